Background: an optimization exercise with open tools, aiming at small area, a short achievable clock period and few clock cycles per item. Do not read the settings as production practice. In this exercise RTL edits were held to simulation tests only and were not proved equivalent to the original. The runs stand in the order in which they began. Some may have run side by side, so a run need not build on the results above it, and the first need not be the original design. The series may have gaps, and a smaller design here may also do less where the tests do not look. Power and IR drop assume default switching activity.

==> constraint.sdc <==
create_clock -name core_clock -period 6.0 [get_ports {clk}]
set_input_delay 1.2000 -clock core_clock [delete_from_list [all_inputs] [get_ports {clk}]]
set_output_delay 1.2000 -clock core_clock [all_outputs]
set_load 0.01 [all_outputs]
==> design.v <==
package pred_geom_pkg;
    localparam int PIX_W = 8;
    localparam int BLK = 8;
    localparam int EDGE_W = BLK * PIX_W;
    localparam int BLOCK_W = BLK * BLK * PIX_W;
    localparam int POS_W = 10;
    localparam int SUM_W = PIX_W + 5;
    localparam int DC_SHIFT = 4;
    localparam int DC_DEFAULT = 128;
endpackage
package pred_ctrl_pkg;
    typedef enum logic [1:0] {
        MODE_DC = 2'd0,
        MODE_TM = 2'd1,
        MODE_V  = 2'd2,
        MODE_H  = 2'd3
    } pred_mode_e;
    typedef enum logic [2:0] {
        DC_IDLE,
        DC_BOTH,
        DC_TOP,
        DC_LEFT,
        DC_NONE,
        DC_ROUND
    } dc_state_e;
    typedef enum logic [1:0] {
        CT_IDLE,
        CT_WAIT_DC,
        CT_EMIT
    } ctrl_state_e;
endpackage
`timescale 1ns/100ps
module dc_pred_uv (
    input  logic                              clk,
    input  logic                              rst_n,
    input  logic                              start_i,
    input  logic [pred_geom_pkg::POS_W-1:0]   x_i,
    input  logic [pred_geom_pkg::POS_W-1:0]   y_i,
    input  logic [pred_geom_pkg::EDGE_W-1:0]  top_u_i,
    input  logic [pred_geom_pkg::EDGE_W-1:0]  top_v_i,
    input  logic [pred_geom_pkg::EDGE_W-1:0]  left_u_i,
    input  logic [pred_geom_pkg::EDGE_W-1:0]  left_v_i,
    output logic [pred_geom_pkg::PIX_W-1:0]   dc_u_o,
    output logic [pred_geom_pkg::PIX_W-1:0]   dc_v_o,
    output logic                              done_o
);
    localparam int PIX_W = pred_geom_pkg::PIX_W;
    localparam int SUM_W = pred_geom_pkg::SUM_W;
    typedef logic [pred_geom_pkg::PIX_W-1:0] pix_t;
    typedef logic [pred_geom_pkg::SUM_W-1:0] sum_t;
    pred_ctrl_pkg::dc_state_e state_q;
    pred_ctrl_pkg::dc_state_e state_d;
    logic [3:0] cnt_q;
    sum_t       sum_u_q;
    sum_t       sum_v_q;
    sum_t       add_u;
    sum_t       add_v;
    pix_t       top_u;
    pix_t       top_v;
    pix_t       left_u;
    pix_t       left_v;
    function automatic pix_t round_dc(input sum_t sum);
        sum_t rnd;
        rnd = SUM_W'(1 << (pred_geom_pkg::DC_SHIFT - 1));
        round_dc = PIX_W'((sum + rnd) >> pred_geom_pkg::DC_SHIFT);
    endfunction
    assign top_u  = top_u_i[cnt_q[2:0]*pred_geom_pkg::PIX_W +: pred_geom_pkg::PIX_W];
    assign top_v  = top_v_i[cnt_q[2:0]*pred_geom_pkg::PIX_W +: pred_geom_pkg::PIX_W];
    assign left_u = left_u_i[cnt_q[2:0]*pred_geom_pkg::PIX_W +: pred_geom_pkg::PIX_W];
    assign left_v = left_v_i[cnt_q[2:0]*pred_geom_pkg::PIX_W +: pred_geom_pkg::PIX_W];
    always_comb begin
        state_d = state_q;
        case (state_q)
            pred_ctrl_pkg::DC_IDLE: begin
                if (start_i) begin
                    if (x_i != '0 && y_i != '0) begin
                        state_d = pred_ctrl_pkg::DC_BOTH;
                    end else if (x_i != '0) begin
                        state_d = pred_ctrl_pkg::DC_LEFT;
                    end else if (y_i != '0) begin
                        state_d = pred_ctrl_pkg::DC_TOP;
                    end else begin
                        state_d = pred_ctrl_pkg::DC_NONE;
                    end
                end
            end
            pred_ctrl_pkg::DC_BOTH, pred_ctrl_pkg::DC_TOP, pred_ctrl_pkg::DC_LEFT: begin
                if (cnt_q == 4'(pred_geom_pkg::BLK - 1)) begin
                    state_d = pred_ctrl_pkg::DC_ROUND;
                end
            end
            pred_ctrl_pkg::DC_NONE:  state_d = pred_ctrl_pkg::DC_ROUND;
            pred_ctrl_pkg::DC_ROUND: state_d = pred_ctrl_pkg::DC_IDLE;
            default:                 state_d = pred_ctrl_pkg::DC_IDLE;
        endcase
    end
    always_comb begin
        add_u = '0;
        add_v = '0;
        case (state_q)
            pred_ctrl_pkg::DC_BOTH: begin
                add_u = SUM_W'(top_u) + SUM_W'(left_u);
                add_v = SUM_W'(top_v) + SUM_W'(left_v);
            end
            pred_ctrl_pkg::DC_TOP: begin
                add_u = SUM_W'(top_u) << 1;
                add_v = SUM_W'(top_v) << 1;
            end
            pred_ctrl_pkg::DC_LEFT: begin
                add_u = SUM_W'(left_u) << 1;
                add_v = SUM_W'(left_v) << 1;
            end
            default: ;
        endcase
    end
    always_ff @(posedge clk or negedge rst_n) begin
        if (!rst_n) begin
            state_q <= pred_ctrl_pkg::DC_IDLE;
            cnt_q   <= '0;
            done_o  <= 1'b0;
            dc_u_o  <= '0;
            dc_v_o  <= '0;
        end else begin
            state_q <= state_d;
            done_o  <= (state_q == pred_ctrl_pkg::DC_ROUND);
            if (state_q == pred_ctrl_pkg::DC_IDLE) begin
                cnt_q <= '0;
            end else begin
                cnt_q <= cnt_q + 4'd1;
            end
            if (state_q == pred_ctrl_pkg::DC_ROUND) begin
                dc_u_o <= round_dc(sum_u_q);
                dc_v_o <= round_dc(sum_v_q);
            end
        end
    end
    always_ff @(posedge clk) begin
        if (state_q == pred_ctrl_pkg::DC_IDLE) begin
            sum_u_q <= '0;
            sum_v_q <= '0;
        end else if (state_q == pred_ctrl_pkg::DC_NONE) begin
            sum_u_q <= SUM_W'(pred_geom_pkg::DC_DEFAULT << pred_geom_pkg::DC_SHIFT);
            sum_v_q <= SUM_W'(pred_geom_pkg::DC_DEFAULT << pred_geom_pkg::DC_SHIFT);
        end else begin
            sum_u_q <= sum_u_q + add_u;
            sum_v_q <= sum_v_q + add_v;
        end
    end
endmodule
`timescale 1ns/100ps
module pred_fill_uv (
    input  pred_ctrl_pkg::pred_mode_e           mode_i,
    input  logic [pred_geom_pkg::PIX_W-1:0]     dc_u_i,
    input  logic [pred_geom_pkg::PIX_W-1:0]     dc_v_i,
    input  logic [pred_geom_pkg::EDGE_W-1:0]    top_u_i,
    input  logic [pred_geom_pkg::EDGE_W-1:0]    top_v_i,
    input  logic [pred_geom_pkg::EDGE_W-1:0]    left_u_i,
    input  logic [pred_geom_pkg::EDGE_W-1:0]    left_v_i,
    input  logic [pred_geom_pkg::PIX_W-1:0]     corner_u_i,
    input  logic [pred_geom_pkg::PIX_W-1:0]     corner_v_i,
    output logic [pred_geom_pkg::BLOCK_W-1:0]   block_u_o,
    output logic [pred_geom_pkg::BLOCK_W-1:0]   block_v_o
);
    typedef logic [pred_geom_pkg::PIX_W-1:0]   pix_t;
    typedef logic [pred_geom_pkg::EDGE_W-1:0]  edge_t;
    typedef logic [pred_geom_pkg::BLOCK_W-1:0] plane_t;
    typedef logic signed [pred_geom_pkg::PIX_W+1:0] tm_t;
    function automatic pix_t clamp_pix(input tm_t val);
        pix_t res;
        if (val < 0) begin
            res = '0;
        end else if (val > $signed(10'd255)) begin
            res = '1;
        end else begin
            res = val[pred_geom_pkg::PIX_W-1:0];
        end
        clamp_pix = res;
    endfunction
    function automatic plane_t fill_plane(
        input pred_ctrl_pkg::pred_mode_e mode,
        input pix_t                      dc,
        input edge_t                     top,
        input edge_t                     left,
        input pix_t                      corner
    );
        plane_t plane;
        pix_t   top_px;
        pix_t   left_px;
        pix_t   px;
        tm_t    tm;
        plane = '0;
        for (int r = 0; r < pred_geom_pkg::BLK; r++) begin
            for (int c = 0; c < pred_geom_pkg::BLK; c++) begin
                top_px  = top[c*pred_geom_pkg::PIX_W +: pred_geom_pkg::PIX_W];
                left_px = left[r*pred_geom_pkg::PIX_W +: pred_geom_pkg::PIX_W];
                tm = $signed({2'b00, left_px}) + $signed({2'b00, top_px})
                     - $signed({2'b00, corner});
                case (mode)
                    pred_ctrl_pkg::MODE_V:  px = top_px;
                    pred_ctrl_pkg::MODE_H:  px = left_px;
                    pred_ctrl_pkg::MODE_TM: px = clamp_pix(tm);
                    default:                px = dc;
                endcase
                plane[(r*pred_geom_pkg::BLK + c)*pred_geom_pkg::PIX_W +: pred_geom_pkg::PIX_W] = px;
            end
        end
        fill_plane = plane;
    endfunction
    assign block_u_o = fill_plane(mode_i, dc_u_i, top_u_i, left_u_i,
                                  corner_u_i);
    assign block_v_o = fill_plane(mode_i, dc_v_i, top_v_i, left_v_i,
                                  corner_v_i);
endmodule
`timescale 1ns/100ps
module pred_mode_ctrl (
    input  logic                                 clk,
    input  logic                                 rst_n,
    input  logic                                 start_i,
    input  pred_ctrl_pkg::pred_mode_e            mode_i,
    input  logic                                 dc_done_i,
    input  logic [pred_geom_pkg::BLOCK_W-1:0]    block_u_i,
    input  logic [pred_geom_pkg::BLOCK_W-1:0]    block_v_i,
    output logic                                 dc_start_o,
    output pred_ctrl_pkg::pred_mode_e            mode_o,
    output logic                                 busy_o,
    output logic                                 done_o,
    output logic [2*pred_geom_pkg::BLOCK_W-1:0]  dst_o
);
    pred_ctrl_pkg::ctrl_state_e state_q;
    pred_ctrl_pkg::ctrl_state_e state_d;
    logic                       accept;
    assign busy_o = (state_q != pred_ctrl_pkg::CT_IDLE) || done_o;
    assign accept = start_i && !busy_o;
    assign dc_start_o = accept && (mode_i == pred_ctrl_pkg::MODE_DC);
    always_comb begin
        state_d = state_q;
        case (state_q)
            pred_ctrl_pkg::CT_IDLE: begin
                if (accept) begin
                    if (mode_i == pred_ctrl_pkg::MODE_DC) begin
                        state_d = pred_ctrl_pkg::CT_WAIT_DC;
                    end else begin
                        state_d = pred_ctrl_pkg::CT_EMIT;
                    end
                end
            end
            pred_ctrl_pkg::CT_WAIT_DC: begin
                if (dc_done_i) begin
                    state_d = pred_ctrl_pkg::CT_EMIT;
                end
            end
            pred_ctrl_pkg::CT_EMIT: state_d = pred_ctrl_pkg::CT_IDLE;
            default:                state_d = pred_ctrl_pkg::CT_IDLE;
        endcase
    end
    always_ff @(posedge clk or negedge rst_n) begin
        if (!rst_n) begin
            state_q <= pred_ctrl_pkg::CT_IDLE;
            mode_o  <= pred_ctrl_pkg::MODE_DC;
            done_o  <= 1'b0;
            dst_o   <= '0;
        end else begin
            state_q <= state_d;
            done_o  <= (state_q == pred_ctrl_pkg::CT_EMIT);
            if (accept) begin
                mode_o <= mode_i;
            end
            if (state_q == pred_ctrl_pkg::CT_EMIT) begin
                dst_o <= {block_v_i, block_u_i};
            end
        end
    end
endmodule
`timescale 1ns/100ps
module chroma_pred_top (
    input  logic                                 clk,
    input  logic                                 rst_n,
    input  logic                                 start_i,
    input  logic [1:0]                           mode_i,
    input  logic [pred_geom_pkg::POS_W-1:0]      x_i,
    input  logic [pred_geom_pkg::POS_W-1:0]      y_i,
    input  logic [pred_geom_pkg::EDGE_W-1:0]     top_u_i,
    input  logic [pred_geom_pkg::EDGE_W-1:0]     top_v_i,
    input  logic [pred_geom_pkg::EDGE_W-1:0]     left_u_i,
    input  logic [pred_geom_pkg::EDGE_W-1:0]     left_v_i,
    input  logic [pred_geom_pkg::PIX_W-1:0]      corner_u_i,
    input  logic [pred_geom_pkg::PIX_W-1:0]      corner_v_i,
    output logic                                 busy_o,
    output logic                                 done_o,
    output logic [2*pred_geom_pkg::BLOCK_W-1:0]  dst_o
);
    logic                              dc_start;
    logic                              dc_done;
    logic [pred_geom_pkg::PIX_W-1:0]   dc_u;
    logic [pred_geom_pkg::PIX_W-1:0]   dc_v;
    logic [pred_geom_pkg::BLOCK_W-1:0] block_u;
    logic [pred_geom_pkg::BLOCK_W-1:0] block_v;
    pred_ctrl_pkg::pred_mode_e         mode;
    pred_mode_ctrl u_ctrl (
        .clk        (clk),
        .rst_n      (rst_n),
        .start_i    (start_i),
        .mode_i     (mode_i),
        .dc_done_i  (dc_done),
        .block_u_i  (block_u),
        .block_v_i  (block_v),
        .dc_start_o (dc_start),
        .mode_o     (mode),
        .busy_o     (busy_o),
        .done_o     (done_o),
        .dst_o      (dst_o)
    );
    dc_pred_uv u_dc (
        .clk     (clk),
        .rst_n   (rst_n),
        .start_i (dc_start),
        .x_i     (x_i),
        .y_i     (y_i),
        .top_u_i  (top_u_i),
        .top_v_i  (top_v_i),
        .left_u_i (left_u_i),
        .left_v_i (left_v_i),
        .dc_u_o  (dc_u),
        .dc_v_o  (dc_v),
        .done_o  (dc_done)
    );
    pred_fill_uv u_fill (
        .mode_i    (mode),
        .dc_u_i    (dc_u),
        .dc_v_i    (dc_v),
        .top_u_i    (top_u_i),
        .top_v_i    (top_v_i),
        .left_u_i   (left_u_i),
        .left_v_i   (left_v_i),
        .corner_u_i (corner_u_i),
        .corner_v_i (corner_v_i),
        .block_u_o (block_u),
        .block_v_o (block_v)
    );
endmodule
==> run.sh <==
#!/bin/bash
# synth_recipe.tcl (not shown) runs the flow's synth.tcl, then flattens the netlist and writes it again
# the make line also repeats each setting of config.mk as NAME=value (left out here)
make -C /OpenROAD-flow-scripts/flow DESIGN_CONFIG=/design/flow/config.mk WORK_HOME=/design/flow/orfs CLKGATE_MAP_FILE= SYNTH_SCRIPT=/design/flow/synth_recipe.tcl finish
==> config.mk <==
export PLATFORM = sky130hd
export DESIGN_NAME = chroma_pred_top
export DESIGN_NICKNAME = chroma_pred_top
export VERILOG_FILES = /design/flow/design.v
export SDC_FILE = /design/flow/constraint.sdc
export NUM_CORES = 8
export LEC_CHECK = 0
export CAP_MARGIN = 20
export CORE_MARGIN = 2
export CORE_UTILIZATION = 30
export SLEW_MARGIN = 20
==> qor.yml, run 1 <==
maxCapViolCount: 0
antenna_left: 0
die_h_um: 675.8
maxSlewHeadroom_pct: 7.748
antenna_found_initial: 235
hp-class: "in2async"
synthXorXnorAreaFrac_pct: 8.771
ys.flop_type: "dfrtp_1"
via_per_inst: 6.216
synthArstFlopShare_pct: 97.77
post_cts_buffers: 0
synthAdderAreaFrac_pct: 23.15
met2_length_um: 359400
ir_drop_v: 0.0002835
initial_core_util_pct: 30.15
p_sw_uw: 42830
grt_max_degree: 187
pwr-share-seq_pct: 21.5
track_usage_pct: 39.21
grt_setup_unrepaired: "false"
vias: 155173
p_sw_share_pct: 52.64
yosysTopAreaCellShare_pct: 19.46
finalCritPeriodShare_pct: 87.49
cpLargestDelayFamily: "compound AO/OA/AOI/OAI gates"
drc_errors: 0
synth_top_cell_by_area: "dfrtp_1"
synth_compound_area_share_pct: 30.13
rows: 246
p_clk_share_pct: 12.8
skew_ps: 115.2
fin_nets: 21348
yosysWarnings: 3
crit_type: "in2reg"
syn2layout_area_growth_pct: 27.91
ys_types: 67
cp-start-kind: "primary input"
core_um2: 449100
dp_slack_ps: 49.88
clock_latency_ps: 960
clockBufferDepth: 4
ios: 1323
timing.fmax_mhz: 190.5
yosysSeqAreaShare_pct: 19.82
worstSetupPathDepth: 18
routed.top_layer: "met5"
powerDensity_nw_per_um2: 469.8
crit_slowest_cell: "clkdlybuf4s50_1"
mostFrequentLayoutCells: "2089 x ha_1, 2083 x nor2_1, 1490 x o21ai_0"
pwr-share-comb_pct: 65.7
synth.avg_cell_area_um2: 8.347
clkTransAtPathRegs_ps: 60
final_common_cell: "ha_1"
cts-hold-fix-buffers: 0
grt_pass1_wl_um: 1216000
place_hpwl_um: 718400
die_x_um: 675.8
cts-htree-levels: 4
ys_ff_latch: 1077
tightest_slew_ps: 1384
cts_tree: "built"
grt_pass1_vias: 140111
overflow: 0
synth_edf_count: 0
slew_viol_final: 0
setup_ws_ps: 750.9
path_cells: "clkdlybuf4s50_1, mux4_2, mux2_2, ha_1, a21oi_1, o21ai_0, o41ai_1, xnor2_1, nand2_1, a21oi_1, ha_1, nand2_1, nor2_1, a21oi_1, buf_4, nand2_1, xnor2_1, nor2_1"
synthTopCellsByArea: "dfrtp_1 19%, ha_1 19%, xnor2_1 6.1%"
die_area_um2: 456700
drive_gt1_share_pct: 10.05
drt-pass1-iter-count: 6
drt-total-wl_um: 937600
finalSetupTns_ps: 0
synthSimpleGateAreaFrac_pct: 13.79
critPathMaxStageDelay_ps: 1030
gp_congestion: 1.100
drt_iter0_drc: 22393
syn-num-nets: 18866
syn_inst: 16220
p_leak_uw: 0.07347
syn_area_um2: 135400
finalHoldViolations: 0
fin_crit_ps: 5249
muxShareOfSynthArea_pct: 1.431
cts_resized: 0
arrival_ps: 5940
cts_inserted_buffers: 160
crit_buf_inv: 2
path_max_fanout: 4
setup_viol: 0
finalNonFillerCells: 24963
r2r_cells: 19
outcome: "timing/DRC/antenna clean"
internal-power_uw: 38530
drt-met1-wl_um: 353500
cts-root-buf: "clkbuf_16"
synth_comb_area_leader: "compound AO/OA/AOI/OAI gates"
met3_length_um: 128000
dp.cells: 24487
worstPathRequired_ps: 6690
io_buffer_count: 1322
crit_path_end_kind: "flop"
clock-sinks: 1077
wl_per_cell_um: 37.56
whs_ps: 295.5
state kept, by name (all words and copies together) (netlist names):
name and flops:
u_dc.cnt_q 4, u_dc.sum_u_q 12, u_ctrl.dst_o 1024, u_dc.state_q 3, u_ctrl.state_q 2, u_dc.done_o 1, u_ctrl.done_o 1, u_dc.sum_v_q 12
u_dc.dc_u_o 8, u_ctrl.mode_o 2, u_dc.dc_v_o 8
stage by stage:
step / total power, uW / instance area (um2) / utilization (%)
6_report: 81360 / 173200 / 38.56
5_1_grt: 83540 / 172700 / 38.46
4_1_cts: 79070 / 172500 / 38.42
3_5_place_dp: 68450 / 167100 / 37.22
3_3_place_gp: 68400 / 167100 / 37.20
2_1_floorplan: 39220 / 135600 / -
cell type report:
cell class	instances	area [um2]
Sequential cell	1077	26850
Antenna cell	187	467.9
Fill cell	45783	275900
Clock buffer	213	4486
Multi-Input combinational cell	14099	105500
Timing Repair Buffer	2591	24580
Inverter	773	2948
Clock inverter	71	907.1
Tap cell	5952	7447
final timing paths:
check	start	to	slack [ps]
setup / recovery	top_u_i[2]	u_dc.sum_u_q[9]$_SDFF_PP0_	750
hold / removal	rst_n	u_ctrl.dst_o[298]$_DFFE_PN0P_	300
setup reg to reg	u_dc.cnt_q[0]$_DFF_PN0_	u_dc.sum_u_q[9]$_SDFF_PP0_	840
hold reg to reg	u_dc.done_o$_DFF_PN0_	u_ctrl.state_q[0]$_DFFE_PN0P_	470
max in group asynchronous	rst_n	u_ctrl.dst_o[474]$_DFFE_PN0P_	4040
min in group core_clock	u_dc.done_o$_DFF_PN0_	u_ctrl.state_q[0]$_DFFE_PN0P_	470
power by group through the flow:
stage          Combinational, uW  Clock (uW)  Sequential, uW
2_1_floorplan              24600           0           14700
3_3_place_gp               51300           0           17100
3_5_place_dp               51400           0           17100
4_1_cts                    51600       10400           17000
5_1_grt                    55900       10600           17000
6_report                   53500       10400           17500
Yosys cell counts, types with 207 or more instances:
cell / count
nor2_1: 2099
ha_1: 2089
o21ai_0: 1491
a21oi_1: 1278
dfrtp_1: 1053
o21a_1: 942
xnor2_1: 939
inv_1: 773
nand2_1: 599
a31oi_1: 529
a21o_1: 458
xor2_1: 415
nor2b_1: 393
nand2b_1: 333
fa_1: 260
a211oi_1: 240
o32a_1: 233
o31a_1: 216
clkbuf_1: 212
or3_1: 207
layer usage:
layer  vias to the layer above  global-route usage, %
met2                     11287                  52.64
li1                      65369                      -
met4                       105                  34.18
met5                         -                 0.2630
met3                      2836                  15.43
met1                     75576                  48.16
cells by family after synthesis:
kind of cell | Yosys count
flops | 1077
fa+ha+maj | 2349
mux | 109
buf+inv | 1044
simple gates | 4093
compound gates | 6193
xor+xnor | 1355
Testbench counts, summed over its fixed seeds: cycles 10,395, items 1,920.
==> run 2, diff against run 1 <==
==> design.v (replaced) <==
package pred_geom_pkg;
    localparam int PIX_W = 8;
    localparam int BLK = 8;
    localparam int EDGE_W = BLK * PIX_W;
    localparam int BLOCK_W = BLK * BLK * PIX_W;
    localparam int TRM_W = PIX_W + 1;
    localparam int ROW_W = BLK * TRM_W;
    localparam int POS_W = 10;
    localparam int SUM_W = PIX_W + 5;
    localparam int DC_SHIFT = 4;
    localparam int DC_DEFAULT = 128;
endpackage
package pred_ctrl_pkg;
    typedef enum logic [1:0] {
        MODE_DC = 2'd0,
        MODE_TM = 2'd1,
        MODE_V  = 2'd2,
        MODE_H  = 2'd3
    } pred_mode_e;
    typedef enum logic [2:0] {
        DC_IDLE,
        DC_BOTH,
        DC_TOP,
        DC_LEFT,
        DC_NONE,
        DC_ROUND
    } dc_state_e;
    typedef enum logic [1:0] {
        CT_IDLE,
        CT_WAIT_DC,
        CT_EMIT
    } ctrl_state_e;
endpackage
`timescale 1ns/100ps
module dc_pred_uv (
    input  logic [pred_geom_pkg::POS_W-1:0]   x_i,
    input  logic [pred_geom_pkg::POS_W-1:0]   y_i,
    input  logic [pred_geom_pkg::EDGE_W-1:0]  top_u_i,
    input  logic [pred_geom_pkg::EDGE_W-1:0]  top_v_i,
    input  logic [pred_geom_pkg::EDGE_W-1:0]  left_u_i,
    input  logic [pred_geom_pkg::EDGE_W-1:0]  left_v_i,
    output logic [pred_geom_pkg::PIX_W-1:0]   dc_u_o,
    output logic [pred_geom_pkg::PIX_W-1:0]   dc_v_o
);
    localparam int PIX_W = pred_geom_pkg::PIX_W;
    localparam int BLK   = pred_geom_pkg::BLK;
    logic has_left;
    logic has_top;
    assign has_left = (x_i != '0);
    assign has_top  = (y_i != '0);
    function automatic logic [PIX_W-1:0] dc_of(
        input logic [pred_geom_pkg::EDGE_W-1:0] top,
        input logic [pred_geom_pkg::EDGE_W-1:0] left,
        input logic                             left_ok,
        input logic                             top_ok
    );
        logic [PIX_W+2:0] sum_t;
        logic [PIX_W+2:0] sum_l;
        logic [PIX_W+2:0] a;
        logic [PIX_W+2:0] b;
        logic [PIX_W+3:0] s;
        sum_t = '0;
        sum_l = '0;
        for (int i = 0; i < BLK; i++) begin
            sum_t = sum_t + (PIX_W+3)'(top[i*PIX_W +: PIX_W]);
            sum_l = sum_l + (PIX_W+3)'(left[i*PIX_W +: PIX_W]);
        end
        a = top_ok  ? sum_t : sum_l;
        b = left_ok ? sum_l : sum_t;
        s = (PIX_W+4)'(a) + (PIX_W+4)'(b) + (PIX_W+4)'(1 << (pred_geom_pkg::DC_SHIFT - 1));
        if (left_ok || top_ok) begin
            dc_of = s[pred_geom_pkg::DC_SHIFT +: PIX_W];
        end else begin
            dc_of = PIX_W'(pred_geom_pkg::DC_DEFAULT);
        end
    endfunction
    assign dc_u_o = dc_of(top_u_i, left_u_i, has_left, has_top);
    assign dc_v_o = dc_of(top_v_i, left_v_i, has_left, has_top);
endmodule
`timescale 1ns/100ps
module pred_fill_uv (
    input  logic [pred_geom_pkg::ROW_W-1:0]     row_u_i,
    input  logic [pred_geom_pkg::ROW_W-1:0]     row_v_i,
    input  logic [pred_geom_pkg::EDGE_W-1:0]    col_u_i,
    input  logic [pred_geom_pkg::EDGE_W-1:0]    col_v_i,
    output logic [pred_geom_pkg::BLOCK_W-1:0]   block_u_o,
    output logic [pred_geom_pkg::BLOCK_W-1:0]   block_v_o
);
    localparam int PIX_W = pred_geom_pkg::PIX_W;
    localparam int BLK   = pred_geom_pkg::BLK;
    localparam int TRM_W = pred_geom_pkg::TRM_W;
    function automatic logic [PIX_W-1:0] pixel(
        input logic [TRM_W-1:0] row,
        input logic [PIX_W-1:0] col
    );
        logic [PIX_W:0] s;
        s = {1'b0, row[PIX_W-1:0]} + {1'b0, col};
        if (row[PIX_W] == s[PIX_W]) begin
            pixel = s[PIX_W-1:0];
        end else begin
            pixel = {PIX_W{s[PIX_W]}};
        end
    endfunction
    always_comb begin
        for (int r = 0; r < BLK; r++) begin
            for (int c = 0; c < BLK; c++) begin
                block_u_o[(r*BLK + c)*PIX_W +: PIX_W] =
                    pixel(row_u_i[r*TRM_W +: TRM_W], col_u_i[c*PIX_W +: PIX_W]);
                block_v_o[(r*BLK + c)*PIX_W +: PIX_W] =
                    pixel(row_v_i[r*TRM_W +: TRM_W], col_v_i[c*PIX_W +: PIX_W]);
            end
        end
    end
endmodule
`timescale 1ns/100ps
module pred_mode_ctrl (
    input  logic                                 clk,
    input  logic                                 rst_n,
    input  logic                                 start_i,
    input  pred_ctrl_pkg::pred_mode_e            mode_i,
    input  logic [pred_geom_pkg::PIX_W-1:0]      dc_u_i,
    input  logic [pred_geom_pkg::PIX_W-1:0]      dc_v_i,
    input  logic [pred_geom_pkg::EDGE_W-1:0]     top_u_i,
    input  logic [pred_geom_pkg::EDGE_W-1:0]     top_v_i,
    input  logic [pred_geom_pkg::EDGE_W-1:0]     left_u_i,
    input  logic [pred_geom_pkg::EDGE_W-1:0]     left_v_i,
    input  logic [pred_geom_pkg::PIX_W-1:0]      corner_u_i,
    input  logic [pred_geom_pkg::PIX_W-1:0]      corner_v_i,
    output logic [pred_geom_pkg::ROW_W-1:0]      row_u_o,
    output logic [pred_geom_pkg::ROW_W-1:0]      row_v_o,
    output logic [pred_geom_pkg::EDGE_W-1:0]     col_u_o,
    output logic [pred_geom_pkg::EDGE_W-1:0]     col_v_o,
    output logic                                 busy_o,
    output logic                                 done_o
);
    localparam int PIX_W = pred_geom_pkg::PIX_W;
    localparam int BLK   = pred_geom_pkg::BLK;
    localparam int TRM_W = pred_geom_pkg::TRM_W;
    logic [pred_geom_pkg::ROW_W-1:0]  row_u_d;
    logic [pred_geom_pkg::ROW_W-1:0]  row_v_d;
    logic [pred_geom_pkg::EDGE_W-1:0] col_u_d;
    logic [pred_geom_pkg::EDGE_W-1:0] col_v_d;
    function automatic logic [TRM_W-1:0] row_term(
        input pred_ctrl_pkg::pred_mode_e mode,
        input logic [PIX_W-1:0]          dc,
        input logic [PIX_W-1:0]          left_px,
        input logic [PIX_W-1:0]          corner
    );
        case (mode)
            pred_ctrl_pkg::MODE_TM: row_term = {1'b0, left_px} - {1'b0, corner};
            pred_ctrl_pkg::MODE_H:  row_term = {1'b0, left_px};
            pred_ctrl_pkg::MODE_V:  row_term = '0;
            default:                row_term = {1'b0, dc};
        endcase
    endfunction
    always_comb begin
        for (int i = 0; i < BLK; i++) begin
            row_u_d[i*TRM_W +: TRM_W] = row_term(mode_i, dc_u_i,
                left_u_i[i*PIX_W +: PIX_W], corner_u_i);
            row_v_d[i*TRM_W +: TRM_W] = row_term(mode_i, dc_v_i,
                left_v_i[i*PIX_W +: PIX_W], corner_v_i);
        end
        if (mode_i == pred_ctrl_pkg::MODE_TM || mode_i == pred_ctrl_pkg::MODE_V) begin
            col_u_d = top_u_i;
            col_v_d = top_v_i;
        end else begin
            col_u_d = '0;
            col_v_d = '0;
        end
    end
    assign busy_o = 1'b0;
    always_ff @(posedge clk or negedge rst_n) begin
        if (!rst_n) begin
            done_o  <= 1'b0;
            row_u_o <= '0;
            row_v_o <= '0;
            col_u_o <= '0;
            col_v_o <= '0;
        end else begin
            done_o <= start_i;
            if (start_i) begin
                row_u_o <= row_u_d;
                row_v_o <= row_v_d;
                col_u_o <= col_u_d;
                col_v_o <= col_v_d;
            end
        end
    end
endmodule
`timescale 1ns/100ps
module chroma_pred_top (
    input  logic                                 clk,
    input  logic                                 rst_n,
    input  logic                                 start_i,
    input  logic [1:0]                           mode_i,
    input  logic [pred_geom_pkg::POS_W-1:0]      x_i,
    input  logic [pred_geom_pkg::POS_W-1:0]      y_i,
    input  logic [pred_geom_pkg::EDGE_W-1:0]     top_u_i,
    input  logic [pred_geom_pkg::EDGE_W-1:0]     top_v_i,
    input  logic [pred_geom_pkg::EDGE_W-1:0]     left_u_i,
    input  logic [pred_geom_pkg::EDGE_W-1:0]     left_v_i,
    input  logic [pred_geom_pkg::PIX_W-1:0]      corner_u_i,
    input  logic [pred_geom_pkg::PIX_W-1:0]      corner_v_i,
    output logic                                 busy_o,
    output logic                                 done_o,
    output logic [2*pred_geom_pkg::BLOCK_W-1:0]  dst_o
);
    logic [pred_geom_pkg::PIX_W-1:0]   dc_u;
    logic [pred_geom_pkg::PIX_W-1:0]   dc_v;
    logic [pred_geom_pkg::ROW_W-1:0]   row_u;
    logic [pred_geom_pkg::ROW_W-1:0]   row_v;
    logic [pred_geom_pkg::EDGE_W-1:0]  col_u;
    logic [pred_geom_pkg::EDGE_W-1:0]  col_v;
    logic [pred_geom_pkg::BLOCK_W-1:0] block_u;
    logic [pred_geom_pkg::BLOCK_W-1:0] block_v;
    dc_pred_uv u_dc (
        .x_i      (x_i),
        .y_i      (y_i),
        .top_u_i  (top_u_i),
        .top_v_i  (top_v_i),
        .left_u_i (left_u_i),
        .left_v_i (left_v_i),
        .dc_u_o   (dc_u),
        .dc_v_o   (dc_v)
    );
    pred_mode_ctrl u_ctrl (
        .clk        (clk),
        .rst_n      (rst_n),
        .start_i    (start_i),
        .mode_i     (mode_i),
        .dc_u_i     (dc_u),
        .dc_v_i     (dc_v),
        .top_u_i    (top_u_i),
        .top_v_i    (top_v_i),
        .left_u_i   (left_u_i),
        .left_v_i   (left_v_i),
        .corner_u_i (corner_u_i),
        .corner_v_i (corner_v_i),
        .row_u_o    (row_u),
        .row_v_o    (row_v),
        .col_u_o    (col_u),
        .col_v_o    (col_v),
        .busy_o     (busy_o),
        .done_o     (done_o)
    );
    pred_fill_uv u_fill (
        .row_u_i   (row_u),
        .row_v_i   (row_v),
        .col_u_i   (col_u),
        .col_v_i   (col_v),
        .block_u_o (block_u),
        .block_v_o (block_v)
    );
    assign dst_o = {block_v, block_u};
endmodule
==> qor.yml, run 2 <==
grt_pass1_wl_um: 565700  # -53%
critPathMaxStageDelay_ps: 530  # -500 ps
ys.flop_type: "dfrtp_1"
wl_per_cell_um: 30.72  # -18%
synth.avg_cell_area_um2: 8.098  # -3.0%
rows: 177  # -28%
synth.most_common_cell: "ha_1"
final_common_cell: "clkdlybuf4s50_1"
hold_path_startpoint: "u_ctrl.col_v_o[8]$_DFFE_PN0P_"
io_buffer_count: 1321  # -0.076%
arrival_ps: 7440  # +1500 ps
antenna_found_initial: 72  # -69%
initial_core_util_pct: 30.24  # +0.095 points
vias: 74869  # -52%
yosysWarnings: 3  # unchanged
nFillCells: 23098  # -50%
finalCritPeriodShare_pct: 116.2  # +29 points
syn_inst: 8709  # -46%
maxSlewHeadroom_pct: 13.22  # +5.5 points
finalHoldViolations: 0  # unchanged
yosysTopAreaCellShare_pct: 22.80  # +3.3 points
drt-pass1-iter-count: 8  # +2
fin_nets: 12250  # -43%
register_area_um2: 6835  # -75%
grt_setup_unrepaired: "true"
syn-num-nets: 10591  # -44%
finalNonFillerCells: 13573  # -46%
grt_max_degree: 156  # -17%
cp_common_cell: "buf_4"
yosysSeqAreaShare_pct: 9.686  # -10 points
via_per_inst: 5.516  # -11%
hp-class: "reg2reg"
cp-start-kind: "primary input"
cts-hold-fix-buffers: 0  # unchanged
gp_congestion: 1.020  # -7.2%
place_hpwl_um: 346700  # -52%
tightest_slew_ps: 1302  # -82.06 ps
clock_latency_ps: 590  # -370 ps
setup_ws_ps: -972.7  # -1724 ps
die_h_um: 488.9  # -28%
synthArstFlopShare_pct: 100.0  # +2.2 points
die_area_um2: 239000  # -48%
maxCapViolCount: 0  # unchanged
drive_gt1_share_pct: 11.22  # +1.2 points
clkTransAtPathRegs_ps: 60  # about the same
ys_types: 66  # -1.5%
grt_pass1_vias: 73704  # -47%
setup_viol: 128  # +128
synthTopCellsByArea: "ha_1 23%, dfrtp_1 9.7%, fa_1 8.5%"
r2r-start: "u_ctrl.row_v_o[17]$_DFFE_PN0P_"
mostFrequentLayoutCells: "1282 x clkdlybuf4s50_1, 1231 x ha_1, 825 x a21oi_1"
cts_inserted_buffers: 37  # -77%
syn_area_um2: 70530  # -48%
overflow: 0  # unchanged
slew_viol_final: 0  # unchanged
dp_slack_ps: -2257  # -2306 ps
crit_type: "in2reg"
track_usage_pct: 33.53  # -5.7 points
drc_errors: 0  # unchanged
multi_input_area_um2: 61240  # -42%
synth_edf_count: 0  # unchanged
drt-total-wl_um: 416900  # -56%
drt_iter0_drc: 5986  # -73%
r2r_end: "u_ctrl.row_v_o[17]$_DFFE_PN0P_"
antenna_left: 0  # unchanged
die_x_um: 488.9  # -28%
skew_ps: 0  # -115.2 ps
synth_top_cell_by_area: "ha_1"
clock-sinks: 273  # -75%
so_faults: "negative setup slack"
cts-htree-levels: 2  # -2
ys_ff_latch: 273  # -75%
holdPathEnd: "u_ctrl.col_v_o[8]$_DFFE_PN0P_"
cts_tree: "built"
worstPathRequired_ps: 6470  # -220 ps
r2r_cells: 2  # -17
ios: 1323  # unchanged
crit_slowest_cell: "fa_1"
holdPathStages: 2
cts-root-buf: "clkbuf_16"
r2r_slack_ps: 3770  # +2930 ps
ys_top_cells_by_count: "1285 x ha_1, 853 x a21oi_1, 848 x inv_1, 566 x maj3_1, 520 x o21ai_0"
core_um2: 233200  # -48%
top_regs: "u_ctrl.row_u_o x72, u_ctrl.row_v_o x72"
crit_path_end_kind: "flop"
timing.fmax_mhz: 143.4  # -25%
outcome: "complete, but fails checks"
path_max_fanout: 8  # +4
syn2layout_area_growth_pct: 34.81
whs_ps: 536.2  # +240.7 ps
fin_crit_ps: 6973  # +1724 ps
clockBufferDepth: 3  # -1
dp.cells: 13406  # -45%
## run 2: cell count changes after synthesis, sizes merged, moves of 224 or more
cell | before | now
a211oi | 240 | 16
a21oi | 1279 | 857
a31oi | 530 | 29
dfrtp | 1053 | 273
ha | 2089 | 1285
maj3 | 0 | 566
nand2 | 599 | 370
nor2 | 2099 | 386
o21a | 942 | 95
o21ai | 1527 | 550
o32a | 233 | 0
xnor2 | 939 | 435
## run 2: worst max-delay path: cells and delay by family
kind	cells	cell delay (ps)
simple gates	7	880
fa+ha+maj	9	3360
xor+xnor	2	210
buf+inv	8	940
compound gates	6	860
## run 2: repair_timing
| action | 4_1_cts | 5_1_grt |
|---|---|---|
| setup buffers | 35 | 31 |
| gates resized for setup | 235 | 176 |
| gates cloned | 2 | 0 |
| pin swaps | 110 | 147 |
| endpoints found under the setup margin | 130 | 132 |
## run 2: layout make-up
class	instances	share of cell area (%)
antenna	44	0.1158
clock buffer	40	1.007
clock inverter	28	0.3540
inverter	855	3.393
multi-input combinational	7247	64.40
sequential	273	7.189
tap	3132	4.122
timing repair buffer	1954	19.42
## run 2: layer usage
metal,vias up,track usage [%],wire (um)
met5,-,0,84
met4,14,31.62,47170
met3,1266,5.655,31580
met2,3903,55.68,191300
met1,35847,36.23,146700
li1,33839,-,-
## run 2: logic make-up (layout without fill, tap and decap cells)
family                   Yosys count  after routing  share of synthesized area [%]
adder cells (fa/ha/maj)         2151           2151                          39.35
AO/OA/AOI/OAI                   2296           2296                          19.91
multiplexers                      16             16                         0.2342
buffers and inverters           1189           2877                          6.362
flip-flops                       273            273                          9.686
AND/OR/NAND/NOR                 1935           1935                          13.92
XOR/XNOR                         848            848                          10.53
other                              1             45                       0.005317
## run 2: worst max path at each step
stage	from	end	slack, ps	depth (start not counted)
global placement	left_u_i[1]	u_ctrl.row_u_o[34]$_DFFE_PN0P_	-2240	29
floorplan	left_u_i[0]	u_ctrl.row_u_o[70]$_DFFE_PN0P_	-930	28
detailed placement	left_u_i[1]	u_ctrl.row_u_o[70]$_DFFE_PN0P_	-2260	29
global route	top_u_i[8]	u_ctrl.row_u_o[32]$_DFFE_PN0P_	-1170	31
finish	top_u_i[8]	u_ctrl.row_u_o[68]$_DFFE_PN0P_	-970	32
CTS	left_u_i[0]	u_ctrl.row_u_o[34]$_DFFE_PN0P_	-1030	31
## run 2: through the flow
step | instance area (um2) | utilization, % | TNS, ps
after floorplan | 70960 | - | -69980
after global placement | 91520 | 39.24 | -223700
after detailed placement | 91550 | 39.26 | -231220
after CTS | 94070 | 40.34 | -93450
after global routing | 95040 | 40.76 | -117120
final | 95080 | 40.77 | -92300
Testbench counts for the RTL of run 2, summed over its fixed seeds: cycles 1,920, items 1,920.
Power of run 2 is not shown: the default activity estimate is doubtful for this run.
==> run 3, diff against run 2 <==
--- a/design.v
+++ b/design.v
@@ -39,43 +39,85 @@
     input  logic [pred_geom_pkg::EDGE_W-1:0]  top_v_i,
     input  logic [pred_geom_pkg::EDGE_W-1:0]  left_u_i,
     input  logic [pred_geom_pkg::EDGE_W-1:0]  left_v_i,
-    output logic [pred_geom_pkg::PIX_W-1:0]   dc_u_o,
-    output logic [pred_geom_pkg::PIX_W-1:0]   dc_v_o
+    output logic [pred_geom_pkg::PIX_W-1:0]   dc_s_u_o,
+    output logic [pred_geom_pkg::PIX_W-1:0]   dc_k_u_o,
+    output logic                              dc_c_u_o,
+    output logic [pred_geom_pkg::PIX_W-1:0]   dc_s_v_o,
+    output logic [pred_geom_pkg::PIX_W-1:0]   dc_k_v_o,
+    output logic                              dc_c_v_o
 );
     localparam int PIX_W = pred_geom_pkg::PIX_W;
     localparam int BLK   = pred_geom_pkg::BLK;
+    localparam int SW    = PIX_W + 4;
+    typedef logic [SW-1:0] sum_t;
     logic has_left;
     logic has_top;
     assign has_left = (x_i != '0);
     assign has_top  = (y_i != '0);
-    function automatic logic [PIX_W-1:0] dc_of(
+    function automatic logic [2*SW-1:0] csa_edge(
+        input logic [pred_geom_pkg::EDGE_W-1:0] e
+    );
+        sum_t op[BLK];
+        sum_t s1, k1, s2, k2, s3, k3, s4, k4, s5, k5, s6, k6;
+        for (int i = 0; i < BLK; i++) begin
+            op[i] = SW'(e[i*PIX_W +: PIX_W]);
+        end
+        s1 = op[0] ^ op[1] ^ op[2];
+        k1 = ((op[0] & op[1]) | (op[0] & op[2]) | (op[1] & op[2])) << 1;
+        s2 = op[3] ^ op[4] ^ op[5];
+        k2 = ((op[3] & op[4]) | (op[3] & op[5]) | (op[4] & op[5])) << 1;
+        s3 = s1 ^ k1 ^ s2;
+        k3 = ((s1 & k1) | (s1 & s2) | (k1 & s2)) << 1;
+        s4 = k2 ^ op[6] ^ op[7];
+        k4 = ((k2 & op[6]) | (k2 & op[7]) | (op[6] & op[7])) << 1;
+        s5 = s3 ^ k3 ^ s4;
+        k5 = ((s3 & k3) | (s3 & s4) | (k3 & s4)) << 1;
+        s6 = s5 ^ k5 ^ k4;
+        k6 = ((s5 & k5) | (s5 & k4) | (k5 & k4)) << 1;
+        csa_edge = {k6, s6};
+    endfunction
+    function automatic logic [2*PIX_W:0] dc_terms(
         input logic [pred_geom_pkg::EDGE_W-1:0] top,
         input logic [pred_geom_pkg::EDGE_W-1:0] left,
         input logic                             left_ok,
         input logic                             top_ok
     );
-        logic [PIX_W+2:0] sum_t;
-        logic [PIX_W+2:0] sum_l;
-        logic [PIX_W+2:0] a;
-        logic [PIX_W+2:0] b;
-        logic [PIX_W+3:0] s;
-        sum_t = '0;
-        sum_l = '0;
-        for (int i = 0; i < BLK; i++) begin
-            sum_t = sum_t + (PIX_W+3)'(top[i*PIX_W +: PIX_W]);
-            sum_l = sum_l + (PIX_W+3)'(left[i*PIX_W +: PIX_W]);
-        end
-        a = top_ok  ? sum_t : sum_l;
-        b = left_ok ? sum_l : sum_t;
-        s = (PIX_W+4)'(a) + (PIX_W+4)'(b) + (PIX_W+4)'(1 << (pred_geom_pkg::DC_SHIFT - 1));
-        if (left_ok || top_ok) begin
-            dc_of = s[pred_geom_pkg::DC_SHIFT +: PIX_W];
+        logic [2*SW-1:0] ct;
+        logic [2*SW-1:0] cl;
+        sum_t a, b, c, d, s7, k7, s, k;
+        logic [PIX_W-1:0] hs, hk;
+        logic [4:0] lo;
+        logic cy;
+        ct = csa_edge(top);
+        cl = csa_edge(left);
+        a  = top_ok  ? ct[0 +: SW]  : '0;
+        b  = top_ok  ? ct[SW +: SW] : '0;
+        c  = left_ok ? cl[0 +: SW]  : '0;
+        d  = left_ok ? cl[SW +: SW] : '0;
+        s7 = a ^ b ^ c;
+        k7 = ((a & b) | (a & c) | (b & c)) << 1;
+        s  = s7 ^ k7 ^ d;
+        k  = ((s7 & k7) | (s7 & d) | (k7 & d)) << 1;
+        if (left_ok && top_ok) begin
+            hs = s[4 +: PIX_W];
+            hk = k[4 +: PIX_W];
+            lo = {1'b0, s[3:0]} + {1'b0, k[3:0]};
+            cy = lo[4] | lo[3];
         end else begin
-            dc_of = PIX_W'(pred_geom_pkg::DC_DEFAULT);
+            hs = s[3 +: PIX_W];
+            hk = k[3 +: PIX_W];
+            lo = {2'b00, s[2:0]} + {2'b00, k[2:0]};
+            cy = lo[3] | lo[2];
         end
+        if (!left_ok && !top_ok) begin
+            hs = PIX_W'(pred_geom_pkg::DC_DEFAULT);
+            hk = '0;
+            cy = 1'b0;
+        end
+        dc_terms = {cy, hk, hs};
     endfunction
-    assign dc_u_o = dc_of(top_u_i, left_u_i, has_left, has_top);
-    assign dc_v_o = dc_of(top_v_i, left_v_i, has_left, has_top);
+    assign {dc_c_u_o, dc_k_u_o, dc_s_u_o} = dc_terms(top_u_i, left_u_i, has_left, has_top);
+    assign {dc_c_v_o, dc_k_v_o, dc_s_v_o} = dc_terms(top_v_i, left_v_i, has_left, has_top);
 endmodule
 `timescale 1ns/100ps
 module pred_fill_uv (
@@ -83,6 +125,8 @@
     input  logic [pred_geom_pkg::ROW_W-1:0]     row_v_i,
     input  logic [pred_geom_pkg::EDGE_W-1:0]    col_u_i,
     input  logic [pred_geom_pkg::EDGE_W-1:0]    col_v_i,
+    input  logic                                cin_u_i,
+    input  logic                                cin_v_i,
     output logic [pred_geom_pkg::BLOCK_W-1:0]   block_u_o,
     output logic [pred_geom_pkg::BLOCK_W-1:0]   block_v_o
 );
@@ -91,23 +135,29 @@
     localparam int TRM_W = pred_geom_pkg::TRM_W;
     function automatic logic [PIX_W-1:0] pixel(
         input logic [TRM_W-1:0] row,
-        input logic [PIX_W-1:0] col
+        input logic [PIX_W-1:0] col,
+        input logic             cin
     );
-        logic [PIX_W:0] s;
-        s = {1'b0, row[PIX_W-1:0]} + {1'b0, col};
-        if (row[PIX_W] == s[PIX_W]) begin
-            pixel = s[PIX_W-1:0];
+        logic [PIX_W-1:0] s;
+        logic             cy;
+        cy = cin;
+        for (int i = 0; i < PIX_W; i++) begin
+            s[i] = row[i] ^ col[i] ^ cy;
+            cy   = (row[i] & col[i]) | (row[i] & cy) | (col[i] & cy);
+        end
+        if (row[PIX_W] == cy) begin
+            pixel = s;
         end else begin
-            pixel = {PIX_W{s[PIX_W]}};
+            pixel = {PIX_W{cy}};
         end
     endfunction
     always_comb begin
         for (int r = 0; r < BLK; r++) begin
             for (int c = 0; c < BLK; c++) begin
                 block_u_o[(r*BLK + c)*PIX_W +: PIX_W] =
-                    pixel(row_u_i[r*TRM_W +: TRM_W], col_u_i[c*PIX_W +: PIX_W]);
+                    pixel(row_u_i[r*TRM_W +: TRM_W], col_u_i[c*PIX_W +: PIX_W], cin_u_i);
                 block_v_o[(r*BLK + c)*PIX_W +: PIX_W] =
-                    pixel(row_v_i[r*TRM_W +: TRM_W], col_v_i[c*PIX_W +: PIX_W]);
+                    pixel(row_v_i[r*TRM_W +: TRM_W], col_v_i[c*PIX_W +: PIX_W], cin_v_i);
             end
         end
     end
@@ -118,8 +168,12 @@
     input  logic                                 rst_n,
     input  logic                                 start_i,
     input  pred_ctrl_pkg::pred_mode_e            mode_i,
-    input  logic [pred_geom_pkg::PIX_W-1:0]      dc_u_i,
-    input  logic [pred_geom_pkg::PIX_W-1:0]      dc_v_i,
+    input  logic [pred_geom_pkg::PIX_W-1:0]      dc_s_u_i,
+    input  logic [pred_geom_pkg::PIX_W-1:0]      dc_k_u_i,
+    input  logic                                 dc_c_u_i,
+    input  logic [pred_geom_pkg::PIX_W-1:0]      dc_s_v_i,
+    input  logic [pred_geom_pkg::PIX_W-1:0]      dc_k_v_i,
+    input  logic                                 dc_c_v_i,
     input  logic [pred_geom_pkg::EDGE_W-1:0]     top_u_i,
     input  logic [pred_geom_pkg::EDGE_W-1:0]     top_v_i,
     input  logic [pred_geom_pkg::EDGE_W-1:0]     left_u_i,
@@ -130,6 +184,8 @@
     output logic [pred_geom_pkg::ROW_W-1:0]      row_v_o,
     output logic [pred_geom_pkg::EDGE_W-1:0]     col_u_o,
     output logic [pred_geom_pkg::EDGE_W-1:0]     col_v_o,
+    output logic                                 cin_u_o,
+    output logic                                 cin_v_o,
     output logic                                 busy_o,
     output logic                                 done_o
 );
@@ -140,6 +196,19 @@
     logic [pred_geom_pkg::ROW_W-1:0]  row_v_d;
     logic [pred_geom_pkg::EDGE_W-1:0] col_u_d;
     logic [pred_geom_pkg::EDGE_W-1:0] col_v_d;
+    logic                             dc_mode;
+    function automatic logic [TRM_W-1:0] diff(
+        input logic [PIX_W-1:0] a,
+        input logic [PIX_W-1:0] b
+    );
+        logic cy;
+        cy = 1'b1;
+        for (int i = 0; i < PIX_W; i++) begin
+            diff[i] = a[i] ^ ~b[i] ^ cy;
+            cy      = (a[i] & ~b[i]) | (a[i] & cy) | (~b[i] & cy);
+        end
+        diff[PIX_W] = ~cy;
+    endfunction
     function automatic logic [TRM_W-1:0] row_term(
         input pred_ctrl_pkg::pred_mode_e mode,
         input logic [PIX_W-1:0]          dc,
@@ -147,7 +216,7 @@
         input logic [PIX_W-1:0]          corner
     );
         case (mode)
-            pred_ctrl_pkg::MODE_TM: row_term = {1'b0, left_px} - {1'b0, corner};
+            pred_ctrl_pkg::MODE_TM: row_term = diff(left_px, corner);
             pred_ctrl_pkg::MODE_H:  row_term = {1'b0, left_px};
             pred_ctrl_pkg::MODE_V:  row_term = '0;
             default:                row_term = {1'b0, dc};
@@ -155,19 +224,23 @@
     endfunction
     always_comb begin
         for (int i = 0; i < BLK; i++) begin
-            row_u_d[i*TRM_W +: TRM_W] = row_term(mode_i, dc_u_i,
+            row_u_d[i*TRM_W +: TRM_W] = row_term(mode_i, dc_s_u_i,
                 left_u_i[i*PIX_W +: PIX_W], corner_u_i);
-            row_v_d[i*TRM_W +: TRM_W] = row_term(mode_i, dc_v_i,
+            row_v_d[i*TRM_W +: TRM_W] = row_term(mode_i, dc_s_v_i,
                 left_v_i[i*PIX_W +: PIX_W], corner_v_i);
         end
         if (mode_i == pred_ctrl_pkg::MODE_TM || mode_i == pred_ctrl_pkg::MODE_V) begin
             col_u_d = top_u_i;
             col_v_d = top_v_i;
+        end else if (mode_i == pred_ctrl_pkg::MODE_DC) begin
+            col_u_d = {BLK{dc_k_u_i}};
+            col_v_d = {BLK{dc_k_v_i}};
         end else begin
             col_u_d = '0;
             col_v_d = '0;
         end
     end
+    assign dc_mode = (mode_i == pred_ctrl_pkg::MODE_DC);
     assign busy_o = 1'b0;
     always_ff @(posedge clk or negedge rst_n) begin
         if (!rst_n) begin
@@ -176,6 +249,8 @@
             row_v_o <= '0;
             col_u_o <= '0;
             col_v_o <= '0;
+            cin_u_o <= 1'b0;
+            cin_v_o <= 1'b0;
         end else begin
             done_o <= start_i;
             if (start_i) begin
@@ -183,6 +258,8 @@
                 row_v_o <= row_v_d;
                 col_u_o <= col_u_d;
                 col_v_o <= col_v_d;
+                cin_u_o <= dc_mode & dc_c_u_i;
+                cin_v_o <= dc_mode & dc_c_v_i;
             end
         end
     end
@@ -205,8 +282,14 @@
     output logic                                 done_o,
     output logic [2*pred_geom_pkg::BLOCK_W-1:0]  dst_o
 );
-    logic [pred_geom_pkg::PIX_W-1:0]   dc_u;
-    logic [pred_geom_pkg::PIX_W-1:0]   dc_v;
+    logic [pred_geom_pkg::PIX_W-1:0]   dc_s_u;
+    logic [pred_geom_pkg::PIX_W-1:0]   dc_k_u;
+    logic                              dc_c_u;
+    logic [pred_geom_pkg::PIX_W-1:0]   dc_s_v;
+    logic [pred_geom_pkg::PIX_W-1:0]   dc_k_v;
+    logic                              dc_c_v;
+    logic                              cin_u;
+    logic                              cin_v;
     logic [pred_geom_pkg::ROW_W-1:0]   row_u;
     logic [pred_geom_pkg::ROW_W-1:0]   row_v;
     logic [pred_geom_pkg::EDGE_W-1:0]  col_u;
@@ -220,16 +303,24 @@
         .top_v_i  (top_v_i),
         .left_u_i (left_u_i),
         .left_v_i (left_v_i),
-        .dc_u_o   (dc_u),
-        .dc_v_o   (dc_v)
+        .dc_s_u_o (dc_s_u),
+        .dc_k_u_o (dc_k_u),
+        .dc_c_u_o (dc_c_u),
+        .dc_s_v_o (dc_s_v),
+        .dc_k_v_o (dc_k_v),
+        .dc_c_v_o (dc_c_v)
     );
     pred_mode_ctrl u_ctrl (
         .clk        (clk),
         .rst_n      (rst_n),
         .start_i    (start_i),
         .mode_i     (mode_i),
-        .dc_u_i     (dc_u),
-        .dc_v_i     (dc_v),
+        .dc_s_u_i   (dc_s_u),
+        .dc_k_u_i   (dc_k_u),
+        .dc_c_u_i   (dc_c_u),
+        .dc_s_v_i   (dc_s_v),
+        .dc_k_v_i   (dc_k_v),
+        .dc_c_v_i   (dc_c_v),
         .top_u_i    (top_u_i),
         .top_v_i    (top_v_i),
         .left_u_i   (left_u_i),
@@ -240,6 +331,8 @@
         .row_v_o    (row_v),
         .col_u_o    (col_u),
         .col_v_o    (col_v),
+        .cin_u_o    (cin_u),
+        .cin_v_o    (cin_v),
         .busy_o     (busy_o),
         .done_o     (done_o)
     );
@@ -248,6 +341,8 @@
         .row_v_i   (row_v),
         .col_u_i   (col_u),
         .col_v_i   (col_v),
+        .cin_u_i   (cin_u),
+        .cin_v_i   (cin_v),
         .block_u_o (block_u),
         .block_v_o (block_v)
     );
==> qor.yml, run 3 <==
outcome: "complete, but fails checks"
so_faults: "negative setup slack"
overflow: 0  # unchanged
via_per_inst: 5.441  # -1.4%
grt_max_degree: 113  # -28%
antenna_left: 0  # unchanged
multi_input_area_um2: 45040  # -26%
ys.flop_type: "dfrtp_1"
cts-root-buf: "clkbuf_16"
setup_viol: 978  # +660%
grt_setup_unrepaired: "true"
arrival_ps: 5450  # -1990 ps
synth_comb_area_leader: "adder cells"
track_usage_pct: 37.29  # +3.8 points
cts_tree: "built"
syn_area_um2: 53810  # -24%
synthXorXnorAreaFrac_pct: 0.01628  # -11 points
synthAdderAreaFrac_pct: 65.21  # +26 points
nFillCells: 16950  # -27%
fin_nets: 8523  # -30%
die_h_um: 427.5  # -13%
clock-sinks: 275  # +0.73%
synthSimpleGateAreaFrac_pct: 6.014  # -7.9 points
worstPathRequired_ps: 4800  # -1670 ps
synthTopCellsByArea: "fa_1 50%, maj3_1 14%, dfrtp_1 13%"
synth.avg_cell_area_um2: 10.89  # +34%
register_area_um2: 6893  # +0.84%
yosysTopAreaCellShare_pct: 50.38  # +28 points
place_hpwl_um: 289900  # -16%
maxSlewHeadroom_pct: 16.09  # +2.9 points
grt_pass1_vias: 52116  # -29%
drt-pass1-iter-count: 8  # unchanged
clkTransAtPathRegs_ps: 60  # about the same
ys_types: 46  # -30%
ys_ff_latch: 275  # +0.73%
io_buffer_count: 1321  # unchanged
r2r-start: "u_ctrl.row_u_o[62]$_DFFE_PN0P_"
use_met1_pct: 41.92  # +5.7 points
critPathMaxStageDelay_ps: 520  # about the same
clock_latency_ps: 600  # about the same
drc_errors: 0  # unchanged
finalHoldViolations: 0  # unchanged
wl_per_cell_um: 37.41  # +22%
synth_top_cell_by_area: "fa_1"
synth_compound_area_share_pct: 8.969  # -11 points
yosysSeqAreaShare_pct: 12.79  # +3.1 points
grt_pass1_wl_um: 454200  # -20%
cp_common_cell: "fa_2"
synth_edf_count: 0  # unchanged
tightest_slew_ps: 1259  # -43.14 ps
mostFrequentLayoutCells: "1021 x clkdlybuf4s50_1, 855 x fa_1, 693 x buf_4"
cpLargestDelayFamily: "adder cells"
top_usage_layer: "met2"
r2r_end: "u_ctrl.row_u_o[62]$_DFFE_PN0P_"
setup_ws_ps: -648.0  # +324.7 ps
core_um2: 178400  # -23%
synthArstFlopShare_pct: 100.0  # unchanged
fin_crit_ps: 6648  # -324.7 ps
r2r_cells: 2  # unchanged
timing.fmax_mhz: 150.4  # +4.9%
ys_top_cells_by_count: "1354 x fa_1, 756 x maj3_1, 737 x inv_1, 516 x nand2_1, 275 x dfrtp_1"
drive_gt1_share_pct: 29.96  # +19 points
finalCritPeriodShare_pct: 110.8  # -5.4 points
die_area_um2: 182800  # -24%
holdPathStages: 1  # -1
slew_viol_final: 0  # unchanged
crit_type: "reg2out"
path_cells: "clkinvlp_4, buf_12, buf_12, buf_4, buf_4, buf_6, fa_2, inv_1, fa_2, fa_2, fa_2, fa_2, fa_2, fa_2, inv_2, fa_2, clkinv_4, buf_4, nand2_2, a21oi_1, clkdlybuf4s50_1"
post-route-util_pct: 44.11  # +3.3 points
met2_usage_pct: 58.38  # +2.7 points
crit_slowest_cell: "clkdlybuf4s50_1"
die_x_um: 427.5  # -13%
drt_iter0_drc: 4969  # -17%
cts_inserted_buffers: 37  # unchanged
ios: 1323  # unchanged
syn_inst: 4940  # -43%
final_common_cell: "clkdlybuf4s50_1"
met3_usage_pct: 11.02  # +5.4 points
hp-class: "reg2reg"
cp-start-kind: "flop"
gp_congestion: 1.022  # +0.15%
path_max_fanout: 7  # -1
holdPathEnd: "u_ctrl.col_v_o[32]$_DFFE_PN0P_"
top_regs: "u_ctrl.row_u_o x72, u_ctrl.row_v_o x72"
clockBufferDepth: 3  # unchanged
maxCapViolCount: 0  # unchanged
syn-num-nets: 6624  # -37%
rows: 155  # -12%
syn2layout_area_growth_pct: 46.26
antenna_found_initial: 82  # +14%
crit_buf_inv: 11  # +3
muxShareOfSynthArea_pct: 0  # -0.23 points
hold_path_startpoint: "u_ctrl.col_v_o[32]$_DFFE_PN0P_"
cts-htree-levels: 2  # unchanged
vias: 50416  # -33%
skew_ps: 0  # unchanged
yosysWarnings: 7  # +4
synth.most_common_cell: "fa_1"
crit_path_end_kind: "output pin"
drt-total-wl_um: 346600  # -17%
initial_core_util_pct: 30.16  # -0.087 points
r2r_slack_ps: 3700  # -70 ps
## run 3: cell types whose count changed in the layout (fill, tap and decap cells not counted), sizes merged, moves of 199 or more
cell	before	now
a21o	360	22
o21ai	550	268
nor2	386	187
fa	300	1354
clkdlybuf4s50	1282	1021
buf	652	929
a21oi	857	132
nor3	219	3
xor2	413	0
nor2b	242	3
nand3	208	2
xnor2	435	1
ha	1285	33
## run 3: how the worst max path moves through the flow
stage	startpoint	endpoint	slack [ps]	cells past startpoint
floorplan	u_ctrl.cin_u_o$_DFFE_PN0P_	dst_o[377]	-10	13
global placement	left_u_i[2]	u_ctrl.cin_u_o$_DFFE_PN0P_	-710	15
detailed placement	left_u_i[2]	u_ctrl.cin_u_o$_DFFE_PN0P_	-730	15
CTS	u_ctrl.cin_u_o$_DFFE_PN0P_	dst_o[461]	-680	17
global route	u_ctrl.cin_v_o$_DFFE_PN0P_	dst_o[711]	-770	18
finish	u_ctrl.cin_u_o$_DFFE_PN0P_	dst_o[320]	-650	21
## run 3: through the flow
step | area, um2 | std cells | hold slack, ps | TNS [ps] | worst slack, ps
2_1_floorplan | 54310 | 4940 | 480.8 | -1168 | -13.07
3_3_place_gp | 75520 | 9081 | 495.1 | -44170 | -714.7
3_5_place_dp | 75520 | 9081 | 503.0 | -57360 | -730.8
4_1_cts | 77920 | 9193 | 515.8 | -444610 | -678.0
5_1_grt | 78680 | 9260 | 529.4 | -499530 | -771.8
6_report | 78700 | 9266 | 514.8 | -345230 | -648.0
## run 3: timing repair
action | in CTS | in global routing
resized for setup | 1069 | 487
pin swaps | 66 | 25
setup buffers | 44 | 27
gates cloned | 2 | 2
endpoints found under the setup margin | 1025 | 1034
endpoints found under the hold margin | 0 | 0
hold buffers | 0 | 0
## run 3: area by class of cell
class                   count  area share [%]
diodes                     45          0.1431
multi-input cells        3669           57.23
well taps                2355           3.744
clock buffers              47           1.313
clock inverters            19          0.2894
flip-flops and latches    275           8.759
repair buffers           2073           24.64
inverters                 783           3.883
## run 3: layer usage
metal | up-vias | share of wire, %
met5 | - | 0.033
met3 | 1152 | 10
met2 | 3413 | 46
met1 | 25946 | 34
met4 | 18 | 10
li1 | 19887 | -
## run 3: logic make-up (layout without fill, tap and decap cells)
| group | count (synthesis) | count (layout) |
|---|---|---|
| and+or+nand+nor | 795 | 795 |
| adders and majority gates | 2143 | 2143 |
| DFF | 275 | 275 |
| xor gates and xnor gates | 1 | 1 |
| other | 1 | 46 |
| AOI/OAI and AO/OA | 729 | 729 |
| buffers and inverters | 996 | 2922 |
Testbench counts for the RTL of run 3, summed over its fixed seeds: cycles 1,920, items 1,920.
Power of run 3 is not shown: the default activity estimate is doubtful for this run.
==> run 4, diff against run 3 <==
==> flow/run.sh (new file) <==
#!/bin/bash
# Layout flow: the standard ORFS flow, with every input and output
# port buffered by a small plain buffer instead of the delay cell that
# buffer_ports picks by default.
set -euo pipefail
cd "$(dirname "$0")/.."
export BUFFER_PORTS_ARGS="-buffer_cell sky130_fd_sc_hd__buf_2"
bash standard.sh finish > standard_flow.log 2>&1
==> standard.sh (new file) <==
#!/bin/bash
# synth_recipe.tcl (not shown) runs the flow's synth.tcl, then flattens the netlist and writes it again
# the make line also repeats each setting of config.mk as NAME=value (left out here)
make -C /OpenROAD-flow-scripts/flow DESIGN_CONFIG=/design/flow/config.mk WORK_HOME=/design/flow/orfs CLKGATE_MAP_FILE= SYNTH_SCRIPT=/design/flow/synth_recipe.tcl "${@:-finish}"
removed: run.sh
==> qor.yml, run 4 <==
yosysSeqAreaShare_pct: 12.79  # unchanged
crit_buf_inv: 11  # unchanged
synth_top_cell_by_area: "fa_1"
critPathMaxStageDelay_ps: 450  # -70 ps
synthTopCellsByArea: "fa_1 50%, maj3_1 14%, dfrtp_1 13%"
grt_pass1_vias: 51769  # -0.67%
fin_nets: 8376  # -1.7%
die_h_um: 427.5  # unchanged
finalCritPeriodShare_pct: 103.9  # -6.9 points
arrival_ps: 5030  # -420 ps
drive_gt1_share_pct: 60.47  # +31 points
outcome: "complete, but fails checks"
antenna_left: 0  # unchanged
syn2layout_area_growth_pct: 42.51
rows: 155  # unchanged
core_um2: 178400  # unchanged
yosysWarnings: 7  # unchanged
syn_area_um2: 53810  # unchanged
setup_viol: 622  # -36%
so_faults: "negative setup slack"
hp-class: "reg2reg"
worstPathRequired_ps: 4800  # about the same
whs_ps: 514.1  # -0.7020 ps
drt-total-wl_um: 345100  # -0.45%
path_cells: "clkinvlp_4, buf_12, buf_4, buf_12, buf_6, buf_12, buf_8, buf_6, fa_2, inv_2, fa_2, fa_2, fa_2, fa_2, fa_2, fa_2, inv_2, fa_2, nand2_1, nand2_1, o21ai_2, buf_2"
syn-num-nets: 6624  # unchanged
cts-hold-fix-buffers: 0  # unchanged
via_per_inst: 5.566  # +2.3%
synthAdderAreaFrac_pct: 65.21  # unchanged
clock-sinks: 275  # unchanged
cts_inserted_buffers: 37  # unchanged
drc_errors: 0  # unchanged
muxShareOfSynthArea_pct: 0  # unchanged
cpLargestDelayFamily: "adder cells"
die_area_um2: 182800  # unchanged
final_common_cell: "fa_2"
yosysTopAreaCellShare_pct: 50.38  # unchanged
io_buffer_count: 1321  # unchanged
initial_core_util_pct: 30.16  # unchanged
cts-root-buf: "clkbuf_16"
synth.avg_cell_area_um2: 10.89  # unchanged
track_usage_pct: 36.96  # -0.33 points
ys_ff_latch: 275  # unchanged
crit_type: "reg2out"
synthArstFlopShare_pct: 100.0  # unchanged
finalHoldViolations: 0  # unchanged
fin_crit_ps: 6233  # -414.6 ps
grt_max_degree: 129  # +14%
grt_setup_unrepaired: "true"
cts-htree-levels: 2  # unchanged
ys_types: 46  # unchanged
overflow: 0  # unchanged
synth_compound_area_share_pct: 8.969  # unchanged
grt_pass1_wl_um: 450500  # -0.83%
top_regs: "u_ctrl.row_u_o x72, u_ctrl.row_v_o x72"
cp_common_cell: "fa_2"
skew_ps: 0  # unchanged
maxSlewHeadroom_pct: 15.93  # -0.17 points
crit_slowest_cell: "fa_2"
vias: 50921  # +1.0%
cts_tree: "built"
drt-pass1-iter-count: 6  # -2
drt_iter0_drc: 5159  # +3.8%
path_max_fanout: 5  # -2
cp-start-kind: "flop"
gp_congestion: 1.020  # -0.23%
slew_viol_final: 0  # unchanged
die_x_um: 427.5  # unchanged
synthSimpleGateAreaFrac_pct: 6.014  # unchanged
syn_inst: 4940  # unchanged
clockBufferDepth: 3  # unchanged
synth.most_common_cell: "fa_1"
clkTransAtPathRegs_ps: 60  # about the same
clock_latency_ps: 580  # -20 ps
synthXorXnorAreaFrac_pct: 0.01628  # unchanged
antenna_found_initial: 141  # +72%
ys.flop_type: "dfrtp_1"
ys_top_cells_by_count: "1354 x fa_1, 756 x maj3_1, 737 x inv_1, 516 x nand2_1, 275 x dfrtp_1"
ios: 1323  # unchanged
mostFrequentLayoutCells: "936 x fa_2, 899 x buf_2, 631 x maj3_2"
crit_path_end_kind: "output pin"
setup_ws_ps: -233.4  # +414.6 ps
maxCapViolCount: 0  # unchanged
wl_per_cell_um: 37.72  # +0.83%
place_hpwl_um: 279800  # -3.5%
tightest_slew_ps: 1261  # +2.520 ps
nFillCells: 16871  # -0.47%
synth_comb_area_leader: "adder cells"
synth_edf_count: 0  # unchanged
timing.fmax_mhz: 160.4  # +6.7%
-- run 4: changes by cell type in the layout (fill, tap and decap cells not counted), sizes merged, moves of 14 or more --
cell	previous run	this run
dlygate4sd2	52	0
buf	929	1924
clkdlybuf4s15	14	0
dlymetal6s2s	28	0
diode	45	74
clkdlybuf4s50	1021	0
clkbuf	76	49
-- run 4: timing repair --
| item | 4_1_cts | 5_1_grt |
|---|---|---|
| gates resized for setup | 1907 | 678 |
| pin swaps | 364 | 264 |
| endpoints found under the setup margin | 1010 | 1017 |
| setup buffers | 185 | 69 |
| gates cloned | 9 | 0 |
-- run 4: logic make-up after synthesis --
kind of cell | count (synthesis)
AO/OA/AOI/OAI | 729
XOR/XNOR | 1
adder cells (fa/ha/maj) | 2143
buffers and inverters | 996
flip-flops | 275
other | 1
AND/OR/NAND/NOR | 795
-- run 4: final timing paths --
| path | startpoint | to | slack (ps) | cells past startpoint |
|---|---|---|---|---|
| max in group asynchronous | rst_n | u_ctrl.col_u_o[26]$_DFFE_PN0P_ | 4000 | 2 |
| max reg2reg | u_ctrl.row_v_o[44]$_DFFE_PN0P_ | u_ctrl.row_v_o[44]$_DFFE_PN0P_ | 3500 | 3 |
| max | u_ctrl.cin_u_o$_DFFE_PN0P_ | dst_o[407] | -230 | 22 |
| min reg2reg | u_ctrl.col_u_o[16]$_DFFE_PN0P_ | u_ctrl.col_u_o[16]$_DFFE_PN0P_ | 510 | 1 |
| min in group asynchronous | rst_n | u_ctrl.row_v_o[33]$_DFFE_PN0P_ | 670 | 1 |
| min | u_ctrl.col_u_o[16]$_DFFE_PN0P_ | u_ctrl.col_u_o[16]$_DFFE_PN0P_ | 510 | 1 |
-- run 4: cell type report --
| cell class | instances | area, um2 | area share (%) |
|---|---|---|---|
| multi-input combinational | 3669 | 46940 | 61.22 |
| timing repair buffer | 1926 | 15100 | 19.69 |
| sequential | 275 | 6904 | 9.004 |
| inverter | 783 | 3288 | 4.288 |
| tap | 2355 | 2947 | 3.843 |
| clock buffer | 47 | 1036 | 1.351 |
| clock inverter | 19 | 277.8 | 0.3623 |
| antenna | 74 | 185.2 | 0.2415 |
-- run 4: through the flow --
step / area (um2) / setup slack, ps / util, % / setup TNS [ps] / std cells
finish: 76680 / -233.4 / 42.97 / -48580 / 9148
global route: 76630 / -363.2 / 42.95 / -140450 / 9131
global placement: 66200 / -321.3 / 37.10 / -4124 / 8762
detailed placement: 66300 / -377.1 / 37.16 / -3937 / 8766
CTS: 74280 / -309.1 / 41.63 / -83900 / 9025
floorplan: 54310 / -13.07 / - / -1168 / 4940
-- run 4: per-layer routing --
metal	GRT usage, %	wire length, um	vias up
met5	0	73	-
met4	29.08	32820	14
met3	10.06	33040	1244
met2	57.88	159400	3599
met1	42.84	119700	26471
li1	-	-	19593
Power of run 4 is not shown: the default activity estimate is doubtful for this run.
==> run 5, diff against run 4 <==
--- a/design.v
+++ b/design.v
@@ -5,6 +5,8 @@
     localparam int BLOCK_W = BLK * BLK * PIX_W;
     localparam int TRM_W = PIX_W + 1;
     localparam int ROW_W = BLK * TRM_W;
+    localparam logic [TRM_W-1:0] ROW_INV = 9'h155;
+    localparam logic [PIX_W-1:0] COL_INV = 8'h55;
     localparam int POS_W = 10;
     localparam int SUM_W = PIX_W + 5;
     localparam int DC_SHIFT = 4;
@@ -155,9 +157,11 @@
         for (int r = 0; r < BLK; r++) begin
             for (int c = 0; c < BLK; c++) begin
                 block_u_o[(r*BLK + c)*PIX_W +: PIX_W] =
-                    pixel(row_u_i[r*TRM_W +: TRM_W], col_u_i[c*PIX_W +: PIX_W], cin_u_i);
+                    pixel(row_u_i[r*TRM_W +: TRM_W] ^ pred_geom_pkg::ROW_INV,
+                          col_u_i[c*PIX_W +: PIX_W] ^ pred_geom_pkg::COL_INV, cin_u_i);
                 block_v_o[(r*BLK + c)*PIX_W +: PIX_W] =
-                    pixel(row_v_i[r*TRM_W +: TRM_W], col_v_i[c*PIX_W +: PIX_W], cin_v_i);
+                    pixel(row_v_i[r*TRM_W +: TRM_W] ^ pred_geom_pkg::ROW_INV,
+                          col_v_i[c*PIX_W +: PIX_W] ^ pred_geom_pkg::COL_INV, cin_v_i);
             end
         end
     end
@@ -225,9 +229,9 @@
     always_comb begin
         for (int i = 0; i < BLK; i++) begin
             row_u_d[i*TRM_W +: TRM_W] = row_term(mode_i, dc_s_u_i,
-                left_u_i[i*PIX_W +: PIX_W], corner_u_i);
+                left_u_i[i*PIX_W +: PIX_W], corner_u_i) ^ pred_geom_pkg::ROW_INV;
             row_v_d[i*TRM_W +: TRM_W] = row_term(mode_i, dc_s_v_i,
-                left_v_i[i*PIX_W +: PIX_W], corner_v_i);
+                left_v_i[i*PIX_W +: PIX_W], corner_v_i) ^ pred_geom_pkg::ROW_INV;
         end
         if (mode_i == pred_ctrl_pkg::MODE_TM || mode_i == pred_ctrl_pkg::MODE_V) begin
             col_u_d = top_u_i;
@@ -239,6 +243,8 @@
             col_u_d = '0;
             col_v_d = '0;
         end
+        col_u_d = col_u_d ^ {BLK{pred_geom_pkg::COL_INV}};
+        col_v_d = col_v_d ^ {BLK{pred_geom_pkg::COL_INV}};
     end
     assign dc_mode = (mode_i == pred_ctrl_pkg::MODE_DC);
     assign busy_o = 1'b0;
==> flow/run.sh (replaced) <==
#!/bin/bash
set -euo pipefail
cd "$(dirname "$0")/.."
R=orfs/results/sky130hd/chroma_pred_top/base
export BUFFER_PORTS_ARGS="-buffer_cell sky130_fd_sc_hd__buf_2"
bash standard.sh synth > flow_synth.log 2>&1
cp "$R/1_2_yosys.v" standard_netlist.v
python3 flow/gen_netlist.py --ref standard_netlist.v --out gen_netlist.v > flow_gen_netlist.log 2>&1
cp gen_netlist.v "$R/1_2_yosys.v"
rm -f "$R/1_synth.odb" "$R/1_synth.sdc"
bash standard.sh finish > flow_layout.log 2>&1
==> flow/gen_netlist.py (new file) <==
#!/usr/bin/env python3
"""Gate-level netlist of chroma_pred_top for sky130hd, written cell by cell.

It implements the same registers and the same logic as the RTL in rtl/:
  - the same 275 flip-flops, with the instance names and cell type that the
    standard synthesis gives them (checked against its netlist with --ref),
  - row / column / carry terms stored with the ROW_INV / COL_INV bits
    inverted, exactly as the RTL stores them,
  - the DC carry-save trees of dc_pred_uv.sv, adder for adder,
  - the fill of pred_fill_uv.sv as fast inverting carry chains.

usage: gen_netlist.py --out NETLIST [--ref STANDARD_NETLIST]
"""
import argparse
import re
import sys

P = "sky130_fd_sc_hd__"
PIX, BLK = 8, 8
ROW_INV = 0x155
COL_INV = 0x55


class Netlist:
    def __init__(self):
        self.cells = []
        self.wires = []
        self.k = 0

    def wire(self):
        self.k += 1
        n = f"n{self.k}"
        self.wires.append(n)
        return n

    def inst(self, cell, pins, name=None):
        self.k += 1
        if name is None:
            name = f"g{self.k}"
        self.cells.append((cell, name, pins))

    def gate(self, cell, out, **ins):
        y = self.wire()
        pins = dict(ins)
        pins[out] = y
        self.inst(cell, pins)
        return y

    # plain gates
    def inv(self, a): return self.gate("inv_1", "Y", A=a)
    def nand2(self, a, b): return self.gate("nand2_1", "Y", A=a, B=b)
    def nor2(self, a, b): return self.gate("nor2_1", "Y", A=a, B=b)
    def and2(self, a, b): return self.gate("and2_1", "X", A=a, B=b)
    def or2(self, a, b): return self.gate("or2_1", "X", A=a, B=b)
    def nand3(self, a, b, c): return self.gate("nand3_1", "Y", A=a, B=b, C=c)
    def nor3(self, a, b, c): return self.gate("nor3_1", "Y", A=a, B=b, C=c)
    def or3(self, a, b, c): return self.gate("or3_1", "X", A=a, B=b, C=c)
    def nor4(self, a, b, c, d): return self.gate("nor4_1", "Y", A=a, B=b, C=c, D=d)
    def nand4(self, a, b, c, d): return self.gate("nand4_1", "Y", A=a, B=b, C=c, D=d)
    def xor2(self, a, b): return self.gate("xor2_1", "X", A=a, B=b)
    def xnor2(self, a, b): return self.gate("xnor2_1", "Y", A=a, B=b)
    def maj3(self, a, b, c): return self.gate("maj3_1", "X", A=a, B=b, C=c)
    def mux2(self, a0, a1, s): return self.gate("mux2_1", "X", A0=a0, A1=a1, S=s)
    # ~((a1 & a2) | b1)
    def a21oi(self, a1, a2, b1): return self.gate("a21oi_1", "Y", A1=a1, A2=a2, B1=b1)
    # ~((a1 | a2) & b1)
    def o21ai(self, a1, a2, b1): return self.gate("o21ai_1", "Y", A1=a1, A2=a2, B1=b1)
    # (a1 | a2) & b1
    def o21a(self, a1, a2, b1): return self.gate("o21a_1", "X", A1=a1, A2=a2, B1=b1)
    # ~(a1&a2 | b1&b2)
    def a22oi(self, a1, a2, b1, b2): return self.gate("a22oi_1", "Y", A1=a1, A2=a2, B1=b1, B2=b2)
    # ~(a1&a2 | b1&b2 | c1&c2)
    def a222oi(self, a1, a2, b1, b2, c1, c2):
        return self.gate("a222oi_1", "Y", A1=a1, A2=a2, B1=b1, B2=b2, C1=c1, C2=c2)
    # ~a & b
    def nor2b(self, a, b_n): return self.gate("nor2b_1", "Y", A=a, B_N=b_n)

    def fa(self, a, b, c):
        s, co = self.wire(), self.wire()
        self.inst("fa_1", {"A": a, "B": b, "CIN": c, "COUT": co, "SUM": s})
        return s, co

    def ha(self, a, b):
        s, co = self.wire(), self.wire()
        self.inst("ha_1", {"A": a, "B": b, "COUT": co, "SUM": s})
        return s, co

    def text(self, header, footer):
        out = [header]
        for w in self.wires:
            out.append(f"  wire {w};")
        for cell, name, pins in self.cells:
            pl = ", ".join(f".{p}({v})" for p, v in pins.items())
            out.append(f"  {P}{cell} {name} ({pl});")
        out.append(footer)
        return "\n".join(out) + "\n"


def port(name, i):
    return f"{name}[{i}]"


def esc(name):
    return "\\" + name + " "


def build(style):
    nl = Netlist()
    # ------------------------------------------------------------------
    # Flip-flops: the standard synthesis' names and cell type
    # ------------------------------------------------------------------
    flops = []  # (instance name, D net, Q net)

    def flop(name, dfun):
        q = nl.wire()
        flops.append((name, dfun(q), q))
        return q

    start = "start_i"
    # mode decode
    m0, m1 = "mode_i[0]", "mode_i[1]"
    nm0, nm1 = nl.inv(m0), nl.inv(m1)
    nstart = nl.inv(start)
    # e_dc = start & mode==0 ; e_tm = start & mode==1 ; e_h = start & mode==3
    e_dc = nl.gate("and3_1", "X", A=start, B=nm0, C=nm1)
    e_tm = nl.gate("and3_1", "X", A=start, B=m0, C=nm1)
    e_h = nl.gate("and3_1", "X", A=start, B=m0, C=m1)
    # column takes the top edge in TM and V: mode 1 or 2 = m0 ^ m1
    e_tv = nl.and2(start, nl.xor2(m0, m1))

    # edge availability
    def any10(name):
        b = [port(name, i) for i in range(10)]
        n1 = nl.nor4(b[0], b[1], b[2], b[3])
        n2 = nl.nor4(b[4], b[5], b[6], b[7])
        n3 = nl.nor2(b[8], b[9])
        return nl.nand3(n1, n2, n3)

    has_left = any10("x_i")
    has_top = any10("y_i")
    both = nl.and2(has_left, has_top)
    nboth = nl.nand2(has_left, has_top)
    noedge = nl.nor2(has_left, has_top)

    # ------------------------------------------------------------------
    # DC carry-save trees, as in dc_pred_uv.sv (12-bit vectors, bit lists
    # LSB first, 0 for a constant zero)
    # ------------------------------------------------------------------
    SW = PIX + 4

    def csa(x, y, z):
        s = [0] * SW
        k = [0] * SW
        for i in range(SW):
            ins = [v for v in (x[i], y[i], z[i]) if v != 0]
            if len(ins) == 3:
                if style["csa"] == "fa":
                    si, ci = nl.fa(*ins)
                else:
                    si = nl.xor2(nl.xor2(ins[0], ins[1]), ins[2])
                    ci = nl.maj3(*ins)
            elif len(ins) == 2:
                if style["csa"] == "fa":
                    si, ci = nl.ha(*ins)
                else:
                    si = nl.xor2(*ins)
                    ci = nl.and2(*ins)
            elif len(ins) == 1:
                si, ci = ins[0], 0
            else:
                si, ci = 0, 0
            s[i] = si
            if i + 1 < SW:
                k[i + 1] = ci
        return s, k

    def edge_csa(name):
        op = [[port(name, j * PIX + i) if i < PIX else 0 for i in range(SW)] for j in range(BLK)]
        s1, k1 = csa(op[0], op[1], op[2])
        s2, k2 = csa(op[3], op[4], op[5])
        s3, k3 = csa(s1, k1, s2)
        s4, k4 = csa(k2, op[6], op[7])
        s5, k5 = csa(s3, k3, s4)
        s6, k6 = csa(s5, k5, k4)
        return s6, k6

    # constant-folding helpers (0 is a constant zero)
    def fand(a, b):
        return 0 if a == 0 or b == 0 else nl.and2(a, b)

    def f_or(*v):
        v = [x for x in v if x != 0]
        if not v:
            return 0
        if len(v) == 1:
            return v[0]
        if len(v) == 2:
            return nl.or2(*v)
        return nl.or3(*v)

    def fmaj(a, b, c):
        v = [x for x in (a, b, c) if x != 0]
        if len(v) == 3:
            return nl.maj3(*v)
        if len(v) == 2:
            return nl.and2(*v)
        return 0

    def gate_vec(v, en):
        return [nl.and2(b, en) if b != 0 else 0 for b in v]

    def dc_terms(top, left):
        st, kt = edge_csa(top)
        sl, kl = edge_csa(left)
        a = gate_vec(st, has_top)
        b = gate_vec(kt, has_top)
        c = gate_vec(sl, has_left)
        d = gate_vec(kl, has_left)
        s7, k7 = csa(a, b, c)
        s, k = csa(s7, k7, d)
        assert k[0] == 0
        # both edges: bytes s[11:4], k[11:4]; one edge: s[10:3], k[10:3]
        hs, hk = [], []
        for i in range(PIX):
            for v, h in ((s, hs), (k, hk)):
                hi, lo = v[i + 4], v[i + 3]
                if hi == 0 and lo == 0:
                    h.append(0)
                elif hi == 0:
                    h.append(nl.and2(lo, nboth))
                elif lo == 0:
                    h.append(nl.and2(hi, both))
                else:
                    h.append(nl.mux2(lo, hi, both))
        # carry of the dropped low bits: both: s3|k3|c3, one: s2|k2|c2
        c2 = fand(s[1], k[1])
        c3 = fmaj(s[2], k[2], c2)
        cy_both = f_or(s[3], k[3], c3)
        cy_one = f_or(s[2], k[2], c2)
        cy = nl.mux2(cy_one, cy_both, both)
        # no edge: 128, 0, 0 (with no edge every vector above is already 0)
        assert hs[7] != 0
        hs[7] = nl.or2(hs[7], noedge)
        return hs, hk, cy

    # ------------------------------------------------------------------
    # Per plane: terms into the registers, fill out of them
    # ------------------------------------------------------------------
    dst = {}
    for plane, (tn, ln, cn) in (("u", ("top_u_i", "left_u_i", "corner_u_i")),
                                ("v", ("top_v_i", "left_v_i", "corner_v_i"))):
        hs, hk, cy = dc_terms(tn, ln)
        base = 0 if plane == "u" else 512
        # corner, inverted once per plane
        npc = [nl.inv(port(cn, i)) for i in range(PIX)]

        def hold_mux(newx, q, inverted):
            """newx is ~(new logical value), 1 when start is low. Returns D."""
            if inverted:
                # stored = ~logical = newx while start, q otherwise
                return nl.o21a(start, q, newx)
            # stored = logical = ~newx while start, q otherwise
            return nl.nand2(newx, nl.nand2(nstart, q))

        # row terms
        rowq = []
        for r in range(BLK):
            L = [port(ln, r * PIX + i) for i in range(PIX)]
            # diff = L - P = L + ~P + 1, inverting carry chain
            dsum = []  # logical diff bits
            c = None  # carry into the current bit: (net, positive?)
            for i in range(PIX):
                if i == 0:
                    # carry in 1: sum = L0 ^ P0, carry out = L0 | ~P0
                    dsum.append(nl.xor2(L[0], port(cn, 0)))
                    c = (nl.nor2b(L[0], port(cn, 0)), False)  # ~L0 & P0 = ~c1
                    continue
                p_ = nl.xor2(L[i], npc[i])  # L ^ ~P
                cnet, cpos = c
                # logical sum bit = p ^ c
                if cpos:
                    dsum.append(nl.xor2(p_, cnet))
                    g = nl.and2(L[i], npc[i])
                    t = nl.or2(L[i], npc[i])
                    c = (nl.a21oi(t, cnet, g), False)
                else:
                    dsum.append(nl.xnor2(p_, cnet))
                    ng = nl.nand2(L[i], npc[i])
                    nt = nl.nor2(L[i], npc[i])
                    c = (nl.o21ai(nt, cnet, ng), True)
            cnet, cpos = c
            assert cpos
            dsign = nl.inv(cnet)  # diff bit 8 = ~carry out
            for i in range(9):
                inverted = bool(ROW_INV >> i & 1)
                if i < PIX:
                    terms = [(e_tm, dsum[i]), (e_h, L[i])]
                    if hs[i] != 0:
                        terms.append((e_dc, hs[i]))
                else:
                    terms = [(e_tm, dsign)]
                if len(terms) == 3:
                    newx = nl.a222oi(terms[0][0], terms[0][1], terms[1][0], terms[1][1],
                                     terms[2][0], terms[2][1])
                elif len(terms) == 2:
                    newx = nl.a22oi(terms[0][0], terms[0][1], terms[1][0], terms[1][1])
                else:
                    newx = nl.nand2(terms[0][0], terms[0][1])
                q = flop(f"u_ctrl.row_{plane}_o[{r*9+i}]$_DFFE_PN0P_",
                         lambda q, newx=newx, inverted=inverted: hold_mux(newx, q, inverted))
                rowq.append(q)
        # column terms
        colq = []
        for cc in range(BLK):
            for i in range(PIX):
                inverted = bool(COL_INV >> i & 1)
                T = port(tn, cc * PIX + i)
                if hk[i] != 0:
                    newx = nl.a22oi(e_tv, T, e_dc, hk[i])
                else:
                    newx = nl.nand2(e_tv, T)
                q = flop(f"u_ctrl.col_{plane}_o[{cc*8+i}]$_DFFE_PN0P_",
                         lambda q, newx=newx, inverted=inverted: hold_mux(newx, q, inverted))
                colq.append(q)
        # carry term
        # D = start ? (dc & cy) : q
        newc = nl.nand2(e_dc, cy)
        cinq = flop(f"u_ctrl.cin_{plane}_o$_DFFE_PN0P_", lambda q: hold_mux(newc, q, False))

        # fill: pixel = clamp(R + C + cin); stored bits: even inverted, odd plain,
        # row bit 8 inverted
        for r in range(BLK):
            R = rowq[r * 9:(r + 1) * 9]
            nr8 = R[8]
            for cc in range(BLK):
                C = colq[cc * 8:(cc + 1) * 8]
                c, cpos = cinq, True
                ns = []
                for i in range(PIX):
                    a, b = R[i], C[i]
                    if i % 2 == 0:
                        # stored inverted: g = R&C = nor(a,b), t = R|C = nand(a,b)
                        g = nl.nor2(a, b)
                        t = nl.nand2(a, b)
                        p_ = nl.nor2b(g, t)  # t & ~g
                        assert cpos
                        ns.append(nl.xnor2(p_, c))  # ~(p ^ c)
                        c, cpos = nl.a21oi(t, c, g), False
                    else:
                        ng = nl.nand2(a, b)
                        nt = nl.nor2(a, b)
                        p_ = nl.nor2b(nt, ng)  # ng & ~nt = t & ~g
                        assert not cpos
                        ns.append(nl.xor2(p_, c))  # p ^ ~c
                        c, cpos = nl.o21ai(nt, c, ng), True
                assert cpos
                co = c
                ng1 = nl.nand2(co, nr8)  # ~(co & ~r8)
                g0 = nl.nor2(co, nr8)  # ~co & r8
                for i in range(PIX):
                    bit = base + (r * BLK + cc) * PIX + i
                    nl.inst("a21oi_1", {"A1": ns[i], "A2": ng1, "B1": g0,
                                        "Y": f"dst_o[{bit}]"})
                    dst[bit] = True
    return nl, flops, dst


HEADER = """module chroma_pred_top(clk, rst_n, start_i, mode_i, x_i, y_i, top_u_i, top_v_i, left_u_i, left_v_i, corner_u_i, corner_v_i, busy_o, done_o, dst_o);
  input clk;
  input rst_n;
  input start_i;
  input [1:0] mode_i;
  input [9:0] x_i;
  input [9:0] y_i;
  input [63:0] top_u_i;
  input [63:0] top_v_i;
  input [63:0] left_u_i;
  input [63:0] left_v_i;
  input [7:0] corner_u_i;
  input [7:0] corner_v_i;
  output busy_o;
  output done_o;
  output [1023:0] dst_o;"""


def main():
    ap = argparse.ArgumentParser()
    ap.add_argument("--out", required=True)
    ap.add_argument("--ref")
    ap.add_argument("--csa", default="xor", choices=["xor", "fa"])
    a = ap.parse_args()
    nl, flops, dst = build({"csa": a.csa})
    # flip-flops
    for name, d, q in flops:
        nl.inst("dfrtp_1", {"CLK": "clk", "D": d, "Q": q, "RESET_B": "rst_n"}, name=esc(name))
    nl.inst("dfrtp_1", {"CLK": "clk", "D": "start_i", "Q": "done_o", "RESET_B": "rst_n"},
            name=esc("u_ctrl.done_o$_DFF_PN0_"))
    nl.inst("conb_1", {"LO": "busy_o"})
    assert sorted(dst) == list(range(1024))
    names = {name for name, _, _ in flops} | {"u_ctrl.done_o$_DFF_PN0_"}
    if a.ref:
        ref = open(a.ref).read()
        found = {}
        for m in re.finditer(r"(sky130_fd_sc_hd__\w+)\s+\\(\S+)\s*\(", ref):
            if "df" in m.group(1):
                found[m.group(2)] = m.group(1)
        want = {n: P + "dfrtp_1" for n in names}
        if found != want:
            sys.exit(f"register mismatch: {sorted(set(found.items()) ^ set(want.items()))[:10]}")
    with open(a.out, "w") as f:
        f.write(nl.text(HEADER, "endmodule"))
    print(f"{len(nl.cells)} cells, {len(flops) + 1} flops")


if __name__ == "__main__":
    main()
--- a/config.mk
+++ b/config.mk
@@ -7,5 +7,6 @@
 export LEC_CHECK = 0
 export CAP_MARGIN = 20
 export CORE_MARGIN = 2
-export CORE_UTILIZATION = 30
+export CORE_UTILIZATION = 40
+export SETUP_SLACK_MARGIN = 1.5
 export SLEW_MARGIN = 20
==> qor.yml, run 5 <==
outcome: "timing/DRC/antenna clean"
critPathMaxStageDelay_ps: 600  # +150 ps
yosysWarnings: 7  # unchanged
drt_iter0_drc: 9876  # +91%
drc_errors: 0  # unchanged
cts_tree: "built"
ios: 1323  # unchanged
grt_max_degree: 104  # -19%
grt_pass1_wl_um: 490100  # +8.8%
cts-root-buf: "clkbuf_16"
io_buffer_count: 1321  # unchanged
syn_area_um2: 56630  # +5.2%
clkTransAtPathRegs_ps: 60  # about the same
crit_slowest_cell: "dfrtp_2"
finalCritPeriodShare_pct: 76.55  # -27 points
finalHoldViolations: 0  # unchanged
drive_gt1_share_pct: 37.51  # -23 points
timing.fmax_mhz: 217.7  # +36%
antenna_left: 0  # unchanged
whs_ps: 504.3  # -9.773 ps
grt_setup_unrepaired: "true"
overflow: 0  # unchanged
worstPathRequired_ps: 4800  # about the same
setup_ws_ps: 1407  # +1640 ps
maxCapViolCount: 0  # unchanged
cts-hold-fix-buffers: 0  # unchanged
drt-total-wl_um: 369900  # +7.2%
clock_latency_ps: 570  # about the same
syn2layout_area_growth_pct: 49.61
rows: 138  # -11%
place_hpwl_um: 275100  # -1.7%
dp_slack_ps: 454.2  # +831.2 ps
finalSetupTns_ps: 0  # +48580 ps
crit_path_end_kind: "output pin"
setup_viol: 0  # -100%
die_area_um2: 144600  # -21%
cts-htree-levels: 2  # unchanged
fin_nets: 11032  # +32%
path_max_fanout: 17  # +12
clockBufferDepth: 3  # unchanged
via_per_inst: 6.151  # +11%
clock-sinks: 275  # unchanged
nFillCells: 13076  # -22%
wl_per_cell_um: 28.99  # -23%
fin_crit_ps: 4593  # -1640 ps
syn-num-nets: 9086  # +37%
mostFrequentLayoutCells: "1361 x nand2_1, 1223 x buf_2, 1077 x xor2_1"
gp_congestion: 1.021  # +0.12%
core_um2: 141100  # -21%
crit_type: "reg2out"
r2r_slack_ps: 4420  # +920 ps
skew_ps: 0  # unchanged
die_h_um: 380.3  # -11%
antenna_found_initial: 185  # +31%
track_usage_pct: 46.57  # +9.6 points
syn_inst: 8789  # +78%
cts_inserted_buffers: 36  # -2.7%
vias: 78485  # +54%
grt_pass1_vias: 68705  # +33%
drt-pass1-iter-count: 13  # +7
maxSlewHeadroom_pct: 3.139  # -13 points
cp-start-kind: "flop"
path_cells: "nor2_1, a21oi_4, o21ai_2, a21oi_2, o21ai_2, a21oi_2, o21ai_2, a21oi_4, o21ai_4, nor2_4, buf_12, a21oi_4, buf_6"
arrival_ps: 3390  # -1640 ps
final_common_cell: "nand2_1"
slew_viol_final: 0  # unchanged
hp-class: "reg2reg"
initial_core_util_pct: 40.14  # +10 points
top_regs: "u_ctrl.row_u_o x72, u_ctrl.row_v_o x72"
dpl_cell_area_um2: 66630  # +0.49%
synth.avg_cell_area_um2: 6.443  # -41%
fin_area_um2: 84720  # +10%
tightest_slew_ps: 1453  # +191.8 ps
die_x_um: 380.3  # -11%
==> run 5: cell types whose count changed in the layout (fill, tap and decap cells not counted), sizes merged, moves of 140 or more <==
cell | before | now
a21oi | 132 | 1584
fa | 1354 | 0
xor2 | 0 | 1135
nor2b | 3 | 1040
nor2 | 187 | 1219
nand2 | 516 | 1495
inv | 734 | 35
xnor2 | 1 | 576
maj3 | 756 | 216
o21ai | 268 | 576
and2 | 5 | 146
o21a | 4 | 144
==> run 5: stage by stage <==
step / instances / utilization [%]
global route: 12732 / 60.01
global placement: 12116 / 47.23
finish: 12759 / 60.06
floorplan: 8789 / -
CTS: 12440 / 55.44
detailed placement: 12116 / 47.23
==> run 5: worst paths after layout <==
kind / startpoint / endpoint / depth (start not counted)
max: u_ctrl.row_v_o[9]$_DFFE_PN0P_ / dst_o[580] / 13
min: u_ctrl.col_u_o[22]$_DFFE_PN0P_ / u_ctrl.col_u_o[22]$_DFFE_PN0P_ / 1
max reg2reg: u_ctrl.row_v_o[17]$_DFFE_PN0P_ / u_ctrl.row_v_o[17]$_DFFE_PN0P_ / 1
min reg2reg: u_ctrl.col_u_o[22]$_DFFE_PN0P_ / u_ctrl.col_u_o[22]$_DFFE_PN0P_ / 1
max in group asynchronous: rst_n / u_ctrl.col_u_o[57]$_DFFE_PN0P_ / 2
min in group asynchronous: rst_n / u_ctrl.col_v_o[32]$_DFFE_PN0P_ / 1
==> run 5: worst max-delay path: cells and delay by family, from the launching register on <==
family | cells | cell delay [ps]
AO/OA/AOI/OAI | 9 | 1420
flip-flops | 1 | 600
AND/OR/NAND/NOR | 2 | 390
buffers and inverters | 2 | 370
==> run 5: timing repair <==
action,in CTS,in global routing
setup buffers,260,196
setup endpoints to repair,1140,1247
gates resized for setup,1896,1002
pin swaps,404,617
cloned,3,3
==> run 5: cell type report <==
cell class              count  area, um2  area share [%]
well taps                1890       2365           2.791
inverters                  33      126.4          0.1492
repair buffers           1908      12980           15.33
diodes                    111      277.8          0.3279
clock buffers              51       1027           1.212
flip-flops and latches    275       7109           8.391
multi-input cells        8481      60730           71.68
clock inverters            10      105.1          0.1241
==> run 5: layer usage <==
metal / vias to the layer above / wire, um / part of all wire (%) / GRT usage, %
li1: 34065 / - / - / -
met1: 37601 / 134200 / 36 / 56.84
met2: 5180 / 150200 / 41 / 67.81
met3: 1543 / 50480 / 14 / 15.93
met4: 96 / 34360 / 9.3 / 33.77
met5: - / 615 / 0.17 / 0
Testbench counts for the RTL of run 5, summed over its fixed seeds: cycles 1,920, items 1,920.
Power of run 5 is not shown: the default activity estimate is doubtful for this run.
==> run 6, diff against run 5 <==
--- a/config.mk
+++ b/config.mk
@@ -8,5 +8,4 @@
 export CAP_MARGIN = 20
 export CORE_MARGIN = 2
 export CORE_UTILIZATION = 40
-export SETUP_SLACK_MARGIN = 1.5
 export SLEW_MARGIN = 20
==> qor.yml, run 6 <==
cts_tree: "built"
syn_inst: 8789  # unchanged
drt_iter0_drc: 10283  # +4.1%
place_hpwl_um: 276100  # +0.35%
antenna_found_initial: 165  # -11%
setup_viol: 0  # unchanged
initial_core_util_pct: 40.14  # unchanged
cts_inserted_buffers: 36  # unchanged
grt_setup_unrepaired: "false"
cts-root-buf: "clkbuf_16"
cp-start-kind: "flop"
path_max_fanout: 17  # unchanged
overflow: 0  # unchanged
crit_path_end_kind: "output pin"
post_cts_buffers: 0  # -100%
nFillCells: 14617  # +12%
track_usage_pct: 44.26  # -2.3 points
clkTransAtPathRegs_ps: 60  # about the same
die_area_um2: 144600  # unchanged
critical_path.startpoint: "u_ctrl.row_v_o[27]$_DFFE_PN0P_"
clockBufferDepth: 3  # unchanged
skew_ps: 0  # unchanged
cts-htree-levels: 2  # unchanged
fin_area_um2: 68390  # -19%
rows: 138  # unchanged
clock-sinks: 275  # unchanged
syn-num-nets: 9086  # unchanged
yosysWarnings: 7  # unchanged
core_um2: 141100  # unchanged
slew_viol_final: 0  # unchanged
crit_type: "reg2out"
timing.fmax_mhz: 173.5  # -20%
grt_pass1_vias: 64107  # -6.7%
finalCritPeriodShare_pct: 96.04  # +19 points
drive_gt1_share_pct: 14.92  # -23 points
die_x_um: 380.3  # unchanged
whs_ps: 488.0  # -16.33 ps
syn_area_um2: 56630  # unchanged
arrival_ps: 4560  # +1170 ps
tightest_slew_ps: 1279  # -173.6 ps
hp-class: "reg2reg"
syn2layout_area_growth_pct: 20.78
maxSlewHeadroom_pct: 14.71  # +12 points
cts_resized: 0  # -100%
drc_errors: 0  # unchanged
synth.avg_cell_area_um2: 6.443  # unchanged
gp_congestion: 1.027  # +0.60%
vias: 73910  # -5.8%
drt-total-wl_um: 341300  # -7.7%
hold_path_startpoint: "u_ctrl.col_v_o[0]$_DFFE_PN0P_"
io_buffer_count: 1321  # unchanged
grt_pass1_wl_um: 463600  # -5.4%
wl_per_cell_um: 27.72  # -4.4%
fin_nets: 10589  # -4.0%
r2r-start: "u_ctrl.col_v_o[7]$_DFFE_PN0P_"
outcome: "timing/DRC/antenna clean"
antenna_left: 0  # unchanged
finalSetupTns_ps: 0  # unchanged
grt_max_degree: 98  # -5.8%
top_regs: "u_ctrl.row_u_o x72, u_ctrl.row_v_o x72"
worstPathRequired_ps: 4800  # about the same
via_per_inst: 6.004  # -2.4%
dpl_cell_area_um2: 66880  # +0.38%
drt-pass1-iter-count: 15  # +2
maxCapViolCount: 0  # unchanged
die_h_um: 380.3  # unchanged
finalHoldViolations: 0  # unchanged
final_common_cell: "a21oi_1"
mostFrequentLayoutCells: "1584 x a21oi_1, 1495 x nand2_1, 1319 x buf_2"
cts-hold-fix-buffers: 0  # unchanged
ios: 1323  # unchanged
clock_latency_ps: 570  # about the same
fin_crit_ps: 5762  # +1169 ps
## run 6: final timing paths
path / to / slack (ps) / cells past startpoint
worst max-delay path: dst_o[713] / 240 / 12
worst min-delay path: u_ctrl.col_v_o[0]$_DFFE_PN0P_ / 490 / 1
worst max register to register: u_ctrl.col_v_o[7]$_DFFE_PN0P_ / 4260 / 3
worst min register to register: u_ctrl.col_v_o[0]$_DFFE_PN0P_ / 490 / 1
max in group asynchronous: u_ctrl.col_v_o[21]$_DFFE_PN0P_ / 4130 / 2
min in group asynchronous: u_ctrl.col_v_o[48]$_DFFE_PN0P_ / 600 / 1
## run 6: final cells by class
| class | count | area, um2 | share of cell area (%) |
|---|---|---|---|
| Sequential cell | 275 | 6895 | 10.08 |
| Tap cell | 1890 | 2365 | 3.458 |
| Inverter | 33 | 126.4 | 0.1848 |
| Antenna cell | 102 | 255.2 | 0.3732 |
| Multi-Input combinational cell | 8481 | 49650 | 72.59 |
| Timing Repair Buffer | 1465 | 7866 | 11.50 |
| Clock inverter | 11 | 126.4 | 0.1848 |
| Clock buffer | 54 | 1110 | 1.623 |
## run 6: critical path, cell delays in order (launching register included)
cell and delay [ps]:
dfrtp_1 790, nand2_1 140, a21oi_1 230, o21ai_1 140, a21oi_1 380, o21ai_1 190, a21oi_1 270, o21ai_1 130
a21oi_1 260, o21ai_1 110, nor2_1 660, a21oi_1 400, buf_2 260
## run 6: metal layers
metal	global-route usage (%)	vias to the layer above	wire, um
li1	-	33162	-
met1	56.17	34778	129100
met2	65.26	4765	140700
met3	13.15	1097	45580
met4	27.86	108	25200
met5	0	-	693
## run 6: through the flow
step                      worst slack [ps]  utilization [%]  instances
after floorplan                       1178                -       8789
after global placement               758.5            47.41      12143
after detailed placement             767.0            47.41      12143
after CTS                            373.2            48.29      12208
after global routing                 40.16            48.42      12276
final                                237.7            48.48      12311
Power of run 6 is not shown: the default activity estimate is doubtful for this run.
==> run 7, diff against run 6 <==
--- a/flow/gen_netlist.py
+++ b/flow/gen_netlist.py
@@ -224,23 +224,25 @@
         for i in range(PIX):
             for v, h in ((s, hs), (k, hk)):
                 hi, lo = v[i + 4], v[i + 3]
-                if hi == 0 and lo == 0:
+                if i == PIX - 1 and v is s:
+                    # no edge: 128 (then every vector above is 0)
+                    nt = [nl.nand2(sel, b) for sel, b in ((both, hi), (nboth, lo)) if b != 0]
+                    nt.append(nl.inv(noedge))
+                    h.append(nl.gate(f"nand{len(nt)}_2", "Y", **dict(zip("ABC", nt))))
+                elif hi == 0 and lo == 0:
                     h.append(0)
                 elif hi == 0:
                     h.append(nl.and2(lo, nboth))
                 elif lo == 0:
                     h.append(nl.and2(hi, both))
                 else:
-                    h.append(nl.mux2(lo, hi, both))
+                    h.append(nl.gate("nand2_2", "Y", A=nl.nand2(both, hi), B=nl.nand2(nboth, lo)))
         # carry of the dropped low bits: both: s3|k3|c3, one: s2|k2|c2
         c2 = fand(s[1], k[1])
         c3 = fmaj(s[2], k[2], c2)
         cy_both = f_or(s[3], k[3], c3)
         cy_one = f_or(s[2], k[2], c2)
-        cy = nl.mux2(cy_one, cy_both, both)
-        # no edge: 128, 0, 0 (with no edge every vector above is already 0)
-        assert hs[7] != 0
-        hs[7] = nl.or2(hs[7], noedge)
+        cy = nl.nand2(nl.nand2(both, cy_both), nl.nand2(nboth, cy_one))
         return hs, hk, cy
 
     # ------------------------------------------------------------------
@@ -355,8 +357,8 @@
                         c, cpos = nl.o21ai(nt, c, ng), True
                 assert cpos
                 co = c
-                ng1 = nl.nand2(co, nr8)  # ~(co & ~r8)
-                g0 = nl.nor2(co, nr8)  # ~co & r8
+                ng1 = nl.gate("nand2_2", "Y", A=co, B=nr8)  # ~(co & ~r8)
+                g0 = nl.gate("nor2_2", "Y", A=co, B=nr8)  # ~co & r8
                 for i in range(PIX):
                     bit = base + (r * BLK + cc) * PIX + i
                     nl.inst("a21oi_1", {"A1": ns[i], "A2": ng1, "B1": g0,
@@ -405,6 +407,8 @@
             if "df" in m.group(1):
                 found[m.group(2)] = m.group(1)
         want = {n: P + "dfrtp_1" for n in names}
+        # drive strength may differ
+        found = {n: re.sub(r"_\d+$", "_1", c) for n, c in found.items()}
         if found != want:
             sys.exit(f"register mismatch: {sorted(set(found.items()) ^ set(want.items()))[:10]}")
     with open(a.out, "w") as f:
--- a/config.mk
+++ b/config.mk
@@ -8,4 +8,5 @@
 export CAP_MARGIN = 20
 export CORE_MARGIN = 2
 export CORE_UTILIZATION = 40
+export SETUP_SLACK_MARGIN = 0.8
 export SLEW_MARGIN = 20
==> qor.yml, run 7 <==
outcome: "timing/DRC/antenna clean"
syn-num-nets: 9148  # +0.68%
io_buffer_count: 1321  # unchanged
grt_setup_unrepaired: "true"
setup_ws_ps: 831.3  # +593.6 ps
syn_inst: 8851  # +0.71%
syn_area_um2: 57340  # +1.3%
drive_gt1_share_pct: 19.49  # +4.6 points
drt-pass1-iter-count: 15  # unchanged
tightest_slew_ps: 1325  # +45.70 ps
nFillCells: 14738  # +0.83%
setup_viol: 0  # unchanged
clock_latency_ps: 590  # +20 ps
die_h_um: 382.6  # +0.62%
worstPathRequired_ps: 4800  # about the same
r2r_cells: 3  # unchanged
wl_per_cell_um: 30.15  # +8.7%
via_per_inst: 5.982  # -0.37%
hold_path_startpoint: "u_ctrl.col_u_o[38]$_DFFE_PN0P_"
maxCapViolCount: 0  # unchanged
ios: 1323  # unchanged
maxSlewHeadroom_pct: 11.67  # -3.0 points
mostFrequentLayoutCells: "1470 x a21oi_1, 1431 x nand2_1, 1319 x buf_2"
vias: 74136  # +0.31%
cts_tree: "built"
die_x_um: 382.6  # +0.62%
yosysWarnings: 7  # unchanged
grt_pass1_wl_um: 501200  # +8.1%
finalCritPeriodShare_pct: 86.15  # -9.9 points
grt_pass1_vias: 65340  # +1.9%
dp_slack_ps: 817.3  # +50.28 ps
cts-root-buf: "clkbuf_16"
crit_path_end_kind: "output pin"
core_um2: 141900  # +0.61%
clockBufferDepth: 3  # unchanged
r2r-start: "u_ctrl.col_v_o[27]$_DFFE_PN0P_"
path_max_fanout: 29  # +12
fin_crit_ps: 5169  # -593.6 ps
synth.avg_cell_area_um2: 6.478  # +0.55%
cp-start-kind: "flop"
antenna_found_initial: 134  # -19%
clock-sinks: 275  # unchanged
dp.cells: 12215  # +0.59%
finalSetupTns_ps: 0  # unchanged
crit_type: "reg2out"
antenna_left: 0  # unchanged
initial_core_util_pct: 40.40  # +0.26 points
syn2layout_area_growth_pct: 21.98
fin_nets: 10672  # +0.78%
slew_viol_final: 0  # unchanged
arrival_ps: 3970  # -590 ps
cts_inserted_buffers: 37  # +2.8%
r2r_end: "u_ctrl.col_v_o[27]$_DFFE_PN0P_"
cts-htree-levels: 2  # unchanged
holdPathEnd: "u_ctrl.col_u_o[38]$_DFFE_PN0P_"
r2r_slack_ps: 4190  # -70 ps
final_common_cell: "a21oi_1"
timing.fmax_mhz: 193.5  # +11%
finalNonFillerCells: 12394  # +0.67%
top_regs: "u_ctrl.row_u_o x72, u_ctrl.row_v_o x72"
holdPathStages: 1  # unchanged
clkTransAtPathRegs_ps: 60  # about the same
grt_max_degree: 90  # -8.2%
drc_errors: 0  # unchanged
place_hpwl_um: 300800  # +8.9%
cts-hold-fix-buffers: 0  # unchanged
gp_congestion: 1.058  # +3.0%
rows: 138  # unchanged
skew_ps: 0  # unchanged
whs_ps: 477.5  # -10.56 ps
finalHoldViolations: 0  # unchanged
die_area_um2: 146400  # +1.2%
hp-class: "reg2reg"
overflow: 0  # unchanged
drt_iter0_drc: 8967  # -13%
drt-total-wl_um: 373700  # +9.5%
track_usage_pct: 48.38  # +4.1 points
-- run 7: layout make-up --
class                      instances  area [um2]  share of cell area [%]
inverter                          35       133.9                  0.1914
tap                             1890        2365                   3.381
antenna                          100       250.2                  0.3578
sequential                       275        6982                   9.982
clock inverter                    17       156.4                  0.2236
clock buffer                      51        1089                   1.556
timing repair buffer            1485        8073                   11.54
multi-input combinational       8541       50890                   72.77
-- run 7: through the flow --
step	instance area, um2	utilization [%]
floorplan	57340	-
global placement	67650	47.66
detailed placement	67670	47.68
CTS	69070	48.67
global route	69880	49.24
finish	69940	49.28
-- run 7: how the worst max path moves through the flow --
stage | start | endpoint | depth (start not counted)
after floorplan | u_ctrl.cin_u_o$_DFFE_PN0P_ | dst_o[0] | 10
after global placement | top_v_i[6] | u_ctrl.row_v_o[29]$_DFFE_PN0P_ | 18
after detailed placement | top_v_i[6] | u_ctrl.row_v_o[29]$_DFFE_PN0P_ | 18
after CTS | u_ctrl.cin_u_o$_DFFE_PN0P_ | dst_o[434] | 12
after global routing | u_ctrl.row_u_o[63]$_DFFE_PN0P_ | dst_o[503] | 12
final | u_ctrl.cin_u_o$_DFFE_PN0P_ | dst_o[475] | 14
-- run 7: repair_timing --
item                       in CTS  in global routing
setup buffers                   3                  8
hold endpoints to repair        0                  0
pin swaps                       0                  1
setup endpoints to repair     181                558
gates resized for setup        34                165
-- run 7: worst max-delay path: stages (launching register included) --
cell	delay, ps
dfrtp_4	440
buf_12	150
buf_4	140
buf_12	200
a21oi_1	130
o21ai_1	240
a21oi_1	170
o21ai_1	230
a21oi_1	150
o21ai_1	270
a21oi_1	160
o21ai_2	230
nand2_2	230
a21oi_2	340
buf_2	270
-- run 7: metal layers --
layer	GRT usage, %	part of all wire [%]
met2	74.58	43
met1	53.68	35
met4	47.35	12
met3	12.23	11
met5	0.2646	0.055
Power of run 7 is not shown: the default activity estimate is doubtful for this run.
==> run 8, diff against run 7 <==
--- a/config.mk
+++ b/config.mk
@@ -8,5 +8,4 @@
 export CAP_MARGIN = 20
 export CORE_MARGIN = 2
 export CORE_UTILIZATION = 40
-export SETUP_SLACK_MARGIN = 0.8
 export SLEW_MARGIN = 20
==> qor.yml, run 8 <==
syn-num-nets: 9148  # unchanged
holdPathStages: 1  # unchanged
finalCritPeriodShare_pct: 95.36  # +9.2 points
place_hpwl_um: 300800  # unchanged
critPathMaxStageDelay_ps: 860  # +420 ps
outcome: "timing/DRC/antenna clean"
grt_setup_unrepaired: "false"
slew_viol_final: 0  # unchanged
r2r_end: "u_ctrl.col_v_o[27]$_DFFE_PN0P_"
die_h_um: 382.6  # unchanged
path_cells: "nor2_1, a21oi_1, o21ai_1, a21oi_1, o21ai_1, a21oi_1, o21ai_1, a21oi_1, o21ai_1, nand2_2, a21oi_1, buf_2"
synth.avg_cell_area_um2: 6.478  # unchanged
finalSetupTns_ps: 0  # unchanged
drive_gt1_share_pct: 17.73  # -1.8 points
fin_nets: 10661  # -0.10%
finalHoldViolations: 0  # unchanged
arrival_ps: 4520  # +550 ps
overflow: 0  # unchanged
tightest_slew_ps: 1338  # +12.93 ps
grt_pass1_wl_um: 499800  # -0.27%
die_area_um2: 146400  # unchanged
drt-total-wl_um: 373500  # about the same
yosysWarnings: 7  # unchanged
antenna_found_initial: 136  # +1.5%
crit_slowest_cell: "a21oi_1"
vias: 74202  # +0.089%
dp.cells: 12215  # unchanged
crit_type: "reg2out"
wl_per_cell_um: 30.19  # +0.14%
finalNonFillerCells: 12373  # -0.17%
antenna_left: 0  # unchanged
post_cts_buffers: 0  # -3
clock_latency_ps: 590  # about the same
drt-pass1-iter-count: 15  # unchanged
maxCapViolCount: 0  # unchanged
cts_tree: "built"
r2r_slack_ps: 4330  # +140 ps
setup_viol: 0  # unchanged
fin_crit_ps: 5722  # +553.0 ps
rows: 138  # unchanged
r2r_cells: 3  # unchanged
via_per_inst: 5.997  # +0.26%
clock-sinks: 275  # unchanged
cts-htree-levels: 2  # unchanged
core_um2: 141900  # unchanged
grt_pass1_vias: 65216  # -0.19%
mostFrequentLayoutCells: "1584 x a21oi_1, 1431 x nand2_1, 1319 x buf_2"
gp_congestion: 1.058  # unchanged
drt_iter0_drc: 9401  # +4.8%
cts-hold-fix-buffers: 0  # unchanged
cts_inserted_buffers: 37  # unchanged
cts-root-buf: "clkbuf_16"
timing.fmax_mhz: 174.8  # -9.7%
hold_path_startpoint: "u_ctrl.col_u_o[38]$_DFFE_PN0P_"
path_max_fanout: 17  # -41%
ios: 1323  # unchanged
clkTransAtPathRegs_ps: 60  # about the same
initial_core_util_pct: 40.40  # unchanged
drc_errors: 0  # unchanged
hp-class: "reg2reg"
track_usage_pct: 48.24  # -0.14 points
top_regs: "u_ctrl.row_u_o x72, u_ctrl.row_v_o x72"
grt_max_degree: 90  # unchanged
cp_common_cell: "a21oi_1"
syn2layout_area_growth_pct: 20.59
final_common_cell: "a21oi_1"
cts_resized: 0  # -100%
worstPathRequired_ps: 4800  # about the same
syn_area_um2: 57340  # unchanged
io_buffer_count: 1321  # unchanged
cp-start-kind: "flop"
syn_inst: 8851  # unchanged
holdPathEnd: "u_ctrl.col_u_o[38]$_DFFE_PN0P_"
crit_path_end_kind: "output pin"
clockBufferDepth: 3  # unchanged
skew_ps: 0  # unchanged
r2r-start: "u_ctrl.col_v_o[27]$_DFFE_PN0P_"
maxSlewHeadroom_pct: 10.80  # -0.86 points
die_x_um: 382.6  # unchanged
-- run 8: worst max path at each step --
stage,from,to,slack [ps],cells after the start
floorplan,u_ctrl.cin_u_o$_DFFE_PN0P_,dst_o[0],1150,10
global placement,top_v_i[6],u_ctrl.row_v_o[29]$_DFFE_PN0P_,790,18
detailed placement,top_v_i[6],u_ctrl.row_v_o[29]$_DFFE_PN0P_,820,18
CTS,u_ctrl.cin_u_o$_DFFE_PN0P_,dst_o[434],430,12
global route,u_ctrl.cin_u_o$_DFFE_PN0P_,dst_o[434],220,12
finish,u_ctrl.col_u_o[16]$_DFFE_PN0P_,dst_o[466],280,12
-- run 8: layout make-up --
type	count	area [um2]
Timing Repair Buffer	1474	7921
Sequential cell	275	6900
Tap cell	1890	2365
Fill cell	14769	72790
Clock buffer	51	1089
Inverter	35	133.9
Antenna cell	90	225.2
Multi-Input combinational cell	8541	50350
Clock inverter	17	156.4
-- run 8: critical path, delay by kind of cell, from the launching register on --
family	cells	cell delay [ps]
compound gates	9	2310
buf+inv	1	280
flops	1	810
simple gates	2	510
-- run 8: layer usage --
metal  global-route usage [%]  vias up  wire [um]
met4                    46.03       36      42170
met5                   0.3638        -        212
li1                         -    33324          -
met1                    53.49    34846     130600
met3                    12.30     1372      38940
met2                    74.86     4624     161600
-- run 8: stage by stage --
stage	setup WS [ps]	hold WS, ps	area, um2	utilization (%)
2_1_floorplan	1148	692.2	57340	-
3_3_place_gp	785.2	463.9	67650	47.66
6_report	278.3	479.0	69150	48.72
3_5_place_dp	817.3	469.0	67670	47.68
5_1_grt	219.0	490.7	69100	48.69
4_1_cts	425.7	483.2	68920	48.56
Power of run 8 is not shown: the default activity estimate is doubtful for this run.
==> run 9, diff against run 8 <==
--- a/config.mk
+++ b/config.mk
@@ -8,4 +8,5 @@
 export CAP_MARGIN = 20
 export CORE_MARGIN = 2
 export CORE_UTILIZATION = 40
+export SETUP_SLACK_MARGIN = 1.1
 export SLEW_MARGIN = 20
==> qor.yml, run 9 <==
cts-root-buf: "clkbuf_16"
syn2layout_area_growth_pct: 29.81
clockBufferDepth: 3  # unchanged
synth.avg_cell_area_um2: 6.478  # unchanged
fin_crit_ps: 4934  # -787.4 ps
antenna_found_initial: 142  # +4.4%
clkTransAtPathRegs_ps: 60  # about the same
mostFrequentLayoutCells: "1431 x nand2_1, 1305 x buf_2, 1148 x a21oi_1"
setup_ws_ps: 1066  # +787.4 ps
clock_latency_ps: 590  # about the same
place_hpwl_um: 300800  # unchanged
setup_viol: 0  # unchanged
cts-htree-levels: 2  # unchanged
drive_gt1_share_pct: 24.60  # +6.9 points
drt_iter0_drc: 8948  # -4.8%
syn_area_um2: 57340  # unchanged
overflow: 0  # unchanged
vias: 75374  # +1.6%
drt-pass1-iter-count: 15  # unchanged
rows: 138  # unchanged
timing.fmax_mhz: 202.7  # +16%
fin_nets: 10725  # +0.60%
syn_inst: 8851  # unchanged
crit_type: "reg2out"
skew_ps: 0  # unchanged
yosysWarnings: 7  # unchanged
grt_max_degree: 90  # unchanged
io_buffer_count: 1321  # unchanged
path_max_fanout: 17  # unchanged
slew_viol_final: 0  # unchanged
hp-class: "reg2reg"
cts_inserted_buffers: 37  # unchanged
die_h_um: 382.6  # unchanged
final_common_cell: "nand2_1"
crit_path_end_kind: "output pin"
finalCritPeriodShare_pct: 82.24  # -13 points
clock-sinks: 275  # unchanged
tightest_slew_ps: 1448  # +110.1 ps
grt_pass1_wl_um: 501100  # +0.25%
worstPathRequired_ps: 4800  # about the same
syn-num-nets: 9148  # unchanged
antenna_left: 0  # unchanged
wl_per_cell_um: 30.44  # +0.81%
arrival_ps: 3730  # -790 ps
initial_core_util_pct: 40.40  # unchanged
track_usage_pct: 48.34  # +0.10 points
finalSetupTns_ps: 0  # unchanged
die_x_um: 382.6  # unchanged
ios: 1323  # unchanged
maxCapViolCount: 0  # unchanged
cp-start-kind: "flop"
dp_slack_ps: 817.3  # unchanged
nFillCells: 14336  # -2.9%
core_um2: 141900  # unchanged
grt_pass1_vias: 65496  # +0.43%
finalHoldViolations: 0  # unchanged
whs_ps: 477.3  # -1.732 ps
maxSlewHeadroom_pct: 3.462  # -7.3 points
drc_errors: 0  # unchanged
outcome: "timing/DRC/antenna clean"
register_area_um2: 7053  # +2.2%
gp_congestion: 1.058  # unchanged
r2r_slack_ps: 4450  # +120 ps
cts_tree: "built"
multi_input_area_um2: 54500  # +8.2%
die_area_um2: 146400  # unchanged
drt-total-wl_um: 378600  # +1.3%
grt_setup_unrepaired: "true"
via_per_inst: 6.060  # +1.0%
top_regs: "u_ctrl.row_u_o x72, u_ctrl.row_v_o x72"
-- run 9: cell count changes in the layout (fill, tap and decap cells not counted), sizes merged --
cell / change
clkbuf: +14
diode: +1
buf: +50
-- run 9: final cells by class --
class | instances | share of cell area, %
inverter | 35 | 0.1799
clock inverter | 17 | 0.2101
timing repair buffer | 1538 | 11.97
sequential | 275 | 9.476
antenna | 91 | 0.3059
tap | 1890 | 3.177
multi-input combinational | 8541 | 73.22
clock buffer | 51 | 1.462
-- run 9: timing repair --
| action | in CTS | in global routing |
|---|---|---|
| resized for setup | 184 | 838 |
| cloned | 0 | 1 |
| setup buffers | 11 | 52 |
| hold buffers | 0 | 0 |
| setup endpoints to repair | 968 | 966 |
| pin swaps | 0 | 82 |
-- run 9: metal layers --
metal | share of wire (%) | up-vias | global-route usage, % | wire [um]
li1 | - | 33512 | - | -
met1 | 35 | 35602 | 53.65 | 130900
met2 | 43 | 4740 | 75.06 | 163400
met3 | 10 | 1476 | 11.72 | 39190
met4 | 12 | 44 | 46.92 | 44760
met5 | 0.071 | - | 0.3638 | 268
-- run 9: final timing paths --
check,cells past startpoint,to,from
worst max-delay path,11,dst_o[765],u_ctrl.col_v_o[57]$_DFFE_PN0P_
worst min-delay path,1,u_ctrl.col_u_o[38]$_DFFE_PN0P_,u_ctrl.col_u_o[38]$_DFFE_PN0P_
worst max register to register,1,u_ctrl.row_v_o[44]$_DFFE_PN0P_,u_ctrl.row_v_o[44]$_DFFE_PN0P_
worst min register to register,1,u_ctrl.col_u_o[38]$_DFFE_PN0P_,u_ctrl.col_u_o[38]$_DFFE_PN0P_
max in group asynchronous,2,u_ctrl.col_u_o[24]$_DFFE_PN0P_,rst_n
min in group asynchronous,1,u_ctrl.done_o$_DFF_PN0_,rst_n
-- run 9: worst max-delay path, stage by stage (launching register included) --
cell and delay [ps]:
dfrtp_2 770, nor2_1 120, o21ai_1 240, a21oi_1 130, o21ai_1 210, a21oi_1 130
o21ai_1 230, a21oi_1 140, o21ai_1 250, nand2_2 170, a21oi_1 490, buf_2 230
-- run 9: through the flow --
stage	std cells	utilization (%)	instance area [um2]
2_1_floorplan	8851	-	57340
6_report	12438	52.44	74430
4_1_cts	12294	49.05	69620
3_3_place_gp	12214	47.66	67650
3_5_place_dp	12215	47.68	67670
5_1_grt	12421	52.41	74390
Power of run 9 is not shown: the default activity estimate is doubtful for this run.
==> run 10, diff against run 9 <==
--- a/design.v
+++ b/design.v
@@ -86,32 +86,36 @@
     );
         logic [2*SW-1:0] ct;
         logic [2*SW-1:0] cl;
-        sum_t a, b, c, d, s7, k7, s, k;
+        sum_t st, kt, sl, kl, s7, k7, s, k;
         logic [PIX_W-1:0] hs, hk;
         logic [4:0] lo;
         logic cy;
         ct = csa_edge(top);
         cl = csa_edge(left);
-        a  = top_ok  ? ct[0 +: SW]  : '0;
-        b  = top_ok  ? ct[SW +: SW] : '0;
-        c  = left_ok ? cl[0 +: SW]  : '0;
-        d  = left_ok ? cl[SW +: SW] : '0;
-        s7 = a ^ b ^ c;
-        k7 = ((a & b) | (a & c) | (b & c)) << 1;
-        s  = s7 ^ k7 ^ d;
-        k  = ((s7 & k7) | (s7 & d) | (k7 & d)) << 1;
+        st = ct[0 +: SW];
+        kt = ct[SW +: SW];
+        sl = cl[0 +: SW];
+        kl = cl[SW +: SW];
+        s7 = st ^ kt ^ sl;
+        k7 = ((st & kt) | (st & sl) | (kt & sl)) << 1;
+        s  = s7 ^ k7 ^ kl;
+        k  = ((s7 & k7) | (s7 & kl) | (k7 & kl)) << 1;
         if (left_ok && top_ok) begin
             hs = s[4 +: PIX_W];
             hk = k[4 +: PIX_W];
             lo = {1'b0, s[3:0]} + {1'b0, k[3:0]};
             cy = lo[4] | lo[3];
-        end else begin
-            hs = s[3 +: PIX_W];
-            hk = k[3 +: PIX_W];
-            lo = {2'b00, s[2:0]} + {2'b00, k[2:0]};
+        end else if (top_ok) begin
+            hs = st[3 +: PIX_W];
+            hk = kt[3 +: PIX_W];
+            lo = {2'b00, st[2:0]} + {2'b00, kt[2:0]};
+            cy = lo[3] | lo[2];
+        end else if (left_ok) begin
+            hs = sl[3 +: PIX_W];
+            hk = kl[3 +: PIX_W];
+            lo = {2'b00, sl[2:0]} + {2'b00, kl[2:0]};
             cy = lo[3] | lo[2];
-        end
-        if (!left_ok && !top_ok) begin
+        end else begin
             hs = PIX_W'(pred_geom_pkg::DC_DEFAULT);
             hk = '0;
             cy = 1'b0;
--- a/flow/run.sh
+++ b/flow/run.sh
@@ -2,7 +2,7 @@
 set -euo pipefail
 cd "$(dirname "$0")/.."
 R=orfs/results/sky130hd/chroma_pred_top/base
-export BUFFER_PORTS_ARGS="-buffer_cell sky130_fd_sc_hd__buf_2"
+export BUFFER_PORTS_ARGS="-buffer_cell sky130_fd_sc_hd__buf_1"
 bash standard.sh synth > flow_synth.log 2>&1
 cp "$R/1_2_yosys.v" standard_netlist.v
 python3 flow/gen_netlist.py --ref standard_netlist.v --out gen_netlist.v > flow_gen_netlist.log 2>&1
--- a/flow/gen_netlist.py
+++ b/flow/gen_netlist.py
@@ -141,6 +141,8 @@
     both = nl.and2(has_left, has_top)
     nboth = nl.nand2(has_left, has_top)
     noedge = nl.nor2(has_left, has_top)
+    topo = nl.nor2b(has_left, has_top)  # top edge only
+    lefto = nl.nor2b(has_top, has_left)  # left edge only
 
     # ------------------------------------------------------------------
     # DC carry-save trees, as in dc_pred_uv.sv (12-bit vectors, bit lists
@@ -212,37 +214,30 @@
     def dc_terms(top, left):
         st, kt = edge_csa(top)
         sl, kl = edge_csa(left)
-        a = gate_vec(st, has_top)
-        b = gate_vec(kt, has_top)
-        c = gate_vec(sl, has_left)
-        d = gate_vec(kl, has_left)
-        s7, k7 = csa(a, b, c)
-        s, k = csa(s7, k7, d)
-        assert k[0] == 0
-        # both edges: bytes s[11:4], k[11:4]; one edge: s[10:3], k[10:3]
+        s7, k7 = csa(st, kt, sl)
+        s, k = csa(s7, k7, kl)
+        assert k[0] == 0 and kt[0] == 0 and kl[0] == 0
+        # both edges: bytes s[11:4], k[11:4]; one edge: st/sl[10:3], kt/kl[10:3]
+        srcs = ((both, s, k, 4), (topo, st, kt, 3), (lefto, sl, kl, 3))
         hs, hk = [], []
         for i in range(PIX):
-            for v, h in ((s, hs), (k, hk)):
-                hi, lo = v[i + 4], v[i + 3]
-                if i == PIX - 1 and v is s:
-                    # no edge: 128 (then every vector above is 0)
-                    nt = [nl.nand2(sel, b) for sel, b in ((both, hi), (nboth, lo)) if b != 0]
-                    nt.append(nl.inv(noedge))
-                    h.append(nl.gate(f"nand{len(nt)}_2", "Y", **dict(zip("ABC", nt))))
-                elif hi == 0 and lo == 0:
-                    h.append(0)
-                elif hi == 0:
-                    h.append(nl.and2(lo, nboth))
-                elif lo == 0:
-                    h.append(nl.and2(hi, both))
-                else:
-                    h.append(nl.gate("nand2_2", "Y", A=nl.nand2(both, hi), B=nl.nand2(nboth, lo)))
-        # carry of the dropped low bits: both: s3|k3|c3, one: s2|k2|c2
+            for j, h in ((1, hs), (2, hk)):
+                nt = []
+                for sel, sv, kv, sh in srcs:
+                    b = (sv if j == 1 else kv)[i + sh]
+                    if b != 0:
+                        nt.append(nl.nand2(sel, b))
+                if j == 1 and i == PIX - 1:
+                    nt.append(nl.inv(noedge))  # no edge: 128
+                h.append(nl.gate(f"nand{len(nt)}_2", "Y", **dict(zip("ABCD", nt))) if len(nt) > 1
+                         else (nl.inv(nt[0]) if nt else 0))
+        # carry of the dropped low bits: both: s3|k3|c3 with c3 = maj(s2,k2,s1&k1);
+        # one edge: s2|k2|(s1&k1) of that edge's pair
         c2 = fand(s[1], k[1])
-        c3 = fmaj(s[2], k[2], c2)
-        cy_both = f_or(s[3], k[3], c3)
-        cy_one = f_or(s[2], k[2], c2)
-        cy = nl.nand2(nl.nand2(both, cy_both), nl.nand2(nboth, cy_one))
+        cy_both = f_or(s[3], k[3], fmaj(s[2], k[2], c2))
+        cy_top = f_or(st[2], kt[2], fand(st[1], kt[1]))
+        cy_left = f_or(sl[2], kl[2], fand(sl[1], kl[1]))
+        cy = nl.nand3(nl.nand2(both, cy_both), nl.nand2(topo, cy_top), nl.nand2(lefto, cy_left))
         return hs, hk, cy
 
     # ------------------------------------------------------------------
@@ -275,10 +270,20 @@
                 if i == 0:
                     # carry in 1: sum = L0 ^ P0, carry out = L0 | ~P0
                     dsum.append(nl.xor2(L[0], port(cn, 0)))
-                    c = (nl.nor2b(L[0], port(cn, 0)), False)  # ~L0 & P0 = ~c1
+                    if style["sub_fa"] > 0:
+                        c = (nl.or2(L[0], npc[0]), True)
+                    else:
+                        c = (nl.nor2b(L[0], port(cn, 0)), False)  # ~L0 & P0 = ~c1
                     continue
-                p_ = nl.xor2(L[i], npc[i])  # L ^ ~P
                 cnet, cpos = c
+                if i <= style["sub_fa"]:
+                    # ripple full adders while the carry is early
+                    assert cpos
+                    si, co = nl.fa(L[i], npc[i], cnet)
+                    dsum.append(si)
+                    c = (co, True)
+                    continue
+                p_ = nl.xor2(L[i], npc[i])  # L ^ ~P
                 # logical sum bit = p ^ c
                 if cpos:
                     dsum.append(nl.xor2(p_, cnet))
@@ -291,7 +296,6 @@
                     nt = nl.nor2(L[i], npc[i])
                     c = (nl.o21ai(nt, cnet, ng), True)
             cnet, cpos = c
-            assert cpos
             dsign = nl.inv(cnet)  # diff bit 8 = ~carry out
             for i in range(9):
                 inverted = bool(ROW_INV >> i & 1)
@@ -390,8 +394,10 @@
     ap.add_argument("--out", required=True)
     ap.add_argument("--ref")
     ap.add_argument("--csa", default="xor", choices=["xor", "fa"])
+    ap.add_argument("--sub-fa", type=int, default=5,
+                    help="low bits of each TM subtractor built from full adders")
     a = ap.parse_args()
-    nl, flops, dst = build({"csa": a.csa})
+    nl, flops, dst = build({"csa": a.csa, "sub_fa": a.sub_fa})
     # flip-flops
     for name, d, q in flops:
         nl.inst("dfrtp_1", {"CLK": "clk", "D": d, "Q": q, "RESET_B": "rst_n"}, name=esc(name))
--- a/config.mk
+++ b/config.mk
@@ -7,6 +7,6 @@
 export LEC_CHECK = 0
 export CAP_MARGIN = 20
 export CORE_MARGIN = 2
-export CORE_UTILIZATION = 40
-export SETUP_SLACK_MARGIN = 1.1
+export CORE_UTILIZATION = 50
+export SETUP_SLACK_MARGIN = 0.8
 export SLEW_MARGIN = 20
==> qor.yml, run 10 <==
yosysWarnings: 7  # unchanged
die_x_um: 338.9  # -11%
synth.avg_cell_area_um2: 6.607  # +2.0%
syn_inst: 8490  # -4.1%
outcome: "aborted with a tool error"
die_h_um: 338.9  # -11%
syn_area_um2: 56090  # -2.2%
initial_core_util_pct: 50.55  # +10 points
rows: 122  # -12%
haltStage: "I/O pin placement (3_2_place_iop)"
error: "[ERROR PPL-0024] Number of IO pins (1323) exceeds maximum number of available positions (1224). Increase the die perimeter from 1355.76um to 1799.28um."
syn-num-nets: 8867  # -3.1%
Testbench counts for the RTL of run 10, summed over its fixed seeds: cycles 1,920, items 1,920.
==> run 11, diff against run 10 <==
--- a/design.v
+++ b/design.v
@@ -5,8 +5,8 @@
     localparam int BLOCK_W = BLK * BLK * PIX_W;
     localparam int TRM_W = PIX_W + 1;
     localparam int ROW_W = BLK * TRM_W;
-    localparam logic [TRM_W-1:0] ROW_INV = 9'h155;
-    localparam logic [PIX_W-1:0] COL_INV = 8'h55;
+    localparam logic [TRM_W-1:0] ROW_INV = 9'h154;
+    localparam logic [PIX_W-1:0] COL_INV = 8'h54;
     localparam int POS_W = 10;
     localparam int SUM_W = PIX_W + 5;
     localparam int DC_SHIFT = 4;
@@ -43,10 +43,8 @@
     input  logic [pred_geom_pkg::EDGE_W-1:0]  left_v_i,
     output logic [pred_geom_pkg::PIX_W-1:0]   dc_s_u_o,
     output logic [pred_geom_pkg::PIX_W-1:0]   dc_k_u_o,
-    output logic                              dc_c_u_o,
     output logic [pred_geom_pkg::PIX_W-1:0]   dc_s_v_o,
-    output logic [pred_geom_pkg::PIX_W-1:0]   dc_k_v_o,
-    output logic                              dc_c_v_o
+    output logic [pred_geom_pkg::PIX_W-1:0]   dc_k_v_o
 );
     localparam int PIX_W = pred_geom_pkg::PIX_W;
     localparam int BLK   = pred_geom_pkg::BLK;
@@ -78,7 +76,7 @@
         k6 = ((s5 & k5) | (s5 & k4) | (k5 & k4)) << 1;
         csa_edge = {k6, s6};
     endfunction
-    function automatic logic [2*PIX_W:0] dc_terms(
+    function automatic logic [2*PIX_W-1:0] dc_terms(
         input logic [pred_geom_pkg::EDGE_W-1:0] top,
         input logic [pred_geom_pkg::EDGE_W-1:0] left,
         input logic                             left_ok,
@@ -120,10 +118,11 @@
             hk = '0;
             cy = 1'b0;
         end
-        dc_terms = {cy, hk, hs};
+        hk = hk + PIX_W'(cy);
+        dc_terms = {hk, hs};
     endfunction
-    assign {dc_c_u_o, dc_k_u_o, dc_s_u_o} = dc_terms(top_u_i, left_u_i, has_left, has_top);
-    assign {dc_c_v_o, dc_k_v_o, dc_s_v_o} = dc_terms(top_v_i, left_v_i, has_left, has_top);
+    assign {dc_k_u_o, dc_s_u_o} = dc_terms(top_u_i, left_u_i, has_left, has_top);
+    assign {dc_k_v_o, dc_s_v_o} = dc_terms(top_v_i, left_v_i, has_left, has_top);
 endmodule
 `timescale 1ns/100ps
 module pred_fill_uv (
@@ -131,8 +130,6 @@
     input  logic [pred_geom_pkg::ROW_W-1:0]     row_v_i,
     input  logic [pred_geom_pkg::EDGE_W-1:0]    col_u_i,
     input  logic [pred_geom_pkg::EDGE_W-1:0]    col_v_i,
-    input  logic                                cin_u_i,
-    input  logic                                cin_v_i,
     output logic [pred_geom_pkg::BLOCK_W-1:0]   block_u_o,
     output logic [pred_geom_pkg::BLOCK_W-1:0]   block_v_o
 );
@@ -141,12 +138,11 @@
     localparam int TRM_W = pred_geom_pkg::TRM_W;
     function automatic logic [PIX_W-1:0] pixel(
         input logic [TRM_W-1:0] row,
-        input logic [PIX_W-1:0] col,
-        input logic             cin
+        input logic [PIX_W-1:0] col
     );
         logic [PIX_W-1:0] s;
         logic             cy;
-        cy = cin;
+        cy = 1'b0;
         for (int i = 0; i < PIX_W; i++) begin
             s[i] = row[i] ^ col[i] ^ cy;
             cy   = (row[i] & col[i]) | (row[i] & cy) | (col[i] & cy);
@@ -162,10 +158,10 @@
             for (int c = 0; c < BLK; c++) begin
                 block_u_o[(r*BLK + c)*PIX_W +: PIX_W] =
                     pixel(row_u_i[r*TRM_W +: TRM_W] ^ pred_geom_pkg::ROW_INV,
-                          col_u_i[c*PIX_W +: PIX_W] ^ pred_geom_pkg::COL_INV, cin_u_i);
+                          col_u_i[c*PIX_W +: PIX_W] ^ pred_geom_pkg::COL_INV);
                 block_v_o[(r*BLK + c)*PIX_W +: PIX_W] =
                     pixel(row_v_i[r*TRM_W +: TRM_W] ^ pred_geom_pkg::ROW_INV,
-                          col_v_i[c*PIX_W +: PIX_W] ^ pred_geom_pkg::COL_INV, cin_v_i);
+                          col_v_i[c*PIX_W +: PIX_W] ^ pred_geom_pkg::COL_INV);
             end
         end
     end
@@ -178,10 +174,8 @@
     input  pred_ctrl_pkg::pred_mode_e            mode_i,
     input  logic [pred_geom_pkg::PIX_W-1:0]      dc_s_u_i,
     input  logic [pred_geom_pkg::PIX_W-1:0]      dc_k_u_i,
-    input  logic                                 dc_c_u_i,
     input  logic [pred_geom_pkg::PIX_W-1:0]      dc_s_v_i,
     input  logic [pred_geom_pkg::PIX_W-1:0]      dc_k_v_i,
-    input  logic                                 dc_c_v_i,
     input  logic [pred_geom_pkg::EDGE_W-1:0]     top_u_i,
     input  logic [pred_geom_pkg::EDGE_W-1:0]     top_v_i,
     input  logic [pred_geom_pkg::EDGE_W-1:0]     left_u_i,
@@ -192,8 +186,6 @@
     output logic [pred_geom_pkg::ROW_W-1:0]      row_v_o,
     output logic [pred_geom_pkg::EDGE_W-1:0]     col_u_o,
     output logic [pred_geom_pkg::EDGE_W-1:0]     col_v_o,
-    output logic                                 cin_u_o,
-    output logic                                 cin_v_o,
     output logic                                 busy_o,
     output logic                                 done_o
 );
@@ -204,7 +196,6 @@
     logic [pred_geom_pkg::ROW_W-1:0]  row_v_d;
     logic [pred_geom_pkg::EDGE_W-1:0] col_u_d;
     logic [pred_geom_pkg::EDGE_W-1:0] col_v_d;
-    logic                             dc_mode;
     function automatic logic [TRM_W-1:0] diff(
         input logic [PIX_W-1:0] a,
         input logic [PIX_W-1:0] b
@@ -250,7 +241,6 @@
         col_u_d = col_u_d ^ {BLK{pred_geom_pkg::COL_INV}};
         col_v_d = col_v_d ^ {BLK{pred_geom_pkg::COL_INV}};
     end
-    assign dc_mode = (mode_i == pred_ctrl_pkg::MODE_DC);
     assign busy_o = 1'b0;
     always_ff @(posedge clk or negedge rst_n) begin
         if (!rst_n) begin
@@ -259,8 +249,6 @@
             row_v_o <= '0;
             col_u_o <= '0;
             col_v_o <= '0;
-            cin_u_o <= 1'b0;
-            cin_v_o <= 1'b0;
         end else begin
             done_o <= start_i;
             if (start_i) begin
@@ -268,8 +256,6 @@
                 row_v_o <= row_v_d;
                 col_u_o <= col_u_d;
                 col_v_o <= col_v_d;
-                cin_u_o <= dc_mode & dc_c_u_i;
-                cin_v_o <= dc_mode & dc_c_v_i;
             end
         end
     end
@@ -294,12 +280,8 @@
 );
     logic [pred_geom_pkg::PIX_W-1:0]   dc_s_u;
     logic [pred_geom_pkg::PIX_W-1:0]   dc_k_u;
-    logic                              dc_c_u;
     logic [pred_geom_pkg::PIX_W-1:0]   dc_s_v;
     logic [pred_geom_pkg::PIX_W-1:0]   dc_k_v;
-    logic                              dc_c_v;
-    logic                              cin_u;
-    logic                              cin_v;
     logic [pred_geom_pkg::ROW_W-1:0]   row_u;
     logic [pred_geom_pkg::ROW_W-1:0]   row_v;
     logic [pred_geom_pkg::EDGE_W-1:0]  col_u;
@@ -315,10 +297,8 @@
         .left_v_i (left_v_i),
         .dc_s_u_o (dc_s_u),
         .dc_k_u_o (dc_k_u),
-        .dc_c_u_o (dc_c_u),
         .dc_s_v_o (dc_s_v),
-        .dc_k_v_o (dc_k_v),
-        .dc_c_v_o (dc_c_v)
+        .dc_k_v_o (dc_k_v)
     );
     pred_mode_ctrl u_ctrl (
         .clk        (clk),
@@ -327,10 +307,8 @@
         .mode_i     (mode_i),
         .dc_s_u_i   (dc_s_u),
         .dc_k_u_i   (dc_k_u),
-        .dc_c_u_i   (dc_c_u),
         .dc_s_v_i   (dc_s_v),
         .dc_k_v_i   (dc_k_v),
-        .dc_c_v_i   (dc_c_v),
         .top_u_i    (top_u_i),
         .top_v_i    (top_v_i),
         .left_u_i   (left_u_i),
@@ -341,8 +319,6 @@
         .row_v_o    (row_v),
         .col_u_o    (col_u),
         .col_v_o    (col_v),
-        .cin_u_o    (cin_u),
-        .cin_v_o    (cin_v),
         .busy_o     (busy_o),
         .done_o     (done_o)
     );
@@ -351,8 +327,6 @@
         .row_v_i   (row_v),
         .col_u_i   (col_u),
         .col_v_i   (col_v),
-        .cin_u_i   (cin_u),
-        .cin_v_i   (cin_v),
         .block_u_o (block_u),
         .block_v_o (block_v)
     );
--- a/flow/gen_netlist.py
+++ b/flow/gen_netlist.py
@@ -4,7 +4,7 @@
 It implements the same registers and the same logic as the RTL in rtl/:
   - the same 275 flip-flops, with the instance names and cell type that the
     standard synthesis gives them (checked against its netlist with --ref),
-  - row / column / carry terms stored with the ROW_INV / COL_INV bits
+  - row / column terms stored with the ROW_INV / COL_INV bits
     inverted, exactly as the RTL stores them,
   - the DC carry-save trees of dc_pred_uv.sv, adder for adder,
   - the fill of pred_fill_uv.sv as fast inverting carry chains.
@@ -17,8 +17,8 @@
 
 P = "sky130_fd_sc_hd__"
 PIX, BLK = 8, 8
-ROW_INV = 0x155
-COL_INV = 0x55
+ROW_INV = 0x154
+COL_INV = 0x54
 
 
 class Netlist:
@@ -208,6 +208,13 @@
             return nl.and2(*v)
         return 0
 
+    def fxor(a, b):
+        if a == 0:
+            return b
+        if b == 0:
+            return a
+        return nl.xor2(a, b)
+
     def gate_vec(v, en):
         return [nl.and2(b, en) if b != 0 else 0 for b in v]
 
@@ -238,7 +245,23 @@
         cy_top = f_or(st[2], kt[2], fand(st[1], kt[1]))
         cy_left = f_or(sl[2], kl[2], fand(sl[1], kl[1]))
         cy = nl.nand3(nl.nand2(both, cy_both), nl.nand2(topo, cy_top), nl.nand2(lefto, cy_left))
-        return hs, hk, cy
+        # the carry goes into the second byte: hk + cy (never overflows)
+        def fandn(v):
+            v = [x for x in v if x is not None]
+            if any(x == 0 for x in v):
+                return 0
+            if len(v) == 1:
+                return v[0]
+            return nl.gate(f"and{len(v)}_1", "X", **dict(zip("ABCD", v)))
+
+        # pre[i] = hk[0] & ... & hk[i-1], two levels
+        pre = [None, hk[0], fandn(hk[0:2]), fandn(hk[0:3]), fandn(hk[0:4])]
+        pre += [fandn([pre[4]] + hk[4:i]) for i in range(5, PIX)]
+        hk2 = []
+        for i in range(PIX):
+            inc = cy if i == 0 else fand(cy, pre[i])
+            hk2.append(fxor(hk[i], inc))
+        return hs, hk2
 
     # ------------------------------------------------------------------
     # Per plane: terms into the registers, fill out of them
@@ -246,7 +269,7 @@
     dst = {}
     for plane, (tn, ln, cn) in (("u", ("top_u_i", "left_u_i", "corner_u_i")),
                                 ("v", ("top_v_i", "left_v_i", "corner_v_i"))):
-        hs, hk, cy = dc_terms(tn, ln)
+        hs, hk = dc_terms(tn, ln)
         base = 0 if plane == "u" else 512
         # corner, inverted once per plane
         npc = [nl.inv(port(cn, i)) for i in range(PIX)]
@@ -328,21 +351,17 @@
                 q = flop(f"u_ctrl.col_{plane}_o[{cc*8+i}]$_DFFE_PN0P_",
                          lambda q, newx=newx, inverted=inverted: hold_mux(newx, q, inverted))
                 colq.append(q)
-        # carry term
-        # D = start ? (dc & cy) : q
-        newc = nl.nand2(e_dc, cy)
-        cinq = flop(f"u_ctrl.cin_{plane}_o$_DFFE_PN0P_", lambda q: hold_mux(newc, q, False))
-
-        # fill: pixel = clamp(R + C + cin); stored bits: even inverted, odd plain,
-        # row bit 8 inverted
+        # fill: pixel = clamp(R + C); stored bits: 0, 1, 3, 5, 7 plain, 2, 4, 6
+        # inverted, row bit 8 inverted
         for r in range(BLK):
             R = rowq[r * 9:(r + 1) * 9]
             nr8 = R[8]
             for cc in range(BLK):
                 C = colq[cc * 8:(cc + 1) * 8]
-                c, cpos = cinq, True
-                ns = []
-                for i in range(PIX):
+                # bit 0: no carry in
+                ns = [nl.xnor2(R[0], C[0])]
+                c, cpos = nl.nand2(R[0], C[0]), False  # ~c1
+                for i in range(1, PIX):
                     a, b = R[i], C[i]
                     if i % 2 == 0:
                         # stored inverted: g = R&C = nor(a,b), t = R|C = nand(a,b)
--- a/config.mk
+++ b/config.mk
@@ -7,6 +7,6 @@
 export LEC_CHECK = 0
 export CAP_MARGIN = 20
 export CORE_MARGIN = 2
-export CORE_UTILIZATION = 50
+export CORE_UTILIZATION = 40
 export SETUP_SLACK_MARGIN = 0.8
 export SLEW_MARGIN = 20
==> qor.yml, run 11 <==
outcome: "timing/DRC/antenna clean"
cpLargestDelayFamily: "compound AO/OA/AOI/OAI gates"
setup_viol: 0
mostFrequentLayoutCells: "1465 x nand2_1, 1418 x a21oi_1, 1305 x buf_1"
fin_nets: 10105
clkTransAtPathRegs_ps: 60
ios: 1323
path_cells: "buf_4, nor2_1, o21ai_1, a21oi_1, o21ai_1, a21oi_1, o21ai_1, a21oi_1, o21ai_1, nand2_2, a21oi_1, buf_1"
synth.avg_cell_area_um2: 6.665  # +0.88%
die_h_um: 373.0  # +10%
maxCapViolCount: 0
hold_path_startpoint: "u_ctrl.col_v_o[46]$_DFFE_PN0P_"
yosysWarnings: 7  # unchanged
cts-root-buf: "clkbuf_16"
cp-start-kind: "flop"
grt_pass1_wl_um: 452300
wl_per_cell_um: 28.70
crit_buf_inv: 2
fin_crit_ps: 5098
use_met1_pct: 50.31
top_usage_layer: "met2"
via_per_inst: 5.924
drive_gt1_share_pct: 7.076
die_x_um: 373.0  # +10%
finalNonFillerCells: 11636
cts_tree: "built"
core_um2: 135300
hp-class: "reg2reg"
finalHoldViolations: 0
grt_setup_unrepaired: "true"
finalCritPeriodShare_pct: 84.97
initial_core_util_pct: 40.25  # -10 points
crit_path_end_kind: "output pin"
place_hpwl_um: 265400
track_usage_pct: 45.29
grt_max_degree: 142
clock_latency_ps: 580
grt_pass1_vias: 61742
slew_viol_final: 0
syn_area_um2: 54450  # -2.9%
syn-num-nets: 8547  # -3.6%
overflow: 0
clockBufferDepth: 3
rows: 135  # +11%
final_common_cell: "nand2_1"
cts_inserted_buffers: 35
critPathMaxStageDelay_ps: 590
syn2layout_area_growth_pct: 20.00
arrival_ps: 3900
critical_path.startpoint: "u_ctrl.col_u_o[57]$_DFFE_PN0P_"
drc_errors: 0
timing.fmax_mhz: 196.1
worstPathRequired_ps: 4800
cts-htree-levels: 2
syn_inst: 8170  # -3.8%
drt-pass1-iter-count: 14
post-route-util_pct: 48.30
maxSlewHeadroom_pct: 14.63
die_area_um2: 139100
crit_slowest_cell: "dfrtp_2"
antenna_found_initial: 130
drt-total-wl_um: 334000
tightest_slew_ps: 1281
drt_iter0_drc: 7784
skew_ps: 0
io_buffer_count: 1321
crit_type: "reg2out"
dp.cells: 11455
vias: 68932
top_regs: "u_ctrl.row_u_o x72, u_ctrl.row_v_o x72"
r2r-start: "u_ctrl.col_v_o[27]$_DFFE_PN0P_"
gp_congestion: 1.015
met2_usage_pct: 70.06
antenna_left: 0
met3_usage_pct: 10.41
clock-sinks: 273
path_max_fanout: 11
[run 11: per-stage QoR]
stage                     area [um2]  setup TNS [ps]  worst slack, ps  hold WS (ps)
final                          65340               0            901.6         482.9
after detailed placement       63150          -12.50           -12.50         472.7
after global routing           65310               0            692.7         486.3
after global placement         63130               0            32.72         464.2
after CTS                      64350               0            803.1         482.7
after floorplan                54450               0            922.2         692.2
[run 11: area by class of cell]
type | instances | area, um2
inverter | 39 | 151.4
antenna | 104 | 260.3
clock inverter | 13 | 140.1
tap | 1781 | 2228
multi-input combinational | 7858 | 48050
fill | 14135 | 69960
clock buffer | 47 | 992.2
sequential | 273 | 6889
timing repair buffer | 1521 | 6626
[run 11: what timing repair did]
action | in CTS | in global routing
setup buffers | 0 | 15
endpoints found under the setup margin | 99 | 360
pin swaps | 0 | 61
hold buffers | 0 | 0
endpoints found under the hold margin | 0 | 0
gates resized for setup | 16 | 142
[run 11: path summary, 6_finish.rpt]
check / end / slack, ps / depth (start not counted)
worst max register to register: u_ctrl.col_v_o[27]$_DFFE_PN0P_ / 4340 / 3
worst min register to register: u_ctrl.col_v_o[46]$_DFFE_PN0P_ / 480 / 1
min in group asynchronous: u_ctrl.done_o$_DFF_PN0_ / 710 / 1
worst max-delay path: dst_o[382] / 900 / 12
worst min-delay path: u_ctrl.col_v_o[46]$_DFFE_PN0P_ / 480 / 1
max in group asynchronous: u_ctrl.row_u_o[9]$_DFFE_PN0P_ / 3730 / 2
[run 11: layer usage]
layer | up-vias | wire [um]
li1 | 31140 | -
met3 | 1214 | 33780
met1 | 32441 | 116100
met5 | - | 161
met2 | 4113 | 144400
met4 | 24 | 39540
Testbench counts for the RTL of run 11, summed over its fixed seeds: cycles 1,920, items 1,920.
Power of run 11 is not shown: the default activity estimate is doubtful for this run.
==> run 12, diff against run 11 <==
==> design.v: back to that of run 10 <==
==> flow/gen_netlist.py: back to that of run 10 <==
==> qor.yml, run 12 <==
overflow: 0  # unchanged
cts_tree: "built"
core_um2: 139400  # +3.0%
outcome: "timing/DRC/antenna clean"
maxCapViolCount: 0  # unchanged
holdPathStages: 1  # unchanged
critPathMaxStageDelay_ps: 940  # +350 ps
finalHoldViolations: 0  # unchanged
synth.avg_cell_area_um2: 6.607  # -0.87%
cts-htree-levels: 2  # unchanged
antenna_left: 0  # unchanged
finalCritPeriodShare_pct: 84.47  # -0.51 points
die_x_um: 378.5  # +1.5%
fin_area_um2: 66370  # +1.6%
crit_type: "reg2out"
yosysWarnings: 7  # unchanged
drt_iter0_drc: 10183  # +31%
via_per_inst: 6.025  # +1.7%
grt_pass1_vias: 62799  # +1.7%
fin_nets: 10363  # +2.6%
hp-class: "reg2reg"
syn2layout_area_growth_pct: 18.32
dpl_cell_area_um2: 64540  # +2.2%
place_hpwl_um: 272600  # +2.7%
r2r_cells: 3  # unchanged
antenna_found_initial: 160  # +23%
cts-root-buf: "clkbuf_16"
final_common_cell: "a21oi_1"
syn-num-nets: 8867  # +3.7%
drt-pass1-iter-count: 14  # unchanged
die_h_um: 378.5  # +1.5%
ios: 1323  # unchanged
tightest_slew_ps: 1348  # +67.77 ps
hold_path_startpoint: "u_ctrl.col_v_o[40]$_DFFE_PN0P_"
syn_inst: 8490  # +3.9%
r2r_end: "u_ctrl.col_u_o[45]$_DFFE_PN0P_"
rows: 137  # +1.5%
crit_path_end_kind: "output pin"
worstPathRequired_ps: 4800  # about the same
drt-total-wl_um: 345200  # +3.4%
path_cells: "buf_4, nor2_1, o21ai_1, a21oi_1, o21ai_1, a21oi_1, o21ai_1, nand2_2, a21oi_1, buf_1"
clock-sinks: 275  # +0.73%
vias: 72312  # +4.9%
drc_errors: 0  # unchanged
r2r-start: "u_ctrl.col_u_o[45]$_DFFE_PN0P_"
grt_setup_unrepaired: "true"
mostFrequentLayoutCells: "1524 x a21oi_1, 1424 x nand2_1, 1314 x buf_1"
timing.fmax_mhz: 197.3  # +0.60%
gp_congestion: 1.017  # +0.24%
initial_core_util_pct: 40.25  # about the same
drive_gt1_share_pct: 5.923  # -1.2 points
cp-start-kind: "flop"
io_buffer_count: 1321  # unchanged
arrival_ps: 3870  # -30 ps
track_usage_pct: 45.23  # -0.060 points
wl_per_cell_um: 28.76  # +0.20%
path_max_fanout: 10  # -1
fin_crit_ps: 5068  # -30.46 ps
die_area_um2: 143200  # +3.0%
clkTransAtPathRegs_ps: 60  # about the same
crit_slowest_cell: "dfrtp_1"
cts-hold-fix-buffers: 0  # unchanged
top_regs: "u_ctrl.row_u_o x72, u_ctrl.row_v_o x72"
holdPathEnd: "u_ctrl.col_v_o[40]$_DFFE_PN0P_"
slew_viol_final: 0  # unchanged
clockBufferDepth: 3  # unchanged
r2r_slack_ps: 4380  # +40 ps
setup_viol: 0  # unchanged
finalSetupTns_ps: 0  # unchanged
maxSlewHeadroom_pct: 10.11  # -4.5 points
grt_max_degree: 123  # -13%
clock_latency_ps: 570  # about the same
cts_inserted_buffers: 35  # unchanged
grt_pass1_wl_um: 459400  # +1.6%
syn_area_um2: 56090  # +3.0%
skew_ps: 0  # unchanged
[run 12: worst max path at each step]
| stage | from | to | slack [ps] |
|---|---|---|---|
| after floorplan | u_ctrl.cin_u_o$_DFFE_PN0P_ | dst_o[0] | 1150 |
| after global placement | top_v_i[5] | u_ctrl.row_v_o[19]$_DFFE_PN0P_ | 510 |
| after detailed placement | top_v_i[6] | u_ctrl.row_v_o[20]$_DFFE_PN0P_ | 440 |
| after CTS | u_ctrl.col_u_o[56]$_DFFE_PN0P_ | dst_o[188] | 800 |
| after global routing | u_ctrl.cin_v_o$_DFFE_PN0P_ | dst_o[717] | 770 |
| final | u_ctrl.col_v_o[3]$_DFFE_PN0P_ | dst_o[836] | 930 |
[run 12: cell type report]
cell class	instances	area [um2]
fill	14541	72990
clock buffer	45	964.7
multi-input combinational	8176	49270
tap	1876	2347
sequential	275	6977
inverter	39	148.9
clock inverter	18	166.4
timing repair buffer	1459	6207
antenna	114	285.3
[run 12: timing repair]
action	CTS	global route
gates cloned	0	0
pin swaps	0	1
setup buffers	2	6
endpoints found under the setup margin	53	651
resized for setup	11	87
hold endpoints to repair	0	0
[run 12: per-stage QoR]
step	hold slack (ps)	worst slack [ps]	cells	utilization, %
2_1_floorplan	691.6	1148	8490	-
4_1_cts	485.6	800.8	11882	47.17
5_1_grt	508.9	769.5	11972	47.57
6_report	486.1	932.1	12002	47.62
3_5_place_dp	473.3	439.3	11817	46.31
3_3_place_gp	465.5	508.8	11817	46.31
[run 12: routing by layer]
layer  routed length, um  vias to the layer above  GRT usage, %
li1                    -                    32139             -
met1              128900                    34247         56.11
met2              140200                     4673         64.70
met3               47360                     1155         15.61
met4               28110                       98         32.43
met5                 632                        -             0
[run 12: critical path, delay by kind of cell, from the launching register on]
family / cells / cell delay, ps
AND/OR/NAND/NOR: 2 / 240
buffers and inverters: 2 / 590
flip-flops: 1 / 940
AO/OA/AOI/OAI: 6 / 1520
Testbench counts for the RTL of run 12, summed over its fixed seeds: cycles 1,920, items 1,920.
Power of run 12 is not shown: the default activity estimate is doubtful for this run.
==> run 13, diff against run 12 <==
==> design.v: back to that of run 11 <==
--- a/flow/gen_netlist.py
+++ b/flow/gen_netlist.py
@@ -4,7 +4,7 @@
 It implements the same registers and the same logic as the RTL in rtl/:
   - the same 275 flip-flops, with the instance names and cell type that the
     standard synthesis gives them (checked against its netlist with --ref),
-  - row / column / carry terms stored with the ROW_INV / COL_INV bits
+  - row / column terms stored with the ROW_INV / COL_INV bits
     inverted, exactly as the RTL stores them,
   - the DC carry-save trees of dc_pred_uv.sv, adder for adder,
   - the fill of pred_fill_uv.sv as fast inverting carry chains.
@@ -17,8 +17,8 @@
 
 P = "sky130_fd_sc_hd__"
 PIX, BLK = 8, 8
-ROW_INV = 0x155
-COL_INV = 0x55
+ROW_INV = 0x154
+COL_INV = 0x54
 
 
 class Netlist:
@@ -208,6 +208,13 @@
             return nl.and2(*v)
         return 0
 
+    def fxor(a, b):
+        if a == 0:
+            return b
+        if b == 0:
+            return a
+        return nl.xor2(a, b)
+
     def gate_vec(v, en):
         return [nl.and2(b, en) if b != 0 else 0 for b in v]
 
@@ -231,14 +238,54 @@
                     nt.append(nl.inv(noedge))  # no edge: 128
                 h.append(nl.gate(f"nand{len(nt)}_2", "Y", **dict(zip("ABCD", nt))) if len(nt) > 1
                          else (nl.inv(nt[0]) if nt else 0))
-        # carry of the dropped low bits: both: s3|k3|c3 with c3 = maj(s2,k2,s1&k1);
-        # one edge: s2|k2|(s1&k1) of that edge's pair
-        c2 = fand(s[1], k[1])
-        cy_both = f_or(s[3], k[3], fmaj(s[2], k[2], c2))
-        cy_top = f_or(st[2], kt[2], fand(st[1], kt[1]))
-        cy_left = f_or(sl[2], kl[2], fand(sl[1], kl[1]))
-        cy = nl.nand3(nl.nand2(both, cy_both), nl.nand2(topo, cy_top), nl.nand2(lefto, cy_left))
-        return hs, hk, cy
+        # carry of the dropped low bits: both: s3|k3|maj(s2,k2,s1&k1);
+        # one edge: s2|k2|(s1&k1) of that edge's pair. Each as a NAND of NANDs.
+        def sop(products):
+            """OR of AND products (lists of nets, 0 = constant 0), two levels."""
+            products = [p for p in products if all(x != 0 for x in p)]
+            singles = [p[0] for p in products if len(p) == 1]
+            nts = [nl.gate(f"nand{len(p)}_1", "Y", **dict(zip("ABCD", p)))
+                   for p in products if len(p) > 1]
+            while len(singles) >= 2:
+                a, b = singles.pop(), singles.pop()
+                nts.append(nl.nor2(a, b))  # ~a & ~b
+            nts += [nl.inv(a) for a in singles]
+            if not nts:
+                return 0
+            if len(nts) == 1:
+                return nl.inv(nts[0])
+            while len(nts) > 4:
+                a, b = nts.pop(), nts.pop()
+                nts.append(nl.and2(a, b))
+            return nl.gate(f"nand{len(nts)}_1", "Y", **dict(zip("ABCD", nts)))
+
+        cy_both = sop([[s[3]], [k[3]], [s[2], k[2]], [s[2], s[1], k[1]], [k[2], s[1], k[1]]])
+        cy_top = sop([[st[2]], [kt[2]], [st[1], kt[1]]])
+        cy_left = sop([[sl[2]], [kl[2]], [sl[1], kl[1]]])
+        cy = nl.gate("nand3_2", "Y", A=nl.nand2(both, cy_both), B=nl.nand2(topo, cy_top),
+                     C=nl.nand2(lefto, cy_left))
+
+        # the carry goes into the second byte: hk + cy (never overflows);
+        # hk + 1 is formed beside it and picked by the carry
+        def fandn(v):
+            v = [x for x in v if x is not None]
+            if any(x == 0 for x in v):
+                return 0
+            if len(v) == 1:
+                return v[0]
+            return nl.gate(f"and{len(v)}_1", "X", **dict(zip("ABCD", v)))
+
+        # pre[i] = hk[0] & ... & hk[i-1], two levels
+        pre = [None, hk[0], fandn(hk[0:2]), fandn(hk[0:3]), fandn(hk[0:4])]
+        pre += [fandn([pre[4]] + hk[4:i]) for i in range(5, PIX)]
+        hk2 = [fxor(hk[0], cy)]
+        for i in range(1, PIX):
+            if pre[i] == 0:
+                hk2.append(hk[i])
+            else:
+                a0, a1 = hk[i], fxor(hk[i], pre[i])
+                hk2.append(nl.and2(a1, cy) if a0 == 0 else nl.mux2(a0, a1, cy))
+        return hs, hk2
 
     # ------------------------------------------------------------------
     # Per plane: terms into the registers, fill out of them
@@ -246,7 +293,7 @@
     dst = {}
     for plane, (tn, ln, cn) in (("u", ("top_u_i", "left_u_i", "corner_u_i")),
                                 ("v", ("top_v_i", "left_v_i", "corner_v_i"))):
-        hs, hk, cy = dc_terms(tn, ln)
+        hs, hk = dc_terms(tn, ln)
         base = 0 if plane == "u" else 512
         # corner, inverted once per plane
         npc = [nl.inv(port(cn, i)) for i in range(PIX)]
@@ -328,21 +375,17 @@
                 q = flop(f"u_ctrl.col_{plane}_o[{cc*8+i}]$_DFFE_PN0P_",
                          lambda q, newx=newx, inverted=inverted: hold_mux(newx, q, inverted))
                 colq.append(q)
-        # carry term
-        # D = start ? (dc & cy) : q
-        newc = nl.nand2(e_dc, cy)
-        cinq = flop(f"u_ctrl.cin_{plane}_o$_DFFE_PN0P_", lambda q: hold_mux(newc, q, False))
-
-        # fill: pixel = clamp(R + C + cin); stored bits: even inverted, odd plain,
-        # row bit 8 inverted
+        # fill: pixel = clamp(R + C); stored bits: 0, 1, 3, 5, 7 plain, 2, 4, 6
+        # inverted, row bit 8 inverted
         for r in range(BLK):
             R = rowq[r * 9:(r + 1) * 9]
             nr8 = R[8]
             for cc in range(BLK):
                 C = colq[cc * 8:(cc + 1) * 8]
-                c, cpos = cinq, True
-                ns = []
-                for i in range(PIX):
+                # bit 0: no carry in
+                ns = [nl.xnor2(R[0], C[0])]
+                c, cpos = nl.nand2(R[0], C[0]), False  # ~c1
+                for i in range(1, PIX):
                     a, b = R[i], C[i]
                     if i % 2 == 0:
                         # stored inverted: g = R&C = nor(a,b), t = R|C = nand(a,b)
--- a/config.mk
+++ b/config.mk
@@ -8,5 +8,5 @@
 export CAP_MARGIN = 20
 export CORE_MARGIN = 2
 export CORE_UTILIZATION = 40
-export SETUP_SLACK_MARGIN = 0.8
+export SETUP_SLACK_MARGIN = 1.0
 export SLEW_MARGIN = 20
==> qor.yml, run 13 <==
outcome: "timing/DRC/antenna clean"
die_x_um: 373.2  # -1.4%
slew_viol_final: 0  # unchanged
fin_crit_ps: 5002  # -65.82 ps
worstPathRequired_ps: 4800  # about the same
syn_area_um2: 54530  # -2.8%
fin_nets: 10121  # -2.3%
gp_congestion: 1.049  # +3.1%
top_regs: "u_ctrl.row_u_o x72, u_ctrl.row_v_o x72"
initial_core_util_pct: 40.30  # +0.050 points
r2r_cells: 3  # unchanged
rows: 135  # -1.5%
crit_type: "reg2out"
syn2layout_area_growth_pct: 21.38
register_area_um2: 6989  # +0.18%
skew_ps: 0  # unchanged
met3_usage_pct: 13.62  # -2.0 points
multi_input_area_um2: 48560  # -1.4%
maxSlewHeadroom_pct: 12.25  # +2.1 points
holdPathEnd: "u_ctrl.col_v_o[39]$_DFFE_PN0P_"
place_hpwl_um: 264400  # -3.0%
crit_slowest_cell: "dfrtp_1"
drive_gt1_share_pct: 9.054  # +3.1 points
overflow: 0  # unchanged
drc_errors: 0  # unchanged
top_usage_layer: "met2"
clock_latency_ps: 550  # -20 ps
tightest_slew_ps: 1316  # -32.11 ps
finalCritPeriodShare_pct: 83.37  # -1.1 points
cp-start-kind: "flop"
clkTransAtPathRegs_ps: 60  # about the same
drt-total-wl_um: 331800  # -3.9%
antenna_found_initial: 140  # -13%
final_common_cell: "nand2_1"
grt_pass1_wl_um: 448300  # -2.4%
drt-pass1-iter-count: 14  # unchanged
critPathMaxStageDelay_ps: 990  # +50 ps
cts_tree: "built"
cts-root-buf: "clkbuf_16"
finalSetupTns_ps: 0  # unchanged
track_usage_pct: 44.57  # -0.65 points
ios: 1323  # unchanged
holdPathStages: 2  # +1
r2r_end: "u_ctrl.col_v_o[45]$_DFFE_PN0P_"
grt_max_degree: 140  # +14%
grt_setup_unrepaired: "true"
io_buffer_count: 1321  # unchanged
via_per_inst: 6.039  # +0.23%
wl_per_cell_um: 28.43  # -1.1%
met2_usage_pct: 63.97  # -0.73 points
synth.avg_cell_area_um2: 6.669  # +0.94%
clock-sinks: 273  # -0.73%
maxCapViolCount: 0  # unchanged
hp-class: "reg2reg"
yosysWarnings: 7  # unchanged
setup_viol: 0  # unchanged
grt_pass1_vias: 61746  # -1.7%
antenna_left: 0  # unchanged
arrival_ps: 3800  # -70 ps
die_area_um2: 139300  # -2.8%
r2r_slack_ps: 4380  # about the same
cts_inserted_buffers: 39  # +11%
drt_iter0_drc: 9848  # -3.3%
syn-num-nets: 8553  # -3.5%
timing.fmax_mhz: 199.9  # +1.3%
vias: 70468  # -2.6%
die_h_um: 373.2  # -1.4%
r2r-start: "u_ctrl.col_v_o[45]$_DFFE_PN0P_"
path_max_fanout: 13  # +3
clockBufferDepth: 3  # unchanged
finalHoldViolations: 0  # unchanged
cts-htree-levels: 2  # unchanged
syn_inst: 8176  # -3.7%
nFillCells: 13994  # -3.8%
crit_path_end_kind: "output pin"
hold_path_startpoint: "u_ctrl.col_v_o[39]$_DFFE_PN0P_"
use_met1_pct: 57.30  # +1.2 points
path_cells: "buf_4, nor2_1, o21ai_1, a21oi_1, o21ai_1, a21oi_1, o21ai_1, nand2_2, a21oi_1, buf_1"
core_um2: 135300  # -2.9%
mostFrequentLayoutCells: "1467 x nand2_1, 1344 x a21oi_1, 1285 x buf_1"
run 13: repair_timing:
action	CTS	global route
pin swaps	3	98
gates resized for setup	56	303
hold buffers	0	0
setup endpoints to repair	418	514
setup buffers	4	30
run 13: per-layer routing:
metal | wire length, um | part of all wire (%)
met2 | 134600 | 41
met5 | 594 | 0.18
met1 | 126900 | 38
met4 | 25270 | 7.6
met3 | 44380 | 13
run 13: final cells by class:
cell class | count | area share, %
Antenna cell | 113 | 0.4273
Clock buffer | 52 | 1.609
Clock inverter | 20 | 0.2458
Inverter | 43 | 0.2514
Multi-Input combinational cell | 7860 | 73.38
Sequential cell | 273 | 10.56
Tap cell | 1781 | 3.367
Timing Repair Buffer | 1527 | 10.16
run 13: worst max path at each step:
stage	from	endpoint	slack (ps)	depth (start not counted)
after detailed placement	top_v_i[15]	u_ctrl.col_v_o[6]$_DFFE_PN0P_	240	21
after CTS	u_ctrl.col_v_o[8]$_DFFE_PN0P_	dst_o[973]	980	12
after floorplan	top_u_i[6]	u_ctrl.col_u_o[14]$_DFFE_PN0P_	1110	19
after global routing	top_v_i[12]	u_ctrl.col_v_o[30]$_DFFE_PN0P_	890	21
final	u_ctrl.col_v_o[51]$_DFFE_PN0P_	dst_o[631]	1000	10
after global placement	top_u_i[6]	u_ctrl.col_u_o[21]$_DFFE_PN0P_	340	20
run 13: critical path, delay by kind of cell, from the launching register on:
family | cells | cell delay (ps)
AND/OR/NAND/NOR | 2 | 230
AO/OA/AOI/OAI | 6 | 1450
flip-flops | 1 | 990
buffers and inverters | 2 | 550
run 13: per-stage QoR:
step | area [um2] | cells | utilization [%] | setup WS, ps | hold WS, ps
3_3_place_gp | 63150 | 11448 | 46.67 | 340.6 | 465.3
5_1_grt | 66110 | 11639 | 48.86 | 889.2 | 477.1
3_5_place_dp | 63180 | 11449 | 46.70 | 243.2 | 467.6
6_report | 66180 | 11669 | 48.92 | 997.9 | 481.4
4_1_cts | 64570 | 11525 | 47.73 | 977.3 | 463.0
2_1_floorplan | 54530 | 8176 | - | 1114 | 692.2
Testbench counts for the RTL of run 13, summed over its fixed seeds: cycles 1,920, items 1,920.
Power of run 13 is not shown: the default activity estimate is doubtful for this run.
==> run 14, diff against run 13 <==
--- a/flow/gen_netlist.py
+++ b/flow/gen_netlist.py
@@ -437,13 +437,15 @@
     ap.add_argument("--out", required=True)
     ap.add_argument("--ref")
     ap.add_argument("--csa", default="xor", choices=["xor", "fa"])
+    ap.add_argument("--reg-cell", default="dfrtp_4", choices=["dfrtp_1", "dfrtp_2", "dfrtp_4"])
     ap.add_argument("--sub-fa", type=int, default=5,
                     help="low bits of each TM subtractor built from full adders")
     a = ap.parse_args()
     nl, flops, dst = build({"csa": a.csa, "sub_fa": a.sub_fa})
     # flip-flops
+    # the row and column registers each drive 16 gates of their 8 pixels
     for name, d, q in flops:
-        nl.inst("dfrtp_1", {"CLK": "clk", "D": d, "Q": q, "RESET_B": "rst_n"}, name=esc(name))
+        nl.inst(a.reg_cell, {"CLK": "clk", "D": d, "Q": q, "RESET_B": "rst_n"}, name=esc(name))
     nl.inst("dfrtp_1", {"CLK": "clk", "D": "start_i", "Q": "done_o", "RESET_B": "rst_n"},
             name=esc("u_ctrl.done_o$_DFF_PN0_"))
     nl.inst("conb_1", {"LO": "busy_o"})
==> qor.yml, run 14 <==
drt_iter0_drc: 9412  # -4.4%
nFillCells: 14299  # +2.2%
die_x_um: 376.7  # +0.92%
met2_usage_pct: 61.17  # -2.8 points
grt_max_degree: 153  # +9.3%
use_met1_pct: 54.91  # -2.4 points
place_hpwl_um: 256100  # -3.2%
syn2layout_area_growth_pct: 18.75
finalHoldViolations: 0  # unchanged
clock_latency_ps: 580  # +30 ps
setup_viol: 0  # unchanged
wl_per_cell_um: 28.15  # -1.0%
gp_congestion: 1.034  # -1.4%
worstPathRequired_ps: 4800  # about the same
timing.fmax_mhz: 200.7  # +0.41%
maxSlewHeadroom_pct: 29.99  # +18 points
mostFrequentLayoutCells: "1468 x nand2_1, 1408 x a21oi_1, 1273 x buf_1"
clockBufferDepth: 3  # unchanged
dp.cells: 11347  # -0.89%
finalSetupTns_ps: 0  # unchanged
outcome: "timing/DRC/antenna clean"
cts-hold-fix-buffers: 0  # unchanged
grt_pass1_wl_um: 437900  # -2.3%
antenna_found_initial: 145  # +3.6%
fin_crit_ps: 4982  # -20.40 ps
tightest_slew_ps: 1050  # -266.0 ps
track_usage_pct: 43.05  # -1.5 points
cts_inserted_buffers: 38  # -2.6%
finalNonFillerCells: 11583  # -0.74%
slew_viol_final: 0  # unchanged
final_common_cell: "nand2_1"
crit_path_end_kind: "output pin"
top_usage_layer: "met2"
synth.avg_cell_area_um2: 6.794  # +1.9%
finalCritPeriodShare_pct: 83.03  # -0.34 points
syn_inst: 8176  # unchanged
arrival_ps: 3780  # -20 ps
yosysWarnings: 7  # unchanged
drc_errors: 0  # unchanged
io_buffer_count: 1321  # unchanged
overflow: 0  # unchanged
antenna_left: 0  # unchanged
die_h_um: 376.7  # +0.92%
syn_area_um2: 55550  # +1.9%
register_area_um2: 7853  # +12%
rows: 136  # +0.74%
vias: 69492  # -1.4%
via_per_inst: 5.999  # -0.65%
met3_usage_pct: 13.35  # -0.27 points
ios: 1323  # unchanged
syn-num-nets: 8553  # unchanged
clkTransAtPathRegs_ps: 60  # about the same
die_area_um2: 141900  # +1.9%
clock-sinks: 273  # unchanged
path_max_fanout: 17  # +4
cts-htree-levels: 2  # unchanged
fin_nets: 10040  # -0.80%
cts-root-buf: "clkbuf_16"
multi_input_area_um2: 48100  # -0.95%
hp-class: "in2async"
maxCapViolCount: 0  # unchanged
crit_type: "reg2out"
core_um2: 137700  # +1.7%
initial_core_util_pct: 40.35  # +0.050 points
grt_setup_unrepaired: "true"
top_regs: "u_ctrl.row_u_o x72, u_ctrl.row_v_o x72"
skew_ps: 0  # unchanged
cp-start-kind: "flop"
drt-total-wl_um: 326000  # -1.7%
drive_gt1_share_pct: 9.287  # +0.23 points
drt-pass1-iter-count: 17  # +3
post-route-util_pct: 47.92  # -1.0 points
cts_tree: "built"
grt_pass1_vias: 60459  # -2.1%
==> run 14: path summary, 6_finish.rpt <==
| path | start | to | slack (ps) | cells after the start |
|---|---|---|---|---|
| worst max-delay path | u_ctrl.col_u_o[40]$_DFFE_PN0P_ | dst_o[300] | 1020 | 11 |
| worst min-delay path | rst_n | u_ctrl.done_o$_DFF_PN0_ | 600 | 1 |
| worst max register to register | u_ctrl.col_v_o[8]$_DFFE_PN0P_ | u_ctrl.col_v_o[8]$_DFFE_PN0P_ | 4890 | 3 |
| worst min register to register | u_ctrl.col_u_o[32]$_DFFE_PN0P_ | u_ctrl.col_u_o[32]$_DFFE_PN0P_ | 610 | 2 |
| max in group asynchronous | rst_n | u_ctrl.row_v_o[25]$_DFFE_PN0P_ | 3860 | 2 |
| min in group core_clock | u_ctrl.col_u_o[32]$_DFFE_PN0P_ | u_ctrl.col_u_o[32]$_DFFE_PN0P_ | 610 | 2 |
==> run 14: per-layer routing <==
metal  share of wire, %  up-vias
li1                   -    31047
met1                 38    32846
met2                 40     4399
met3                 13     1108
met4                8.1       92
met5               0.18        -
==> run 14: layout make-up <==
type,count,area share (%)
Antenna cell,98,0.3718
Clock buffer,49,1.597
Clock inverter,19,0.3376
Inverter,43,0.2523
Multi-Input combinational cell,7860,72.93
Sequential cell,273,11.90
Tap cell,1794,3.403
Timing Repair Buffer,1447,9.205
==> run 14: worst max-delay path: stages (launching register included) <==
cell and delay (ps):
dfrtp_4 710, nand2_1 160, o21ai_1 220, a21oi_1 130, o21ai_1 210, a21oi_1 140
o21ai_1 210, a21oi_1 130, o21ai_1 230, nand2_2 170, a21oi_1 590, buf_1 240
==> run 14: metrics by stage <==
step / setup slack [ps] / cell area (um2) / hold slack [ps]
after detailed placement: 146.8 / 63280 / 683.8
final: 1018 / 65960 / 601.8
after global placement: 193.7 / 63280 / 680.8
after global routing: 896.0 / 65920 / 606.9
after CTS: 1001 / 64630 / 579.1
after floorplan: 1111 / 55550 / 624.1
==> run 14: what timing repair did <==
action | 4_1_cts | 5_1_grt
resized for setup | 12 | 157
setup buffers | 4 | 66
pin swaps | 3 | 81
gates cloned | 0 | 0
endpoints found under the setup margin | 52 | 179
Power of run 14 is not shown: the default activity estimate is doubtful for this run.
==> run 15, diff against run 14 <==
--- a/config.mk
+++ b/config.mk
@@ -8,5 +8,5 @@
 export CAP_MARGIN = 20
 export CORE_MARGIN = 2
 export CORE_UTILIZATION = 40
-export SETUP_SLACK_MARGIN = 1.0
+export SETUP_SLACK_MARGIN = 1.3
 export SLEW_MARGIN = 20
==> qor.yml, run 15 <==
r2r_slack_ps: 4830  # -60 ps
core_um2: 137700  # unchanged
clkTransAtPathRegs_ps: 60  # about the same
drc_errors: 0  # unchanged
hp-class: "reg2reg"
track_usage_pct: 44.25  # +1.2 points
drt-pass1-iter-count: 14  # -3
final_common_cell: "nand2_1"
clock_latency_ps: 560  # -20 ps
maxCapViolCount: 0  # unchanged
dp.cells: 11315  # -0.28%
rows: 136  # unchanged
gp_congestion: 1.072  # +3.7%
grt_pass1_vias: 61117  # +1.1%
cts_inserted_buffers: 38  # unchanged
setup_ws_ps: 1085  # +67.11 ps
cts-htree-levels: 2  # unchanged
setup_viol: 0  # unchanged
cts-root-buf: "clkbuf_16"
mostFrequentLayoutCells: "1468 x nand2_1, 1226 x buf_1, 1169 x a21oi_1"
r2r_cells: 4  # +1
maxSlewHeadroom_pct: 21.62  # -8.4 points
whs_ps: 586.6  # -15.15 ps
grt_setup_unrepaired: "true"
syn2layout_area_growth_pct: 27.74
finalCritPeriodShare_pct: 81.91  # -1.1 points
syn_inst: 8176  # unchanged
drive_gt1_share_pct: 16.18  # +6.9 points
place_hpwl_um: 257800  # +0.66%
drt_iter0_drc: 9759  # +3.7%
io_buffer_count: 1321  # unchanged
top_regs: "u_ctrl.row_u_o x72, u_ctrl.row_v_o x72"
holdPathStages: 2
path_max_fanout: 8  # -9
die_h_um: 376.7  # unchanged
vias: 71530  # +2.9%
tightest_slew_ps: 1176  # +125.4 ps
clockBufferDepth: 3  # unchanged
r2r-start: "u_ctrl.col_v_o[57]$_DFFE_PN0P_"
finalHoldViolations: 0  # unchanged
die_area_um2: 141900  # unchanged
clock-sinks: 273  # unchanged
crit_path_end_kind: "flop"
worstPathRequired_ps: 6520  # +1720 ps
syn-num-nets: 8553  # unchanged
skew_ps: 0  # unchanged
grt_pass1_wl_um: 447300  # +2.2%
synth.avg_cell_area_um2: 6.794  # unchanged
die_x_um: 376.7  # unchanged
timing.fmax_mhz: 203.5  # +1.4%
arrival_ps: 5430  # +1650 ps
fin_nets: 10222  # +1.8%
yosysWarnings: 7  # unchanged
initial_core_util_pct: 40.35  # unchanged
cts_tree: "built"
r2r_end: "u_ctrl.col_v_o[57]$_DFFE_PN0P_"
slew_viol_final: 0  # unchanged
grt_max_degree: 141  # -7.8%
holdPathEnd: "u_ctrl.col_u_o[16]$_DFFE_PN0P_"
drt-total-wl_um: 342600  # +5.1%
ios: 1323  # unchanged
via_per_inst: 6.079  # +1.3%
outcome: "timing/DRC/antenna clean"
finalSetupTns_ps: 0  # unchanged
antenna_found_initial: 145  # unchanged
cts-hold-fix-buffers: 0  # unchanged
dp_slack_ps: 287.1  # +140.3 ps
hold_path_startpoint: "u_ctrl.col_u_o[16]$_DFFE_PN0P_"
wl_per_cell_um: 29.12  # +3.4%
finalNonFillerCells: 11767  # +1.6%
syn_area_um2: 55550  # unchanged
overflow: 0  # unchanged
fin_crit_ps: 4915  # -67.11 ps
antenna_left: 0  # unchanged
cp-start-kind: "primary input"
crit_type: "in2reg"
run 15: layer usage:
layer | GRT usage, % | part of all wire, % | wire, um | vias to the layer above
li1 | - | - | - | 31405
met1 | 56.07 | 37 | 128000 | 33925
met2 | 62.67 | 40 | 135800 | 4857
met3 | 15.18 | 14 | 49340 | 1261
met4 | 30.31 | 8.5 | 28970 | 82
met5 | 0 | 0.15 | 513 | -
run 15: worst max-delay path by stage:
stage / depth (start not counted) / slack [ps] / from / endpoint
CTS: 22 / 1130 / top_u_i[2] / u_ctrl.col_u_o[52]$_DFFE_PN0P_
global placement: 20 / 320 / top_u_i[12] / u_ctrl.col_u_o[14]$_DFFE_PN0P_
detailed placement: 21 / 290 / top_u_i[3] / u_ctrl.col_u_o[34]$_DFFE_PN0P_
global route: 20 / 950 / top_u_i[14] / u_ctrl.col_u_o[46]$_DFFE_PN0P_
floorplan: 19 / 1210 / top_u_i[11] / u_ctrl.col_u_o[14]$_DFFE_PN0P_
finish: 20 / 1090 / top_v_i[2] / u_ctrl.col_v_o[38]$_DFFE_PN0P_
run 15: layout make-up:
class | instances | area, um2
diodes | 98 | 245.2
clock buffers | 52 | 1157
clock inverters | 18 | 270.3
fillers | 13900 | 66700
inverters | 43 | 166.4
multi-input cells | 7860 | 50810
flip-flops and latches | 273 | 7853
well taps | 1794 | 2245
repair buffers | 1629 | 8208
run 15: critical path, cell delays in order:
cell and delay (ps):
buf_2 130, xor2_2 170, xor2_1 260, xor2_1 230, xor2_1 260, xor2_1 230
xor2_1 300, xor2_1 200, xor2_1 130, buf_4 160, maj3_1 380, maj3_2 330
nand2_1 110, nand3_4 140, and4_4 250, and3_1 150, xor2_1 130, mux2_4 330
a22oi_1 170, o21a_1 150
run 15: through the flow:
step	utilization [%]	cell area, um2
global placement	45.80	63050
finish	51.55	70960
CTS	47.93	65980
detailed placement	45.80	63050
global route	51.49	70880
floorplan	-	55570
run 15: repair_timing:
item	in CTS	in global routing
setup endpoints to repair	287	906
setup buffers	109	175
pin swaps	38	172
resized for setup	113	737
Power of run 15 is not shown: the default activity estimate is doubtful for this run.
==> run 16, diff against run 15 <==
--- a/config.mk
+++ b/config.mk
@@ -8,5 +8,6 @@
 export CAP_MARGIN = 20
 export CORE_MARGIN = 2
 export CORE_UTILIZATION = 40
-export SETUP_SLACK_MARGIN = 1.3
+export PLACE_DENSITY = 0.7
+export SETUP_SLACK_MARGIN = 1.0
 export SLEW_MARGIN = 20
==> qor.yml, run 16 <==
cts-root-buf: "clkbuf_16"
maxSlewHeadroom_pct: 18.12  # -3.5 points
syn_inst: 8176  # unchanged
wl_per_cell_um: 28.38  # -2.5%
drt-total-wl_um: 329800  # -3.7%
antenna_left: 0  # unchanged
path_max_fanout: 17  # +9
final_common_cell: "nand2_1"
cp-start-kind: "flop"
yosysWarnings: 7  # unchanged
crit_buf_inv: 1  # -1
fin_nets: 10081  # -1.4%
finalHoldViolations: 0  # unchanged
die_h_um: 376.7  # unchanged
ios: 1323  # unchanged
die_x_um: 376.7  # unchanged
outcome: "timing/DRC/antenna clean"
fin_crit_ps: 4961  # +46.61 ps
crit_path_end_kind: "output pin"
slew_viol_final: 0  # unchanged
io_buffer_count: 1321  # unchanged
cts_inserted_buffers: 36  # -5.3%
clock_latency_ps: 560  # about the same
grt_setup_unrepaired: "true"
mostFrequentLayoutCells: "1468 x nand2_1, 1399 x a21oi_1, 1280 x buf_1"
hp-class: "reg2reg"
cts_tree: "built"
die_area_um2: 141900  # unchanged
initial_core_util_pct: 40.35  # unchanged
tightest_slew_ps: 1228  # +52.58 ps
setup_ws_ps: 1039  # -46.61 ps
drc_errors: 0  # unchanged
place_hpwl_um: 263400  # +2.2%
top_regs: "u_ctrl.row_u_o x72, u_ctrl.row_v_o x72"
clock-sinks: 273  # unchanged
maxCapViolCount: 0  # unchanged
critPathMaxStageDelay_ps: 650  # +270 ps
timing.fmax_mhz: 201.6  # -0.94%
overflow: 0  # unchanged
skew_ps: 0  # unchanged
setup_viol: 0  # unchanged
drt-pass1-iter-count: 13  # -1
grt_pass1_vias: 62663  # +2.5%
crit_type: "reg2out"
worstPathRequired_ps: 4800  # -1720 ps
drt_iter0_drc: 11100  # +14%
arrival_ps: 3760  # -1670 ps
antenna_found_initial: 144  # -0.69%
syn_area_um2: 55550  # unchanged
syn2layout_area_growth_pct: 19.70
cts-htree-levels: 2  # unchanged
track_usage_pct: 43.43  # -0.82 points
via_per_inst: 6.168  # +1.5%
synth.avg_cell_area_um2: 6.794  # unchanged
cpLargestDelayFamily: "compound AO/OA/AOI/OAI gates"
grt_max_degree: 120  # -15%
path_cells: "nand2_1, o21ai_1, a21oi_1, o21ai_1, a21oi_1, o21ai_1, a21oi_1, o21ai_1, nand2_2, a21oi_1, buf_1"
vias: 71661  # +0.18%
drive_gt1_share_pct: 9.711  # -6.5 points
core_um2: 137700  # unchanged
clkTransAtPathRegs_ps: 60  # about the same
grt_pass1_wl_um: 443700  # -0.83%
gp_congestion: 1.058  # -1.3%
rows: 136  # unchanged
finalCritPeriodShare_pct: 82.69  # +0.78 points
syn-num-nets: 8553  # unchanged
dp_slack_ps: -300.6  # -587.7 ps
nFillCells: 13982  # +0.59%
cts-hold-fix-buffers: 0  # unchanged
clockBufferDepth: 3  # unchanged
crit_slowest_cell: "dfrtp_4"
whs_ps: 608.7  # +22.08 ps
==> run 16: worst min-delay path, cell delays in order, from the launching register on <==
cell,delay (ps)
dfrtp_4,450
nand2_1,60
nand2_1,60
==> run 16: what timing repair did <==
| item | CTS | global route |
|---|---|---|
| hold endpoints to repair | 0 | 0 |
| setup buffers | 11 | 91 |
| resized for setup | 39 | 141 |
| pin swaps | 23 | 70 |
| setup endpoints to repair | 102 | 191 |
==> run 16: through the flow <==
stage          util (%)  instance area, um2  TNS [ps]  cells
5_1_grt           48.25               66420         0  11591
3_5_place_dp      46.06               63400     -4922  11358
2_1_floorplan         -               55550         0   8176
6_report          48.30               66490         0  11618
4_1_cts           47.17               64930         0  11434
3_3_place_gp      46.06               63400     -2563  11358
==> run 16: path summary, 6_finish.rpt <==
| path | endpoint | slack, ps | from | cells past startpoint |
|---|---|---|---|---|
| worst max-delay path | dst_o[528] | 1040 | u_ctrl.row_v_o[0]$_DFFE_PN0P_ | 11 |
| worst min-delay path | u_ctrl.col_u_o[16]$_DFFE_PN0P_ | 610 | u_ctrl.col_u_o[16]$_DFFE_PN0P_ | 2 |
| worst max register to register | u_ctrl.col_u_o[40]$_DFFE_PN0P_ | 4950 | u_ctrl.col_u_o[40]$_DFFE_PN0P_ | 2 |
| worst min register to register | u_ctrl.col_u_o[16]$_DFFE_PN0P_ | 610 | u_ctrl.col_u_o[16]$_DFFE_PN0P_ | 2 |
| max in group asynchronous | u_ctrl.col_u_o[27]$_DFFE_PN0P_ | 3980 | rst_n | 2 |
| min in group asynchronous | u_ctrl.col_v_o[26]$_DFFE_PN0P_ | 770 | rst_n | 1 |
==> run 16: cell type report <==
class | count | area [um2] | area share [%]
Sequential cell | 273 | 7853 | 11.81
Clock buffer | 46 | 999.7 | 1.504
Clock inverter | 19 | 312.8 | 0.4705
Antenna cell | 93 | 232.7 | 0.3500
Timing Repair Buffer | 1490 | 6479 | 9.744
Tap cell | 1794 | 2245 | 3.376
Inverter | 43 | 163.9 | 0.2465
Multi-Input combinational cell | 7860 | 48200 | 72.50
==> run 16: metal layers <==
| metal | up-vias | global-route usage [%] | share of wire (%) |
|---|---|---|---|
| met4 | 54 | 32.60 | 9.2 |
| met1 | 33756 | 53.90 | 36 |
| met3 | 1363 | 14.16 | 14 |
| met5 | - | 0 | 0.11 |
| li1 | 31098 | - | - |
| met2 | 5390 | 62.15 | 40 |
Power of run 16 is not shown: the default activity estimate is doubtful for this run.
==> run 17, diff against run 16 <==
--- a/flow/gen_netlist.py
+++ b/flow/gen_netlist.py
@@ -404,8 +404,8 @@
                         c, cpos = nl.o21ai(nt, c, ng), True
                 assert cpos
                 co = c
-                ng1 = nl.gate("nand2_2", "Y", A=co, B=nr8)  # ~(co & ~r8)
-                g0 = nl.gate("nor2_2", "Y", A=co, B=nr8)  # ~co & r8
+                ng1 = nl.nand2(co, nr8)  # ~(co & ~r8)
+                g0 = nl.nor2(co, nr8)  # ~co & r8
                 for i in range(PIX):
                     bit = base + (r * BLK + cc) * PIX + i
                     nl.inst("a21oi_1", {"A1": ns[i], "A2": ng1, "B1": g0,
@@ -438,7 +438,7 @@
     ap.add_argument("--ref")
     ap.add_argument("--csa", default="xor", choices=["xor", "fa"])
     ap.add_argument("--reg-cell", default="dfrtp_4", choices=["dfrtp_1", "dfrtp_2", "dfrtp_4"])
-    ap.add_argument("--sub-fa", type=int, default=5,
+    ap.add_argument("--sub-fa", type=int, default=7,
                     help="low bits of each TM subtractor built from full adders")
     a = ap.parse_args()
     nl, flops, dst = build({"csa": a.csa, "sub_fa": a.sub_fa})
--- a/config.mk
+++ b/config.mk
@@ -8,6 +8,5 @@
 export CAP_MARGIN = 20
 export CORE_MARGIN = 2
 export CORE_UTILIZATION = 40
-export PLACE_DENSITY = 0.7
 export SETUP_SLACK_MARGIN = 1.0
 export SLEW_MARGIN = 20
==> qor.yml, run 17 <==
outcome: "timing/DRC/antenna clean"
skew_ps: 0  # unchanged
crit_type: "reg2out"
finalCritPeriodShare_pct: 83.43  # +0.74 points
overflow: 0  # unchanged
finalHoldViolations: 0  # unchanged
mostFrequentLayoutCells: "1578 x nand2_1, 1376 x a21oi_1, 1294 x buf_1"
cts-root-buf: "clkbuf_16"
syn2layout_area_growth_pct: 20.84
grt_setup_unrepaired: "true"
drt-total-wl_um: 327000  # -0.85%
drive_gt1_share_pct: 7.640  # -2.1 points
ios: 1323  # unchanged
maxCapViolCount: 0  # unchanged
io_buffer_count: 1321  # unchanged
arrival_ps: 3810  # +50 ps
cp-start-kind: "flop"
setup_viol: 0  # unchanged
hp-class: "reg2reg"
r2r_slack_ps: 4820  # -130 ps
track_usage_pct: 43.86  # +0.43 points
gp_congestion: 1.019  # -3.7%
antenna_left: 0  # unchanged
grt_pass1_vias: 60376  # -3.6%
syn_inst: 8048  # -1.6%
initial_core_util_pct: 40.29  # -0.065 points
tightest_slew_ps: 1024  # -204.5 ps
finalSetupTns_ps: 0  # unchanged
crit_path_end_kind: "output pin"
drt_iter0_drc: 10141  # -8.6%
clock_latency_ps: 610  # +50 ps
cts_inserted_buffers: 36  # unchanged
clkTransAtPathRegs_ps: 60  # about the same
nFillCells: 13824  # -1.1%
cts-hold-fix-buffers: 0  # unchanged
synth.avg_cell_area_um2: 6.773  # -0.31%
top_regs: "u_ctrl.row_u_o x72, u_ctrl.row_v_o x72"
cts-htree-levels: 2  # unchanged
die_x_um: 373.1  # -0.93%
path_max_fanout: 16  # -1
rows: 135  # -0.74%
fin_crit_ps: 5006  # +44.29 ps
slew_viol_final: 0  # unchanged
cts_tree: "built"
syn_area_um2: 54510  # -1.9%
drc_errors: 0  # unchanged
wl_per_cell_um: 28.39  # about the same
drt-pass1-iter-count: 17  # +4
die_area_um2: 139200  # -1.9%
final_common_cell: "nand2_1"
maxSlewHeadroom_pct: 31.75  # +14 points
fin_nets: 10003  # -0.77%
timing.fmax_mhz: 199.8  # -0.89%
via_per_inst: 6.020  # -2.4%
place_hpwl_um: 254100  # -3.5%
core_um2: 135300  # -1.7%
yosysWarnings: 7  # unchanged
grt_pass1_wl_um: 439700  # -0.90%
vias: 69322  # -3.3%
antenna_found_initial: 150  # +4.2%
die_h_um: 373.1  # -0.93%
worstPathRequired_ps: 4800  # about the same
clock-sinks: 273  # unchanged
syn-num-nets: 8457  # -1.1%
clockBufferDepth: 3  # unchanged
grt_max_degree: 131  # +9.2%
run 17: layout make-up:
class	instances	area, um2	area share [%]
diodes	114	285.3	0.4331
multi-input cells	7732	47280	71.78
clock buffers	46	968.4	1.470
repair buffers	1508	6689	10.16
inverters	43	166.4	0.2527
flip-flops and latches	273	7853	11.92
clock inverters	19	399.1	0.6060
well taps	1781	2228	3.383
run 17: critical path, cell delays in order, from the launching register on:
cell	delay, ps
dfrtp_4	710
nor2_1	130
o21ai_1	290
a21oi_1	180
o21ai_1	230
a21oi_1	130
o21ai_1	240
a21oi_1	150
o21ai_1	210
nand2_1	290
a21oi_1	420
buf_1	200
run 17: routing by layer:
layer  vias to the layer above  track usage (%)  routed length, um
li1                      30731                -                  -
met1                     32923            55.22             122700
met5                         -                0                412
met3                      1089            12.48              42640
met2                      4519            64.71             135500
met4                        60            29.90              25750
run 17: timing repair:
action                                  4_1_cts  5_1_grt
pin swaps                                     8      102
endpoints found under the hold margin         0        0
setup buffers                                12      121
endpoints found under the setup margin       92      241
gates resized for setup                      16      202
run 17: worst paths after layout:
check	from	end	cells past startpoint
setup / recovery	u_ctrl.col_u_o[1]$_DFFE_PN0P_	dst_o[71]	11
hold / removal	u_ctrl.col_v_o[16]$_DFFE_PN0P_	u_ctrl.col_v_o[16]$_DFFE_PN0P_	2
setup reg to reg	u_ctrl.col_v_o[56]$_DFFE_PN0P_	u_ctrl.col_v_o[56]$_DFFE_PN0P_	3
hold reg to reg	u_ctrl.col_v_o[16]$_DFFE_PN0P_	u_ctrl.col_v_o[16]$_DFFE_PN0P_	2
max in group asynchronous	rst_n	u_ctrl.row_v_o[43]$_DFFE_PN0P_	2
min in group asynchronous	rst_n	u_ctrl.row_v_o[65]$_DFFE_PN0P_	1
run 17: stage by stage:
step	std cells	worst slack (ps)	hold WS (ps)	cell area [um2]	util (%)
floorplan	8048	1111	624.1	54510	-
global placement	11204	190.7	677.8	62190	45.97
detailed placement	11204	64.22	688.2	62190	45.97
CTS	11281	981.9	698.6	63740	47.11
global route	11482	859.8	686.0	65780	48.62
finish	11516	994.5	666.1	65860	48.68
Power of run 17 is not shown: the default activity estimate is doubtful for this run.
==> run 18, diff against run 17 <==
--- a/flow/gen_netlist.py
+++ b/flow/gen_netlist.py
@@ -158,6 +158,12 @@
             if len(ins) == 3:
                 if style["csa"] == "fa":
                     si, ci = nl.fa(*ins)
+                elif style["csa"] == "nand":
+                    # the last input is the fast one: it only passes one
+                    # xor2 to the sum and two nand2 to the carry
+                    p_ = nl.xor2(ins[0], ins[1])
+                    si = nl.xor2(p_, ins[2])
+                    ci = nl.nand2(nl.nand2(ins[0], ins[1]), nl.nand2(p_, ins[2]))
                 else:
                     si = nl.xor2(nl.xor2(ins[0], ins[1]), ins[2])
                     ci = nl.maj3(*ins)
@@ -436,7 +442,7 @@
     ap = argparse.ArgumentParser()
     ap.add_argument("--out", required=True)
     ap.add_argument("--ref")
-    ap.add_argument("--csa", default="xor", choices=["xor", "fa"])
+    ap.add_argument("--csa", default="nand", choices=["nand", "xor", "fa"])
     ap.add_argument("--reg-cell", default="dfrtp_4", choices=["dfrtp_1", "dfrtp_2", "dfrtp_4"])
     ap.add_argument("--sub-fa", type=int, default=7,
                     help="low bits of each TM subtractor built from full adders")
==> qor.yml, run 18 <==
syn_inst: 8480  # +5.4%
maxSlewHeadroom_pct: 34.51  # +2.8 points
setup_viol: 0  # unchanged
drive_gt1_share_pct: 8.176  # +0.54 points
antenna_found_initial: 135  # -10%
die_x_um: 374.1  # +0.25%
fin_crit_ps: 4977  # -28.15 ps
fin_nets: 10414  # +4.1%
core_um2: 135600  # +0.25%
clockBufferDepth: 3  # unchanged
dp_slack_ps: 176.3  # +112.1 ps
path_max_fanout: 8  # -8
fin_area_um2: 66410  # +0.82%
crit_buf_inv: 2  # +1
finalSetupTns_ps: 0  # unchanged
place_hpwl_um: 256300  # +0.86%
hp-class: "in2async"
ios: 1323  # unchanged
drt-total-wl_um: 322700  # -1.3%
cts-root-buf: "clkbuf_16"
antenna_left: 0  # unchanged
cts_inserted_buffers: 36  # unchanged
yosysWarnings: 7  # unchanged
rows: 135  # unchanged
outcome: "timing/DRC/antenna clean"
skew_ps: 0  # unchanged
track_usage_pct: 43.02  # -0.85 points
die_area_um2: 139900  # +0.49%
dpl_cell_area_um2: 62600  # +0.65%
synth.avg_cell_area_um2: 6.459  # -4.6%
gp_congestion: 1.036  # +1.7%
cp-start-kind: "primary input"
tightest_slew_ps: 982.4  # -41.35 ps
wl_per_cell_um: 27.10  # -4.5%
grt_max_degree: 148  # +13%
arrival_ps: 5490  # +1680 ps
finalCritPeriodShare_pct: 82.96  # -0.47 points
path_cells: "buf_1, xor2_2, xor2_2, xor2_2, xor2_1, xor2_1, xor2_1, buf_4, xor2_4, xor2_2, xor2_2, nand2_1, nand2_1, xor2_2, nand2_1, nand2_1, nand2_2, nand3_4, and4_4, and3_4, xor2_1, mux2_4, a22oi_1, o21a_1"
syn2layout_area_growth_pct: 21.23
setup_ws_ps: 1023  # +28.15 ps
cp_common_cell: "xor2_2"
drt-pass1-iter-count: 20  # +3
drt_iter0_drc: 10253  # +1.1%
clock-sinks: 273  # unchanged
syn-num-nets: 8889  # +5.1%
grt_setup_unrepaired: "true"
initial_core_util_pct: 40.38  # +0.099 points
syn_area_um2: 54780  # +0.50%
top_regs: "u_ctrl.row_u_o x72, u_ctrl.row_v_o x72"
finalHoldViolations: 0  # unchanged
crit_slowest_cell: "mux2_4"
slew_viol_final: 0  # unchanged
clock_latency_ps: 540  # -70 ps
clkTransAtPathRegs_ps: 60  # about the same
via_per_inst: 5.933  # -1.4%
grt_pass1_wl_um: 436900  # -0.63%
worstPathRequired_ps: 6520  # +1720 ps
critPathMaxStageDelay_ps: 370  # -340 ps
overflow: 0  # unchanged
cpLargestDelayFamily: "XOR/XNOR gates"
vias: 70642  # +1.9%
crit_path_end_kind: "flop"
crit_type: "in2reg"
drc_errors: 0  # unchanged
cts_tree: "built"
mostFrequentLayoutCells: "2203 x nand2_1, 1390 x a21oi_1, 1248 x buf_1"
final_common_cell: "nand2_1"
maxCapViolCount: 0  # unchanged
timing.fmax_mhz: 200.9  # +0.57%
io_buffer_count: 1321  # unchanged
die_h_um: 374.1  # +0.25%
grt_pass1_vias: 61935  # +2.6%
cts-htree-levels: 2  # unchanged
==> run 18: timing repair <==
item / 4_1_cts / 5_1_grt
setup endpoints to repair: 112 / 213
setup buffers: 28 / 74
gates resized for setup: 36 / 300
pin swaps: 33 / 178
hold buffers: 0 / 0
==> run 18: metal layers <==
| metal | vias up | global-route usage, % | part of all wire, % | wire length, um |
|---|---|---|---|---|
| li1 | 31619 | - | - | - |
| met2 | 4679 | 62.41 | 41 | 131700 |
| met1 | 33145 | 53.55 | 37 | 119600 |
| met3 | 1121 | 12.82 | 13 | 42760 |
| met4 | 78 | 32.19 | 8.7 | 28100 |
| met5 | - | 0 | 0.15 | 494 |
==> run 18: worst paths after layout <==
kind | slack, ps | end | start | cells after the start
max in group asynchronous | 4050 | u_ctrl.row_u_o[36]$_DFFE_PN0P_ | rst_n | 2
min in group core_clock | 690 | u_ctrl.row_u_o[38]$_DFFE_PN0P_ | u_ctrl.row_u_o[38]$_DFFE_PN0P_ | 1
hold reg to reg | 690 | u_ctrl.row_u_o[38]$_DFFE_PN0P_ | u_ctrl.row_u_o[38]$_DFFE_PN0P_ | 1
hold / removal | 540 | u_ctrl.col_v_o[9]$_DFFE_PN0P_ | rst_n | 1
setup / recovery | 1020 | u_ctrl.col_v_o[22]$_DFFE_PN0P_ | top_v_i[11] | 24
setup reg to reg | 4900 | u_ctrl.col_v_o[56]$_DFFE_PN0P_ | u_ctrl.col_v_o[56]$_DFFE_PN0P_ | 3
==> run 18: through the flow <==
step,instances,utilization (%),hold WS [ps]
detailed placement,11645,46.15,679.3
CTS,11735,47.33,527.7
finish,11906,48.96,542.0
global placement,11645,46.15,673.8
floorplan,8480,-,624.1
global route,11890,48.93,553.6
==> run 18: cell type report <==
class                      count  area, um2
clock buffer                  50       1045
timing repair buffer        1487       6429
inverter                      43      166.4
fill                       13963      69230
multi-input combinational   8164      48270
antenna                       96      240.2
sequential                   273       7853
tap                         1781       2228
clock inverter                12      173.9
Power of run 18 is not shown: the default activity estimate is doubtful for this run.
==> run 19, diff against run 18 <==
--- a/flow/gen_netlist.py
+++ b/flow/gen_netlist.py
@@ -158,12 +158,6 @@
             if len(ins) == 3:
                 if style["csa"] == "fa":
                     si, ci = nl.fa(*ins)
-                elif style["csa"] == "nand":
-                    # the last input is the fast one: it only passes one
-                    # xor2 to the sum and two nand2 to the carry
-                    p_ = nl.xor2(ins[0], ins[1])
-                    si = nl.xor2(p_, ins[2])
-                    ci = nl.nand2(nl.nand2(ins[0], ins[1]), nl.nand2(p_, ins[2]))
                 else:
                     si = nl.xor2(nl.xor2(ins[0], ins[1]), ins[2])
                     ci = nl.maj3(*ins)
@@ -442,7 +436,7 @@
     ap = argparse.ArgumentParser()
     ap.add_argument("--out", required=True)
     ap.add_argument("--ref")
-    ap.add_argument("--csa", default="nand", choices=["nand", "xor", "fa"])
+    ap.add_argument("--csa", default="xor", choices=["xor", "fa"])
     ap.add_argument("--reg-cell", default="dfrtp_4", choices=["dfrtp_1", "dfrtp_2", "dfrtp_4"])
     ap.add_argument("--sub-fa", type=int, default=7,
                     help="low bits of each TM subtractor built from full adders")
--- a/config.mk
+++ b/config.mk
@@ -8,5 +8,5 @@
 export CAP_MARGIN = 20
 export CORE_MARGIN = 2
 export CORE_UTILIZATION = 40
-export SETUP_SLACK_MARGIN = 1.0
+export SETUP_SLACK_MARGIN = 1.15
 export SLEW_MARGIN = 20
==> qor.yml, run 19 <==
drt-total-wl_um: 334900  # +3.8%
crit_buf_inv: 2  # unchanged
die_h_um: 373.1  # -0.24%
r2r_cells: 5  # +2
ios: 1323  # unchanged
place_hpwl_um: 254600  # -0.65%
setup_viol: 0  # unchanged
slew_viol_final: 0  # unchanged
syn_inst: 8048  # -5.1%
mostFrequentLayoutCells: "1570 x nand2_1, 1309 x a21oi_1, 1269 x buf_1"
grt_pass1_wl_um: 442700  # +1.3%
maxCapViolCount: 0  # unchanged
crit_path_end_kind: "flop"
grt_setup_unrepaired: "true"
clock_latency_ps: 590  # +50 ps
antenna_left: 0  # unchanged
cts_inserted_buffers: 36  # unchanged
finalHoldViolations: 0  # unchanged
finalCritPeriodShare_pct: 82.42  # -0.53 points
cp-start-kind: "primary input"
r2r_slack_ps: 4510  # -390 ps
gp_congestion: 1.025  # -1.1%
cts_tree: "built"
crit_type: "in2reg"
path_cells: "buf_1, maj3_1, maj3_1, xor2_1, xor2_1, buf_4, maj3_1, xor2_1, xor2_1, maj3_1, nand2_1, nand3_4, and4_4, and3_1, xor2_1, mux2_4, a22oi_2, o21a_1"
cts-htree-levels: 2  # unchanged
track_usage_pct: 43.99  # +0.97 points
finalNonFillerCells: 11612  # -2.5%
clockBufferDepth: 3  # unchanged
outcome: "timing/DRC/antenna clean"
drc_errors: 0  # unchanged
drt_iter0_drc: 9960  # -2.9%
critPathMaxStageDelay_ps: 440  # +70 ps
synth.avg_cell_area_um2: 6.773  # +4.8%
arrival_ps: 5480  # about the same
fin_crit_ps: 4945  # -32.03 ps
io_buffer_count: 1321  # unchanged
r2r_end: "u_ctrl.col_v_o[56]$_DFFE_PN0P_"
grt_max_degree: 135  # -8.8%
final_common_cell: "nand2_1"
dp.cells: 11189  # -3.9%
r2r-start: "u_ctrl.col_v_o[56]$_DFFE_PN0P_"
rows: 135  # unchanged
syn2layout_area_growth_pct: 23.76
crit_slowest_cell: "maj3_1"
vias: 70123  # -0.73%
drive_gt1_share_pct: 10.28  # +2.1 points
yosysWarnings: 7  # unchanged
syn-num-nets: 8457  # -4.9%
cts-hold-fix-buffers: 0  # unchanged
tightest_slew_ps: 1081  # +99.06 ps
initial_core_util_pct: 40.29  # -0.099 points
wl_per_cell_um: 28.84  # +6.4%
via_per_inst: 6.039  # +1.8%
timing.fmax_mhz: 202.2  # +0.65%
clock-sinks: 273  # unchanged
cpLargestDelayFamily: "adder cells"
skew_ps: 0  # unchanged
overflow: 0  # unchanged
antenna_found_initial: 163  # +21%
drt-pass1-iter-count: 14  # -30%
hp-class: "in2async"
top_regs: "u_ctrl.row_u_o x72, u_ctrl.row_v_o x72"
worstPathRequired_ps: 6530  # about the same
die_x_um: 373.1  # -0.24%
syn_area_um2: 54510  # -0.49%
grt_pass1_vias: 61121  # -1.3%
path_max_fanout: 8  # unchanged
maxSlewHeadroom_pct: 27.90  # -6.6 points
die_area_um2: 139200  # -0.49%
cts-root-buf: "clkbuf_16"
finalSetupTns_ps: 0  # unchanged
core_um2: 135300  # -0.25%
cp_common_cell: "xor2_1"
fin_nets: 10095  # -3.1%
clkTransAtPathRegs_ps: 60  # about the same
-- run 19: what timing repair did --
item | in CTS | in global routing
pin swaps | 22 | 126
setup endpoints to repair | 124 | 574
hold endpoints to repair | 0 | 0
resized for setup | 57 | 329
gates cloned | 0 | 0
setup buffers | 20 | 220
-- run 19: area by class of cell --
| cell class | instances | area [um2] |
|---|---|---|
| inverters | 43 | 170.2 |
| clock buffers | 44 | 1002 |
| repair buffers | 1600 | 7752 |
| multi-input cells | 7732 | 47800 |
| well taps | 1781 | 2228 |
| flip-flops and latches | 273 | 7853 |
| fillers | 13841 | 67840 |
| diodes | 119 | 297.8 |
| clock inverters | 20 | 347.8 |
-- run 19: worst max path at each step --
stage,cells past startpoint,start,endpoint
floorplan,19,top_u_i[6],u_ctrl.col_u_o[14]$_DFFE_PN0P_
global placement,20,top_v_i[3],u_ctrl.col_v_o[14]$_DFFE_PN0P_
detailed placement,20,top_v_i[3],u_ctrl.col_v_o[54]$_DFFE_PN0P_
CTS,11,u_ctrl.col_v_o[8]$_DFFE_PN0P_,dst_o[971]
global route,22,top_v_i[19],u_ctrl.col_v_o[51]$_DFFE_PN0P_
finish,18,top_v_i[0],u_ctrl.col_v_o[62]$_DFFE_PN0P_
-- run 19: through the flow --
| stage | hold slack [ps] | setup slack (ps) | util [%] | instance area (um2) |
|---|---|---|---|---|
| detailed placement | 690.1 | 169.8 | 45.90 | 62110 |
| floorplan | 624.1 | 1179 | - | 54510 |
| global route | 523.0 | 917.4 | 49.79 | 67370 |
| global placement | 682.4 | 265.3 | 45.90 | 62110 |
| finish | 543.8 | 1055 | 49.86 | 67450 |
| CTS | 514.5 | 1092 | 47.15 | 63800 |
-- run 19: worst reg2reg max path, cell delays in order, from the launching register on --
cell and delay [ps]:
dfrtp_4 650, buf_6 270, buf_4 170, buf_16 180, nand2_1 70, nand2_1 90
-- run 19: routing by layer --
metal	part of all wire [%]	GRT usage, %	vias up
met4	8.1	30.27	88
met2	41	64.54	4487
met3	14	13.46	1174
met1	37	54.98	33455
met5	0.17	0	-
li1	-	-	30919
Power of run 19 is not shown: the default activity estimate is doubtful for this run.
==> run 20, diff against run 19 <==
--- a/flow/gen_netlist.py
+++ b/flow/gen_netlist.py
@@ -404,8 +404,8 @@
                         c, cpos = nl.o21ai(nt, c, ng), True
                 assert cpos
                 co = c
-                ng1 = nl.nand2(co, nr8)  # ~(co & ~r8)
-                g0 = nl.nor2(co, nr8)  # ~co & r8
+                ng1 = nl.gate("nand2_2", "Y", A=co, B=nr8)  # ~(co & ~r8)
+                g0 = nl.gate("nor2_2", "Y", A=co, B=nr8)  # ~co & r8
                 for i in range(PIX):
                     bit = base + (r * BLK + cc) * PIX + i
                     nl.inst("a21oi_1", {"A1": ns[i], "A2": ng1, "B1": g0,
@@ -438,7 +438,7 @@
     ap.add_argument("--ref")
     ap.add_argument("--csa", default="xor", choices=["xor", "fa"])
     ap.add_argument("--reg-cell", default="dfrtp_4", choices=["dfrtp_1", "dfrtp_2", "dfrtp_4"])
-    ap.add_argument("--sub-fa", type=int, default=7,
+    ap.add_argument("--sub-fa", type=int, default=5,
                     help="low bits of each TM subtractor built from full adders")
     a = ap.parse_args()
     nl, flops, dst = build({"csa": a.csa, "sub_fa": a.sub_fa})
--- a/config.mk
+++ b/config.mk
@@ -8,5 +8,6 @@
 export CAP_MARGIN = 20
 export CORE_MARGIN = 2
 export CORE_UTILIZATION = 40
-export SETUP_SLACK_MARGIN = 1.15
+export GPL_ROUTABILITY_DRIVEN = 0
+export SETUP_SLACK_MARGIN = 1.0
 export SLEW_MARGIN = 20
==> qor.yml, run 20 <==
grt_pass1_wl_um: 429200  # -3.1%
top_regs: "u_ctrl.row_u_o x72, u_ctrl.row_v_o x72"
path_max_fanout: 8  # unchanged
nFillCells: 14197  # +2.6%
fin_crit_ps: 5007  # +61.39 ps
crit_type: "in2reg"
vias: 69919  # -0.29%
die_area_um2: 141900  # +1.9%
ios: 1323  # unchanged
outcome: "timing/DRC/antenna clean"
finalHoldViolations: 0  # unchanged
io_buffer_count: 1321  # unchanged
skew_ps: 0  # unchanged
initial_core_util_pct: 40.35  # +0.065 points
antenna_found_initial: 126  # -23%
grt_max_degree: 128  # -5.2%
dpl_cell_area_um2: 63220  # +1.8%
timing.fmax_mhz: 199.7  # -1.2%
setup_viol: 0  # unchanged
die_x_um: 376.7  # +0.94%
rows: 136  # +0.74%
drive_gt1_share_pct: 8.892  # -1.4 points
met2_usage_pct: 59.15  # -5.4 points
die_h_um: 376.7  # +0.94%
tightest_slew_ps: 970.2  # -111.3 ps
met3_usage_pct: 14.02  # +0.55 points
drt-pass1-iter-count: 16  # +2
cts-htree-levels: 2  # unchanged
fin_nets: 10024  # -0.70%
maxCapViolCount: 0  # unchanged
critPathMaxStageDelay_ps: 420  # -20 ps
clock-sinks: 273  # unchanged
clkTransAtPathRegs_ps: 60  # about the same
cts_tree: "built"
clockBufferDepth: 3  # unchanged
cp_common_cell: "xor2_1"
clock_latency_ps: 560  # -30 ps
worstPathRequired_ps: 6510  # -20 ps
core_um2: 137700  # +1.7%
drc_errors: 0  # unchanged
slew_viol_final: 0  # unchanged
syn_area_um2: 55550  # +1.9%
overflow: 0  # unchanged
yosysWarnings: 7  # unchanged
register_area_um2: 7853  # unchanged
syn_inst: 8176  # +1.6%
path_cells: "buf_1, xor2_1, xor2_1, xor2_1, xor2_1, xor2_1, xor2_1, xor2_2, maj3_1, maj3_1, nand2_1, nand3_2, and4_4, and3_4, xor2_1, mux2_4, a22oi_1, o21a_1"
grt_pass1_vias: 61247  # +0.21%
top_usage_layer: "met2"
crit_path_end_kind: "flop"
drt-total-wl_um: 318800  # -4.8%
cts_inserted_buffers: 36  # unchanged
cts-root-buf: "clkbuf_16"
drt_iter0_drc: 10449  # +4.9%
syn-num-nets: 8553  # +1.1%
fin_area_um2: 65800  # -2.4%
via_per_inst: 6.048  # +0.15%
place_hpwl_um: 249200  # -2.1%
final_common_cell: "nand2_1"
mostFrequentLayoutCells: "1468 x nand2_1, 1416 x a21oi_1, 1279 x buf_1"
arrival_ps: 5510  # +30 ps
grt_setup_unrepaired: "true"
syn2layout_area_growth_pct: 18.46
finalCritPeriodShare_pct: 83.45  # +1.0 points
finalSetupTns_ps: 0  # unchanged
crit_slowest_cell: "maj3_1"
cts-hold-fix-buffers: 0  # unchanged
cpLargestDelayFamily: "XOR/XNOR gates"
cp-start-kind: "primary input"
hp-class: "in2async"
multi_input_area_um2: 48030  # +0.47%
track_usage_pct: 41.89  # -2.1 points
synth.avg_cell_area_um2: 6.794  # +0.31%
wl_per_cell_um: 27.57  # -4.4%
maxSlewHeadroom_pct: 35.32  # +7.4 points
crit_buf_inv: 1  # -1
use_met1_pct: 53.24  # -1.7 points
antenna_left: 0  # unchanged
-- run 20: cell type report --
type                    count  area share (%)
diodes                     95          0.3613
clock buffers              43           1.485
clock inverters            20          0.4678
inverters                  43          0.2529
multi-input cells        7860           72.98
flip-flops and latches    273           11.93
well taps                1794           3.411
repair buffers           1433           9.104
-- run 20: timing repair --
item                       in CTS  in global routing
resized for setup              13                132
setup buffers                   1                 69
pin swaps                       6                 74
cloned                          0                  0
hold endpoints to repair        0                  0
setup endpoints to repair      55                186
-- run 20: final timing paths --
| check | startpoint | to | slack (ps) | depth (start not counted) |
|---|---|---|---|---|
| worst max-delay path | left_v_i[21] | u_ctrl.col_v_o[46]$_DFFE_PN0P_ | 990 | 18 |
| worst min-delay path | rst_n | u_ctrl.done_o$_DFF_PN0_ | 610 | 1 |
| worst max register to register | u_ctrl.col_v_o[38]$_DFFE_PN0P_ | u_ctrl.col_v_o[38]$_DFFE_PN0P_ | 4940 | 1 |
| worst min register to register | u_ctrl.row_u_o[20]$_DFFE_PN0P_ | u_ctrl.row_u_o[20]$_DFFE_PN0P_ | 720 | 1 |
| max in group asynchronous | rst_n | u_ctrl.col_u_o[25]$_DFFE_PN0P_ | 3990 | 2 |
| min in group core_clock | u_ctrl.row_u_o[20]$_DFFE_PN0P_ | u_ctrl.row_u_o[20]$_DFFE_PN0P_ | 720 | 1 |
-- run 20: per-stage QoR --
step	util, %	std cells	hold slack, ps	setup slack (ps)
after global placement	45.93	11333	689.5	95.51
after detailed placement	45.93	11333	696.2	33.22
final	47.80	11561	608.8	993.3
after CTS	46.88	11397	597.6	1032
after floorplan	-	8176	624.1	1111
after global routing	47.76	11540	632.5	847.9
-- run 20: metal layers --
metal | wire, um | share of wire (%)
met2 | 127500 | 40
met1 | 118900 | 37
met5 | 494 | 0.15
met4 | 25920 | 8.1
met3 | 46030 | 14
Power of run 20 is not shown: the default activity estimate is doubtful for this run.
==> run 21, diff against run 20 <==
--- a/config.mk
+++ b/config.mk
@@ -8,6 +8,6 @@
 export CAP_MARGIN = 20
 export CORE_MARGIN = 2
 export CORE_UTILIZATION = 40
-export GPL_ROUTABILITY_DRIVEN = 0
+export PLACE_DENSITY = 0.5
 export SETUP_SLACK_MARGIN = 1.0
 export SLEW_MARGIN = 20
==> qor.yml, run 21 <==
r2r_end: "u_ctrl.col_v_o[24]$_DFFE_PN0P_"
r2r_cells: 4  # +3
die_x_um: 376.7  # unchanged
cpLargestDelayFamily: "compound AO/OA/AOI/OAI gates"
maxSlewHeadroom_pct: 24.34  # -11 points
r2r-start: "u_ctrl.col_v_o[24]$_DFFE_PN0P_"
drive_gt1_share_pct: 9.976  # +1.1 points
cts-root-buf: "clkbuf_16"
fin_nets: 10104  # +0.80%
drt-total-wl_um: 336000  # +5.4%
antenna_left: 0  # unchanged
clock-sinks: 273  # unchanged
tightest_slew_ps: 1135  # +164.7 ps
hold_path_startpoint: "u_ctrl.col_u_o[16]$_DFFE_PN0P_"
cts-htree-levels: 2  # unchanged
yosysWarnings: 7  # unchanged
clockBufferDepth: 3  # unchanged
syn2layout_area_growth_pct: 19.79
skew_ps: 0  # unchanged
grt_max_degree: 111  # -13%
holdPathEnd: "u_ctrl.col_u_o[16]$_DFFE_PN0P_"
wl_per_cell_um: 28.88  # +4.8%
vias: 69166  # -1.1%
drt_iter0_drc: 9831  # -5.9%
top_regs: "u_ctrl.row_u_o x72, u_ctrl.row_v_o x72"
finalCritPeriodShare_pct: 83.41  # about the same
die_area_um2: 141900  # unchanged
critPathMaxStageDelay_ps: 730  # +310 ps
overflow: 0  # unchanged
crit_path_end_kind: "output pin"
drt-pass1-iter-count: 14  # -2
cts_tree: "built"
outcome: "timing/DRC/antenna clean"
arrival_ps: 3800  # -1710 ps
critical_path.startpoint: "u_ctrl.col_v_o[24]$_DFFE_PN0P_"
maxCapViolCount: 0  # unchanged
grt_pass1_wl_um: 447500  # +4.3%
path_cells: "nand2_1, o21ai_1, a21oi_1, o21ai_1, a21oi_1, o21ai_1, a21oi_1, o21ai_1, nand2_2, a21oi_1, buf_1"
cts-hold-fix-buffers: 0  # unchanged
ios: 1323  # unchanged
hp-class: "reg2reg"
core_um2: 137700  # unchanged
setup_viol: 0  # unchanged
io_buffer_count: 1321  # unchanged
drc_errors: 0  # unchanged
crit_type: "reg2out"
track_usage_pct: 44.33  # +2.4 points
antenna_found_initial: 117  # -7.1%
crit_slowest_cell: "a21oi_1"
finalHoldViolations: 0  # unchanged
place_hpwl_um: 258200  # +3.6%
holdPathStages: 2
grt_setup_unrepaired: "true"
cp-start-kind: "flop"
crit_buf_inv: 1  # unchanged
finalSetupTns_ps: 0  # unchanged
cts_inserted_buffers: 38  # +5.6%
rows: 136  # unchanged
r2r_slack_ps: 4670  # -270 ps
die_h_um: 376.7  # unchanged
final_common_cell: "nand2_1"
initial_core_util_pct: 40.35  # unchanged
syn_area_um2: 55550  # unchanged
fin_crit_ps: 5005  # -2.129 ps
grt_pass1_vias: 59974  # -2.1%
clock_latency_ps: 590  # +30 ps
slew_viol_final: 0  # unchanged
mostFrequentLayoutCells: "1470 x nand2_1, 1368 x a21oi_1, 1278 x buf_1"
worstPathRequired_ps: 4800  # -1710 ps
synth.avg_cell_area_um2: 6.794  # unchanged
via_per_inst: 5.945  # -1.7%
gp_congestion: 0.9848
clkTransAtPathRegs_ps: 60  # about the same
syn-num-nets: 8553  # unchanged
syn_inst: 8176  # unchanged
path_max_fanout: 8  # unchanged
timing.fmax_mhz: 199.8  # about the same
==> run 21: worst max path at each step <==
stage | endpoint | cells after the start | slack, ps
after floorplan | u_ctrl.col_u_o[14]$_DFFE_PN0P_ | 19 | 1110
after global placement | u_ctrl.col_u_o[14]$_DFFE_PN0P_ | 20 | 150
after detailed placement | u_ctrl.col_u_o[38]$_DFFE_PN0P_ | 20 | 160
after CTS | dst_o[342] | 11 | 930
after global routing | u_ctrl.col_u_o[61]$_DFFE_PN0P_ | 21 | 900
final | dst_o[542] | 11 | 1000
==> run 21: stage by stage <==
step                cell area (um2)  hold WS [ps]  setup WS, ps  util (%)  std cells
detailed placement            63350         691.3         159.8     46.02      11347
CTS                           64720         705.3         926.2     47.01      11416
global route                  66490         669.8         895.6     48.30      11614
finish                        66540         666.0         995.4     48.33      11634
floorplan                     55550         624.1          1111         -       8176
global placement              63350         683.6         151.4     46.02      11347
==> run 21: worst register-to-register path: cells and delay by family, from the launching register on <==
kind | cells | cell delay (ps)
and+or+nand+nor | 2 | 190
DFF | 1 | 640
buffers and inverters | 2 | 440
==> run 21: cell type report <==
| class | count | area, um2 |
|---|---|---|
| Fill cell | 14445 | 71120 |
| Multi-Input combinational cell | 7860 | 48110 |
| Sequential cell | 273 | 7853 |
| Timing Repair Buffer | 1511 | 6674 |
| Tap cell | 1794 | 2245 |
| Clock buffer | 51 | 1070 |
| Antenna cell | 87 | 217.7 |
| Clock inverter | 15 | 203.9 |
| Inverter | 43 | 166.4 |
==> run 21: layer usage <==
layer / up-vias / global-route usage, % / share of wire, %
met5: - / 0 / 0.11
met4: 56 / 30.87 / 7.9
met3: 895 / 9.923 / 11
met2: 4089 / 63.49 / 41
met1: 33003 / 58.65 / 40
li1: 31123 / - / -
==> run 21: what timing repair did <==
action	CTS	global route
pin swaps	4	57
hold endpoints to repair	0	0
setup buffers	3	131
endpoints found under the setup margin	43	271
gates resized for setup	19	152
gates cloned	0	0
Power of run 21 is not shown: the default activity estimate is doubtful for this run.
==> run 22, diff against run 21 <==
--- a/config.mk
+++ b/config.mk
@@ -8,6 +8,5 @@
 export CAP_MARGIN = 20
 export CORE_MARGIN = 2
 export CORE_UTILIZATION = 40
-export PLACE_DENSITY = 0.5
-export SETUP_SLACK_MARGIN = 1.0
+export SETUP_SLACK_MARGIN = 0.9
 export SLEW_MARGIN = 20
==> qor.yml, run 22 <==
drt-pass1-iter-count: 13  # -1
cts-root-buf: "clkbuf_16"
fin_nets: 10006  # -0.97%
grt_max_degree: 153  # +38%
crit_buf_inv: 1  # unchanged
synth.avg_cell_area_um2: 6.794  # unchanged
critical_path.startpoint: "u_ctrl.col_u_o[48]$_DFFE_PN0P_"
clockBufferDepth: 3  # unchanged
yosysWarnings: 7  # unchanged
r2r_end: "u_ctrl.col_v_o[8]$_DFFE_PN0P_"
slew_viol_final: 0  # unchanged
wl_per_cell_um: 28.17  # -2.5%
die_area_um2: 141900  # unchanged
post-route-util_pct: 47.46  # -0.87 points
syn_inst: 8176  # unchanged
hp-class: "in2async"
cts-htree-levels: 2  # unchanged
drive_gt1_share_pct: 8.150  # -1.8 points
cts_tree: "built"
syn-num-nets: 8553  # unchanged
crit_slowest_cell: "dfrtp_4"
finalSetupTns_ps: 0  # unchanged
clock_latency_ps: 580  # about the same
die_h_um: 376.7  # unchanged
vias: 69364  # +0.29%
finalHoldViolations: 0  # unchanged
top_regs: "u_ctrl.row_u_o x72, u_ctrl.row_v_o x72"
initial_core_util_pct: 40.35  # unchanged
r2r_cells: 3  # -1
cpLargestDelayFamily: "compound AO/OA/AOI/OAI gates"
overflow: 0  # unchanged
mostFrequentLayoutCells: "1470 x nand2_1, 1420 x a21oi_1, 1298 x buf_1"
tightest_slew_ps: 1072  # -62.86 ps
path_cells: "nand2_1, o21ai_1, a21oi_1, o21ai_1, a21oi_1, o21ai_1, a21oi_1, o21ai_1, nand2_2, a21oi_1, buf_1"
final_common_cell: "nand2_1"
cts-hold-fix-buffers: 0  # unchanged
maxSlewHeadroom_pct: 28.53  # +4.2 points
rows: 136  # unchanged
worstPathRequired_ps: 4800  # about the same
io_buffer_count: 1321  # unchanged
syn2layout_area_growth_pct: 17.62
die_x_um: 376.7  # unchanged
drc_errors: 0  # unchanged
worstSetupPathDepth: 11  # unchanged
critPathCapture: "dst_o[113]"
drt-total-wl_um: 325500  # -3.1%
r2r-start: "u_ctrl.col_v_o[8]$_DFFE_PN0P_"
syn_area_um2: 55550  # unchanged
clkTransAtPathRegs_ps: 60  # about the same
path_max_fanout: 17  # +9
r2r_slack_ps: 4900  # +230 ps
grt_pass1_vias: 60459  # +0.81%
track_usage_pct: 43.05  # -1.3 points
arrival_ps: 3870  # +70 ps
finalCritPeriodShare_pct: 84.48  # +1.1 points
fin_crit_ps: 5069  # +64.19 ps
outcome: "timing/DRC/antenna clean"
ios: 1323  # unchanged
core_um2: 137700  # unchanged
clock-sinks: 273  # unchanged
maxCapViolCount: 0  # unchanged
skew_ps: 0  # unchanged
drt_iter0_drc: 9720  # -1.1%
via_per_inst: 6.005  # +1.0%
critPathMaxStageDelay_ps: 740  # about the same
grt_setup_unrepaired: "true"
cts_inserted_buffers: 38  # unchanged
crit_path_end_kind: "output pin"
cp-start-kind: "flop"
gp_congestion: 1.034  # +5.0%
place_hpwl_um: 256100  # -0.82%
grt_pass1_wl_um: 437900  # -2.2%
antenna_found_initial: 144  # +23%
setup_viol: 0  # unchanged
crit_type: "reg2out"
timing.fmax_mhz: 197.3  # -1.3%
antenna_left: 0  # unchanged
[run 22: through the flow]
step	instances	hold slack (ps)	instance area, um2	setup slack, ps
4_1_cts	11419	579.1	64630	920.7
3_5_place_dp	11347	683.8	63280	146.8
2_1_floorplan	8176	624.1	55550	1111
3_3_place_gp	11347	680.8	63280	193.7
5_1_grt	11531	606.9	65280	786.2
6_report	11552	597.9	65340	931.2
[run 22: worst min path at each step]
stage | from | endpoint | slack [ps] | cells past startpoint
floorplan | u_ctrl.row_u_o[11]$_DFFE_PN0P_ | u_ctrl.row_u_o[11]$_DFFE_PN0P_ | 620 | 1
global placement | u_ctrl.row_v_o[37]$_DFFE_PN0P_ | u_ctrl.row_v_o[37]$_DFFE_PN0P_ | 680 | 2
detailed placement | u_ctrl.row_v_o[37]$_DFFE_PN0P_ | u_ctrl.row_v_o[37]$_DFFE_PN0P_ | 680 | 2
CTS | rst_n | u_ctrl.done_o$_DFF_PN0_ | 580 | 1
global route | rst_n | u_ctrl.done_o$_DFF_PN0_ | 610 | 1
finish | rst_n | u_ctrl.done_o$_DFF_PN0_ | 600 | 1
[run 22: layer usage]
metal  vias up  part of all wire (%)  GRT usage [%]
li1      30960                     -              -
met1     32844                    39          54.91
met2      4353                    40          61.17
met3      1117                    13          13.35
met4        90                   8.1          30.38
met5         -                  0.18         0.2058
[run 22: layout make-up]
class                      instances  area, um2
antenna                          101      252.7
clock buffer                      49       1054
clock inverter                    19      222.7
fill                           14329      72330
inverter                          43      166.4
multi-input combinational       7860      47800
sequential                       273       7853
tap                             1794       2245
timing repair buffer            1413       5746
[run 22: worst register-to-register path, cell delays in order, from the launching register on]
cell     delay [ps]
dfrtp_4         620
buf_4           240
nand2_1          70
nand2_1          50
[run 22: timing repair]
item                       CTS  global route
cloned                       0             0
pin swaps                    1            35
setup endpoints to repair   39           149
setup buffers                4            32
gates resized for setup      9            68
Power of run 22 is not shown: the default activity estimate is doubtful for this run.
==> run 23, diff against run 22 <==
--- a/config.mk
+++ b/config.mk
@@ -8,5 +8,6 @@
 export CAP_MARGIN = 20
 export CORE_MARGIN = 2
 export CORE_UTILIZATION = 40
-export SETUP_SLACK_MARGIN = 0.9
+export CTS_BUF_LIST = sky130_fd_sc_hd__clkbuf_4 sky130_fd_sc_hd__clkbuf_8
+export SETUP_SLACK_MARGIN = 1.0
 export SLEW_MARGIN = 20
==> qor.yml, run 23 <==
die_area_um2: 141900  # unchanged
critPathMaxStageDelay_ps: 680  # -60 ps
die_h_um: 376.7  # unchanged
drt-pass1-iter-count: 15  # +2
maxSlewHeadroom_pct: 31.29  # +2.8 points
wl_per_cell_um: 28.05  # -0.46%
final_common_cell: "nand2_1"
tightest_slew_ps: 1031  # -41.40 ps
cp-start-kind: "flop"
cts_tree: "built"
outcome: "timing/DRC/antenna clean"
antenna_found_initial: 145  # +0.69%
hp-class: "in2async"
clock_latency_ps: 690  # +110 ps
clkTransAtPathRegs_ps: 60  # about the same
path_cells: "nor2_1, o21ai_1, a21oi_1, o21ai_1, a21oi_1, o21ai_1, a21oi_1, o21ai_1, nand2_2, a21oi_1, clkbuf_2"
antenna_left: 0  # unchanged
syn2layout_area_growth_pct: 19.29
via_per_inst: 6.004  # about the same
maxCapViolCount: 0  # unchanged
track_usage_pct: 43.08  # about the same
setup_ws_ps: 1017  # +86.24 ps
cts-htree-levels: 2  # unchanged
crit_slowest_cell: "dfrtp_4"
whs_ps: 494.4  # -103.5 ps
drc_errors: 0  # unchanged
setup_viol: 0  # unchanged
crit_path_end_kind: "output pin"
post-route-util_pct: 48.13  # +0.67 points
yosysWarnings: 7  # unchanged
synth.avg_cell_area_um2: 6.794  # unchanged
skew_ps: 0  # unchanged
fin_nets: 10118  # +1.1%
syn_inst: 8176  # unchanged
cts-hold-fix-buffers: 0  # unchanged
rows: 136  # unchanged
cts-root-buf: "clkbuf_8"
mostFrequentLayoutCells: "1470 x nand2_1, 1385 x a21oi_1, 1290 x buf_1"
crit_type: "reg2out"
drt_iter0_drc: 9424  # -3.0%
cts_inserted_buffers: 55  # +45%
top_regs: "u_ctrl.row_u_o x72, u_ctrl.row_v_o x72"
drt-total-wl_um: 327500  # +0.64%
arrival_ps: 3780  # -90 ps
path_max_fanout: 17  # unchanged
clockBufferDepth: 3  # unchanged
fin_crit_ps: 4983  # -86.24 ps
syn-num-nets: 8553  # unchanged
vias: 70126  # +1.1%
dp_slack_ps: 146.8  # unchanged
finalHoldViolations: 0  # unchanged
clock-sinks: 273  # unchanged
grt_max_degree: 153  # unchanged
finalCritPeriodShare_pct: 83.04  # -1.4 points
gp_congestion: 1.034  # unchanged
slew_viol_final: 0  # unchanged
grt_pass1_wl_um: 438300  # about the same
initial_core_util_pct: 40.35  # unchanged
place_hpwl_um: 256100  # unchanged
overflow: 0  # unchanged
core_um2: 137700  # unchanged
grt_pass1_vias: 60469  # +0.017%
die_x_um: 376.7  # unchanged
grt_setup_unrepaired: "true"
timing.fmax_mhz: 200.7  # +1.7%
ios: 1323  # unchanged
worstPathRequired_ps: 4800  # about the same
syn_area_um2: 55550  # unchanged
drive_gt1_share_pct: 9.812  # +1.7 points
finalSetupTns_ps: 0  # unchanged
io_buffer_count: 1321  # unchanged
[run 23: cell type report]
| type | instances | area [um2] |
|---|---|---|
| clock inverters | 17 | 171.4 |
| flip-flops and latches | 273 | 7853 |
| clock buffers | 83 | 1049 |
| inverters | 43 | 166.4 |
| well taps | 1794 | 2245 |
| multi-input cells | 7860 | 47960 |
| repair buffers | 1508 | 6563 |
| fillers | 14352 | 71400 |
| diodes | 101 | 252.7 |
[run 23: final timing paths]
path | from | endpoint | slack, ps | cells past startpoint
min in group core_clock | u_ctrl.col_u_o[32]$_DFFE_PN0P_ | u_ctrl.col_u_o[32]$_DFFE_PN0P_ | 610 | 2
min | rst_n | u_ctrl.done_o$_DFF_PN0_ | 490 | 1
max | u_ctrl.col_v_o[9]$_DFFE_PN0P_ | dst_o[910] | 1020 | 11
min reg2reg | u_ctrl.col_u_o[32]$_DFFE_PN0P_ | u_ctrl.col_u_o[32]$_DFFE_PN0P_ | 610 | 2
max in group asynchronous | rst_n | u_ctrl.row_v_o[57]$_DFFE_PN0P_ | 3970 | 2
max reg2reg | u_ctrl.col_u_o[56]$_DFFE_PN0P_ | u_ctrl.col_u_o[56]$_DFFE_PN0P_ | 4760 | 4
[run 23: worst max-delay path: cells and delay by family (launching register included)]
kind            cells  cell delay [ps]
simple gates        2              270
buf+inv             1              470
compound gates      8             1650
flops               1              680
[run 23: metrics by stage]
stage                     instance area (um2)  instances
after global placement                  63280      11347
final                                   66260      11679
after detailed placement                63280      11347
after CTS                               64620      11454
after floorplan                         55550       8176
after global routing                    66200      11657
[run 23: what timing repair did]
item                                    CTS  global route
pin swaps                                 1            29
resized for setup                        15           111
setup buffers                             7           124
hold endpoints to repair                  0             0
endpoints found under the setup margin   44           262
[run 23: per-layer routing]
layer	vias up	share of wire [%]	global-route usage, %	wire length [um]
li1	31201	-	-	-
met1	33146	38	55.15	124700
met2	4568	40	61.32	132100
met3	1125	13	13.24	43910
met4	86	8.0	29.86	26100
met5	-	0.20	0.2058	655
Power of run 23 is not shown: the default activity estimate is doubtful for this run.

[separate check: timing with driven ports]
No port has a modelled driver above. Below, the same layouts with a new extraction and two added sets of constraints.
Step 1 (the two cells are an assumption about what drives the block):
set clk [get_ports {clk}]
set_driving_cell -lib_cell sky130_fd_sc_hd__clkbuf_16 $clk
set_driving_cell -lib_cell sky130_fd_sc_hd__buf_2 [delete_from_list [all_inputs] $clk]
Step 2 times the ports against the registers' clock, not the clock port: input delays grow and output delays shrink by t, the midpoint of the rising clock arrivals with the driver on.
Three values: ideal ports, drivers, drivers and shift; two values: the first two.
run | t (ns) | setup WS [ns] | cell pins on the clock port's net
run 1 | 1.000 | 0.751 / 0.828 / -0.172 | 1
run 2 | 0.673 | -0.973 / -0.925 / -1.599 | 1
run 3 | 0.701 | -0.648 / -0.735 / -0.681 | 1
run 4 | 0.659 | -0.233 / -0.315 / -0.376 | 1
run 5 | 0.641 | 1.407 / 1.336 / 0.725 | 1
run 6 | 0.640 | 0.238 / 0.166 / 0.506 | 1
run 7 | 0.659 | 0.831 / 0.764 / 0.625 | 1
run 8 | 0.661 | 0.278 / 0.210 / 0.668 | 1
run 9 | 0.660 | 1.066 / 1.000 / 0.654 | 1
run 11 | 0.637 | 0.902 / 0.831 / 0.251 | 1
run 12 | 0.653 | 0.932 / 0.839 / 0.514 | 1
run 13 | 0.641 | 0.998 / 0.924 / 0.396 | 1
run 14 | 0.647 | 1.018 / 0.936 / 0.391 | 1
run 15 | 0.660 | 1.085 / 0.979 / 0.319 | 1
run 16 | 0.641 | 1.039 / 0.952 / 0.311 | 1
run 17 | 0.670 | 0.994 / 0.905 / 0.285 | 1
run 18 | 0.625 | 1.023 / 0.916 / 0.292 | 1
run 19 | 0.666 | 1.055 / 0.967 / 0.301 | 1
run 20 | 0.640 | 0.993 / 0.923 / 0.307 | 1
run 21 | 0.655 | 0.995 / 0.924 / 0.373 | 1
run 22 | 0.646 | 0.931 / 0.850 / 0.346 | 1
run 23 | 0.750 | 1.017 / 0.939 / 0.305 | 1
Met with ideal ports but missed after step 2: setup timing in run 1. The setup slack of run 1, which loses most, moves by +0.077 ns with the drivers and by -0.923 ns with both steps.
